This is an optimization exercise on Yosys and OpenROAD, whose aim is small area, a short achievable clock period and few clock cycles per item, not a production implementation. The RTL was checked by simulation tests, not by an equivalence proof against the original design. The runs stand in the order in which they began. Some may have run side by side, so a run need not build on the results above it, and the first need not be the original design. The series may have gaps, and a smaller design here may also do less where the tests do not look. No activity file was given, so power comes from the tool's default toggle rates.

==> flow/run.sh <==
#!/bin/bash
# synth_recipe.tcl (not shown) runs the flow's synth.tcl, then flattens the netlist and writes it again
# the make line also repeats each setting of config.mk as NAME=value (left out here)
make -C /OpenROAD-flow-scripts/flow DESIGN_CONFIG=/design/flow/config.mk WORK_HOME=/design/flow/orfs CLKGATE_MAP_FILE= SYNTH_SCRIPT=/design/flow/synth_recipe.tcl finish
==> flow/constraint.sdc <==
create_clock -name core_clock -period 9.5 [get_ports {clk_i}]
set_input_delay 1.9000 -clock core_clock [delete_from_list [all_inputs] [get_ports {clk_i}]]
set_output_delay 1.9000 -clock core_clock [all_outputs]
set_load 0.01 [all_outputs]
==> flow/config.mk <==
export PLATFORM = sky130hd
export DESIGN_NAME = vertex_fetch_index_cache
export DESIGN_NICKNAME = vertex_fetch_index_cache
export VERILOG_FILES = /design/flow/design.v
export SDC_FILE = /design/flow/constraint.sdc
export NUM_CORES = 4
export LEC_CHECK = 0
export CAP_MARGIN = 20
export CORE_MARGIN = 2
export CORE_UTILIZATION = 40
export SLEW_MARGIN = 20
==> flow/design.v <==
package vfic_pkg;
  localparam int unsigned BatchSize  = 66;
  localparam int unsigned MaxAttribs = 16;
  localparam int unsigned SlotW      = 7;
  localparam int unsigned AttrW      = 4;
  localparam int unsigned DescW      = 117;
  localparam logic [1:0] RegDrawMode = 2'd0;
  localparam logic [1:0] RegAttrMask = 2'd1;
  localparam logic [1:0] RegInCount  = 2'd2;
  localparam logic CmdVertex = 1'b0;
  localparam logic CmdLoad   = 1'b1;
  localparam logic KindSlot  = 1'b0;
  localparam logic KindFetch = 1'b1;
  typedef struct packed {
    logic [63:0] base;
    logic [15:0] stride;
    logic [31:0] offset;
    logic [4:0]  size;
  } attr_desc_t;
endpackage
module vfic_ram #(
  parameter int unsigned WIDTH = 32,
  parameter int unsigned DEPTH = 66
) (
  input  logic                     clk_i,
  input  logic                     we_i,
  input  logic [$clog2(DEPTH)-1:0] waddr_i,
  input  logic [WIDTH-1:0]         wdata_i,
  input  logic                     re_i,
  input  logic [$clog2(DEPTH)-1:0] raddr_i,
  output logic [WIDTH-1:0]         rdata_o
);
  logic [WIDTH-1:0] mem_q [DEPTH];
  logic [WIDTH-1:0] rdata_q;
  always_ff @(posedge clk_i) begin
    if (we_i) begin
      mem_q[waddr_i] <= wdata_i;
    end
    if (re_i) begin
      rdata_q <= mem_q[raddr_i];
    end
  end
  assign rdata_o = rdata_q;
endmodule
module vfic_addr_unit (
  input  logic        clk_i,
  input  logic        mul_en_i,
  input  logic [15:0] stride_i,
  input  logic [31:0] index_i,
  input  logic [63:0] base_i,
  input  logic [31:0] offset_i,
  output logic [63:0] addr_o
);
  logic [47:0] prod_q;
  always_ff @(posedge clk_i) begin
    if (mul_en_i) begin
      prod_q <= 48'(stride_i) * 48'(index_i);
    end
  end
  assign addr_o = base_i + {16'd0, prod_q} + {32'd0, offset_i};
endmodule
module vertex_fetch_index_cache (
  input  logic         clk_i,
  input  logic         rst_ni,
  input  logic         psel,
  input  logic         penable,
  input  logic         pwrite,
  input  logic [3:0]   paddr,
  input  logic [31:0]  pwdata,
  output logic [31:0]  prdata,
  output logic         pready,
  input  logic         s_axis_tvalid,
  output logic         s_axis_tready,
  input  logic [159:0] s_axis_tdata,
  input  logic         s_axis_tuser,
  input  logic         s_axis_tlast,
  output logic         m_axis_tvalid,
  input  logic         m_axis_tready,
  output logic [87:0]  m_axis_tdata,
  output logic         m_axis_tuser,
  output logic         m_axis_tlast
);
  localparam logic [2:0] StIdle = 3'd0;
  localparam logic [2:0] StSrd  = 3'd1;
  localparam logic [2:0] StScmp = 3'd2;
  localparam logic [2:0] StArd  = 3'd3;
  localparam logic [2:0] StAmul = 3'd4;
  localparam logic [2:0] StAadd = 3'd5;
  localparam logic [2:0] StSlot = 3'd6;
  localparam int unsigned SW = vfic_pkg::SlotW;
  logic        draw_mode_q;
  logic [15:0] mask_q;
  logic [4:0]  in_count_q;
  logic [2:0]    state_q, state_d;
  logic [SW-1:0] fill_q, pos_q, i_q, slot_q;
  logic [31:0]   ctr_q, idx_q;
  logic          last_q, hit_q;
  logic [4:0]    j_q, n_cnt;
  logic          ov_q;
  logic [87:0]   od_q;
  logic          ou_q, ol_q;
  logic          load_ok;
  logic          ov_set;
  vfic_pkg::attr_desc_t in_desc, rd_desc;
  logic [vfic_pkg::DescW-1:0] desc_rdata;
  logic [31:0]   tag_rdata;
  logic [63:0]   addr;
  logic [15:0]   stride_eff;
  logic          bend;
  logic          in_acc;
  logic          tag_we, tag_re, desc_we, desc_re, mul_en;
  assign pready = 1'b1;
  always_ff @(posedge clk_i or negedge rst_ni) begin
    if (!rst_ni) begin
      draw_mode_q <= 1'b0;
      mask_q      <= 16'd0;
      in_count_q  <= 5'd1;
    end else if (psel && penable && pwrite) begin
      unique case (paddr[3:2])
        vfic_pkg::RegDrawMode: draw_mode_q <= pwdata[0];
        vfic_pkg::RegAttrMask: mask_q      <= pwdata[15:0];
        vfic_pkg::RegInCount:  in_count_q  <= pwdata[4:0];
        default: ;
      endcase
    end
  end
  always_comb begin
    unique case (paddr[3:2])
      vfic_pkg::RegDrawMode: prdata = {31'd0, draw_mode_q};
      vfic_pkg::RegAttrMask: prdata = {16'd0, mask_q};
      vfic_pkg::RegInCount:  prdata = {27'd0, in_count_q};
      default:               prdata = 32'd0;
    endcase
  end
  assign in_desc.base   = s_axis_tdata[99:36];
  assign in_desc.stride = s_axis_tdata[115:100];
  assign in_desc.offset = s_axis_tdata[147:116];
  assign in_desc.size   = s_axis_tdata[152:148];
  assign rd_desc        = vfic_pkg::attr_desc_t'(desc_rdata);
  assign s_axis_tready = (state_q == StIdle);
  assign in_acc        = s_axis_tvalid && s_axis_tready;
  assign load_ok       = !ov_q || m_axis_tready;
  assign ov_set        = load_ok && ((state_q == StAadd) || (state_q == StSlot));
  assign n_cnt         = (in_count_q > 5'(vfic_pkg::MaxAttribs)) ?
                         5'(vfic_pkg::MaxAttribs) : in_count_q;
  assign stride_eff    = (rd_desc.stride != 16'd0) ? rd_desc.stride :
                         {11'd0, rd_desc.size};
  assign bend          = (({1'b0, pos_q} + 8'd1) >= 8'(vfic_pkg::BatchSize)) || last_q;
  assign desc_we = in_acc && (s_axis_tuser == vfic_pkg::CmdLoad);
  assign desc_re = (state_q == StArd) && (j_q < n_cnt) && mask_q[j_q[3:0]];
  assign tag_re  = (state_q == StSrd) && (i_q < fill_q);
  assign tag_we  = (state_q == StSlot) && load_ok && !hit_q;
  assign mul_en  = (state_q == StAmul);
  vfic_ram #(.WIDTH(32), .DEPTH(vfic_pkg::BatchSize)) u_tag_ram (
    .clk_i  (clk_i),
    .we_i   (tag_we),
    .waddr_i(fill_q),
    .wdata_i(idx_q),
    .re_i   (tag_re),
    .raddr_i(i_q),
    .rdata_o(tag_rdata)
  );
  vfic_ram #(.WIDTH(vfic_pkg::DescW), .DEPTH(vfic_pkg::MaxAttribs)) u_desc_ram (
    .clk_i  (clk_i),
    .we_i   (desc_we),
    .waddr_i(s_axis_tdata[35:32]),
    .wdata_i(in_desc),
    .re_i   (desc_re),
    .raddr_i(j_q[3:0]),
    .rdata_o(desc_rdata)
  );
  vfic_addr_unit u_addr (
    .clk_i   (clk_i),
    .mul_en_i(mul_en),
    .stride_i(stride_eff),
    .index_i (idx_q),
    .base_i  (rd_desc.base),
    .offset_i(rd_desc.offset),
    .addr_o  (addr)
  );
  always_comb begin
    state_d = state_q;
    unique case (state_q)
      StIdle: if (in_acc && s_axis_tuser == vfic_pkg::CmdVertex) state_d = StSrd;
      StSrd:  state_d = (i_q < fill_q) ? StScmp : StArd;
      StScmp: state_d = (tag_rdata == idx_q) ? StSlot : StSrd;
      StArd:  begin
        if (j_q >= n_cnt) begin
          state_d = StSlot;
        end else if (mask_q[j_q[3:0]]) begin
          state_d = StAmul;
        end
      end
      StAmul: state_d = StAadd;
      StAadd: if (load_ok) state_d = StArd;
      StSlot: if (load_ok) state_d = StIdle;
      default: state_d = StIdle;
    endcase
  end
  always_ff @(posedge clk_i or negedge rst_ni) begin
    if (!rst_ni) begin
      state_q <= StIdle;
      fill_q  <= '0;
      pos_q   <= '0;
      ctr_q   <= 32'd0;
      i_q     <= '0;
      j_q     <= 5'd0;
      hit_q   <= 1'b0;
      ov_q    <= 1'b0;
    end else begin
      state_q <= state_d;
      ov_q    <= ov_set || (ov_q && !m_axis_tready);
      unique case (state_q)
        StIdle: begin
          i_q   <= '0;
          j_q   <= 5'd0;
          hit_q <= 1'b0;
        end
        StSrd: if (i_q >= fill_q) slot_q <= fill_q;
        StScmp: begin
          if (tag_rdata == idx_q) begin
            hit_q  <= 1'b1;
            slot_q <= i_q;
          end else begin
            i_q <= i_q + SW'(1);
          end
        end
        StArd: if (j_q < n_cnt && !mask_q[j_q[3:0]]) j_q <= j_q + 5'd1;
        StAadd: begin
          if (load_ok) begin
            j_q <= j_q + 5'd1;
          end
        end
        StSlot: begin
          if (load_ok) begin
            if (bend) begin
              fill_q <= '0;
              pos_q  <= '0;
            end else begin
              pos_q <= pos_q + SW'(1);
              if (!hit_q) fill_q <= fill_q + SW'(1);
            end
            ctr_q <= last_q ? 32'd0 : ctr_q + 32'd1;
          end
        end
        default: ;
      endcase
    end
  end
  always_ff @(posedge clk_i) begin
    if (in_acc) begin
      idx_q  <= draw_mode_q ? ctr_q : s_axis_tdata[31:0];
      last_q <= s_axis_tlast;
    end
    if (state_q == StAadd && load_ok) begin
      od_q <= {6'd0, 1'b0, rd_desc.size, addr, j_q[3:0], 1'b0, slot_q};
      ou_q <= vfic_pkg::KindFetch;
      ol_q <= 1'b0;
    end else if (state_q == StSlot && load_ok) begin
      od_q <= {6'd0, bend, 5'd0, 64'd0, 4'd0, hit_q, slot_q};
      ou_q <= vfic_pkg::KindSlot;
      ol_q <= 1'b1;
    end
  end
  assign m_axis_tvalid = ov_q;
  assign m_axis_tdata  = od_q;
  assign m_axis_tuser  = ou_q;
  assign m_axis_tlast  = ol_q;
endmodule
==> results of run 1 <==
## cells in the final DEF (no fill, tap or decap), drive strengths merged, types with 13 or more instances in the layout
| cell type | Yosys | routed |
|---|---|---|
| and2 | 256 | 256 |
| xnor2 | 57 | 57 |
| o21bai | 14 | 14 |
| nand2b | 17 | 17 |
| nor3 | 28 | 28 |
| o31ai | 13 | 13 |
| mux2i | 39 | 39 |
| diode | 0 | 25 |
| clkinv | 0 | 198 |
| edfxtp | 4301 | 4301 |
| buf | 149 | 287 |
| a21oi | 143 | 143 |
| o21a | 20 | 20 |
| bufinv | 0 | 37 |
| o21ai | 105 | 105 |
| clkdlybuf4s50 | 0 | 280 |
| nand3 | 59 | 59 |
| a31oi | 14 | 14 |
| nor2 | 252 | 252 |
| mux4 | 1262 | 1262 |
| and3 | 32 | 32 |
| fa | 451 | 451 |
| dfrtp | 84 | 84 |
| nor4 | 17 | 17 |
| clkbuf | 317 | 546 |
| clkinvlp | 0 | 15 |
| nor2b | 23 | 23 |
| inv | 478 | 496 |
| nand2 | 431 | 431 |
| nand4 | 32 | 32 |
| xor2 | 88 | 88 |
| a21o | 73 | 73 |
| or3 | 13 | 13 |
| ha | 202 | 202 |
| mux2 | 57 | 57 |
| conb | 2 | 23 |
## layout make-up
class	count	area [um2]
fill	38500	251000
sequential	4390	131000
multi-input combinational	3834	51700
clock buffer	546	11500
tap	6174	7720
timing repair buffer	567	5390
clock inverter	268	2640
inverter	478	1790
antenna	25	62.6
## critical path: cells and delay by family, from the launching register on
family | cells | cell delay [ns]
XOR/XNOR | 1 | 0.12
buffers and inverters | 5 | 0.74
flip-flops | 1 | 0.37
AND/OR/NAND/NOR | 3 | 0.73
AO/OA/AOI/OAI | 8 | 2.76
adder cells (fa/ha/maj) | 7 | 3.36
## state kept, by name, summed over array words and instances, names as in the netlist, 3 cells and up
signal              flops
in_count_q              5
u_desc_ram.rdata_q    117
mask_q                 16
pos_q                   7
fill_q                  7
slot_q                  7
m_axis_tdata           82
j_q                     5
u_addr.prod_q          48
u_tag_ram.mem_q      2112
u_desc_ram.mem_q     1872
state_q                 3
u_tag_ram.rdata_q      32
idx_q                  32
i_q                     7
ctr_q                  32
## cell families (layout without fill, tap and decap cells)
| logic type | count (synthesis) | in the layout |
|---|---|---|
| AO/OA/AOI/OAI | 452 | 452 |
| XOR/XNOR | 145 | 145 |
| adder cells (fa/ha/maj) | 653 | 653 |
| buffers and inverters | 945 | 1859 |
| flip-flops | 4390 | 4390 |
| multiplexers | 1358 | 1358 |
| other | 2 | 48 |
| AND/OR/NAND/NOR | 1203 | 1203 |
## layer usage
layer | routed length, um | track usage [%] | vias to the layer above
li1 | - | - | 37600
met1 | 192000 | 27.1 | 50200
met2 | 249000 | 35.7 | 3404
met3 | 32400 | 3.21 | 743
met4 | 15500 | 5.92 | 42
met5 | 276 | 0 | -
## worst paths after layout
kind / start / end / slack [ns]
max: u_desc_ram.rdata_q[50] / u_addr.prod_q[41] / 1.15
min: ou_q / ou_q / 0.45
max reg2reg: u_desc_ram.rdata_q[50] / u_addr.prod_q[41] / 1.15
min reg2reg: ou_q / ou_q / 0.45
max in group asynchronous: rst_ni / j_q[0] / 7.44
min in group asynchronous: rst_ni / ctr_q[8] / 0.90
## stage by stage
stage	TNS, ns	worst slack (ns)	hold WS [ns]	instance area, um2	cells
after floorplan	-12.48	-0.0356	0.464	186000	9169
after global placement	0	0.992	0.436	198000	15400
after detailed placement	0	1.04	0.450	198000	15400
after CTS	0	1.03	0.460	212000	16300
after global routing	0	0.644	0.478	212000	16300
final	0	1.15	0.448	212000	16300
==> impl_results.md, run 1 <==
* Most numerous cell in the Yosys netlist: edfxtp_1
* Total I/O pin count at 330
* Final slew viol count at 0
* Synth Register Bits at 4390
* Layout area overhead at 14.1%
* DRC at 0
* Post-synthesis mux area share at about 16%
* Post-CTS Setup Inserts at 0
* Setup violators final at 0
* Port Buffer Count at 281
* Post-synthesis compound-gate area fraction at 1.54%
* Critical Path Max Stage Delay at 0.75 ns
* Crit start category: flop
* Die Span X at 686 um
* CP max-delay cell: a21o_1
* Max Root-Sink Buffers at 4
* Post-synthesis sequential area ratio at a little over two thirds
* Core Util, Final at 45.8%
* FF-to-FF path depth at 24
* Core area at roughly 460000 um2
* Initial antenna violation count at slightly below 50
* Syn Inst Count at 9148
* DR vias at 92000
* First-pass GRT wire length at 701 mm
* Tightest Pin Transition at 1.10 ns
* Htree depth at 5
* CTS root buffer: clkbuf_16
* GP Congestion at 0.855
* Ys async rst share at 1.94%
* Hold buffers post-CTS at 0
* CTS tree: done
* Site row count at 250
* Die H at between 600 and 700 um
* Nets at roughly 11000
* Worst skew pair latency at approximately 1.0 ns
* Unique cell type count in the Yosys netlist at 79
* Syn avg cell area at roughly 20 um2
* All-Layer GR Usage at 20.6%
* Worst-path cell chain: buf_4 -> nor4_1 -> and4_1 -> a21o_1 -> buf_4 -> nand2_1 -> fa_1 -> fa_1 -> fa_1 -> inv_1 -> fa_1 -> fa_1 -> inv_1 -> fa_1 -> inv_1 -> ha_1 -> o21a_1 -> o21a_1 -> o211a_1 -> o2111ai_1 -> o21ai_0 -> o21ai_0 -> o31ai_1 -> xor2_1
* Post-DP HPWL at 290 mm
* Most frequent cells after synthesis: edfxtp_1 (4301), mux4_2 (1262), inv_1 (478)
* Cell area after synthesis at 186000 um2
* Overall routed net length at 490 mm
* Ys Warns at 4
* EDFF count, synth at 4301
* Hold Crit Class: flop to flop
* Largest net degree at the start of global routing at 122
* # clock sinks at 4390
* Resized cells post-CTS at 0
* Adder-cell share of the synthesized area at 6.21%
* Achievable frequency at 120 MHz
* Status: timing/DRC/antenna clean
* Clock-pin slew of the registers on the worst-case setup and hold paths at 0.06 ns
* Critical path type: flop to flop
* Number of DRC markers in iteration 0 at around 9300
* Initial core utilization at 40.2%
* Area share of and/or/nand/nor cells after synthesis at under 10%
* Routed wire length per instance at 30.1 um
* Clock Skew at 0.133 ns
* Final Critical Period at about 8.3 ns
* Required @ worst endpoint at 10.19 ns
* Final hold viol count at 0
* Layout cell share with drive strength beyond 1 at 23.3%
* Synth Flop Type: edfxtp_1
* Iteration count of the initial detailed-routing pass at 5
* Arr. time, crit path at 9.04 ns
* Total gr overflow at 0
* Period utilization at between 80 and 90%
* Top cell type's share of synthesized area at a little under 70%
* Vias in the first global route at 96100
* RSZ-0062 raised after global routing: false
* Worst-path fanout max at 33
* Synth top area cells: edfxtp_1 (69%), mux4_2 (15%), fa_1 (4.9%)
* Crit path capture type: flop
* Post-synthesis xor/xnor area fraction at 0.683%
* Vias per std cell at 5.65
* Most frequent cell on the critical path: fa_1
* Rel. slew slack at 26.2%
* Die ar. at 470000 um2
* Number of maximum-capacitance violations at 0
* Main combinational cell family by area after synthesis: multiplexers
* Antenna viol nets, final at 0
* Hold depth at 2
* Total CTS buffers at 441
* Area leader, netlist: edfxtp_1
Testbench counts, summed over its fixed seeds: cycles 773,980, vertices 22,812.
Power of run 1 is not shown: the default activity estimate is doubtful for this run.
==> inputs of run 2 (changes only) <==
==> flow/design.v (replaced) <==
package vfic_pkg;
  localparam int unsigned BatchSize  = 66;
  localparam int unsigned MaxAttribs = 16;
  localparam int unsigned SlotW      = 7;
  localparam int unsigned AttrW      = 4;
  localparam logic [1:0] RegDrawMode = 2'd0;
  localparam logic [1:0] RegAttrMask = 2'd1;
  localparam logic [1:0] RegInCount  = 2'd2;
  localparam logic CmdVertex = 1'b0;
  localparam logic CmdLoad   = 1'b1;
  localparam logic KindSlot  = 1'b0;
  localparam logic KindFetch = 1'b1;
endpackage
module vfic_addr_unit (
  input  logic [15:0] stride_i,
  input  logic [31:0] index_i,
  output logic [47:0] prod_o
);
  assign prod_o = 48'(stride_i) * 48'(index_i);
endmodule
module vertex_fetch_index_cache (
  input  logic         clk_i,
  input  logic         rst_ni,
  input  logic         psel,
  input  logic         penable,
  input  logic         pwrite,
  input  logic [3:0]   paddr,
  input  logic [31:0]  pwdata,
  output logic [31:0]  prdata,
  output logic         pready,
  input  logic         s_axis_tvalid,
  output logic         s_axis_tready,
  input  logic [159:0] s_axis_tdata,
  input  logic         s_axis_tuser,
  input  logic         s_axis_tlast,
  output logic         m_axis_tvalid,
  input  logic         m_axis_tready,
  output logic [87:0]  m_axis_tdata,
  output logic         m_axis_tuser,
  output logic         m_axis_tlast
);
  localparam int unsigned SW = vfic_pkg::SlotW;
  localparam int unsigned NB = vfic_pkg::BatchSize;
  localparam int unsigned NA = vfic_pkg::MaxAttribs;
  logic        draw_mode_q;
  logic [15:0] mask_q;
  logic [4:0]  in_count_q;
  logic [21:0] prdata_q;
  assign pready = 1'b1;
  always_ff @(posedge clk_i or negedge rst_ni) begin
    if (!rst_ni) begin
      draw_mode_q <= 1'b0;
      mask_q      <= 16'd0;
      in_count_q  <= 5'd1;
    end else if (psel && penable && pwrite) begin
      unique case (paddr[3:2])
        vfic_pkg::RegDrawMode: draw_mode_q <= pwdata[0];
        vfic_pkg::RegAttrMask: mask_q      <= pwdata[15:0];
        vfic_pkg::RegInCount:  in_count_q  <= pwdata[4:0];
        default: ;
      endcase
    end
  end
  always_ff @(posedge clk_i) begin
    unique case (paddr[3:2])
      vfic_pkg::RegDrawMode: prdata_q <= {21'd0, draw_mode_q};
      vfic_pkg::RegAttrMask: prdata_q <= {6'd0, mask_q};
      vfic_pkg::RegInCount:  prdata_q <= {17'd0, in_count_q};
      default:               prdata_q <= 22'd0;
    endcase
  end
  assign prdata = {10'd0, prdata_q};
  logic [NA-1:0] emask;
  always_comb begin
    for (int j = 0; j < NA; j++) begin
      emask[j] = mask_q[j] && (5'(j) < in_count_q);
    end
  end
  logic          adv;         
  logic          o_v;
  logic          a_v, a_cmd, a_last;
  logic [120:0]  a_pl;        
  logic [31:0]   ctr_q;
  logic [1:0]    q_cnt;
  logic          load_ok;
  logic          b_vtx, b_load, b_take;
  assign adv = !o_v || m_axis_tready;
  assign b_vtx         = a_v && !a_cmd && (q_cnt != 2'd2);
  assign b_load        = a_v && a_cmd && load_ok;
  assign b_take        = b_vtx || b_load;
  assign s_axis_tready = !a_v || b_take;
  always_ff @(posedge clk_i or negedge rst_ni) begin
    if (!rst_ni) begin
      a_v   <= 1'b0;
      ctr_q <= 32'd0;
    end else begin
      if (s_axis_tready) a_v <= s_axis_tvalid;
      if (s_axis_tready && s_axis_tvalid && s_axis_tuser == vfic_pkg::CmdVertex) begin
        ctr_q <= s_axis_tlast ? 32'd0 : ctr_q + 32'd1;
      end
    end
  end
  always_ff @(posedge clk_i) begin
    if (s_axis_tready) begin
      a_cmd          <= s_axis_tuser;
      a_last         <= s_axis_tlast;
      a_pl[120:32]   <= s_axis_tdata[152:64];
      a_pl[31:0]     <= (s_axis_tuser == vfic_pkg::CmdLoad) ? s_axis_tdata[63:32] :
                        draw_mode_q ? ctr_q : s_axis_tdata[31:0];
    end
  end
  logic [31:0]   tag_q [NB];
  logic [SW-1:0] fill_q, pos_q;
  logic [NB-1:0] match;
  logic          b_hit, b_bend;
  logic [SW-1:0] b_enc, b_slot;
  logic [31:0]   b_idx;
  assign b_idx = a_pl[31:0];
  always_comb begin
    for (int i = 0; i < NB; i++) begin
      match[i] = (tag_q[i] == b_idx) && (SW'(i) < fill_q);
    end
  end
  always_comb begin
    b_enc = '0;
    for (int i = 0; i < NB; i++) begin
      b_enc = b_enc | (match[i] ? SW'(i) : SW'(0));
    end
  end
  assign b_hit  = |match;
  assign b_slot = b_hit ? b_enc : fill_q;
  assign b_bend = (pos_q >= SW'(NB - 1)) || a_last;
  always_ff @(posedge clk_i) begin
    for (int i = 0; i < NB; i++) begin
      if (fill_q == SW'(i)) tag_q[i] <= b_idx;
    end
  end
  always_ff @(posedge clk_i or negedge rst_ni) begin
    if (!rst_ni) begin
      fill_q <= '0;
      pos_q  <= '0;
    end else if (b_vtx) begin
      if (b_bend) begin
        fill_q <= '0;
        pos_q  <= '0;
      end else begin
        pos_q  <= pos_q + SW'(1);
        fill_q <= fill_q + SW'(!b_hit);
      end
    end
  end
  logic [63:0] d_bo   [NA];
  logic [15:0] d_str  [NA];
  logic [4:0]  d_size [NA];
  logic [3:0]  ld_attr;
  logic [63:0] ld_base, ld_bo;
  logic [15:0] ld_stride, ld_str;
  logic [31:0] ld_offset;
  logic [4:0]  ld_size;
  assign ld_attr   = a_pl[3:0];
  assign ld_base   = a_pl[67:4];
  assign ld_stride = a_pl[83:68];
  assign ld_offset = a_pl[115:84];
  assign ld_size   = a_pl[120:116];
  assign ld_bo     = ld_base + {32'd0, ld_offset};
  assign ld_str    = (ld_stride != 16'd0) ? ld_stride : {11'd0, ld_size};
  always_ff @(posedge clk_i) begin
    for (int j = 0; j < NA; j++) begin
      if (b_load && ld_attr == 4'(j)) begin
        d_bo[j]   <= ld_bo;
        d_str[j]  <= ld_str;
        d_size[j] <= ld_size;
      end
    end
  end
  logic [31:0]   q_idx  [2];
  logic [SW-1:0] q_slot [2];
  logic [1:0]    q_hit, q_bend;
  logic          q_wp, q_rp;
  logic          s_pop;
  always_ff @(posedge clk_i) begin
    if (b_vtx) begin
      q_idx[q_wp]  <= b_idx;
      q_slot[q_wp] <= b_slot;
      q_hit[q_wp]  <= b_hit;
      q_bend[q_wp] <= b_bend;
    end
  end
  always_ff @(posedge clk_i or negedge rst_ni) begin
    if (!rst_ni) begin
      q_wp  <= 1'b0;
      q_rp  <= 1'b0;
      q_cnt <= 2'd0;
    end else begin
      if (b_vtx) q_wp <= !q_wp;
      if (s_pop) q_rp <= !q_rp;
      q_cnt <= q_cnt + 2'(b_vtx) - 2'(s_pop);
    end
  end
  logic [NA-1:0] rem_q, s_rem, s_oh;
  logic          s_any, s_issue;
  logic [3:0]    s_j;
  logic [15:0]   s_str;
  logic [31:0]   h_idx;
  assign h_idx   = q_idx[q_rp];
  assign s_rem   = q_hit[q_rp] ? '0 : rem_q;
  assign s_any   = |s_rem;
  assign s_oh    = s_rem & (~s_rem + NA'(1));
  assign s_issue = adv && (q_cnt != 2'd0);
  assign s_pop   = s_issue && !s_any;
  always_comb begin
    s_j   = '0;
    s_str = '0;
    for (int j = 0; j < NA; j++) begin
      s_j   = s_j | (s_oh[j] ? 4'(j) : 4'd0);
      s_str = s_str | (s_oh[j] ? d_str[j] : 16'd0);
    end
  end
  always_ff @(posedge clk_i or negedge rst_ni) begin
    if (!rst_ni) begin
      rem_q <= '0;
    end else if (q_cnt == 2'd0 || s_pop) begin
      rem_q <= emask;
    end else if (s_issue) begin
      rem_q <= s_rem & ~s_oh;
    end
  end
  logic          p1_v, p1_f, p1_hit, p1_bend;
  logic [3:0]    p1_j;
  logic [SW-1:0] p1_slot;
  logic [15:0]   p1_str;
  logic [47:0]   p1_prod;
  always_ff @(posedge clk_i or negedge rst_ni) begin
    if (!rst_ni) begin
      p1_v <= 1'b0;
    end else if (adv) begin
      p1_v <= q_cnt != 2'd0;
    end
  end
  always_ff @(posedge clk_i) begin
    if (adv) begin
      p1_f    <= s_any;
      p1_j    <= s_j;
      p1_slot <= q_slot[q_rp];
      p1_hit  <= q_hit[q_rp];
      p1_bend <= q_bend[q_rp];
      p1_str  <= s_str;
    end
  end
  vfic_addr_unit u_mul (
    .stride_i(p1_str),
    .index_i (h_idx),
    .prod_o  (p1_prod)
  );
  logic          p2_v, p2_f, p2_hit, p2_bend;
  logic [3:0]    p2_j;
  logic [SW-1:0] p2_slot;
  logic [47:0]   p2_prod;
  logic [63:0]   p2_addr;
  always_ff @(posedge clk_i or negedge rst_ni) begin
    if (!rst_ni) begin
      p2_v <= 1'b0;
    end else if (adv) begin
      p2_v <= p1_v;
    end
  end
  always_ff @(posedge clk_i) begin
    if (adv) begin
      p2_f    <= p1_f;
      p2_j    <= p1_j;
      p2_slot <= p1_slot;
      p2_hit  <= p1_hit;
      p2_bend <= p1_bend;
      p2_prod <= p1_prod;
    end
  end
  assign p2_addr = d_bo[p2_j] + {16'd0, p2_prod};
  logic [87:0] od_q;
  logic        ou_q;
  always_ff @(posedge clk_i or negedge rst_ni) begin
    if (!rst_ni) begin
      o_v <= 1'b0;
    end else if (adv) begin
      o_v <= p2_v;
    end
  end
  always_ff @(posedge clk_i) begin
    if (adv) begin
      if (p2_f) begin
        od_q <= {6'd0, 1'b0, d_size[p2_j], p2_addr, p2_j, 1'b0, p2_slot};
        ou_q <= vfic_pkg::KindFetch;
      end else begin
        od_q <= {6'd0, p2_bend, 5'd0, 64'd0, 4'd0, p2_hit, p2_slot};
        ou_q <= vfic_pkg::KindSlot;
      end
    end
  end
  assign load_ok = (q_cnt == 2'd0) && !(p1_v && p1_f) && !(p2_v && p2_f);
  assign m_axis_tvalid = o_v;
  assign m_axis_tdata  = od_q;
  assign m_axis_tuser  = ou_q;
  assign m_axis_tlast  = !ou_q;
endmodule
==> impl_results.md, run 2 <==
* Post-synthesis compound-gate area fraction at 5.56%
* Clock Skew at 0.0506 ns
* Post-CTS Setup Inserts at 0
* Initial core utilization at 40.2%
* Port Buffer Count at approximately 280
* Post-synthesis mux area share at 0.809%
* Synth Register Bits at 3960
* Status: timing/DRC/antenna clean
* Crit start category: flop
* Top flop regs: tag_q x2112, d_bo x1024, d_str x256
* Most numerous cell in the Yosys netlist: edfxtp_1
* Area share of and/or/nand/nor cells after synthesis at between 7 and 8%
* Vias in the first global route at 101000
* EDFF count, synth at 3852
* Period utilization at between 80% and 90%
* Worst-path fanout max at 20
* Antenna viol nets, final at 0
* Hold Crit Class: flop to flop
* CTS tree: done
* Main combinational cell family by area after synthesis: XOR/XNOR gates
* Vias per std cell at about 5.5
* DR vias at 104000
* Post-synthesis sequential area ratio at 66.1%
* Synth Flop Type: edfxtp_1
* Site row count at 245
* Synth top area cells: edfxtp_1 (65%), xor2_1 (6.3%), xnor2_1 (4.9%)
* Unique cell type count in the Yosys netlist at 88
* Top cell type's share of synthesized area at 64.7%
* All-Layer GR Usage at 21.8%
* Max Root-Sink Buffers at 4
* Ys async rst share at around 2.3%
* Layout area overhead at 13.5%
* Die H at 673 um
* Number of DRC markers in iteration 0 at ~10000
* CP max-delay cell: dfrtp_2
* Iteration count of the initial detailed-routing pass at 6
* Total CTS buffers at 399
* Ys Warns at 5
* Syn Inst Count at 12100
* Cell area after synthesis at approximately 180000 um2
* Required @ worst endpoint at just over 10 ns
* Routed wire length per instance at 26.8 um
* Die ar. at 453000 um2
* RSZ-0062 raised after global routing: false
* Layout cell share with drive strength beyond 1 at 9.03%
* Setup TNS at 0 ns
* Die Span X at 673 um
* Total I/O pin count at 330
* Critical path type: flop to flop
* Htree depth at 5
* Largest Register: tag_q
* Rel. slew slack at between 20% and 30%
* Most frequent cell on the critical path: fa_1
* Final hold viol count at 0
* Most common cell after layout, fill and taps aside: edfxtp_1
* CTS root buffer: clkbuf_16
* Initial antenna violation count at 20
* Arr. time, crit path at 8.51 ns
* DRC at 0
* Achievable frequency at 128 MHz
* Tightest Pin Transition at 1.20 ns
* Worst skew pair latency at 0.97 ns
* Area post-placement at 190000 um2
* Final non-filler cell total at 18800
* Worst-path cell chain: buf_4 -> mux2_2 -> nand2_1 -> fa_1 -> inv_1 -> fa_1 -> inv_1 -> fa_1 -> fa_1 -> fa_1 -> inv_1 -> fa_1 -> ha_1 -> a21o_1 -> a221o_1 -> a21oi_1 -> o21ai_0 -> a31oi_1 -> nand2_1 -> a31oi_1 -> o21ai_0 -> a31oi_1 -> xnor2_1
* Clock-pin slew of the registers on the worst-case setup and hold paths at about 0.06 ns
* Adder-cell share of the synthesized area at 6.15%
* Critical Path Max Stage Delay at 0.74 ns
* Commonest cells after routing, fill and taps aside: edfxtp_1 (3852), xor2_1 (1266), xnor2_1 (995)
* Nets at 13400
* Dpl cells at 18100
* Most frequent cells after synthesis: edfxtp_1 (3852), xor2_1 (1283), xnor2_1 (1008)
* Largest register FFs at ~2100
* First-pass GRT wire length at 725 mm
* Resized cells post-CTS at 0
* GP Congestion at 0.877
* Final slew viol count at 0
* Overall routed net length at approximately 500 mm
* Syn avg cell area at ~15 um2
* Largest net degree at the start of global routing at 86
* Post-DP HPWL at 301 mm
* Core area at around 450000 um2
* Area leader, netlist: edfxtp_1
* Number of maximum-capacitance violations at 0
* Final Critical Period at 7.82 ns
* Post-synthesis xor/xnor area fraction at 11.2%
* Design area at 203000 um2
* Hold buffers post-CTS at 0
* # clock sinks at 3960
* Total gr overflow at 0
* Setup violators final at 0
* Crit path capture type: flop
* # fillers at 39000
==> run 2: changes by cell type after synthesis, moves of 109 or more <==
cell	before	now
edfxtp_1	4301	3852
xnor2_1	57	1008
a221oi_1	3	162
nand2_1	430	695
nor3_1	28	137
buf_2	51	164
xor2_1	88	1283
a22o_1	5	129
nand3_1	59	281
mux4_2	1262	0
nand4_1	32	316
nor4_1	16	337
a22oi_1	1	230
==> run 2: critical path, delay by kind of cell (launching register included) <==
kind,cells,cell delay [ns]
buffers and inverters,4,0.54
XOR/XNOR,1,0.09
flip-flops,1,0.74
AO/OA/AOI/OAI,8,1.87
AND/OR/NAND/NOR,2,0.28
multiplexers,1,0.53
adder cells (fa/ha/maj),7,3.47
==> run 2: routing by layer <==
metal  up-vias  wire length [um]  global-route usage [%]
met5         -                13                       0
met2      3745            239000                    36.0
met4         2             17600                    7.11
met3       739             31700                    2.57
li1      45400                 -                       -
met1     54000            216000                    30.0
==> run 2: worst paths after layout <==
kind | from | endpoint | slack (ns) | cells after the start
min in group asynchronous | rst_ni | ctr_q[27] | 0.95 | 1
min | p2_slot[3] | od_q[3] | 0.42 | 0
max | q_rp | p2_prod[43] | 1.68 | 23
max in group asynchronous | rst_ni | q_rp | 7.24 | 2
max reg2reg | q_rp | p2_prod[43] | 1.68 | 23
min reg2reg | p2_slot[3] | od_q[3] | 0.42 | 0
==> run 2: stage by stage <==
step | setup slack (ns) | hold WS (ns) | util [%]
after floorplan | 0.175 | 0.400 | -
after global placement | 1.69 | 0.403 | 42.7
after detailed placement | 1.72 | 0.405 | 42.7
after CTS | 1.68 | 0.419 | 45.5
after global routing | 1.30 | 0.422 | 45.6
final | 1.68 | 0.418 | 45.6
==> run 2: kinds of logic after synthesis <==
| group | after synthesis |
|---|---|
| compound gates | 1384 |
| xor+xnor | 2291 |
| fa+ha+maj | 627 |
| buf+inv | 1065 |
| flops | 3960 |
| mux | 133 |
| other cells | 2 |
| simple gates | 2614 |
==> run 2: layout make-up <==
class,count,area (um2),area share [%]
flip-flops and latches,3960,118000,58.2
clock buffers,509,10600,5.21
clock inverters,205,1950,0.962
well taps,5928,7420,3.65
diodes,29,72.6,0.0357
multi-input cells,7072,56800,28.0
repair buffers,639,6270,3.09
inverters,454,1710,0.843
Testbench counts for the RTL of run 2, summed over its fixed seeds: cycles 64,522, vertices 22,812.
Power of run 2 is left out: the tool's default activity adds up to more than one toggle a clock period on the data nets, which glitch-free logic cannot reach.
==> inputs of run 3 (changes only) <==
--- a/flow/design.v
+++ b/flow/design.v
@@ -13,8 +13,53 @@
 endpackage
-module vfic_addr_unit (
+module vfic_booth_enc (
   input  logic [15:0] stride_i,
+  output logic [8:0]  neg_o,
+  output logic [8:0]  one_o,
+  output logic [8:0]  two_o
+);
+  logic [18:0] s;
+  assign s = {2'b00, stride_i, 1'b0};
+  always_comb begin
+    for (int i = 0; i < 9; i++) begin
+      neg_o[i] = s[2*i+2];
+      one_o[i] = s[2*i+1] ^ s[2*i];
+      two_o[i] = (s[2*i+2] & ~s[2*i+1] & ~s[2*i]) | (~s[2*i+2] & s[2*i+1] & s[2*i]);
+    end
+  end
+endmodule
+module vfic_addr_unit (
+  input  logic [8:0]  neg_i,
+  input  logic [8:0]  one_i,
+  input  logic [8:0]  two_i,
   input  logic [31:0] index_i,
-  output logic [47:0] prod_o
+  output logic [63:0] sum_o,
+  output logic [63:0] carry_o
 );
-  assign prod_o = 48'(stride_i) * 48'(index_i);
+  logic [63:0] r [9];
+  logic [32:0] low [9];
+  always_comb begin
+    for (int i = 0; i < 9; i++) begin
+      low[i] = (one_i[i] ? {1'b0, index_i} : 33'd0) | (two_i[i] ? {index_i, 1'b0} : 33'd0);
+      low[i] = neg_i[i] ? ~low[i] : low[i];
+    end
+    r[0] = {(neg_i[0] ? 31'h7ffeaaab : 31'h7ffeaaac), low[0]};
+    for (int i = 1; i < 9; i++) begin
+      r[i] = 64'({~neg_i[i], low[i], 1'b0, neg_i[i-1]}) << (2 * i - 2);
+    end
+  end
+  function automatic logic [127:0] csa(input logic [63:0] a, input logic [63:0] b,
+                                       input logic [63:0] c);
+    logic [63:0] s, cy;
+    s  = a ^ b ^ c;
+    cy = (a & b) | (a & c) | (b & c);
+    csa = {cy[62:0], 1'b0, s};
+  endfunction
+  logic [63:0] s1a, c1a, s1b, c1b, s1c, c1c, s2a, c2a, s2b, c2b, s3, c3;
+  assign {c1a, s1a} = csa(r[0], r[1], r[2]);
+  assign {c1b, s1b} = csa(r[3], r[4], r[5]);
+  assign {c1c, s1c} = csa(r[6], r[7], r[8]);
+  assign {c2a, s2a} = csa(s1a, c1a, s1b);
+  assign {c2b, s2b} = csa(c1b, s1c, c1c);
+  assign {c3, s3}   = csa(s2a, c2a, s2b);
+  assign {carry_o, sum_o} = csa(s3, c3, c2b);
 endmodule
@@ -83,10 +128,16 @@
   logic [31:0]   ctr_q;
-  logic [1:0]    q_cnt;
-  logic          load_ok;
+  logic [1:0]    q_cnt, q_cnt_d;
   logic          b_vtx, b_load, b_take;
+  logic          a_v_d, a_cmd_d;
+  logic          p1_v, p1_f, p1_v_d, p1_f_d;
+  logic          rdy_q, s_pop;
+  logic          in_acc;
   assign adv = !o_v || m_axis_tready;
-  assign b_vtx         = a_v && !a_cmd && (q_cnt != 2'd2);
-  assign b_load        = a_v && a_cmd && load_ok;
-  assign b_take        = b_vtx || b_load;
-  assign s_axis_tready = !a_v || b_take;
+  assign b_vtx  = a_v && !a_cmd && (q_cnt != 2'd2);
+  assign b_load = a_v && a_cmd && (q_cnt == 2'd0) && !(p1_v && p1_f);
+  assign b_take = b_vtx || b_load;
+  assign s_axis_tready = rdy_q;
+  assign in_acc = s_axis_tvalid && rdy_q;
+  assign a_v_d   = rdy_q ? s_axis_tvalid : a_v;
+  assign a_cmd_d = rdy_q ? s_axis_tuser : a_cmd;
   always_ff @(posedge clk_i or negedge rst_ni) begin
@@ -95,5 +146,8 @@
       ctr_q <= 32'd0;
+      rdy_q <= 1'b1;
     end else begin
-      if (s_axis_tready) a_v <= s_axis_tvalid;
-      if (s_axis_tready && s_axis_tvalid && s_axis_tuser == vfic_pkg::CmdVertex) begin
+      a_v   <= a_v_d;
+      rdy_q <= !a_v_d ||
+               (a_cmd_d ? (q_cnt_d == 2'd0 && !(p1_v_d && p1_f_d)) : (q_cnt_d != 2'd2));
+      if (in_acc && s_axis_tuser == vfic_pkg::CmdVertex) begin
         ctr_q <= s_axis_tlast ? 32'd0 : ctr_q + 32'd1;
@@ -103,8 +157,8 @@
   always_ff @(posedge clk_i) begin
-    if (s_axis_tready) begin
-      a_cmd          <= s_axis_tuser;
-      a_last         <= s_axis_tlast;
-      a_pl[120:32]   <= s_axis_tdata[152:64];
-      a_pl[31:0]     <= (s_axis_tuser == vfic_pkg::CmdLoad) ? s_axis_tdata[63:32] :
-                        draw_mode_q ? ctr_q : s_axis_tdata[31:0];
+    if (rdy_q) begin
+      a_cmd        <= s_axis_tuser;
+      a_last       <= s_axis_tlast;
+      a_pl[120:32] <= s_axis_tdata[152:64];
+      a_pl[31:0]   <= (s_axis_tuser == vfic_pkg::CmdLoad) ? s_axis_tdata[63:32] :
+                      draw_mode_q ? ctr_q : s_axis_tdata[31:0];
     end
@@ -178,10 +232,24 @@
   logic [1:0]    q_hit, q_bend;
-  logic          q_wp, q_rp;
-  logic          s_pop;
+  logic          q0_new, q0_shift, q1_new;
+  assign q0_new   = b_vtx && (q_cnt == 2'd0 || (q_cnt == 2'd1 && s_pop));
+  assign q0_shift = s_pop && q_cnt == 2'd2;
+  assign q1_new   = b_vtx && q_cnt == 2'd1 && !s_pop;
+  assign q_cnt_d  = q_cnt + 2'(b_vtx) - 2'(s_pop);
   always_ff @(posedge clk_i) begin
-    if (b_vtx) begin
-      q_idx[q_wp]  <= b_idx;
-      q_slot[q_wp] <= b_slot;
-      q_hit[q_wp]  <= b_hit;
-      q_bend[q_wp] <= b_bend;
+    if (q0_new) begin
+      q_idx[0]  <= b_idx;
+      q_slot[0] <= b_slot;
+      q_hit[0]  <= b_hit;
+      q_bend[0] <= b_bend;
+    end else if (q0_shift) begin
+      q_idx[0]  <= q_idx[1];
+      q_slot[0] <= q_slot[1];
+      q_hit[0]  <= q_hit[1];
+      q_bend[0] <= q_bend[1];
+    end
+    if (q1_new) begin
+      q_idx[1]  <= b_idx;
+      q_slot[1] <= b_slot;
+      q_hit[1]  <= b_hit;
+      q_bend[1] <= b_bend;
     end
@@ -190,9 +258,5 @@
     if (!rst_ni) begin
-      q_wp  <= 1'b0;
-      q_rp  <= 1'b0;
       q_cnt <= 2'd0;
     end else begin
-      if (b_vtx) q_wp <= !q_wp;
-      if (s_pop) q_rp <= !q_rp;
-      q_cnt <= q_cnt + 2'(b_vtx) - 2'(s_pop);
+      q_cnt <= q_cnt_d;
     end
@@ -203,5 +267,4 @@
   logic [15:0]   s_str;
-  logic [31:0]   h_idx;
-  assign h_idx   = q_idx[q_rp];
-  assign s_rem   = q_hit[q_rp] ? '0 : rem_q;
+  logic [8:0]    s_neg, s_one, s_two;
+  assign s_rem   = q_hit[0] ? '0 : rem_q;
   assign s_any   = |s_rem;
@@ -218,2 +281,8 @@
   end
+  vfic_booth_enc u_enc (
+    .stride_i(s_str),
+    .neg_o   (s_neg),
+    .one_o   (s_one),
+    .two_o   (s_two)
+  );
   always_ff @(posedge clk_i or negedge rst_ni) begin
@@ -227,7 +296,9 @@
   end
-  logic          p1_v, p1_f, p1_hit, p1_bend;
+  logic          p1_hit, p1_bend;
   logic [3:0]    p1_j;
   logic [SW-1:0] p1_slot;
-  logic [15:0]   p1_str;
-  logic [47:0]   p1_prod;
+  logic [8:0]    p1_neg, p1_one, p1_two;
+  logic [63:0]   p1_sum, p1_carry;
+  assign p1_v_d = adv ? (q_cnt != 2'd0) : p1_v;
+  assign p1_f_d = adv ? s_any : p1_f;
   always_ff @(posedge clk_i or negedge rst_ni) begin
@@ -235,4 +306,4 @@
       p1_v <= 1'b0;
-    end else if (adv) begin
-      p1_v <= q_cnt != 2'd0;
+    end else begin
+      p1_v <= p1_v_d;
     end
@@ -240,9 +311,11 @@
   always_ff @(posedge clk_i) begin
+    p1_f <= p1_f_d;
     if (adv) begin
-      p1_f    <= s_any;
       p1_j    <= s_j;
-      p1_slot <= q_slot[q_rp];
-      p1_hit  <= q_hit[q_rp];
-      p1_bend <= q_bend[q_rp];
-      p1_str  <= s_str;
+      p1_slot <= q_slot[0];
+      p1_hit  <= q_hit[0];
+      p1_bend <= q_bend[0];
+      p1_neg  <= s_neg;
+      p1_one  <= s_one;
+      p1_two  <= s_two;
     end
@@ -250,5 +323,8 @@
   vfic_addr_unit u_mul (
-    .stride_i(p1_str),
-    .index_i (h_idx),
-    .prod_o  (p1_prod)
+    .neg_i  (p1_neg),
+    .one_i  (p1_one),
+    .two_i  (p1_two),
+    .index_i(q_idx[0]),
+    .sum_o  (p1_sum),
+    .carry_o(p1_carry)
   );
@@ -257,4 +333,4 @@
   logic [SW-1:0] p2_slot;
-  logic [47:0]   p2_prod;
-  logic [63:0]   p2_addr;
+  logic [4:0]    p2_size;
+  logic [63:0]   p2_sum, p2_carry, p2_bo, p2_s, p2_c, p2_addr;
   always_ff @(posedge clk_i or negedge rst_ni) begin
@@ -268,13 +344,19 @@
     if (adv) begin
-      p2_f    <= p1_f;
-      p2_j    <= p1_j;
-      p2_slot <= p1_slot;
-      p2_hit  <= p1_hit;
-      p2_bend <= p1_bend;
-      p2_prod <= p1_prod;
+      p2_f     <= p1_f;
+      p2_j     <= p1_j;
+      p2_slot  <= p1_slot;
+      p2_hit   <= p1_hit;
+      p2_bend  <= p1_bend;
+      p2_sum   <= p1_sum;
+      p2_carry <= p1_carry;
+      p2_bo    <= d_bo[p1_j];
+      p2_size  <= d_size[p1_j];
     end
   end
-  assign p2_addr = d_bo[p2_j] + {16'd0, p2_prod};
+  assign p2_s    = p2_bo ^ p2_sum ^ p2_carry;
+  assign p2_c    = {((p2_bo[62:0] & p2_sum[62:0]) | (p2_bo[62:0] & p2_carry[62:0]) |
+                     (p2_sum[62:0] & p2_carry[62:0])), 1'b0};
+  assign p2_addr = p2_s + p2_c;
   logic [87:0] od_q;
-  logic        ou_q;
+  logic        ou_q, ol_q;
   always_ff @(posedge clk_i or negedge rst_ni) begin
@@ -289,4 +371,5 @@
       if (p2_f) begin
-        od_q <= {6'd0, 1'b0, d_size[p2_j], p2_addr, p2_j, 1'b0, p2_slot};
+        od_q <= {6'd0, 1'b0, p2_size, p2_addr, p2_j, 1'b0, p2_slot};
         ou_q <= vfic_pkg::KindFetch;
+        ol_q <= 1'b0;
       end else begin
@@ -294,2 +377,3 @@
         ou_q <= vfic_pkg::KindSlot;
+        ol_q <= 1'b1;
       end
@@ -297,3 +381,2 @@
   end
-  assign load_ok = (q_cnt == 2'd0) && !(p1_v && p1_f) && !(p2_v && p2_f);
   assign m_axis_tvalid = o_v;
@@ -301,3 +384,3 @@
   assign m_axis_tuser  = ou_q;
-  assign m_axis_tlast  = !ou_q;
+  assign m_axis_tlast  = ol_q;
 endmodule
==> impl_results.md, run 3 <==
* Status: timing/DRC/antenna clean
* Syn Inst Count at 11600
* Worst skew pair latency at 1.01 ns
* Setup violators final at 0
* Core area at 445000 um2
* Top flop regs: tag_q x2112, d_bo x1024, d_str x256
* Largest register FFs at 2112
* Hold depth at 0
* Iteration count of the initial detailed-routing pass at 7
* Crit path capture type: flop
* Max Root-Sink Buffers at 4
* Htree depth at 5
* Period utilization at 61.3%
* Final Critical Period at 5.83 ns
* Nets at 12600
* Die H at 672 um
* Synth Register Bits at 4085
* FF-to-FF path depth at 13
* Largest Register: tag_q
* Routed wire length per instance at 28.5 um
* DRC at 0
* EDFF count, synth at about 4000
* Commonest cells after routing, fill and taps aside: edfxtp_1 (3976), xor2_1 (1386), xnor2_1 (1081)
* Ys async rst share at between 2 and 2.5%
* Layout area overhead at 13.8%
* Area leader, netlist: edfxtp_1
* Most numerous cell in the Yosys netlist: edfxtp_1
* Total gr overflow at 0
* CTS tree: done
* Antenna viol nets, final at 0
* Worst-path cell chain: buf_4 -> nor2b_1 -> nand2_1 -> o311ai_0 -> nor3_1 -> a2111oi_0 -> nand4_1 -> nor2_2 -> ha_1 -> ha_1 -> a41oi_1 -> o21ai_0 -> o41ai_1
* Synth top area cells: edfxtp_1 (67%), xor2_1 (6.8%), xnor2_1 (5.5%)
* First-pass GRT wire length at 744 mm
* Critical path type: flop to flop
* Post-DP HPWL at 312 mm
* Most common cell after layout, fill and taps aside: edfxtp_1
* Final hold viol count at 0
* Power per cell area at roughly 380 nW/um2
* RSZ-0062 raised after global routing: false
* CTS root buffer: clkbuf_16
* CP max-delay cell: o311ai_0
* Die Span X at roughly 670 um
* Cell area after synthesis at 179000 um2
* Peak VDD IR at 0.630 mV
* Final slew viol count at 0
* Die ar. at 452000 um2
* Number of DRC markers in iteration 0 at 12100
* Synth Flop Type: edfxtp_1
* Overall routed net length at 523 mm
* Tightest Pin Transition at 1.22 ns
* DR vias at 104000
* Arr. time, crit path at 6.69 ns
* Site row count at 245
* CP top delay family: compound AO/OA/AOI/OAI gates
* Crit start category: flop
* Ys Warns at 17
* Syn avg cell area at ~15 um2
* Clock-pin slew of the registers on the worst-case setup and hold paths at about 0.06 ns
* Core Util, Final at 45.7%
* Worst Path Buf+Inv at 1
* Clock Skew at 0.0902 ns
* Required @ worst endpoint at 10.36 ns
* All-Layer GR Usage at 22.5%
* Hold buffers post-CTS at 0
* Most frequent cell on the critical path: ha_1
* Setup TNS at 0 ns
* Initial antenna violation count at 37
* Initial core utilization at 40.1%
* Post-synthesis sequential area ratio at 68.3%
* Most frequent cells after synthesis: edfxtp_1 (3976), xor2_1 (1396), xnor2_1 (1113)
* Post-CTS Setup Inserts at 0
* Vias in the first global route at about 100k
* Unique cell type count in the Yosys netlist at ~100
* Leakage power at about 67 nW
* Critical path depth in cells at 13
* Rel. slew slack at 18.0%
* Total I/O pin count at 330
* Tot Pwr at 76.5 mW
* # clock sinks at 4085
* Worst-path fanout max at 27
* Number of maximum-capacitance violations at 0
* Critical Path Max Stage Delay at 1.04 ns
* GP Congestion at 0.871
* Achievable frequency at 172 MHz
* Resized cells post-CTS at 0
* Total CTS buffers at 417
* Top cell type's share of synthesized area at 66.8%
* Layout cell share with drive strength beyond 1 at 9.87%
* Vias per std cell at 5.69
* Hold Crit Class: flop to flop
* Port Buffer Count at about 280
* Largest net degree at the start of global routing at 140
[run 3: cell count changes in the layout (fill, tap and decap cells not counted), sizes merged, moves of 95 or more]
cell	delta
xor2	+113
edfxtp	+124
and2	-95
a22oi	+449
xnor2	+105
fa	-152
nand2	-368
inv	-172
[run 3: final timing paths]
path                               from           to  slack [ns]
min reg2reg                q_slot[0][0]   p1_slot[0]        0.41
max in group asynchronous        rst_ni  draw_mode_q        7.29
max reg2reg                   fill_q[5]    fill_q[6]        3.67
min                        q_slot[0][0]   p1_slot[0]        0.41
min in group asynchronous        rst_ni     ctr_q[5]        0.89
max                           fill_q[5]    fill_q[6]        3.67
[run 3: per-stage QoR]
step	std cells	area [um2]	hold slack [ns]	setup slack, ns
global placement	17500	189000	0.403	3.85
detailed placement	17500	189000	0.407	3.83
finish	18300	203000	0.408	3.67
CTS	18300	203000	0.414	3.78
floorplan	11600	179000	0.400	0.800
global route	18300	203000	0.424	3.25
[run 3: cells by family after synthesis]
family	share of synthesized area, %
adders and majority gates	3.99
muxes	0.658
DFF	68.3
other	0.00420
buffers and inverters	2.55
and+or+nand+nor	6.15
AOI/OAI and AO/OA	6.03
xor gates and xnor gates	12.3
[run 3: worst reg2reg max path, delay by kind of cell (launching register included)]
family | cells | cell delay, ns
buf+inv | 1 | 0.46
flops | 1 | 0.35
simple gates | 5 | 1.89
fa+ha+maj | 2 | 0.51
compound gates | 5 | 2.48
[run 3: layout make-up]
class	count	area, um2
Multi-Input combinational cell	6579	53000
Inverter	279	1050
Clock buffer	521	11000
Tap cell	5928	7420
Sequential cell	4085	122000
Clock inverter	247	2380
Antenna cell	42	105
Fill cell	38400	242000
Timing Repair Buffer	655	6300
[run 3: where the power goes]
part           internal (mW)  switching [mW]
logic                   12.6            21.4
registers               25.1            1.36
clock network           9.06            6.99
total                   46.7            29.8
[run 3: metal layers]
layer  vias up  share of wire, %  track usage, %
met5         -            0.0025               0
met4         2               3.0            6.92
met3       783               9.4            4.42
met2      5009                46            35.2
met1     54100                42            31.8
li1      44400                 -               -
Testbench counts for the RTL of run 3, summed over its fixed seeds: cycles 64,498, vertices 22,812.
==> inputs of run 4 (changes only) <==
--- a/flow/config.mk
+++ b/flow/config.mk
@@ -10,2 +10,3 @@
 export CORE_UTILIZATION = 40
+export SETUP_SLACK_MARGIN = 5
 export SLEW_MARGIN = 20
==> impl_results.md, run 4 <==
* Period utilization at between 40% and 50%
* Clock power share at 20.4%
* EDFF count, synth at approximately 4000
* Combinational Power Share at 46.0%
* FF-to-FF path depth at 14
* Port Buffer Count at 281
* Ys Warns at 17
* R2R Path Start: fill_q[2]
* Die Span X at 672 um
* Design area at between 200000 and 250000 um2
* Critical Path Max Stage Delay at 0.98 ns
* Final hold viol count at 0
* First-pass GRT wire length at 763 mm
* Crit start category: flop
* Synth Flop Type: edfxtp_1
* Power per cell area at 379 nW/um2
* Ys async rst share at 2.23%
* Total gr overflow at 0
* Number of maximum-capacitance violations at 0
* Area leader, netlist: edfxtp_1
* Reg power frac at 33.7%
* Clock Skew at 0.120 ns
* Site row count at ~250
* Total CTS buffers at 421
* CTS root buffer: clkbuf_16
* Most frequent cell on the critical path: buf_4
* All-Layer GR Usage at between 20% and 30%
* Rel. slew slack at ~18%
* Largest Register: tag_q
* Commonest cells after routing, fill and taps aside: edfxtp_1 (3976), xor2_1 (1381), xnor2_1 (1076)
* Layout cell share with drive strength beyond 1 at 11.4%
* Endpoint of the worst-slack reg-to-reg timing path: q_slot[0][2]
* Iteration count of the initial detailed-routing pass at 12
* Layout area overhead at 15.4%
* Unique cell type count in the Yosys netlist at between 100 and 150
* Setup TNS at 0 ns
* Hold Path Sink: od_q[5]
* Htree depth at 5
* Worst-path cell chain: buf_4 -> nand2_1 -> buf_4 -> nor2_1 -> buf_4 -> o21ai_1 -> nor4_1 -> buf_4 -> nor4_1 -> nand2_1 -> nor3_1 -> nand3_1 -> mux2_1 -> mux2_2
* Arr. time, crit path at ~5.4 ns
* RSZ-0062 raised after global routing: true
* Final Critical Period at 4.61 ns
* Dpl cells at ~18000
* Post-synthesis sequential area ratio at 68.3%
* Achievable frequency at about 220 MHz
* Required @ worst endpoint at 10.27 ns
* Status: timing/DRC/antenna clean
* Most common cell after layout, fill and taps aside: edfxtp_1
* Top flop regs: tag_q x2112, d_bo x1024, d_str x256
* Setup violators final at 0
* Critical path type: flop to flop
* Switching share of power at 39.2%
* Nets at 12700
* Die H at 672 um
* Total I/O pin count at 330
* Hold Crit Class: flop to flop
* Vias in the first global route at 105000
* Area post-placement at roughly 190000 um2
* Final non-filler cell total at approximately 18000
* Cell area after synthesis at 179000 um2
* Most numerous cell in the Yosys netlist: edfxtp_1
* Total internal power at 47.5 mW
* Overall routed net length at 554 mm
* GP Congestion at about 0.85
* Sw power at around 31 mW
* Largest register FFs at 2112
* Clock-pin slew of the registers on the worst-case setup and hold paths at 0.06 ns
* Core area at around 450000 um2
* Worst skew pair latency at roughly 1 ns
* Hold_sp: p2_slot[5]
* CP max-delay cell: nor4_1
* Post-DP HPWL at 311 mm
* Largest net degree at the start of global routing at approximately 120
* Syn Inst Count at 11600
* Antenna viol nets, final at 0
* Final slew viol count at 0
* Initial antenna violation count at 47
* CTS tree: done
* Worst-path fanout max at 28
* Hold slack at approximately 0.42 ns
* Peak VDD IR at 0.479 mV
* Initial core utilization at 40.1%
* Hold depth at 0
* Die ar. at 452000 um2
* Syn avg cell area at 15.4 um2
* Routed wire length per instance at 30.1 um
* Tightest Pin Transition at 1.23 ns
* Number of DRC markers in iteration 0 at 13600
* Synth top area cells: edfxtp_1 (67%), xor2_1 (6.8%), xnor2_1 (5.5%)
* DRC at 0
* Most frequent cells after synthesis: edfxtp_1 (3976), xor2_1 (1396), xnor2_1 (1113)
* Synth Register Bits at a little over 4000
* Top cell type's share of synthesized area at 66.8%
* Crit path capture type: flop
* Reg2Reg Setup Slack at 4.89 ns
* # fillers at 38000
* Leakage power at ~70 nW
* DR vias at about 110k
* # clock sinks at 4085
* Tot Pwr at about 80 mW
* Vias per std cell at 5.78
* Max Root-Sink Buffers at 4
==> run 4: cell counts after synthesis <==
Identical to the previous run, type by type.
==> run 4: metrics by stage <==
stage,setup WS [ns],utilization [%]
2_1_floorplan,4.27,-
3_3_place_gp,3.62,42.6
3_5_place_dp,3.64,42.6
4_1_cts,4.86,45.9
5_1_grt,4.85,46.3
6_report,4.89,46.3
==> run 4: logic make-up after synthesis <==
logic type,share of synthesized area [%]
other,0.00420
buffers and inverters,2.55
muxes,0.658
DFF,68.3
and+or+nand+nor,6.15
adders and majority gates,3.99
AOI/OAI and AO/OA,6.03
xor gates and xnor gates,12.3
==> run 4: routing by layer <==
layer	GRT usage, %	share of wire, %
met1	32.7	41
met2	36.4	45
met3	4.38	10
met4	7.55	3.8
met5	0	0.0070
==> run 4: area by class of cell <==
type | instances | area, um2 | area share (%)
inverters | 279 | 1050 | 0.512
flip-flops and latches | 4085 | 122000 | 59.2
diodes | 46 | 115 | 0.0558
clock buffers | 540 | 11100 | 5.39
well taps | 5928 | 7420 | 3.60
repair buffers | 754 | 8140 | 3.95
multi-input cells | 6580 | 54200 | 26.3
clock inverters | 219 | 2070 | 1.01
==> run 4: worst max-delay path: cells and delay by family (launching register included) <==
| kind | cells | cell delay (ns) |
|---|---|---|
| simple gates | 7 | 2.13 |
| buf+inv | 4 | 1.02 |
| compound gates | 1 | 0.21 |
| flops | 1 | 0.41 |
| mux | 2 | 0.59 |
==> run 4: power by group through the flow <==
stage	clock, mW	sequential (mW)	combinational (mW)
after floorplan	0	26.4	22.2
after global placement	0	26.7	33.4
after detailed placement	0	26.7	34.1
after global routing	16.8	26.4	40.1
final	15.9	26.3	35.9
after CTS	16.1	26.3	35.1
==> run 4: worst max-delay path by stage <==
stage                   start      endpoint  cells past startpoint
floorplan             a_pl[5]   d_bo[0][46]                     18
global placement      a_pl[8]     fill_q[4]                     15
detailed placement    a_pl[8]     fill_q[6]                     15
CTS                   a_pl[8]     fill_q[4]                     19
global route         a_pl[14]     fill_q[6]                     16
finish              fill_q[2]  q_slot[0][2]                     14
==> run 4: what timing repair did <==
action,in CTS,in global routing
gates cloned,12,12
pin swaps,13,34
setup buffers,40,41
hold buffers,0,0
endpoints found under the setup margin,730,649
gates resized for setup,151,157
==> inputs of run 5 (changes only) <==
==> flow/flow/run.sh (new file) <==
#!/bin/bash
# The standard layout (standard.sh, standard synthesis unchanged), with
# two layout knobs: repair_timing aims for a larger setup margin, and the port
# buffers are plain buffers instead of the delay cells buffer_ports picks.
# Constraints (clock period, I/O delays, loads) are the standard flow's, untouched.
set -euo pipefail
bash standard.sh \
  SETUP_SLACK_MARGIN=${MARGIN:-6} \
  "BUFFER_PORTS_ARGS=-buffer_cell sky130_fd_sc_hd__buf_2" \
  finish > make_finish.log 2>&1
==> flow/standard.sh (new file) <==
#!/bin/bash
# synth_recipe.tcl (not shown) runs the flow's synth.tcl, then flattens the netlist and writes it again
# the make line also repeats each setting of config.mk as NAME=value (left out here)
make -C /OpenROAD-flow-scripts/flow DESIGN_CONFIG=/design/flow/config.mk WORK_HOME=/design/flow/orfs CLKGATE_MAP_FILE= SYNTH_SCRIPT=/design/flow/synth_recipe.tcl "${@:-finish}"
--- a/flow/config.mk
+++ b/flow/config.mk
@@ -10,3 +10,2 @@
 export CORE_UTILIZATION = 40
-export SETUP_SLACK_MARGIN = 5
 export SLEW_MARGIN = 20
removed: flow/run.sh
==> impl_results.md, run 5 <==
* Status: timing/DRC/antenna clean
* Critical Path Max Stage Delay at around 0.77 ns
* Syn avg cell area at 15.4 um2
* Largest Register: tag_q
* Tot Pwr at 87.9 mW
* # clock sinks at roughly 4000
* Initial antenna violation count at 66
* Final Critical Period at 4.46 ns
* Initial core utilization at 40.1%
* DRC at 0
* Crit path to: od_q[71]
* Synth top area cells: edfxtp_1 (67%), xor2_1 (6.8%), xnor2_1 (5.5%)
* Die Span X at a little under 700 um
* Synth Register Bits at 4085
* Htree depth at 5
* Most common cell after layout, fill and taps aside: edfxtp_1
* DR vias at 117000
* GP Congestion at 0.852
* Commonest cells after routing, fill and taps aside: edfxtp_1 (3976), xor2_1 (1343), xnor2_1 (1045)
* Worst-path fanout max at 5
* EDFF count, synth at slightly below 4000
* Ys Warns at 17
* Hold Crit Class: flop to flop
* Achievable frequency at roughly 220 MHz
* Arr. time, crit path at 5.19 ns
* Nets at 13600
* Final slew viol count at 0
* Overall routed net length at 667 mm
* Number of maximum-capacitance violations at 0
* Clock Skew at about 0.14 ns
* Most numerous cell in the Yosys netlist: edfxtp_1
* Core Util, Final at 50.0%
* Die H at 672 um
* Cell area after synthesis at around 180000 um2
* CP max-delay cell: edfxtp_1
* Post-DP HPWL at 312 mm
* Area leader, netlist: edfxtp_1
* Peak VDD IR at 0.650 mV
* Crit path capture type: flop
* Total I/O pin count at 330
* Number of DRC markers in iteration 0 at about 18000
* Setup crit start: p2_bo[12]
* Period utilization at 47.0%
* Synth Flop Type: edfxtp_1
* Setup violators final at 0
* Power per cell area at about 390 nW/um2
* Largest net degree at the start of global routing at 86
* Clock-pin slew of the registers on the worst-case setup and hold paths at 0.06 ns
* All-Layer GR Usage at 28.1%
* Endpoint of the worst-slack reg-to-reg timing path: od_q[71]
* Tightest Pin Transition at 1.08 ns
* RSZ-0062 raised after global routing: true
* Top cell type's share of synthesized area at about two thirds
* Most frequent cells after synthesis: edfxtp_1 (3976), xor2_1 (1396), xnor2_1 (1113)
* Most frequent cell on the critical path: buf_6
* Layout area overhead at 24.6%
* Hold slack at about 0.42 ns
* Crit start category: flop
* Site row count at 245
* Port Buffer Count at 281
* Antenna viol nets, final at 0
* Reg2Reg Setup Slack at 5.04 ns
* First-pass GRT wire length at 892 mm
* Rel. slew slack at 27.6%
* Leakage power at 76.8 nW
* Largest register FFs at between 2000 and 2500
* FF-to-FF path depth at 15
* R2R Path Start: p2_bo[12]
* Vias per std cell at 6.05
* Vias in the first global route at 112000
* Syn Inst Count at ~12000
* Routed wire length per instance at 34.5 um
* Unique cell type count in the Yosys netlist at 102
* Critical path type: flop to flop
* Post-synthesis sequential area ratio at between 60% and 70%
* Ys async rst share at 2.23%
* Layout cell share with drive strength beyond 1 at 23.6%
* Iteration count of the initial detailed-routing pass at 8
* Worst skew pair latency at 1.04 ns
* Worst-path cell chain: fa_1 -> ha_4 -> nand2_2 -> or4_4 -> o211ai_4 -> a2111oi_4 -> or2_4 -> o221a_4 -> buf_6 -> o31ai_4 -> buf_6 -> a21oi_4 -> buf_4 -> o21ai_2 -> mux2i_1
* CTS tree: done
* Final hold viol count at 0
* Max Root-Sink Buffers at 4
* Required @ worst endpoint at 10.23 ns
* CTS root buffer: clkbuf_16
* Total CTS buffers at 420
* Setup TNS at 0 ns
* Die ar. at ~450000 um2
* Core area at 445000 um2
* Top flop regs: tag_q x2112, d_bo x1024, d_str x256
* Total gr overflow at 0
-- run 5: cell counts after synthesis --
No cell type changed its count.
-- run 5: area by class of cell --
type                    count  area (um2)
fillers                 36200      222000
well taps                5928        7420
multi-input cells        6585       58200
repair buffers           1617       20000
inverters                 279        1090
diodes                     83         208
clock inverters           268        2780
flip-flops and latches   4085      122000
clock buffers             498       10900
-- run 5: worst max-delay path: cells and delay by family, from the launching register on --
family	cells	cell delay [ns]
AO/OA/AOI/OAI	6	0.96
adder cells (fa/ha/maj)	2	0.88
AND/OR/NAND/NOR	3	0.84
flip-flops	1	0.77
buffers and inverters	3	0.44
multiplexers	1	0.28
-- run 5: how the worst min path moves through the flow --
stage          depth (start not counted)  slack [ns]          to    startpoint
6_report                               0        0.42  p2_slot[4]    p1_slot[4]
5_1_grt                                0        0.42  p2_slot[4]    p1_slot[4]
4_1_cts                                0        0.42  p1_slot[3]  q_slot[0][3]
3_5_place_dp                           0        0.41  p2_slot[4]    p1_slot[4]
3_3_place_gp                           0        0.40  p1_slot[3]  q_slot[0][3]
2_1_floorplan                          0        0.40     od_q[0]    p2_slot[0]
-- run 5: power by group --
| part | switching [mW] | leakage (nW) | internal [mW] | total, mW |
|---|---|---|---|---|
| logic | 26.7 | 32.5 | 18.5 | 45.1 |
| clock network | 7.21 | 6.62 | 9.34 | 16.6 |
| registers | 1.20 | 37.7 | 25.0 | 26.2 |
| total | 35.1 | 76.8 | 52.8 | 87.9 |
-- run 5: cell families after synthesis --
group	count (synthesis)	share of synthesized area, %
muxes	109	0.658
adders and majority gates	409	3.99
xor gates and xnor gates	2509	12.3
AOI/OAI and AO/OA	1485	6.03
buffers and inverters	948	2.55
other	2	0.00420
DFF	4085	68.3
and+or+nand+nor	2041	6.15
-- run 5: repair_timing --
item	4_1_cts	5_1_grt
hold buffers	0	0
setup endpoints to repair	1905	1495
cloned	139	26
gates resized for setup	1138	481
endpoints found under the hold margin	0	0
setup buffers	587	217
pin swaps	294	339
-- run 5: metal layers --
metal  track usage, %  up-vias  share of wire (%)
li1                 -    46500                  -
met5                0        -              0.020
met4             12.9       20                5.7
met3             7.19     1630                 14
met1             38.5    60400                 37
met2             42.0     8579                 43
-- run 5: through the flow --
step / instance area [um2] / std cells / setup slack (ns)
after floorplan: 179000 / 11600 / 4.69
after global placement: 188000 / 17500 / 3.76
after detailed placement: 188000 / 17500 / 3.80
after CTS: 218000 / 19000 / 5.06
after global routing: 223000 / 19300 / 4.95
final: 223000 / 19300 / 5.04
==> inputs of run 6 (changes only) <==
--- a/flow/design.v
+++ b/flow/design.v
@@ -126,3 +126,3 @@
   logic          a_v, a_cmd, a_last;
-  logic [120:0]  a_pl;        
+  logic [89:0]   a_pl;        
   logic [31:0]   ctr_q;
@@ -156,2 +156,7 @@
   end
+  logic [32:0] in_lo;
+  logic [15:0] in_str;
+  assign in_lo  = {1'b0, s_axis_tdata[67:36]} + {1'b0, s_axis_tdata[147:116]};
+  assign in_str = (s_axis_tdata[115:100] != 16'd0) ? s_axis_tdata[115:100] :
+                  {11'd0, s_axis_tdata[152:148]};
   always_ff @(posedge clk_i) begin
@@ -160,4 +165,5 @@
       a_last       <= s_axis_tlast;
-      a_pl[120:32] <= s_axis_tdata[152:64];
-      a_pl[31:0]   <= (s_axis_tuser == vfic_pkg::CmdLoad) ? s_axis_tdata[63:32] :
+      a_pl[89:32]  <= {s_axis_tdata[35:32], s_axis_tdata[152:148], in_str,
+                       s_axis_tdata[99:68], in_lo[32]};
+      a_pl[31:0]   <= (s_axis_tuser == vfic_pkg::CmdLoad) ? in_lo[31:0] :
                       draw_mode_q ? ctr_q : s_axis_tdata[31:0];
@@ -166,4 +172,4 @@
   logic [31:0]   tag_q [NB];
-  logic [SW-1:0] fill_q, pos_q;
-  logic [NB-1:0] match;
+  logic [SW-1:0] fill_q, pos_q, fill_inc;
+  logic [NB-1:0] match, vld_q;
   logic          b_hit, b_bend;
@@ -174,3 +180,3 @@
     for (int i = 0; i < NB; i++) begin
-      match[i] = (tag_q[i] == b_idx) && (SW'(i) < fill_q);
+      match[i] = (tag_q[i] == b_idx) && vld_q[i];
     end
@@ -191,2 +197,3 @@
   end
+  assign fill_inc = fill_q + SW'(1);
   always_ff @(posedge clk_i or negedge rst_ni) begin
@@ -195,2 +202,3 @@
       pos_q  <= '0;
+      vld_q  <= '0;
     end else if (b_vtx) begin
@@ -199,5 +207,9 @@
         pos_q  <= '0;
+        vld_q  <= '0;
       end else begin
         pos_q  <= pos_q + SW'(1);
-        fill_q <= fill_q + SW'(!b_hit);
+        if (!b_hit) begin
+          fill_q <= fill_inc;
+          vld_q  <= {vld_q[NB-2:0], 1'b1};
+        end
       end
@@ -209,13 +221,9 @@
   logic [3:0]  ld_attr;
-  logic [63:0] ld_base, ld_bo;
-  logic [15:0] ld_stride, ld_str;
-  logic [31:0] ld_offset;
+  logic [63:0] ld_bo;
+  logic [15:0] ld_str;
   logic [4:0]  ld_size;
-  assign ld_attr   = a_pl[3:0];
-  assign ld_base   = a_pl[67:4];
-  assign ld_stride = a_pl[83:68];
-  assign ld_offset = a_pl[115:84];
-  assign ld_size   = a_pl[120:116];
-  assign ld_bo     = ld_base + {32'd0, ld_offset};
-  assign ld_str    = (ld_stride != 16'd0) ? ld_stride : {11'd0, ld_size};
+  assign ld_attr   = a_pl[89:86];
+  assign ld_size   = a_pl[85:81];
+  assign ld_str    = a_pl[80:65];
+  assign ld_bo     = {a_pl[64:33] + {31'd0, a_pl[32]}, a_pl[31:0]};
   always_ff @(posedge clk_i) begin
@@ -263,3 +271,3 @@
   end
-  logic [NA-1:0] rem_q, s_rem, s_oh;
+  logic [NA-1:0] rem_q, oh_q, rem_nx;
   logic          s_any, s_issue;
@@ -268,5 +276,10 @@
   logic [8:0]    s_neg, s_one, s_two;
-  assign s_rem   = q_hit[0] ? '0 : rem_q;
-  assign s_any   = |s_rem;
-  assign s_oh    = s_rem & (~s_rem + NA'(1));
+  function automatic logic [NA-1:0] lowest(input logic [NA-1:0] v);
+    logic [NA-1:0] below;
+    below[0] = 1'b0;
+    for (int j = 1; j < NA; j++) below[j] = below[j-1] | v[j-1];
+    lowest = v & ~below;
+  endfunction
+  assign rem_nx  = rem_q & ~oh_q;
+  assign s_any   = !q_hit[0] && (rem_q != '0);
   assign s_issue = adv && (q_cnt != 2'd0);
@@ -277,4 +290,4 @@
     for (int j = 0; j < NA; j++) begin
-      s_j   = s_j | (s_oh[j] ? 4'(j) : 4'd0);
-      s_str = s_str | (s_oh[j] ? d_str[j] : 16'd0);
+      s_j   = s_j | (oh_q[j] ? 4'(j) : 4'd0);
+      s_str = s_str | (oh_q[j] ? d_str[j] : 16'd0);
     end
@@ -290,6 +303,9 @@
       rem_q <= '0;
+      oh_q  <= '0;
     end else if (q_cnt == 2'd0 || s_pop) begin
       rem_q <= emask;
+      oh_q  <= lowest(emask);
     end else if (s_issue) begin
-      rem_q <= s_rem & ~s_oh;
+      rem_q <= rem_nx;
+      oh_q  <= lowest(rem_nx);
     end
==> flow/run.sh (new file) <==
#!/bin/bash
# synth_recipe.tcl (not shown) runs the flow's synth.tcl, then flattens the netlist and writes it again
# the make line also repeats each setting of config.mk as NAME=value (left out here)
make -C /OpenROAD-flow-scripts/flow DESIGN_CONFIG=/design/flow/config.mk WORK_HOME=/design/flow/orfs CLKGATE_MAP_FILE= SYNTH_SCRIPT=/design/flow/synth_recipe.tcl finish
--- a/flow/config.mk
+++ b/flow/config.mk
@@ -10,2 +10,3 @@
 export CORE_UTILIZATION = 40
+export SETUP_SLACK_MARGIN = 5
 export SLEW_MARGIN = 20
removed: flow/flow/run.sh
removed: flow/standard.sh
==> impl_results.md, run 6 <==
* Status: timing/DRC/antenna clean
* Synth Register Bits at 4135
* Antenna viol nets, final at 0
* EDFF count, synth at 3945
* Syn avg cell area at around 16 um2
* Final hold viol count at 0
* CP top delay family: simple AND/OR/NAND/NOR gates
* Required @ worst endpoint at 10.20 ns
* Clock Skew at about 0.091 ns
* Initial core utilization at about two fifths
* Overall routed net length at 516 mm
* Hold depth at 0
* Core area at 449000 um2
* Most frequent cells after synthesis: edfxtp_1 (3945), xnor2_1 (1306), xor2_1 (1182)
* CTS tree: done
* DRC at 0
* Initial antenna violation count at 15
* Crit start category: flop
* Largest Register: tag_q
* Layout cell share with drive strength beyond 1 at between 10% and 20%
* Syn Inst Count at 11600
* Die Span X at 676 um
* Most numerous cell in the Yosys netlist: edfxtp_1
* Htree depth at 5
* All-Layer GR Usage at a little over a fifth
* RSZ-0062 raised after global routing: true
* Commonest cells after routing, fill and taps aside: edfxtp_1 (3945), xnor2_1 (1286), xor2_1 (1179)
* Vias per std cell at around 5.6
* Post-synthesis sequential area ratio at 68.2%
* Largest net degree at the start of global routing at 137
* Final slew viol count at 0
* Synth top area cells: edfxtp_1 (66%), xnor2_1 (6.3%), xor2_1 (5.7%)
* FF-to-FF path depth at 13
* Setup TNS at 0 ns
* Top cell type's share of synthesized area at 65.6%
* Site row count at 246
* Total gr overflow at 0
* Ys async rst share at 4.16%
* Worst skew pair latency at 1.01 ns
* Port Buffer Count at 281
* CP max-delay cell: or3_1
* Critical path type: flop to flop
* Max Root-Sink Buffers at 4
* Rel. slew slack at around 23%
* Area leader, netlist: edfxtp_1
* Synth Flop Type: edfxtp_1
* # fillers at roughly 38000
* Crit path capture type: flop
* Layout area overhead at 13.8%
* Hold Crit Class: flop to flop
* GP Congestion at 0.863
* Clock-pin slew of the registers on the worst-case setup and hold paths at about 0.060 ns
* Ys Warns at 17
* Cell area after synthesis at between 150000 and 200000 um2
* # clock sinks at 4135
* Achievable frequency at between 200 and 250 MHz
* Critical Path Max Stage Delay at 0.67 ns
* CTS root buffer: clkbuf_16
* Die H at 676 um
* Worst-path fanout max at 67
* Hold buffers post-CTS at 0
* Iteration count of the initial detailed-routing pass at 6
* Top flop regs: tag_q x2112, d_bo x1024, d_str x256
* Total CTS buffers at roughly 420
* First-pass GRT wire length at 733 mm
* DR vias at about 100k
* Period utilization at 47.5%
* Critical path depth in cells at 13
* Largest register FFs at 2112
* Worst Path Buf+Inv at 3
* Post-DP HPWL at between 200 and 300 mm
* Routed wire length per instance at 28.1 um
* Arr. time, crit path at approximately 5.2 ns
* Number of maximum-capacitance violations at 0
* Number of DRC markers in iteration 0 at 10100
* Vias in the first global route at a little over 100k
* Setup violators final at 0
* Total I/O pin count at 330
* Final Critical Period at 4.51 ns
* Most common cell after layout, fill and taps aside: edfxtp_1
* Die ar. at roughly 460000 um2
* Nets at 12600
* Unique cell type count in the Yosys netlist at 95
* Tightest Pin Transition at 1.15 ns
* Worst-path cell chain: buf_4 -> buf_12 -> xor2_1 -> nor4_1 -> nand4_1 -> or3_1 -> nand4_1 -> nor3_2 -> nand4_4 -> nor2_4 -> buf_12 -> a211o_1 -> mux2_2
## run 6: path summary, 6_finish.rpt
| kind | start | slack, ns | end |
|---|---|---|---|
| worst max register to register | a_pl[30] | 4.99 | q_slot[0][4] |
| worst min register to register | p1_hit | 0.42 | p2_hit |
| worst min-delay path | p1_hit | 0.42 | p2_hit |
| min in group asynchronous | rst_ni | 1.02 | mask_q[10] |
| max in group asynchronous | rst_ni | 6.75 | vld_q[54] |
| worst max-delay path | a_pl[30] | 4.99 | q_slot[0][4] |
## run 6: through the flow
step	instance area, um2	hold slack [ns]	setup slack (ns)	util, %	instances
finish	205000	0.419	4.99	45.8	18300
global placement	190000	0.405	3.30	42.3	17500
floorplan	181000	0.400	4.08	-	11600
global route	205000	0.430	4.89	45.8	18300
CTS	205000	0.421	5.00	45.6	18300
detailed placement	190000	0.405	3.48	42.3	17500
## run 6: area by class of cell
cell class	instances	area, um2	area share [%]
inverter	307	1150	0.561
clock inverter	231	2510	1.22
clock buffer	550	11400	5.55
timing repair buffer	665	7080	3.44
sequential	4135	123000	59.9
multi-input combinational	6491	52700	25.7
antenna	11	27.5	0.0134
tap	5952	7450	3.62
## run 6: kinds of logic after synthesis
family,after synthesis,synth area share [%]
other,2,0.00416
adder cells (fa/ha/maj),413,3.98
multiplexers,99,0.595
AND/OR/NAND/NOR,1890,5.67
XOR/XNOR,2489,12.1
flip-flops,4135,68.2
AO/OA/AOI/OAI,1573,6.33
buffers and inverters,974,3.13
## run 6: worst reg2reg max path: cells and delay by family (launching register included)
family / cells / cell delay (ns)
AO/OA/AOI/OAI: 1 / 0.41
XOR/XNOR: 1 / 0.39
AND/OR/NAND/NOR: 7 / 2.03
buffers and inverters: 3 / 0.79
flip-flops: 1 / 0.32
multiplexers: 1 / 0.33
## run 6: what timing repair did
| item | in CTS | in global routing |
|---|---|---|
| gates cloned | 6 | 2 |
| resized for setup | 74 | 42 |
| pin swaps | 8 | 9 |
| setup buffers | 41 | 15 |
| setup endpoints to repair | 122 | 34 |
## run 6: layer usage
| layer | up-vias | global-route usage (%) | part of all wire [%] | wire length, um |
|---|---|---|---|---|
| met5 | - | 0 | 0 | 0 |
| met4 | 0 | 8.42 | 4.1 | 21000 |
| met3 | 835 | 2.70 | 6.7 | 34800 |
| met2 | 4238 | 37.2 | 49 | 253000 |
| met1 | 53900 | 28.8 | 40 | 207000 |
| li1 | 44300 | - | - | - |
Testbench counts for the RTL of run 6, summed over its fixed seeds: cycles 64,498, vertices 22,812.
Power of run 6 is not shown: the default activity estimate is doubtful for this run.
==> inputs of run 7 (changes only) <==
--- a/flow/design.v
+++ b/flow/design.v
@@ -132,3 +132,3 @@
   logic          p1_v, p1_f, p1_v_d, p1_f_d;
-  logic          rdy_q, s_pop;
+  logic          rdy_q, rdy_o_q, rdy_d, s_pop;
   logic          in_acc;
@@ -138,3 +138,5 @@
   assign b_take = b_vtx || b_load;
-  assign s_axis_tready = rdy_q;
+  assign s_axis_tready = rdy_o_q;
+  assign rdy_d = !a_v_d ||
+                 (a_cmd_d ? (q_cnt_d == 2'd0 && !(p1_v_d && p1_f_d)) : (q_cnt_d != 2'd2));
   assign in_acc = s_axis_tvalid && rdy_q;
@@ -146,7 +148,9 @@
       ctr_q <= 32'd0;
-      rdy_q <= 1'b1;
+      rdy_q   <= 1'b1;
+      rdy_o_q <= 1'b1;
     end else begin
-      a_v   <= a_v_d;
-      rdy_q <= !a_v_d ||
-               (a_cmd_d ? (q_cnt_d == 2'd0 && !(p1_v_d && p1_f_d)) : (q_cnt_d != 2'd2));
+      a_v     <= a_v_d;
+      rdy_q   <= rdy_d;
+      rdy_o_q <= !(a_v_d && (a_cmd_d ? (q_cnt_d != 2'd0 || (p1_v_d && p1_f_d)) :
+                                       (q_cnt_d == 2'd2)));
       if (in_acc && s_axis_tuser == vfic_pkg::CmdVertex) begin
@@ -175,3 +179,3 @@
   logic          b_hit, b_bend;
-  logic [SW-1:0] b_enc, b_slot;
+  logic [SW-1:0] b_enc;
   logic [31:0]   b_idx;
@@ -190,3 +194,2 @@
   assign b_hit  = |match;
-  assign b_slot = b_hit ? b_enc : fill_q;
   assign b_bend = (pos_q >= SW'(NB - 1)) || a_last;
@@ -238,5 +241,9 @@
   logic [31:0]   q_idx  [2];
-  logic [SW-1:0] q_slot [2];
+  logic [SW-1:0] q_enc  [2];
+  logic [SW-1:0] q_fill [2];
   logic [1:0]    q_hit, q_bend;
+  logic          q_wp, q_rp;
   logic          q0_new, q0_shift, q1_new;
+  logic          h_hit, h_bend;
+  logic [SW-1:0] h_slot;
   assign q0_new   = b_vtx && (q_cnt == 2'd0 || (q_cnt == 2'd1 && s_pop));
@@ -247,17 +254,14 @@
     if (q0_new) begin
-      q_idx[0]  <= b_idx;
-      q_slot[0] <= b_slot;
-      q_hit[0]  <= b_hit;
-      q_bend[0] <= b_bend;
+      q_idx[0] <= b_idx;
     end else if (q0_shift) begin
-      q_idx[0]  <= q_idx[1];
-      q_slot[0] <= q_slot[1];
-      q_hit[0]  <= q_hit[1];
-      q_bend[0] <= q_bend[1];
+      q_idx[0] <= q_idx[1];
     end
     if (q1_new) begin
-      q_idx[1]  <= b_idx;
-      q_slot[1] <= b_slot;
-      q_hit[1]  <= b_hit;
-      q_bend[1] <= b_bend;
+      q_idx[1] <= b_idx;
+    end
+    if (b_vtx) begin
+      q_enc[q_wp]  <= b_enc;
+      q_fill[q_wp] <= fill_q;
+      q_hit[q_wp]  <= b_hit;
+      q_bend[q_wp] <= b_bend;
     end
@@ -267,6 +271,13 @@
       q_cnt <= 2'd0;
+      q_wp  <= 1'b0;
+      q_rp  <= 1'b0;
     end else begin
       q_cnt <= q_cnt_d;
+      if (b_vtx) q_wp <= !q_wp;
+      if (s_pop) q_rp <= !q_rp;
     end
   end
+  assign h_hit  = q_hit[q_rp];
+  assign h_bend = q_bend[q_rp];
+  assign h_slot = h_hit ? q_enc[q_rp] : q_fill[q_rp];
   logic [NA-1:0] rem_q, oh_q, rem_nx;
@@ -283,3 +294,3 @@
   assign rem_nx  = rem_q & ~oh_q;
-  assign s_any   = !q_hit[0] && (rem_q != '0);
+  assign s_any   = !h_hit && (rem_q != '0);
   assign s_issue = adv && (q_cnt != 2'd0);
@@ -290,4 +301,4 @@
     for (int j = 0; j < NA; j++) begin
-      s_j   = s_j | (oh_q[j] ? 4'(j) : 4'd0);
-      s_str = s_str | (oh_q[j] ? d_str[j] : 16'd0);
+      s_j   = s_j | ((oh_q[j] && s_any) ? 4'(j) : 4'd0);
+      s_str = s_str | ((oh_q[j] && s_any) ? d_str[j] : 16'd0);
     end
@@ -330,5 +341,5 @@
       p1_j    <= s_j;
-      p1_slot <= q_slot[0];
-      p1_hit  <= q_hit[0];
-      p1_bend <= q_bend[0];
+      p1_slot <= h_slot;
+      p1_hit  <= h_hit && !s_any;
+      p1_bend <= h_bend && !s_any;
       p1_neg  <= s_neg;
@@ -350,3 +361,4 @@
   logic [4:0]    p2_size;
-  logic [63:0]   p2_sum, p2_carry, p2_bo, p2_s, p2_c, p2_addr;
+  logic [63:0]   p2_sum, p2_carry, p2_bo, p2_s, p2_c;
+  logic [32:0]   p2_lo;
   always_ff @(posedge clk_i or negedge rst_ni) begin
@@ -367,10 +379,37 @@
       p2_carry <= p1_carry;
-      p2_bo    <= d_bo[p1_j];
-      p2_size  <= d_size[p1_j];
+      p2_bo    <= p1_f ? d_bo[p1_j] : 64'd0;
+      p2_size  <= p1_f ? d_size[p1_j] : 5'd0;
+    end
+  end
+  assign p2_s  = p2_bo ^ p2_sum ^ p2_carry;
+  assign p2_c  = {((p2_bo[62:0] & p2_sum[62:0]) | (p2_bo[62:0] & p2_carry[62:0]) |
+                   (p2_sum[62:0] & p2_carry[62:0])), 1'b0};
+  assign p2_lo = {1'b0, p2_s[31:0]} + {1'b0, p2_c[31:0]};
+  logic          p3_v, p3_f, p3_hit, p3_bend, p3_cy;
+  logic [3:0]    p3_j;
+  logic [SW-1:0] p3_slot;
+  logic [4:0]    p3_size;
+  logic [31:0]   p3_lo, p3_s, p3_c, p3_hi;
+  always_ff @(posedge clk_i or negedge rst_ni) begin
+    if (!rst_ni) begin
+      p3_v <= 1'b0;
+    end else if (adv) begin
+      p3_v <= p2_v;
     end
   end
-  assign p2_s    = p2_bo ^ p2_sum ^ p2_carry;
-  assign p2_c    = {((p2_bo[62:0] & p2_sum[62:0]) | (p2_bo[62:0] & p2_carry[62:0]) |
-                     (p2_sum[62:0] & p2_carry[62:0])), 1'b0};
-  assign p2_addr = p2_s + p2_c;
+  always_ff @(posedge clk_i) begin
+    if (adv) begin
+      p3_f    <= p2_f;
+      p3_j    <= p2_j;
+      p3_slot <= p2_slot;
+      p3_hit  <= p2_hit;
+      p3_bend <= p2_bend;
+      p3_size <= p2_size;
+      p3_lo   <= p2_lo[31:0];
+      p3_cy   <= p2_lo[32];
+      p3_s    <= p2_s[63:32];
+      p3_c    <= p2_c[63:32];
+    end
+  end
+  assign p3_hi = p3_s + p3_c + {31'd0, p3_cy};
   logic [87:0] od_q;
@@ -381,3 +420,3 @@
     end else if (adv) begin
-      o_v <= p2_v;
+      o_v <= p3_v;
     end
@@ -386,11 +425,5 @@
     if (adv) begin
-      if (p2_f) begin
-        od_q <= {6'd0, 1'b0, p2_size, p2_addr, p2_j, 1'b0, p2_slot};
-        ou_q <= vfic_pkg::KindFetch;
-        ol_q <= 1'b0;
-      end else begin
-        od_q <= {6'd0, p2_bend, 5'd0, 64'd0, 4'd0, p2_hit, p2_slot};
-        ou_q <= vfic_pkg::KindSlot;
-        ol_q <= 1'b1;
-      end
+      od_q <= {6'd0, p3_bend, p3_size, p3_hi, p3_lo, p3_j, p3_hit, p3_slot};
+      ou_q <= p3_f;
+      ol_q <= !p3_f;
     end
==> impl_results.md, run 7 <==
* DRC at 0
* Worst-path fanout max at 43
* Vias per std cell at 5.70
* Commonest cells after routing, fill and taps aside: edfxtp_1 (4075), xnor2_1 (1324), xor2_1 (1170)
* Most numerous cell in the Yosys netlist: edfxtp_1
* Period utilization at 46.8%
* Vias in the first global route at between 100k and 150k
* Combinational Power Share at 43.2%
* Final hold viol count at 0
* Die Span X at roughly 680 um
* FF-to-FF path depth at 14
* Iteration count of the initial detailed-routing pass at 8
* Initial antenna violation count at 43
* Largest register FFs at approximately 2100
* Nets at 12600
* Overall routed net length at between 500 and 600 mm
* Final Critical Period at 4.45 ns
* DR vias at about 100k
* EDFF count, synth at 4075
* GP Congestion at roughly 0.8
* All-Layer GR Usage at between 20% and 30%
* Clock Skew at about 0.11 ns
* First-pass GRT wire length at between 700 and 800 mm
* Max Root-Sink Buffers at 4
* Total gr overflow at 0
* Setup TNS at 0 ns
* Hold Crit Class: flop to flop
* Routed wire length per instance at a little under 30 um
* Syn Inst Count at 11500
* Status: timing/DRC/antenna clean
* Largest net degree at the start of global routing at 156
* Crit start category: flop
* Rel. slew slack at 17.3%
* Htree depth at 5
* Reg2Reg Setup Slack at 5.05 ns
* Reg power frac at between 30% and 40%
* Switching share of power at a little under two fifths
* Unique cell type count in the Yosys netlist at between 80 and 90
* Most common cell after layout, fill and taps aside: edfxtp_1
* Syn avg cell area at 16.0 um2
* Site row count at 248
* Met2 Usage GRT at 34.9%
* Number of maximum-capacitance violations at 0
* Tightest Pin Transition at 1.24 ns
* RSZ-0062 raised after global routing: true
* Area leader, netlist: edfxtp_1
* Cell area after synthesis at roughly 180000 um2
* Required @ worst endpoint at 10.35 ns
* Die ar. at around 460000 um2
* Largest Register: tag_q
* Most frequent cells after synthesis: edfxtp_1 (4075), xnor2_1 (1338), xor2_1 (1173)
* Ys async rst share at around 4%
* Hold depth at 0
* CTS root buffer: clkbuf_16
* Ys Warns at 15
* Top flop regs: tag_q x2112, d_bo x1024, d_str x256
* Antenna viol nets, final at 0
* Power per cell area at 373 nW/um2
* Initial core utilization at 40.1%
* Clock-pin slew of the registers on the worst-case setup and hold paths at 0.07 ns
* Final slew viol count at 0
* Synth Flop Type: edfxtp_1
* Post-DP HPWL at around 280 mm
* Post-synthesis sequential area ratio at a little over two thirds
* Total CTS buffers at 432
* Peak VDD IR at ~0.64 mV
* Area post-placement at 193000 um2
* Synth Register Bits at 4268
* Met1 Resource Use GR at roughly 32%
* Clock power share at a little over a fifth
* Sw power at 29.4 mW
* Layout cell share with drive strength beyond 1 at 11.2%
* Arr. time, crit path at between 5 and 6 ns
* Total I/O pin count at 330
* Synth top area cells: edfxtp_1 (67%), xnor2_1 (6.4%), xor2_1 (5.6%)
* Number of DRC markers in iteration 0 at roughly 12000
* Critical path type: flop to flop
* Core area at 456000 um2
* Setup violators final at 0
* Hold slack at 0.414 ns
* Crit path capture type: flop
* Design area at about 210000 um2
* Worst skew pair latency at ~1.1 ns
* Total internal power at roughly 50 mW
* Leakage power at between 60 and 70 nW
* Top cell type's share of synthesized area at 66.8%
* Achievable frequency at 225 MHz
* CTS tree: done
* Port Buffer Count at 281
* Met3 GRT Util at 3.84%
* Die H at 681 um
* Layout area overhead at 14.4%
* Global route hottest layer: met2
* # clock sinks at between 4000 and 5000
## run 7: area by class of cell
class | instances | area [um2]
diodes | 18 | 45.0
clock buffers | 569 | 11800
clock inverters | 233 | 2320
fillers | 38900 | 247000
inverters | 290 | 1120
multi-input cells | 6282 | 51900
flip-flops and latches | 4268 | 127000
well taps | 6000 | 7510
repair buffers | 700 | 7740
## run 7: timing repair
item,in CTS,in global routing
setup buffers,56,3
gates cloned,22,2
setup endpoints to repair,88,93
pin swaps,1,2
resized for setup,120,31
hold endpoints to repair,0,0
hold buffers,0,0
## run 7: worst paths after layout
check / startpoint / endpoint
max: a_pl[13] / fill_q[0]
min: p3_lo[28] / od_q[40]
max reg2reg: a_pl[13] / fill_q[0]
min reg2reg: p3_lo[28] / od_q[40]
max in group asynchronous: rst_ni / vld_q[50]
min in group asynchronous: rst_ni / ctr_q[8]
## run 7: cell families after synthesis
| kind of cell | after synthesis | share of synthesized area [%] |
|---|---|---|
| flip-flops | 4268 | 69.4 |
| XOR/XNOR | 2512 | 12.0 |
| AND/OR/NAND/NOR | 1696 | 5.05 |
| AO/OA/AOI/OAI | 1529 | 6.17 |
| buffers and inverters | 953 | 2.78 |
| adder cells (fa/ha/maj) | 414 | 3.94 |
| multiplexers | 104 | 0.610 |
| other | 2 | 0.00410 |
## run 7: per-stage QoR
step	total power, mW	setup WS, ns	std cells	util [%]
floorplan	48.8	4.16	11500	-
global placement	60.1	3.76	17500	42.3
detailed placement	60.7	3.71	17500	42.4
CTS	78.7	5.00	18300	45.8
global route	83.4	4.96	18300	45.9
finish	78.2	5.05	18400	45.9
## run 7: metal layers
| layer | vias up | share of wire, % |
|---|---|---|
| met3 | 787 | 9.3 |
| met5 | - | 0.020 |
| li1 | 44200 | - |
| met4 | 16 | 2.4 |
| met1 | 54500 | 43 |
| met2 | 5059 | 46 |
## run 7: power groups by stage
stage | clock network [mW] | registers [mW] | logic (mW)
final | 17.0 | 27.4 | 33.8
after global routing | 17.9 | 27.6 | 37.9
after CTS | 17.2 | 27.4 | 34.1
after detailed placement | 0 | 27.9 | 32.8
after global placement | 0 | 27.9 | 32.2
after floorplan | 0 | 27.7 | 21.1
## run 7: critical path, cell delays in order (launching register included)
cell	delay [ns]
edfxtp_1	0.42
buf_4	0.20
buf_4	0.62
xor2_1	0.21
nor4_1	0.07
and3_1	0.20
nand3_1	0.40
o2111ai_2	0.31
nor4_2	0.37
and4_4	0.38
and2_4	0.20
o21ai_4	0.07
buf_4	0.18
buf_16	0.21
mux2_2	0.31
Testbench counts for the RTL of run 7, summed over its fixed seeds: cycles 64,506, vertices 22,812.
==> inputs of run 8 (changes only) <==
==> flow/flow/run.sh (new file) <==
#!/bin/bash
# The standard layout (standard.sh, standard synthesis unchanged), with
# two layout knobs: repair_timing aims for a larger setup margin, and the port
# buffers are plain buffers instead of the delay cells buffer_ports picks.
# Constraints (clock period, I/O delays, loads) are the standard flow's, untouched.
set -euo pipefail
bash standard.sh \
  SETUP_SLACK_MARGIN=${MARGIN:-5.5} \
  "BUFFER_PORTS_ARGS=-buffer_cell sky130_fd_sc_hd__buf_2" \
  finish > make_finish.log 2>&1
==> flow/standard.sh (new file) <==
#!/bin/bash
# synth_recipe.tcl (not shown) runs the flow's synth.tcl, then flattens the netlist and writes it again
# the make line also repeats each setting of config.mk as NAME=value (left out here)
make -C /OpenROAD-flow-scripts/flow DESIGN_CONFIG=/design/flow/config.mk WORK_HOME=/design/flow/orfs CLKGATE_MAP_FILE= SYNTH_SCRIPT=/design/flow/synth_recipe.tcl "${@:-finish}"
--- a/flow/config.mk
+++ b/flow/config.mk
@@ -10,3 +10,2 @@
 export CORE_UTILIZATION = 40
-export SETUP_SLACK_MARGIN = 5
 export SLEW_MARGIN = 20
removed: flow/run.sh
==> impl_results.md, run 8 <==
* GP Congestion at slightly above 0.8
* Area leader, netlist: edfxtp_1
* Largest Register: tag_q
* Setup TNS at 0 ns
* Unique cell type count in the Yosys netlist at 85
* All-Layer GR Usage at around a quarter
* Core Util, Final at 46.8%
* Critical path type: flop to flop
* Syn avg cell area at ~16 um2
* Power per cell area at about 380 nW/um2
* Arr. time, crit path at around 5 ns
* CTS root buffer: clkbuf_16
* Total I/O pin count at 330
* Initial core utilization at 40.1%
* Hold Path Sink: p2_slot[6]
* Ys async rst share at 4.10%
* Final slew viol count at 0
* Total gr overflow at 0
* Endpoint of the worst-slack reg-to-reg timing path: vld_q[42]
* Antenna viol nets, final at 0
* Clock Skew at 0.111 ns
* Period utilization at 42.7%
* Register area at 127000 um2
* Leakage power at 72.3 nW
* Iteration count of the initial detailed-routing pass at 8
* Hold slack at ~0.4 ns
* # fillers at a little under 40000
* Port Buffer Count at about 280
* Post-DP HPWL at 282 mm
* R2R Path Start: a_pl[31]
* Tightest Pin Transition at 1.15 ns
* Hold Crit Class: flop to flop
* Crit start category: flop
* Core area at 456000 um2
* Largest register FFs at between 2000 and 2500
* Ys Warns at 15
* Final Critical Period at around 4.1 ns
* Layout cell share with drive strength beyond 1 at 15.8%
* Multi-input gate area in the final layout at 52700 um2
* Worst skew pair latency at 1.07 ns
* RSZ-0062 raised after global routing: true
* Hold depth at 0
* Achievable frequency at 247 MHz
* Worst-path fanout max at 27
* Clock-pin slew of the registers on the worst-case setup and hold paths at ~0.060 ns
* Reg2Reg Setup Slack at 5.45 ns
* Post-synthesis sequential area ratio at 69.4%
* Commonest cells after routing, fill and taps aside: edfxtp_1 (4075), xnor2_1 (1320), xor2_1 (1167)
* Synth top area cells: edfxtp_1 (67%), xnor2_1 (6.4%), xor2_1 (5.6%)
* Initial antenna violation count at 67
* Syn Inst Count at 11500
* Most frequent cells after synthesis: edfxtp_1 (4075), xnor2_1 (1338), xor2_1 (1173)
* EDFF count, synth at 4075
* Nets at 12800
* CTS tree: done
* Final hold viol count at 0
* Cell area after synthesis at 183000 um2
* Most numerous cell in the Yosys netlist: edfxtp_1
* First-pass GRT wire length at 812 mm
* Tot Pwr at 80.7 mW
* # clock sinks at 4268
* Htree depth at 5
* Max Root-Sink Buffers at 4
* Final non-filler cell total at 18600
* Area post-placement at 192000 um2
* Top cell type's share of synthesized area at 66.8%
* Hold buffers post-CTS at 0
* Dpl cells at 17400
* Largest net degree at the start of global routing at 167
* Number of DRC markers in iteration 0 at roughly 16000
* Synth Flop Type: edfxtp_1
* Vias per std cell at 5.89
* Overall routed net length at 592 mm
* Peak VDD IR at 0.572 mV
* Die H at 681 um
* Layout area overhead at 16.5%
* Die Span X at approximately 700 um
* DRC at 0
* Site row count at about 250
* Hold_sp: p1_slot[6]
* Number of maximum-capacitance violations at 0
* DR vias at 109000
* Synth Register Bits at 4268
* Design area at around 210000 um2
* Top flop regs: tag_q x2112, d_bo x1024, d_str x256
* FF-to-FF path depth at 16
* Total CTS buffers at ~440
* Status: timing/DRC/antenna clean
* Routed wire length per instance at between 30 and 40 um
* Crit path capture type: flop
* Rel. slew slack at 23.3%
* Most common cell after layout, fill and taps aside: edfxtp_1
* Die ar. at 463000 um2
* Worst setup slack after placement at 3.70 ns
* Required @ worst endpoint at 10.43 ns
* Setup violators final at 0
* Vias in the first global route at between 100k and 150k
* Setup slack after layout at between 5 and 6 ns
==> run 8: how the worst max path moves through the flow <==
stage                          from          end  slack (ns)  depth (start not counted)
after floorplan            q_cnt[1]  d_bo[12][0]        4.16                          4
after global placement      a_pl[5]    fill_q[0]        3.66                         12
after detailed placement    a_pl[5]    fill_q[0]        3.70                         12
after CTS                      q_rp     oh_q[15]        5.44                          9
after global routing      p2_sum[4]    p3_lo[31]        5.30                         15
final                      a_pl[31]    vld_q[42]        5.45                         16
==> run 8: timing repair <==
item / CTS / global route
gates cloned: 91 / 12
gates resized for setup: 272 / 103
setup buffers: 117 / 80
pin swaps: 15 / 30
endpoints found under the setup margin: 459 / 639
==> run 8: cell type report <==
| cell class | instances | area share (%) |
|---|---|---|
| diodes | 14 | 0.0164 |
| clock buffers | 539 | 5.42 |
| clock inverters | 269 | 1.25 |
| inverters | 290 | 0.526 |
| multi-input cells | 6286 | 24.7 |
| flip-flops and latches | 4268 | 59.6 |
| well taps | 6000 | 3.52 |
| repair buffers | 906 | 4.96 |
==> run 8: where the power goes <==
| group | switching [mW] | leakage, nW | internal [mW] |
|---|---|---|---|
| Sequential | 1.36 | 39.9 | 26.1 |
| Clock | 7.43 | 6.95 | 9.76 |
| Combinational | 22.2 | 25.5 | 13.9 |
==> run 8: metal layers <==
layer | GRT usage, % | wire, um | up-vias
met1 | 35.3 | 240000 | 57000
li1 | - | - | 44700
met3 | 5.07 | 68700 | 985
met4 | 6.66 | 17600 | 34
met5 | 0 | 218 | -
met2 | 38.1 | 266000 | 6619
==> run 8: cells by family (layout without fill, tap and decap cells) <==
kind of cell | count (synthesis) | after routing | share of synthesized area, %
flip-flops | 4268 | 4268 | 69.4
XOR/XNOR | 2512 | 2512 | 12.0
AND/OR/NAND/NOR | 1696 | 1700 | 5.05
AO/OA/AOI/OAI | 1529 | 1530 | 6.17
buffers and inverters | 953 | 2004 | 2.78
adder cells (fa/ha/maj) | 414 | 414 | 3.94
multiplexers | 104 | 104 | 0.610
other | 2 | 40 | 0.00410
==> run 8: critical path: stages (launching register included) <==
cell	delay [ns]
edfxtp_1	0.41
buf_12	0.18
buf_16	0.20
buf_16	0.26
buf_12	0.14
xnor2_1	0.16
nand4_1	0.12
nor4_1	0.39
nand4_1	0.30
nand4_1	0.30
nor4_4	0.09
and4_4	0.21
and2_4	0.18
o21ai_4	0.19
buf_12	0.16
bufbuf_16	0.32
a22o_1	0.14
==> inputs of run 9 (changes only) <==
--- a/flow/design.v
+++ b/flow/design.v
@@ -34,6 +34,6 @@
   input  logic [31:0] index_i,
-  output logic [63:0] sum_o,
-  output logic [63:0] carry_o
+  output logic [47:0] sum_o,
+  output logic [47:0] carry_o
 );
-  logic [63:0] r [9];
+  logic [47:0] r [9];
   logic [32:0] low [9];
@@ -44,15 +44,15 @@
     end
-    r[0] = {(neg_i[0] ? 31'h7ffeaaab : 31'h7ffeaaac), low[0]};
+    r[0] = {(neg_i[0] ? 15'h2aab : 15'h2aac), low[0]};
     for (int i = 1; i < 9; i++) begin
-      r[i] = 64'({~neg_i[i], low[i], 1'b0, neg_i[i-1]}) << (2 * i - 2);
+      r[i] = 48'(64'({~neg_i[i], low[i], 1'b0, neg_i[i-1]}) << (2 * i - 2));
     end
   end
-  function automatic logic [127:0] csa(input logic [63:0] a, input logic [63:0] b,
-                                       input logic [63:0] c);
-    logic [63:0] s, cy;
+  function automatic logic [95:0] csa(input logic [47:0] a, input logic [47:0] b,
+                                      input logic [47:0] c);
+    logic [47:0] s, cy;
     s  = a ^ b ^ c;
     cy = (a & b) | (a & c) | (b & c);
-    csa = {cy[62:0], 1'b0, s};
+    csa = {cy[46:0], 1'b0, s};
   endfunction
-  logic [63:0] s1a, c1a, s1b, c1b, s1c, c1c, s2a, c2a, s2b, c2b, s3, c3;
+  logic [47:0] s1a, c1a, s1b, c1b, s1c, c1c, s2a, c2a, s2b, c2b, s3, c3;
   assign {c1a, s1a} = csa(r[0], r[1], r[2]);
@@ -132,2 +132,3 @@
   logic          p1_v, p1_f, p1_v_d, p1_f_d;
+  logic          p2_v, p2_f, p2_v_d, p2_f_d;
   logic          rdy_q, rdy_o_q, rdy_d, s_pop;
@@ -136,3 +137,3 @@
   assign b_vtx  = a_v && !a_cmd && (q_cnt != 2'd2);
-  assign b_load = a_v && a_cmd && (q_cnt == 2'd0) && !(p1_v && p1_f);
+  assign b_load = a_v && a_cmd && (q_cnt == 2'd0) && !(p1_v && p1_f) && !(p2_v && p2_f);
   assign b_take = b_vtx || b_load;
@@ -140,3 +141,4 @@
   assign rdy_d = !a_v_d ||
-                 (a_cmd_d ? (q_cnt_d == 2'd0 && !(p1_v_d && p1_f_d)) : (q_cnt_d != 2'd2));
+                 (a_cmd_d ? (q_cnt_d == 2'd0 && !(p1_v_d && p1_f_d) && !(p2_v_d && p2_f_d)) :
+                            (q_cnt_d != 2'd2));
   assign in_acc = s_axis_tvalid && rdy_q;
@@ -153,3 +155,4 @@
       rdy_q   <= rdy_d;
-      rdy_o_q <= !(a_v_d && (a_cmd_d ? (q_cnt_d != 2'd0 || (p1_v_d && p1_f_d)) :
+      rdy_o_q <= !(a_v_d && (a_cmd_d ? (q_cnt_d != 2'd0 || (p1_v_d && p1_f_d) ||
+                                        (p2_v_d && p2_f_d)) :
                                        (q_cnt_d == 2'd2)));
@@ -176,4 +179,5 @@
   logic [31:0]   tag_q [NB];
-  logic [SW-1:0] fill_q, pos_q, fill_inc;
-  logic [NB-1:0] match, vld_q;
+  logic [SW-1:0] fill_q, pos_q, fill_e;
+  logic [NB-1:0] match, vld_q, vld_e;
+  logic          pm_q;
   logic          b_hit, b_bend;
@@ -184,3 +188,3 @@
     for (int i = 0; i < NB; i++) begin
-      match[i] = (tag_q[i] == b_idx) && vld_q[i];
+      match[i] = (tag_q[i] == b_idx) && vld_e[i];
     end
@@ -195,8 +199,9 @@
   assign b_bend = (pos_q >= SW'(NB - 1)) || a_last;
+  assign fill_e = fill_q + SW'(pm_q);
+  assign vld_e  = pm_q ? {vld_q[NB-2:0], 1'b1} : vld_q;
   always_ff @(posedge clk_i) begin
     for (int i = 0; i < NB; i++) begin
-      if (fill_q == SW'(i)) tag_q[i] <= b_idx;
+      if (fill_e == SW'(i)) tag_q[i] <= b_idx;
     end
   end
-  assign fill_inc = fill_q + SW'(1);
   always_ff @(posedge clk_i or negedge rst_ni) begin
@@ -206,14 +211,13 @@
       vld_q  <= '0;
-    end else if (b_vtx) begin
-      if (b_bend) begin
-        fill_q <= '0;
-        pos_q  <= '0;
-        vld_q  <= '0;
-      end else begin
-        pos_q  <= pos_q + SW'(1);
-        if (!b_hit) begin
-          fill_q <= fill_inc;
-          vld_q  <= {vld_q[NB-2:0], 1'b1};
-        end
-      end
+      pm_q   <= 1'b0;
+    end else if (b_vtx && b_bend) begin
+      fill_q <= '0;
+      pos_q  <= '0;
+      vld_q  <= '0;
+      pm_q   <= 1'b0;
+    end else begin
+      fill_q <= fill_e;
+      vld_q  <= vld_e;
+      pm_q   <= b_vtx && !b_hit;
+      if (b_vtx) pos_q <= pos_q + SW'(1);
     end
@@ -263,3 +267,3 @@
       q_enc[q_wp]  <= b_enc;
-      q_fill[q_wp] <= fill_q;
+      q_fill[q_wp] <= fill_e;
       q_hit[q_wp]  <= b_hit;
@@ -301,4 +305,4 @@
     for (int j = 0; j < NA; j++) begin
-      s_j   = s_j | ((oh_q[j] && s_any) ? 4'(j) : 4'd0);
-      s_str = s_str | ((oh_q[j] && s_any) ? d_str[j] : 16'd0);
+      s_j   = s_j | (oh_q[j] ? 4'(j) : 4'd0);
+      s_str = s_str | (oh_q[j] ? d_str[j] : 16'd0);
     end
@@ -327,3 +331,3 @@
   logic [8:0]    p1_neg, p1_one, p1_two;
-  logic [63:0]   p1_sum, p1_carry;
+  logic [47:0]   p1_sum, p1_carry;
   assign p1_v_d = adv ? (q_cnt != 2'd0) : p1_v;
@@ -342,4 +346,4 @@
       p1_slot <= h_slot;
-      p1_hit  <= h_hit && !s_any;
-      p1_bend <= h_bend && !s_any;
+      p1_hit  <= h_hit;
+      p1_bend <= h_bend;
       p1_neg  <= s_neg;
@@ -357,8 +361,8 @@
   );
-  logic          p2_v, p2_f, p2_hit, p2_bend;
+  logic          p2_hit, p2_bend;
   logic [3:0]    p2_j;
   logic [SW-1:0] p2_slot;
-  logic [4:0]    p2_size;
-  logic [63:0]   p2_sum, p2_carry, p2_bo, p2_s, p2_c;
-  logic [32:0]   p2_lo;
+  logic [47:0]   p2_sum, p2_carry, p2_prod;
+  assign p2_v_d = adv ? p1_v : p2_v;
+  assign p2_f_d = adv ? p1_f : p2_f;
   always_ff @(posedge clk_i or negedge rst_ni) begin
@@ -366,4 +370,4 @@
       p2_v <= 1'b0;
-    end else if (adv) begin
-      p2_v <= p1_v;
+    end else begin
+      p2_v <= p2_v_d;
     end
@@ -371,4 +375,4 @@
   always_ff @(posedge clk_i) begin
+    p2_f <= p2_f_d;
     if (adv) begin
-      p2_f     <= p1_f;
       p2_j     <= p1_j;
@@ -379,11 +383,6 @@
       p2_carry <= p1_carry;
-      p2_bo    <= p1_f ? d_bo[p1_j] : 64'd0;
-      p2_size  <= p1_f ? d_size[p1_j] : 5'd0;
     end
   end
-  assign p2_s  = p2_bo ^ p2_sum ^ p2_carry;
-  assign p2_c  = {((p2_bo[62:0] & p2_sum[62:0]) | (p2_bo[62:0] & p2_carry[62:0]) |
-                   (p2_sum[62:0] & p2_carry[62:0])), 1'b0};
-  assign p2_lo = {1'b0, p2_s[31:0]} + {1'b0, p2_c[31:0]};
-  logic          p3_v, p3_f, p3_hit, p3_bend, p3_cy;
+  assign p2_prod = p2_sum + p2_carry;
+  logic          p3_v, p3_f, p3_hit, p3_bend;
   logic [3:0]    p3_j;
@@ -391,3 +390,4 @@
   logic [4:0]    p3_size;
-  logic [31:0]   p3_lo, p3_s, p3_c, p3_hi;
+  logic [47:0]   p3_prod;
+  logic [63:0]   p3_bo, p3_addr;
   always_ff @(posedge clk_i or negedge rst_ni) begin
@@ -402,14 +402,12 @@
       p3_f    <= p2_f;
-      p3_j    <= p2_j;
+      p3_j    <= p2_f ? p2_j : 4'd0;
       p3_slot <= p2_slot;
       p3_hit  <= p2_hit;
-      p3_bend <= p2_bend;
-      p3_size <= p2_size;
-      p3_lo   <= p2_lo[31:0];
-      p3_cy   <= p2_lo[32];
-      p3_s    <= p2_s[63:32];
-      p3_c    <= p2_c[63:32];
+      p3_bend <= p2_bend && !p2_f;
+      p3_prod <= p2_f ? p2_prod : 48'd0;
+      p3_bo   <= p2_f ? d_bo[p2_j] : 64'd0;
+      p3_size <= p2_f ? d_size[p2_j] : 5'd0;
     end
   end
-  assign p3_hi = p3_s + p3_c + {31'd0, p3_cy};
+  assign p3_addr = p3_bo + {16'd0, p3_prod};
   logic [87:0] od_q;
@@ -425,3 +423,3 @@
     if (adv) begin
-      od_q <= {6'd0, p3_bend, p3_size, p3_hi, p3_lo, p3_j, p3_hit, p3_slot};
+      od_q <= {6'd0, p3_bend, p3_size, p3_addr, p3_j, p3_hit, p3_slot};
       ou_q <= p3_f;
==> impl_results.md, run 9 <==
* Reg2Reg Setup Slack at roughly 5.6 ns
* Top flop regs: tag_q x2112, d_bo x1024, d_str x256
* Setup TNS at 0 ns
* Commonest cells after routing, fill and taps aside: edfxtp_1 (4015), xor2_1 (1761), xnor2_1 (773)
* Die Span X at approximately 680 um
* Die ar. at 463000 um2
* Core area at between 400000 and 500000 um2
* All-Layer GR Usage at 21.2%
* Most frequent cells after synthesis: edfxtp_1 (4015), xor2_1 (1765), xnor2_1 (788)
* Clock Skew at 0.127 ns
* Clock-pin slew of the registers on the worst-case setup and hold paths at about 0.060 ns
* Status: timing/DRC/antenna clean
* Period utilization at slightly above 40%
* Port Buffer Count at between 200 and 300
* Die H at 681 um
* FF-to-FF path depth at 11
* Layout area overhead at 13.3%
* Routed wire length per instance at 27.0 um
* DR vias at ~100k
* GP Congestion at around 0.84
* Largest register FFs at 2112
* Synth Flop Type: edfxtp_1
* Crit path to: a_pl[30]
* Critical path type: input port to flop
* Antenna viol nets, final at 0
* Synth top area cells: edfxtp_1 (66%), xor2_1 (8.4%), xnor2_1 (3.8%)
* Syn avg cell area at 15.5 um2
* Iteration count of the initial detailed-routing pass at 7
* # fillers at 39800
* Achievable frequency at 254 MHz
* Crit path capture type: flop
* Site row count at 248
* CTS tree: done
* Crit start category: input port
* Worst skew pair latency at 1.04 ns
* Setup crit start: s_axis_tdata[36]
* Area post-placement at 192000 um2
* # clock sinks at 4210
* Final slew viol count at 0
* Htree depth at 5
* DRC at 0
* Final Critical Period at about 4 ns
* Largest Register: tag_q
* Post-synthesis sequential area ratio at about two thirds
* CTS root buffer: clkbuf_16
* Hold Crit Class: flop to flop
* Initial core utilization at 40.2%
* Layout cell share with drive strength beyond 1 at 13.2%
* Ys async rst share at 4.18%
* Most common cell after layout, fill and taps aside: edfxtp_1
* Hold slack at 0.418 ns
* Total gr overflow at 0
* Top cell type's share of synthesized area at 65.8%
* Final hold viol count at 0
* EDFF count, synth at 4015
* Number of DRC markers in iteration 0 at 10700
* Design area at 208000 um2
* Arr. time, crit path at 4.63 ns
* Syn Inst Count at about 12000
* Total CTS buffers at 427
* Required @ worst endpoint at 10.18 ns
* Vias per std cell at 5.54
* First-pass GRT wire length at 723 mm
* Ys Warns at 15
* Nets at ~13000
* Rel. slew slack at a little under a quarter
* Hold_sp: p3_bend
* Total I/O pin count at 330
* Vias in the first global route at 101000
* Number of maximum-capacitance violations at 0
* Post-DP HPWL at 291 mm
* Area leader, netlist: edfxtp_1
* Overall routed net length at 505 mm
* Synth Register Bits at 4210
* RSZ-0062 raised after global routing: true
* Setup violators final at 0
* Cell area after synthesis at 183000 um2
* Unique cell type count in the Yosys netlist at approximately 100
* Max Root-Sink Buffers at 4
* Most numerous cell in the Yosys netlist: edfxtp_1
* R2R Path Start: a_pl[18]
* Largest net degree at the start of global routing at 98
* Tightest Pin Transition at 1.16 ns
* Worst-path fanout max at 4
* Initial antenna violation count at 37
## run 9: cell count changes after synthesis, moves of 47 or more
cell      delta
xor2_1     +592
xnor2_1    -550
nor4_1     +126
nand4_1     -93
a22o_1      -89
nor2_1      +89
nor3_1      +63
edfxtp_1    -60
mux2i_1     +59
fa_1        -48
a22oi_1     +47
## run 9: kinds of logic after synthesis
kind of cell	count (synthesis)	share of synthesized area (%)
XOR/XNOR	2553	12.2
AND/OR/NAND/NOR	1986	5.86
flip-flops	4210	68.4
multiplexers	162	0.925
buffers and inverters	963	2.77
other	2	0.00410
adder cells (fa/ha/maj)	386	3.55
AO/OA/AOI/OAI	1572	6.27
## run 9: critical path: stages
cell and delay [ns]:
buf_2 0.08, ha_2 0.18, inv_1 0.06, fa_2 0.37
buf_12 0.16, nand2b_4 0.16, a21oi_4 0.17, o21ai_2 0.12
a311oi_2 0.42, o211ai_1 0.25, a21oi_2 0.22, o41ai_1 0.10
buf_4 0.17, xnor2_1 0.12, nand2_1 0.07, o21ai_1 0.07
## run 9: what timing repair did
action / CTS / global route
setup buffers: 30 / 16
pin swaps: 6 / 8
setup endpoints to repair: 1101 / 498
cloned: 3 / 1
hold buffers: 0 / 0
resized for setup: 64 / 45
## run 9: how the worst min path moves through the flow
stage	endpoint	slack (ns)	cells after the start
final	od_q[81]	0.42	0
after global routing	p2_slot[0]	0.43	0
after CTS	p3_slot[6]	0.42	0
after detailed placement	od_q[81]	0.40	0
after global placement	p2_j[1]	0.40	0
after floorplan	od_q[0]	0.40	0
## run 9: layout make-up
cell class,count,area [um2],share of cell area (%)
inverters,283,1090,0.524
well taps,6000,7510,3.62
multi-input cells,6684,54000,26.0
repair buffers,702,5520,2.66
diodes,23,57.6,0.0277
clock inverters,227,2410,1.16
flip-flops and latches,4210,125000,60.4
clock buffers,567,11700,5.63
## run 9: metal layers
layer	wire length, um	global-route usage [%]	vias to the layer above	share of wire [%]
met2	237000	34.4	3823	47
met3	34600	2.79	674	6.8
met4	12800	5.30	2	2.5
li1	-	-	45400	-
met1	221000	30.2	53600	44
met5	13	0	-	0.0026
## run 9: through the flow
| stage | cells | utilization [%] | setup slack [ns] |
|---|---|---|---|
| finish | 18700 | 45.5 | 5.56 |
| global route | 18700 | 45.5 | 5.48 |
| CTS | 18700 | 45.4 | 5.44 |
| detailed placement | 17800 | 42.2 | 3.92 |
| global placement | 17800 | 42.1 | 3.88 |
| floorplan | 11900 | - | 4.10 |
Testbench counts for the RTL of run 9, summed over its fixed seeds: cycles 64,530, vertices 22,812.
Power of run 9 is not shown: the default activity estimate is doubtful for this run.
==> inputs of run 10 (changes only) <==
--- a/flow/flow/run.sh
+++ b/flow/flow/run.sh
@@ -7,3 +7,3 @@
 bash standard.sh \
-  SETUP_SLACK_MARGIN=${MARGIN:-5.5} \
+  SETUP_SLACK_MARGIN=${MARGIN:-5.8} \
   "BUFFER_PORTS_ARGS=-buffer_cell sky130_fd_sc_hd__buf_2" \
==> impl_results.md, run 10 <==
* Status: timing/DRC/antenna clean
* Iteration count of the initial detailed-routing pass at 6
* Top cell type's share of synthesized area at 65.8%
* Power per cell area at 371 nW/um2
* Crit start category: flop
* Largest net degree at the start of global routing at 163
* Hold Crit Class: flop to flop
* Worst setup slack after placement at 4.25 ns
* RSZ-0062 raised after global routing: true
* Period utilization at 40.9%
* Hold buffers post-CTS at 0
* Most frequent cells after synthesis: edfxtp_1 (4015), xor2_1 (1765), xnor2_1 (788)
* Reg2Reg Setup Slack at 5.70 ns
* Setup slack after layout at between 5 and 6 ns
* Most common cell after layout, fill and taps aside: edfxtp_1
* Arr. time, crit path at 1.98 ns
* Number of maximum-capacitance violations at 0
* Initial core utilization at between 40% and 50%
* Largest register FFs at 2112
* Port Buffer Count at 281
* Crit path capture type: output port
* CP top delay family: flip-flops
* Peak VDD IR at roughly 0.63 mV
* Hold slack at 0.419 ns
* # fillers at 39300
* Clock-pin slew of the registers on the worst-case setup and hold paths at 0.06 ns
* Syn avg cell area at approximately 15 um2
* FF-to-FF path depth at 12
* Syn Inst Count at 11800
* Commonest cells after routing, fill and taps aside: edfxtp_1 (4015), xor2_1 (1760), xnor2_1 (769)
* Site row count at between 200 and 250
* Max Root-Sink Buffers at 4
* Total I/O pin count at 330
* Worst-path fanout max at 2
* Final non-filler cell total at 18800
* Post-DP HPWL at 279 mm
* All-Layer GR Usage at 22.5%
* Rel. slew slack at approximately a quarter
* Clock Skew at 0.0566 ns
* Leakage power at 72.4 nW
* Die Span X at 681 um
* Hold_sp: p1_slot[6]
* First-pass GRT wire length at 756 mm
* Worst skew pair latency at 1.03 ns
* Hold Path Sink: p2_slot[6]
* Critical Path Max Stage Delay at 0.78 ns
* Vias in the first global route at 102000
* Post-synthesis sequential area ratio at 68.4%
* Synth Register Bits at 4210
* Layout area overhead at 15.1%
* Layout cell share with drive strength beyond 1 at 14.4%
* Die H at 681 um
* Overall routed net length at 541 mm
* Routed wire length per instance at between 20 and 30 um
* Setup TNS at 0 ns
* Dpl cells at 17800
* Final Critical Period at 3.88 ns
* Ys Warns at 15
* Setup violators final at 0
* Synth Flop Type: edfxtp_1
* Hold depth at 0
* Unique cell type count in the Yosys netlist at 102
* Vias per std cell at 5.63
* Tightest Pin Transition at 1.13 ns
* Endpoint of the worst-slack reg-to-reg timing path: q_enc[1][1]
* Total gr overflow at 0
* Largest Register: tag_q
* Synth top area cells: edfxtp_1 (66%), xor2_1 (8.4%), xnor2_1 (3.8%)
* Area leader, netlist: edfxtp_1
* Core area at about 460000 um2
* Total CTS buffers at 424
* Cell area after synthesis at approximately 180000 um2
* Number of DRC markers in iteration 0 at 11500
* # clock sinks at approximately 4200
* Nets at 13000
* DRC at 0
* Antenna viol nets, final at 0
* CTS tree: done
* Required @ worst endpoint at 7.60 ns
* Achievable frequency at 257 MHz
* Htree depth at 5
* Final slew viol count at 0
* CTS root buffer: clkbuf_16
* DR vias at 106000
* Worst Path Buf+Inv at 1
* Final hold viol count at 0
* Critical path type: flop to output port
* CP max-delay cell: dfstp_4
* GP Congestion at 0.850
* Die ar. at 463000 um2
* Top flop regs: tag_q x2112, d_bo x1024, d_str x256
* Ys async rst share at 4.18%
* R2R Path Start: pm_q
* Initial antenna violation count at 29
* EDFF count, synth at roughly 4000
* Worst-path cell chain: buf_6
* Most numerous cell in the Yosys netlist: edfxtp_1
==> run 10: cell types whose count changed in the layout (fill, tap and decap cells not counted), sizes merged, moves of 7 or more <==
cell	previous run	this run
buf	697	789
clkinv	161	180
diode	23	16
clkbuf	570	544
bufbuf	2	32
nor2	321	337
==> run 10: how the worst max path moves through the flow <==
stage	from	end	slack, ns	cells past startpoint
2_1_floorplan	s_axis_tdata[40]	a_pl[27]	5.12	10
3_3_place_gp	s_axis_tdata[36]	a_pl[32]	4.23	13
3_5_place_dp	s_axis_tdata[43]	a_pl[32]	4.25	11
4_1_cts	rdy_q	s_axis_tready	5.54	1
5_1_grt	rdy_q	s_axis_tready	5.60	1
6_report	rdy_q	s_axis_tready	5.62	1
==> run 10: cells by family after synthesis <==
| kind of cell | after synthesis | share of synthesized area, % |
|---|---|---|
| flops | 4210 | 68.4 |
| xor+xnor | 2553 | 12.2 |
| compound gates | 1572 | 6.27 |
| other cells | 2 | 0.00410 |
| buf+inv | 963 | 2.77 |
| fa+ha+maj | 386 | 3.55 |
| mux | 162 | 0.925 |
| simple gates | 1986 | 5.86 |
==> run 10: cell type report <==
cell class / instances / area (um2) / share of cell area, %
multi-input cells: 6700 / 54700 / 25.9
clock inverters: 245 / 2400 / 1.14
well taps: 6000 / 7510 / 3.56
diodes: 16 / 40.0 / 0.0190
inverters: 283 / 1090 / 0.517
clock buffers: 536 / 11300 / 5.34
flip-flops and latches: 4210 / 125000 / 59.5
repair buffers: 829 / 8510 / 4.04
==> run 10: what timing repair did <==
action	in CTS	in global routing
cloned	47	9
setup endpoints to repair	2337	1285
pin swaps	29	29
setup buffers	127	38
resized for setup	175	106
==> run 10: where the power goes <==
group          internal [mW]  switching (mW)  leakage (nW)
combinational           13.4            21.6          26.5
sequential              25.5            1.08          39.3
clock                   9.38            7.28          6.68
total                   48.4            30.0          72.4
==> run 10: stage by stage <==
stage	area, um2	util (%)	power (mW)
final	211000	46.2	78.3
after global routing	211000	46.2	82.9
after CTS	210000	46.0	78.7
after detailed placement	192000	42.2	60.4
after global placement	192000	42.2	60.3
after floorplan	184000	-	47.9
==> run 10: per-layer routing <==
layer  global-route usage [%]  share of wire, %  vias to the layer above
met5                        0            0.0078                        -
met4                     6.76               3.3                        6
met3                     2.88               7.1                      835
met2                     37.3                48                     4270
met1                     30.8                42                    55200
li1                         -                 -                    45700
==> inputs of run 11 (changes only) <==
--- a/flow/design.v
+++ b/flow/design.v
@@ -133,3 +133,3 @@
   logic          p2_v, p2_f, p2_v_d, p2_f_d;
-  logic          rdy_q, rdy_o_q, rdy_d, s_pop;
+  logic          rdy_q, rdy_d, a_free, s_pop;
   logic          in_acc;
@@ -139,3 +139,4 @@
   assign b_take = b_vtx || b_load;
-  assign s_axis_tready = rdy_o_q;
+  assign a_free = !a_v || b_take;
+  assign s_axis_tready = rdy_q;
   assign rdy_d = !a_v_d ||
@@ -143,5 +144,5 @@
                             (q_cnt_d != 2'd2));
-  assign in_acc = s_axis_tvalid && rdy_q;
-  assign a_v_d   = rdy_q ? s_axis_tvalid : a_v;
-  assign a_cmd_d = rdy_q ? s_axis_tuser : a_cmd;
+  assign in_acc = s_axis_tvalid && a_free;
+  assign a_v_d   = a_free ? s_axis_tvalid : a_v;
+  assign a_cmd_d = a_free ? s_axis_tuser : a_cmd;
   always_ff @(posedge clk_i or negedge rst_ni) begin
@@ -150,10 +151,6 @@
       ctr_q <= 32'd0;
-      rdy_q   <= 1'b1;
-      rdy_o_q <= 1'b1;
+      rdy_q <= 1'b1;
     end else begin
-      a_v     <= a_v_d;
-      rdy_q   <= rdy_d;
-      rdy_o_q <= !(a_v_d && (a_cmd_d ? (q_cnt_d != 2'd0 || (p1_v_d && p1_f_d) ||
-                                        (p2_v_d && p2_f_d)) :
-                                       (q_cnt_d == 2'd2)));
+      a_v   <= a_v_d;
+      rdy_q <= rdy_d;
       if (in_acc && s_axis_tuser == vfic_pkg::CmdVertex) begin
@@ -169,3 +166,3 @@
   always_ff @(posedge clk_i) begin
-    if (rdy_q) begin
+    if (a_free) begin
       a_cmd        <= s_axis_tuser;
@@ -201,5 +198,10 @@
   assign vld_e  = pm_q ? {vld_q[NB-2:0], 1'b1} : vld_q;
+  logic [NB-1:0] fill_dec, tag_we;
+  always_comb begin
+    for (int i = 0; i < NB; i++) fill_dec[i] = (fill_q == SW'(i));
+  end
+  assign tag_we = pm_q ? {fill_dec[NB-2:0], 1'b0} : fill_dec;
   always_ff @(posedge clk_i) begin
     for (int i = 0; i < NB; i++) begin
-      if (fill_e == SW'(i)) tag_q[i] <= b_idx;
+      if (tag_we[i]) tag_q[i] <= b_idx;
     end
--- a/flow/flow/run.sh
+++ b/flow/flow/run.sh
@@ -7,3 +7,3 @@
 bash standard.sh \
-  SETUP_SLACK_MARGIN=${MARGIN:-5.8} \
+  SETUP_SLACK_MARGIN=${MARGIN:-6.0} \
   "BUFFER_PORTS_ARGS=-buffer_cell sky130_fd_sc_hd__buf_2" \
==> impl_results.md, run 11 <==
* CP top delay family: flip-flops
* RSZ-0062 raised after global routing: true
* Number of DRC markers in iteration 0 at 13800
* Critical path type: flop to output port
* Hold slack at 0.396 ns
* Total I/O pin count at 330
* Worst setup slack after placement at 4.33 ns
* Vias per std cell at between 5 and 6
* Largest net degree at the start of global routing at ~100
* Max Root-Sink Buffers at 4
* Ys async rst share at under 10%
* Arr. time, crit path at 1.85 ns
* Synth Register Bits at roughly 4200
* Iteration count of the initial detailed-routing pass at 8
* DR vias at between 100k and 150k
* Rel. slew slack at roughly 17%
* Tightest Pin Transition at 1.25 ns
* Worst-path fanout max at 2
* # clock sinks at 4210
* Nets at between 10000 and 15000
* All-Layer GR Usage at 24.3%
* Final Critical Period at 3.75 ns
* Most frequent cells after synthesis: edfxtp_1 (4015), xor2_1 (1642), xnor2_1 (924)
* EDFF count, synth at roughly 4000
* Cell area after synthesis at 184000 um2
* Core area at 457000 um2
* Period utilization at 39.5%
* Initial antenna violation count at 38
* Final hold viol count at 0
* First-pass GRT wire length at 806 mm
* Site row count at 248
* Critical path depth in cells at 1
* Die Span X at 682 um
* Hold depth at 0
* Reg2Reg Setup Slack at 5.79 ns
* Commonest cells after routing, fill and taps aside: edfxtp_1 (4015), xor2_1 (1633), xnor2_1 (905)
* Final slew viol count at 0
* Setup TNS at 0 ns
* Total gr overflow at 0
* Port Buffer Count at between 200 and 300
* Number of maximum-capacitance violations at 0
* Post-synthesis sequential area ratio at between 60 and 70%
* Worst skew pair latency at 1.06 ns
* Clock Skew at 0.120 ns
* Total CTS buffers at 429
* Initial core utilization at 40.2%
* DRC at 0
* Critical Path Max Stage Delay at 0.63 ns
* Worst-path cell chain: buf_2
* Routed wire length per instance at 30.6 um
* Hold buffers post-CTS at 0
* GP Congestion at 0.810
* Die H at 682 um
* Unique cell type count in the Yosys netlist at 86
* Core Util, Final at 47.1%
* Top cell type's share of synthesized area at 65.7%
* FF-to-FF path depth at 11
* CTS tree: done
* Worst Path Buf+Inv at 1
* Status: finished with violations
* Clock-pin slew of the registers on the worst-case setup and hold paths at 0.06 ns
* Syn avg cell area at 15.5 um2
* Crit start category: flop
* Vias in the first global route at ~100k
* Hold Crit Class: flop to flop
* Largest register FFs at 2112
* Layout cell share with drive strength beyond 1 at 16.7%
* CP max-delay cell: edfxtp_1
* Top flop regs: tag_q x2112, d_bo x1024, d_str x256
* Setup violators final at 0
* Antenna viol nets, final at 1
* Required @ worst endpoint at 7.60 ns
* Most numerous cell in the Yosys netlist: edfxtp_1
* Syn Inst Count at 11800
* Layout area overhead at 17.2%
* Setup slack after layout at roughly 5.7 ns
* Post-DP HPWL at 284 mm
* Largest Register: tag_q
* Synth top area cells: edfxtp_1 (66%), xor2_1 (7.8%), xnor2_1 (4.4%)
* Crit path capture type: output port
* CTS root buffer: clkbuf_16
* Most common cell after layout, fill and taps aside: edfxtp_1
* Synth Flop Type: edfxtp_1
* Overall routed net length at 585 mm
* Htree depth at 5
* Die ar. at 465000 um2
* Area leader, netlist: edfxtp_1
* Ys Warns at 15
* Fail Reasons: antenna rules
* Achievable frequency at 267 MHz
## run 11: cell families (layout without fill, tap and decap cells)
family,after synthesis,after routing,synth area share [%]
XOR/XNOR,2566,2566,12.2
buffers and inverters,969,2121,3.12
AO/OA/AOI/OAI,1565,1565,6.26
other,2,45,0.00409
adder cells (fa/ha/maj),386,386,3.54
AND/OR/NAND/NOR,1951,1960,5.64
multiplexers,167,167,0.951
flip-flops,4210,4210,68.3
## run 11: routing by layer
layer,part of all wire (%),track usage [%],vias to the layer above
met5,0.019,0,-
met4,3.0,6.23,16
met3,10,4.56,866
met2,45,37.9,5582
met1,42,35.1,57000
li1,-,-,46100
## run 11: worst paths after layout
check                           start              end
hold reg to reg            p2_slot[5]       p3_slot[5]
hold / removal             p2_slot[5]       p3_slot[5]
max in group asynchronous      rst_ni      draw_mode_q
setup reg to reg                 pm_q             flop
min in group asynchronous      rst_ni        vld_q[65]
setup / recovery              od_q[4]  m_axis_tdata[4]
## run 11: cell type report
type / instances / area, um2
clock buffers: 561 / 11500
clock inverters: 235 / 2110
inverters: 283 / 1090
diodes: 22 / 55.1
repair buffers: 1042 / 12100
multi-input cells: 6667 / 55300
well taps: 6125 / 7660
flip-flops and latches: 4210 / 125000
fillers: 39100 / 242000
## run 11: what timing repair did
item	4_1_cts	5_1_grt
setup buffers	247	66
resized for setup	440	216
endpoints found under the setup margin	1150	860
cloned	86	10
pin swaps	76	85
## run 11: metrics by stage
stage	instances	area, um2
detailed placement	17900	192000
CTS	19000	213000
global placement	17900	192000
floorplan	11800	184000
global route	19100	215000
finish	19100	215000
Testbench counts for the RTL of run 11, summed over its fixed seeds: cycles 64,530, vertices 22,812.
Power of run 11 is not shown: the default activity estimate is doubtful for this run.
==> inputs of run 12 (changes only) <==
--- a/flow/config.mk
+++ b/flow/config.mk
@@ -10,2 +10,3 @@
 export CORE_UTILIZATION = 40
+export CTS_BUF_LIST = sky130_fd_sc_hd__clkbuf_8
 export SLEW_MARGIN = 20
==> impl_results.md, run 12 <==
* Hold slack at 0.408 ns
* Final Critical Period at approximately 4.0 ns
* Layout cell share with drive strength beyond 1 at 18.1%
* Die H at just under 700 um
* Hold Crit Class: flop to flop
* Final hold viol count at 0
* Critical Path Max Stage Delay at between 0.6 and 0.7 ns
* Area leader, netlist: edfxtp_1
* Ys Warns at 15
* CP max-delay cell: edfxtp_1
* Htree depth at 6
* Synth top area cells: edfxtp_1 (66%), xor2_1 (7.8%), xnor2_1 (4.4%)
* Vias per std cell at 5.67
* Largest Register: tag_q
* # clock sinks at 4210
* DR vias at approximately 110k
* Worst skew pair latency at 1.27 ns
* Largest net degree at the start of global routing at 103
* Arr. time, crit path at between 2 and 2.5 ns
* Routed wire length per instance at approximately 30 um
* DRC at 0
* Total gr overflow at 0
* # fillers at just under 40000
* Worst-path cell chain: buf_2
* Worst Path Buf+Inv at 1
* Max Root-Sink Buffers at 4
* Required @ worst endpoint at 7.60 ns
* Metal1 wirelength at ~240 mm
* Syn avg cell area at 15.5 um2
* Site row count at 248
* Worst setup slack after placement at 4.33 ns
* RSZ-0062 raised after global routing: true
* Synth Flop Type: edfxtp_1
* Cell area after synthesis at roughly 180000 um2
* Nets at 13500
* Commonest cells after routing, fill and taps aside: edfxtp_1 (4015), xor2_1 (1634), xnor2_1 (905)
* Met2 WL at between 200 and 300 mm
* Most frequent cells after synthesis: edfxtp_1 (4015), xor2_1 (1642), xnor2_1 (924)
* CTS tree: done
* Ys async rst share at 4.18%
* GP Congestion at 0.810
* Antenna viol nets, final at 0
* Setup violators final at 0
* Vias in the first global route at 107000
* Most numerous cell in the Yosys netlist: edfxtp_1
* Number of maximum-capacitance violations at 0
* Core area at 457000 um2
* Hold buffers post-CTS at 0
* Setup slack after layout at about 5.5 ns
* Reg2Reg Setup Slack at 5.74 ns
* Die Span X at 682 um
* Top flop regs: tag_q x2112, d_bo x1024, d_str x256
* Syn Inst Count at 11800
* Most common cell after layout, fill and taps aside: edfxtp_1
* Post-DP HPWL at 284 mm
* Iteration count of the initial detailed-routing pass at 6
* Largest register FFs at 2112
* Total I/O pin count at 330
* Post-synthesis sequential area ratio at 68.3%
* Top cell type's share of synthesized area at between 60% and 70%
* Rel. slew slack at between 2 and 2.5%
* CTS root buffer: clkbuf_8
* Critical path type: flop to output port
* Crit path capture type: output port
* Initial core utilization at about two fifths
* Achievable frequency at between 200 and 250 MHz
* Clock Skew at 0.112 ns
* Clock-pin slew of the registers on the worst-case setup and hold paths at 0.06 ns
* Status: timing/DRC/antenna clean
* Worst-path fanout max at 1
* Total CTS buffers at 685
* Overall routed net length at approximately 590 mm
* Die ar. at 465000 um2
* CP top delay family: flip-flops
* Number of DRC markers in iteration 0 at 13500
* Layout area overhead at 16.7%
* Crit start category: flop
* Metal3 WL at 61.4 mm
* All-Layer GR Usage at 24.1%
* Initial antenna violation count at 42
* Final slew viol count at 0
* Highest Signal Layer: met5
* Setup TNS at 0 ns
* Unique cell type count in the Yosys netlist at 86
* Port Buffer Count at 281
* Tightest Pin Transition at 1.46 ns
* Period utilization at 42.2%
* First-pass GRT wire length at roughly 800 mm
* Synth Register Bits at ~4200
* EDFF count, synth at 4015
[run 12: cell counts after synthesis]
Identical to the previous run, type by type.
[run 12: logic make-up (layout without fill, tap and decap cells)]
kind of cell	Yosys count	after routing	share of synthesized area, %
AOI/OAI and AO/OA	1565	1565	6.26
xor gates and xnor gates	2566	2566	12.2
adders and majority gates	386	386	3.54
buffers and inverters	969	2591	3.12
DFF	4210	4210	68.3
muxes	167	167	0.951
other	2	49	0.00409
and+or+nand+nor	1951	1962	5.64
[run 12: final cells by class]
| type | count | area [um2] | area share [%] |
|---|---|---|---|
| well taps | 6125 | 7660 | 3.58 |
| repair buffers | 1066 | 12300 | 5.73 |
| diodes | 26 | 65.1 | 0.0304 |
| clock buffers | 719 | 9900 | 4.62 |
| multi-input cells | 6669 | 55300 | 25.8 |
| clock inverters | 523 | 2620 | 1.22 |
| flip-flops and latches | 4210 | 125000 | 58.5 |
| inverters | 283 | 1090 | 0.510 |
[run 12: worst paths after layout]
| check | start | to | cells past startpoint |
|---|---|---|---|
| min in group asynchronous | rst_ni | ctr_q[9] | 1 |
| worst max register to register | a_pl[23] | flop | 12 |
| max in group asynchronous | rst_ni | draw_mode_q | 2 |
| worst min register to register | p1_slot[2] | p2_slot[2] | 0 |
| worst max-delay path | od_q[4] | m_axis_tdata[4] | 1 |
| worst min-delay path | p1_slot[2] | p2_slot[2] | 0 |
[run 12: timing repair]
item                                   in CTS  in global routing
endpoints found under the hold margin       0                  0
resized for setup                         392                327
setup buffers                             229                109
gates cloned                               71                 26
pin swaps                                  49                135
setup endpoints to repair                1223                879
[run 12: worst reg2reg max path, delay by kind of cell (launching register included)]
family          cells  cell delay, ns
buf+inv             5            0.77
xor+xnor            1            0.28
flops               1            0.41
compound gates      1            0.56
simple gates        5            1.43
[run 12: per-stage QoR]
step,std cells,utilization (%),cell area (um2)
floorplan,11800,-,184000
global placement,17900,42.1,192000
detailed placement,17900,42.1,192000
CTS,19500,46.2,211000
global route,19600,46.9,214000
finish,19600,46.9,214000
[run 12: metal layers]
layer	vias to the layer above	track usage, %
li1	46700	-
met2	6093	37.4
met5	-	0
met1	57500	34.4
met4	18	6.82
met3	1014	4.97
Power of run 12 is not shown: the default activity estimate is doubtful for this run.
==> inputs of run 13 (changes only) <==
--- a/flow/design.v
+++ b/flow/design.v
@@ -177,3 +177,3 @@
   logic [SW-1:0] fill_q, pos_q, fill_e;
-  logic [NB-1:0] match, vld_q, vld_e;
+  logic [NB-1:0] match, vld_e;
   logic          pm_q;
@@ -197,3 +197,5 @@
   assign fill_e = fill_q + SW'(pm_q);
-  assign vld_e  = pm_q ? {vld_q[NB-2:0], 1'b1} : vld_q;
+  always_comb begin
+    for (int i = 0; i < NB; i++) vld_e[i] = (SW'(i) < fill_q) || (pm_q && fill_q == SW'(i));
+  end
   logic [NB-1:0] fill_dec, tag_we;
@@ -212,3 +214,2 @@
       pos_q  <= '0;
-      vld_q  <= '0;
       pm_q   <= 1'b0;
@@ -217,3 +218,2 @@
       pos_q  <= '0;
-      vld_q  <= '0;
       pm_q   <= 1'b0;
@@ -221,3 +221,2 @@
       fill_q <= fill_e;
-      vld_q  <= vld_e;
       pm_q   <= b_vtx && !b_hit;
--- a/flow/flow/run.sh
+++ b/flow/flow/run.sh
@@ -7,3 +7,3 @@
 bash standard.sh \
-  SETUP_SLACK_MARGIN=${MARGIN:-6.0} \
+  SETUP_SLACK_MARGIN=${MARGIN:-5.8} \
   "BUFFER_PORTS_ARGS=-buffer_cell sky130_fd_sc_hd__buf_2" \
--- a/flow/config.mk
+++ b/flow/config.mk
@@ -10,3 +10,2 @@
 export CORE_UTILIZATION = 40
-export CTS_BUF_LIST = sky130_fd_sc_hd__clkbuf_8
 export SLEW_MARGIN = 20
==> impl_results.md, run 13 <==
* Layout area overhead at 15.2%
* Most frequent cells after synthesis: edfxtp_1 (4015), xor2_1 (1303), xnor2_1 (1246)
* Total gr overflow at 0
* Final hold viol count at 0
* Period utilization at 39.3%
* Largest net degree at the start of global routing at 108
* Cell area after synthesis at 181000 um2
* # clock sinks at 4144
* Arr. time, crit path at 4.42 ns
* First-pass GRT wire length at 737 mm
* Critical path type: flop to flop
* Commonest cells after routing, fill and taps aside: edfxtp_1 (4015), xor2_1 (1302), xnor2_1 (1225)
* Htree depth at 5
* Die Span X at 676 um
* All-Layer GR Usage at 21.8%
* CTS root buffer: clkbuf_16
* Ys async rst share at ~2.7%
* Achievable frequency at 268 MHz
* Hold Crit Class: flop to flop
* Worst setup slack after placement at roughly 4.5 ns
* RSZ-0062 raised after global routing: true
* Worst-path fanout max at 22
* Unique cell type count in the Yosys netlist at between 80 and 90
* Largest register FFs at between 2000 and 2500
* Site row count at 246
* Most common cell after layout, fill and taps aside: edfxtp_1
* Die ar. at 457000 um2
* Die H at 676 um
* Initial antenna violation count at 55
* Syn avg cell area at roughly 15 um2
* Core area at 449000 um2
* Tightest Pin Transition at 1.26 ns
* Routed wire length per instance at 28.8 um
* EDFF count, synth at 4015
* Post-synthesis sequential area ratio at around two thirds
* Setup TNS at 0 ns
* DR vias at 106000
* Total I/O pin count at 330
* Vias in the first global route at between 100k and 150k
* Synth Flop Type: edfxtp_1
* Post-DP HPWL at 288 mm
* DRC at 0
* Number of maximum-capacitance violations at 0
* Setup violators final at 0
* Max Root-Sink Buffers at 4
* Clock Skew at 0.111 ns
* Rel. slew slack at between 10% and 20%
* Port Buffer Count at 281
* Total CTS buffers at 425
* Final Critical Period at 3.74 ns
* Top flop regs: tag_q x2112, d_bo x1024, d_str x256
* Nets at 13000
* Final slew viol count at 0
* Clock-pin slew of the registers on the worst-case setup and hold paths at around 0.070 ns
* Worst skew pair latency at roughly 1.0 ns
* Synth top area cells: edfxtp_1 (67%), xor2_1 (6.3%), xnor2_1 (6.0%)
* Top cell type's share of synthesized area at 66.7%
* Vias per std cell at 5.67
* CTS tree: done
* Largest Register: tag_q
* Required @ worst endpoint at 10.18 ns
* Overall routed net length at between 500 and 600 mm
* Crit path capture type: flop
* Synth Register Bits at 4144
* Layout cell share with drive strength beyond 1 at between 10% and 20%
* Syn Inst Count at 11800
* Ys Warns at 15
* Most numerous cell in the Yosys netlist: edfxtp_1
* GP Congestion at 0.937
* Area leader, netlist: edfxtp_1
* Number of DRC markers in iteration 0 at 13100
* Initial core utilization at approximately two fifths
* Setup slack after layout at 5.76 ns
* Antenna viol nets, final at 0
* Status: timing/DRC/antenna clean
* Crit start category: flop
* Iteration count of the initial detailed-routing pass at 6
==> run 13: cell count changes after synthesis, sizes merged, moves of 23 or more <==
cell,change
nand4,+128
xor2,-339
nor4,-39
nor2,-66
xnor2,+322
nor3,-33
o22ai,+23
and2,-32
nand3,-58
a21oi,+34
mux2i,-70
dfrtp,-66
o21ai,+42
==> run 13: worst paths after layout <==
path / start / endpoint / slack [ns] / depth (start not counted)
worst max-delay path: fill_q[2] / flop / 5.76 / 8
worst min-delay path: p3_slot[2] / od_q[2] / 0.35 / 0
worst max register to register: fill_q[2] / flop / 5.76 / 8
worst min register to register: p3_slot[2] / od_q[2] / 0.35 / 0
max in group asynchronous: rst_ni / fill_q[6] / 7.11 / 2
min in group asynchronous: rst_ni / mask_q[12] / 0.93 / 1
==> run 13: cell type report <==
class                           count  area (um2)
Fill cell                       38900      241000
Sequential cell                  4144      124000
Multi-Input combinational cell   6715       54600
Clock buffer                      525       11200
Timing Repair Buffer              799        7980
Tap cell                         5952        7450
Clock inverter                    256        2330
Inverter                          282        1090
Antenna cell                       19        47.5
==> run 13: worst max-delay path, stage by stage, from the launching register on <==
cell       delay (ns)
dfrtp_2          0.60
or2_2            0.49
or3_1            0.47
a21oi_2          0.37
nor3_4           0.13
nor2_2           0.35
nand4_1          0.35
and4b_1          0.38
nand4bb_2        0.21
==> run 13: what timing repair did <==
action | in CTS | in global routing
setup endpoints to repair | 837 | 424
setup buffers | 68 | 58
hold buffers | 0 | 0
resized for setup | 179 | 167
gates cloned | 16 | 28
pin swaps | 18 | 27
==> run 13: metrics by stage <==
step | area (um2) | utilization, % | instances | hold slack (ns)
floorplan | 181000 | - | 11800 | 0.400
global placement | 191000 | 42.4 | 17700 | 0.401
detailed placement | 191000 | 42.5 | 17700 | 0.405
CTS | 206000 | 45.9 | 18600 | 0.350
global route | 208000 | 46.4 | 18700 | 0.352
finish | 208000 | 46.4 | 18700 | 0.350
==> run 13: per-layer routing <==
layer / share of wire, % / vias up / GRT usage, %
li1: - / 45700 / -
met1: 42 / 54500 / 31.3
met2: 45 / 5005 / 33.9
met3: 9.9 / 805 / 4.43
met4: 2.8 / 22 / 5.59
met5: 0.027 / - / 0
==> run 13: kinds of logic (layout without fill, tap and decap cells) <==
family                     count (synthesis)  after routing  share of synthesized area [%]
other                                      2             42                        0.00415
AOI/OAI and AO/OA                       1737           1737                           6.92
and+or+nand+nor                         1922           1927                           5.78
DFF                                     4144           4144                           68.4
buffers and inverters                    981           1862                           2.39
adders and majority gates                386            386                           3.59
xor gates and xnor gates                2549           2549                           12.3
muxes                                     93             93                          0.554
Testbench counts for the RTL of run 13, summed over its fixed seeds: cycles 64,530, vertices 22,812.
Power of run 13 is not shown: the default activity estimate is doubtful for this run.
==> inputs of run 14 (changes only) <==
--- a/flow/config.mk
+++ b/flow/config.mk
@@ -10,2 +10,4 @@
 export CORE_UTILIZATION = 40
+export CTS_CLUSTER_DIAMETER = 100
+export CTS_CLUSTER_SIZE = 30
 export SLEW_MARGIN = 20
==> impl_results.md, run 14 <==
* Post-DP HPWL at 288 mm
* Total I/O pin count at 330
* Iteration count of the initial detailed-routing pass at 6
* Ys async rst share at under 10%
* Total gr overflow at 0
* Htree depth at 4
* Period utilization at 39.3%
* Max Root-Sink Buffers at 4
* Overall routed net length at just over 500 mm
* Post-synthesis sequential area ratio at 68.4%
* # fillers at slightly below 40000
* Site row count at 246
* Crit path capture type: flop
* Layout cell share with drive strength beyond 1 at a little under an eighth
* Setup violators final at 0
* Port Buffer Count at about 280
* Core area at 449000 um2
* Syn avg cell area at 15.3 um2
* Unique cell type count in the Yosys netlist at 86
* Cell area after synthesis at 181000 um2
* Number of maximum-capacitance violations at 0
* Layout area overhead at 10.1%
* Clock Skew at 0.162 ns
* DR vias at 103000
* Syn Inst Count at 11800
* Worst-path fanout max at 3
* Hold Crit Class: flop to flop
* Tightest Pin Transition at 1.31 ns
* Clock-pin slew of the registers on the worst-case setup and hold paths at approximately 0.11 ns
* Area post-placement at between 150000 and 200000 um2
* Initial antenna violation count at 52
* Ys Warns at 15
* Achievable frequency at 268 MHz
* Largest net degree at the start of global routing at 108
* GP Congestion at 0.937
* Most common cell after layout, fill and taps aside: edfxtp_1
* Status: timing/DRC/antenna clean
* Most numerous cell in the Yosys netlist: edfxtp_1
* Top cell type's share of synthesized area at 66.7%
* Die H at 676 um
* Setup TNS at 0 ns
* Reg2Reg Setup Slack at 5.77 ns
* Setup slack after layout at 5.76 ns
* Total CTS buffers at 170
* Worst setup slack after placement at around 4.5 ns
* Final slew viol count at 0
* CTS root buffer: clkbuf_16
* Die ar. at 457000 um2
* Number of DRC markers in iteration 0 at 13200
* Top flop regs: tag_q x2112, d_bo x1024, d_str x256
* Final Critical Period at between 3 and 4 ns
* Antenna viol nets, final at 0
* Rel. slew slack at 12.9%
* # clock sinks at a little over 4000
* Initial core utilization at 40.2%
* Nets at between 10000 and 15000
* First-pass GRT wire length at 714 mm
* Hold buffers post-CTS at 0
* Routed wire length per instance at 28.7 um
* Area leader, netlist: edfxtp_1
* Synth Flop Type: edfxtp_1
* RSZ-0062 raised after global routing: true
* Synth top area cells: edfxtp_1 (67%), xor2_1 (6.3%), xnor2_1 (6.0%)
* Vias in the first global route at 98300
* Largest register FFs at 2112
* Critical path type: input port to flop
* Arr. time, crit path at about 4.4 ns
* Vias per std cell at 5.70
* Crit start category: input port
* Worst skew pair latency at approximately 0.98 ns
* All-Layer GR Usage at 21.1%
* DRC at 0
* Commonest cells after routing, fill and taps aside: edfxtp_1 (4015), xor2_1 (1302), xnor2_1 (1225)
* Final hold viol count at 0
* Design area at between 150000 and 200000 um2
* Most frequent cells after synthesis: edfxtp_1 (4015), xor2_1 (1303), xnor2_1 (1246)
* EDFF count, synth at approximately 4000
* Synth Register Bits at a little over 4000
* Die Span X at 676 um
* Required @ worst endpoint at 10.18 ns
* CTS tree: done
* Largest Register: tag_q
-- run 14: cell count changes in the layout (fill, tap and decap cells not counted), sizes merged --
| cell | previous run | this run |
|---|---|---|
| clkinv | 206 | 16 |
| clkbuf | 556 | 227 |
| bufbuf | 13 | 5 |
| buf | 755 | 751 |
| clkinvlp | 13 | 3 |
| inv | 295 | 297 |
| bufinv | 24 | 0 |
| diode | 19 | 16 |
-- run 14: final cells by class --
cell class                 instances  area, um2  area share, %
clock inverter                    34        526          0.264
antenna                           16       40.0         0.0201
timing repair buffer             778       7310           3.67
clock buffer                     205       4390           2.20
tap                             5952       7450           3.74
sequential                      4144     124000           62.1
multi-input combinational       6715      54600           27.4
inverter                         282       1090          0.548
-- run 14: per-stage QoR --
| step | instances | hold slack, ns | util (%) |
|---|---|---|---|
| after floorplan | 11800 | 0.400 | - |
| after global placement | 17700 | 0.401 | 42.4 |
| after detailed placement | 17700 | 0.405 | 42.5 |
| after CTS | 18000 | 0.430 | 43.9 |
| after global routing | 18100 | 0.438 | 44.3 |
| final | 18100 | 0.426 | 44.3 |
-- run 14: cell families after synthesis --
logic type	synth area share [%]
buf+inv	2.39
other cells	0.00415
compound gates	6.92
xor+xnor	12.3
simple gates	5.78
fa+ha+maj	3.59
flops	68.4
mux	0.554
-- run 14: final timing paths --
check                             startpoint    endpoint  cells after the start
min reg2reg                          p3_j[2]    od_q[10]                      0
min                                  p3_j[2]    od_q[10]                      0
max reg2reg                        fill_q[6]        flop                     10
max in group asynchronous             rst_ni   fill_q[1]                      2
min in group asynchronous             rst_ni  mask_q[12]                      1
max                        s_axis_tdata[121]    a_pl[30]                     12
-- run 14: layer usage --
metal	share of wire, %	track usage, %
met1	43	30.7
met2	45	32.9
met3	9.4	4.01
met4	2.3	4.44
met5	0.034	0
-- run 14: what timing repair did --
| action | CTS | global route |
|---|---|---|
| setup buffers | 62 | 55 |
| cloned | 8 | 24 |
| gates resized for setup | 166 | 165 |
| hold endpoints to repair | 0 | 0 |
| endpoints found under the setup margin | 804 | 441 |
| pin swaps | 19 | 26 |
-- run 14: worst max-delay path: stages --
cell      delay, ns
buf_2          0.12
ha_4           0.24
a21o_1         0.18
or3_4          0.33
o211ai_1       0.29
a31oi_2        0.17
a21oi_2        0.21
a21oi_2        0.08
a41o_1         0.21
o41a_1         0.41
xnor2_1        0.19
a21oi_1        0.08
Power of run 14 is not shown: the default activity estimate is doubtful for this run.
==> inputs of run 15 (changes only) <==
--- a/flow/config.mk
+++ b/flow/config.mk
@@ -9,3 +9,3 @@
 export CORE_MARGIN = 2
-export CORE_UTILIZATION = 40
+export CORE_UTILIZATION = 55
 export CTS_CLUSTER_DIAMETER = 100
==> impl_results.md, run 15 <==
* Worst skew pair latency at 0.96 ns
* Worst-path cell chain: buf_12 -> buf_16 -> xor2_1 -> nor4_2 -> nand4_1 -> a211oi_4 -> a31oi_2 -> o31ai_2 -> a311oi_2 -> nand4b_1 -> nand4bb_2 -> nor2_1
* Cell area after synthesis at 181000 um2
* Die Span X at 577 um
* Status: timing/DRC/antenna clean
* CTS tree: done
* Total CTS buffers at around 170
* Top cell type's share of synthesized area at 66.7%
* # fillers at between 20000 and 25000
* Total gr overflow at 0
* # clock sinks at 4144
* Largest register FFs at 2112
* Clock Skew at 0.0810 ns
* Arr. time, crit path at ~4.6 ns
* Met3 GRT Util at ~4.7%
* Max Root-Sink Buffers at 4
* Nets at 12700
* Final slew viol count at 0
* Total I/O pin count at 330
* All-Layer GR Usage at 31.7%
* CP top delay family: simple AND/OR/NAND/NOR gates
* Rel. slew slack at 8.34%
* Syn avg cell area at ~15 um2
* DR vias at around 110k
* Commonest cells after routing, fill and taps aside: edfxtp_1 (4015), xor2_1 (1300), xnor2_1 (1224)
* Unique cell type count in the Yosys netlist at between 80 and 90
* CP max-delay cell: a211oi_4
* Ys Warns at 15
* Number of maximum-capacitance violations at 0
* First-pass GRT wire length at 757 mm
* Largest net degree at the start of global routing at 88
* Crit start category: flop
* Met1 Resource Use GR at 47.6%
* DRC at 0
* Crit path capture type: flop
* Layout cell share with drive strength beyond 1 at roughly 12%
* RSZ-0062 raised after global routing: true
* Antenna viol nets, final at 0
* Post-synthesis sequential area ratio at just under 70%
* Setup slack after layout at about 5.7 ns
* Die H at 577 um
* Routed wire length per instance at ~33 um
* Final hold viol count at 0
* Overall routed net length at 542 mm
* Site row count at 210
* Most numerous cell in the Yosys netlist: edfxtp_1
* Largest Register: tag_q
* Post-DP HPWL at about 310 mm
* Worst-path fanout max at between 40 and 50
* Worst setup slack after placement at 4.37 ns
* Setup violators final at 0
* Area leader, netlist: edfxtp_1
* Iteration count of the initial detailed-routing pass at 6
* Syn Inst Count at 11800
* Die ar. at 333000 um2
* Final Critical Period at 3.79 ns
* Required @ worst endpoint at 10.34 ns
* Vias per std cell at 6.43
* Achievable frequency at 264 MHz
* Initial antenna violation count at 34
* R2R Path Start: a_pl[16]
* Multi-input gate area in the final layout at 55000 um2
* Synth top area cells: edfxtp_1 (67%), xor2_1 (6.3%), xnor2_1 (6.0%)
* Initial core utilization at ~55%
* Worst Path Buf+Inv at 2
* Most common cell after layout, fill and taps aside: edfxtp_1
* EDFF count, synth at about 4000
* Top flop regs: tag_q x2112, d_bo x1024, d_str x256
* Number of DRC markers in iteration 0 at 13000
* Vias in the first global route at a little over 100k
* Ys async rst share at 2.65%
* Hold Crit Class: flop to flop
* Clock-pin slew of the registers on the worst-case setup and hold paths at 0.11 ns
* Most frequent cells after synthesis: edfxtp_1 (4015), xor2_1 (1303), xnor2_1 (1246)
* Register area at 124000 um2
* Synth Register Bits at 4144
* Synth Flop Type: edfxtp_1
* Setup crit start: a_pl[16]
* Global route hottest layer: met2
* Critical Path Max Stage Delay at around 0.52 ns
* Tightest Pin Transition at about 1.4 ns
* Htree depth at 4
* Hold_sp: p1_hit
* Met2 Usage GRT at 49.0%
* Port Buffer Count at 281
* Setup TNS at 0 ns
* Layout area overhead at 9.65%
* CTS root buffer: clkbuf_16
* Core area at 327000 um2
* Critical path type: flop to flop
* GP Congestion at roughly 0.94
* Period utilization at 39.9%
## run 15: path summary, 6_finish.rpt
path	endpoint	slack [ns]	cells after the start
setup / recovery	pm_q	5.71	12
hold / removal	p2_hit	0.43	0
setup reg to reg	pm_q	5.71	12
hold reg to reg	p2_hit	0.43	0
max in group asynchronous	fill_q[2]	6.97	2
min in group asynchronous	in_count_q[1]	1.02	1
## run 15: worst reg2reg max path: cells and delay by family, from the launching register on
| kind | cells | cell delay (ns) |
|---|---|---|
| compound gates | 4 | 0.98 |
| xor+xnor | 1 | 0.21 |
| buf+inv | 2 | 0.76 |
| flops | 1 | 0.44 |
| simple gates | 5 | 1.32 |
## run 15: kinds of logic after synthesis
family	Yosys count	share of synthesized area [%]
AO/OA/AOI/OAI	1737	6.92
XOR/XNOR	2549	12.3
adder cells (fa/ha/maj)	386	3.59
buffers and inverters	981	2.39
flip-flops	4144	68.4
multiplexers	93	0.554
other	2	0.00415
AND/OR/NAND/NOR	1922	5.78
## run 15: area by class of cell
cell class	count	area share, %
Clock inverter	31	0.219
Inverter	282	0.547
Antenna cell	12	0.0151
Tap cell	4346	2.74
Timing Repair Buffer	845	4.04
Sequential cell	4144	62.4
Multi-Input combinational cell	6713	27.7
Clock buffer	222	2.31
## run 15: repair_timing
item / in CTS / in global routing
resized for setup: 212 / 167
cloned: 11 / 8
pin swaps: 31 / 44
setup endpoints to repair: 733 / 526
hold buffers: 0 / 0
setup buffers: 120 / 34
## run 15: per-stage QoR
stage	util, %	cells	hold slack, ns	area, um2
after global placement	57.7	16100	0.401	189000
after CTS	60.1	16500	0.431	197000
after floorplan	-	11800	0.400	181000
after detailed placement	57.7	16100	0.405	189000
final	60.6	16600	0.432	198000
after global routing	60.6	16600	0.441	198000
## run 15: metal layers
layer	vias up	share of wire [%]
met3	651	8.9
li1	45000	-
met4	16	2.7
met5	-	0.022
met1	56000	43
met2	5017	45
Power of run 15 is not shown: the default activity estimate is doubtful for this run.
==> inputs of run 16 (changes only) <==
--- a/flow/config.mk
+++ b/flow/config.mk
@@ -9,3 +9,3 @@
 export CORE_MARGIN = 2
-export CORE_UTILIZATION = 55
+export CORE_UTILIZATION = 40
 export CTS_CLUSTER_DIAMETER = 100
@@ -13 +13,2 @@
 export SLEW_MARGIN = 20
+export TNS_END_PERCENT = 20
==> impl_results.md, run 16 <==
* Status: timing/DRC/antenna clean
* Total gr overflow at 0
* Period utilization at roughly two fifths
* Clock-pin slew of the registers on the worst-case setup and hold paths at 0.12 ns
* Antenna viol nets, final at 0
* Overall routed net length at 520 mm
* Most frequent cells after synthesis: edfxtp_1 (4015), xor2_1 (1303), xnor2_1 (1246)
* Max Root-Sink Buffers at 4
* Largest register FFs at 2112
* Design area at between 150000 and 200000 um2
* Setup TNS at 0 ns
* Critical Path Max Stage Delay at 0.85 ns
* Total I/O pin count at 330
* Initial core utilization at 40.2%
* EDFF count, synth at 4015
* Hold Crit Class: flop to flop
* Top cell type's share of synthesized area at 66.7%
* Synth top area cells: edfxtp_1 (67%), xor2_1 (6.3%), xnor2_1 (6.0%)
* Layout cell share with drive strength beyond 1 at 11.4%
* Clock Skew at 0.136 ns
* Ys Warns at 15
* Total CTS buffers at 171
* Register area at 124000 um2
* Core area at between 400000 and 500000 um2
* Die Span X at 676 um
* Die H at around 680 um
* Nets at 12700
* Final hold viol count at 0
* Synth Register Bits at between 4000 and 5000
* CTS root buffer: clkbuf_16
* Die ar. at 457000 um2
* DRC at 0
* Commonest cells after routing, fill and taps aside: edfxtp_1 (4015), xor2_1 (1302), xnor2_1 (1223)
* Most numerous cell in the Yosys netlist: edfxtp_1
* Port Buffer Count at 281
* Largest Register: tag_q
* Tightest Pin Transition at 1.18 ns
* Area post-placement at 191000 um2
* Worst-path cell chain: buf_4 -> and2_2 -> nand2_1 -> o21ai_0 -> nand3_1 -> nor2_4
* Initial antenna violation count at 57
* Top flop regs: tag_q x2112, d_bo x1024, d_str x256
* Required @ worst endpoint at 10.06 ns
* Rel. slew slack at 21.1%
* Syn avg cell area at 15.3 um2
* Area leader, netlist: edfxtp_1
* RSZ-0062 raised after global routing: true
* Worst-path fanout max at 32
* Unique cell type count in the Yosys netlist at between 80 and 90
* Crit start category: flop
* Largest net degree at the start of global routing at 136
* Layout area overhead at 10.2%
* Ys async rst share at 2.65%
* Cell area after synthesis at between 150000 and 200000 um2
* Post-synthesis sequential area ratio at 68.4%
* Final slew viol count at 0
* Crit path capture type: flop
* Achievable frequency at roughly 260 MHz
* Worst skew pair latency at around 1 ns
* # clock sinks at 4144
* Vias per std cell at ~5.7
* Most common cell after layout, fill and taps aside: edfxtp_1
* CTS tree: done
* Post-DP HPWL at about 290 mm
* Hold buffers post-CTS at 0
* Htree depth at 4
* Vias in the first global route at 99000
* Multi-input gate area in the final layout at 54600 um2
* Site row count at between 200 and 250
* Setup violators final at 0
* Synth Flop Type: edfxtp_1
* Syn Inst Count at around 12000
* Arr. time, crit path at approximately 4.4 ns
* DR vias at 104000
* Iteration count of the initial detailed-routing pass at 6
* Final Critical Period at roughly 3.8 ns
* GP Congestion at 0.957
* First-pass GRT wire length at slightly above 700 mm
* Number of maximum-capacitance violations at 0
* All-Layer GR Usage at 21.6%
* Critical path type: flop to flop
* # fillers at 39600
* Routed wire length per instance at 28.7 um
* CP max-delay cell: nor2_4
* Number of DRC markers in iteration 0 at 12800
-- run 16: cell counts after synthesis --
Identical to the previous run, type by type.
-- run 16: path summary, 6_finish.rpt --
kind / slack [ns] / depth (start not counted) / end / startpoint
min in group asynchronous: 1.08 / 1 / mask_q[9] / rst_ni
hold reg to reg: 0.43 / 0 / p3_hit / p2_hit
setup / recovery: 5.67 / 6 / tag_q[12][13] / pm_q
setup reg to reg: 5.67 / 6 / tag_q[12][13] / pm_q
hold / removal: 0.43 / 0 / p3_hit / p2_hit
max in group asynchronous: 7.16 / 2 / fill_q[6] / rst_ni
-- run 16: area by class of cell --
cell class / instances / share of cell area [%]
Antenna cell: 33 / 0.0414
Clock buffer: 209 / 2.23
Clock inverter: 43 / 0.291
Inverter: 282 / 0.546
Multi-Input combinational cell: 6712 / 27.4
Sequential cell: 4144 / 62.1
Tap cell: 5952 / 3.74
Timing Repair Buffer: 759 / 3.67
-- run 16: logic make-up (layout without fill, tap and decap cells) --
| logic type | after synthesis | after routing | synth area share (%) |
|---|---|---|---|
| flip-flops | 4144 | 4144 | 68.4 |
| XOR/XNOR | 2549 | 2549 | 12.3 |
| AND/OR/NAND/NOR | 1922 | 1924 | 5.78 |
| AO/OA/AOI/OAI | 1737 | 1737 | 6.92 |
| buffers and inverters | 981 | 1293 | 2.39 |
| adder cells (fa/ha/maj) | 386 | 386 | 3.59 |
| multiplexers | 93 | 93 | 0.554 |
| other | 2 | 56 | 0.00415 |
-- run 16: timing repair --
item                       in CTS  in global routing
setup buffers                  17                 74
gates cloned                   13                 11
resized for setup             125                190
hold endpoints to repair        0                  0
pin swaps                       7                 22
setup endpoints to repair     747                522
-- run 16: stage by stage --
stage          util, %  worst slack, ns  cells  hold slack (ns)
3_3_place_gp      42.4             4.46  17700            0.405
5_1_grt           44.3             5.59  18100            0.443
2_1_floorplan        -             4.66  11800            0.400
3_5_place_dp      42.5             4.52  17700            0.405
6_report          44.3             5.67  18100            0.428
4_1_cts           43.8             5.55  18000            0.432
-- run 16: worst max-delay path, delay by kind of cell, from the launching register on --
kind	cells	cell delay, ns
simple gates	4	1.96
compound gates	1	0.64
buf+inv	1	0.40
flops	1	0.35
-- run 16: metal layers --
| layer | vias up | part of all wire [%] | track usage [%] |
|---|---|---|---|
| met5 | - | 0.022 | 0 |
| met3 | 614 | 8.9 | 3.83 |
| met1 | 53800 | 43 | 31.1 |
| li1 | 44800 | - | - |
| met2 | 4490 | 46 | 34.0 |
| met4 | 18 | 2.3 | 4.95 |
Power of run 16 is not shown: the default activity estimate is doubtful for this run.
==> inputs of run 17 (changes only) <==
--- a/flow/config.mk
+++ b/flow/config.mk
@@ -7,3 +7,3 @@
 export LEC_CHECK = 0
-export CAP_MARGIN = 20
+export CAP_MARGIN = 10
 export CORE_MARGIN = 2
@@ -12,3 +12,2 @@
 export CTS_CLUSTER_SIZE = 30
-export SLEW_MARGIN = 20
-export TNS_END_PERCENT = 20
+export SLEW_MARGIN = 10
==> impl_results.md, run 17 <==
* Status: timing/DRC/antenna clean
* Vias in the first global route at 99300
* Top flop regs: tag_q x2112, d_bo x1024, d_str x256
* Cell area after synthesis at 181000 um2
* Critical Path Max Stage Delay at 0.70 ns
* Area leader, netlist: edfxtp_1
* Nets at 12700
* Largest net degree at the start of global routing at around 110
* Most common cell after layout, fill and taps aside: edfxtp_1
* Htree depth at 4
* Max Root-Sink Buffers at 4
* DRC at 0
* First-pass GRT wire length at 729 mm
* Post-synthesis sequential area ratio at 68.4%
* Most numerous cell in the Yosys netlist: edfxtp_1
* Period utilization at around 40%
* Crit start category: flop
* CP top delay family: simple AND/OR/NAND/NOR gates
* Worst-path cell chain: and2_1 -> nand2_2 -> o22ai_1 -> nand3_1 -> o211ai_1 -> a41o_1 -> or3_1 -> nor2_1 -> nand4_1
* Synth Register Bits at 4144
* Clock Skew at approximately 0.11 ns
* Clock-pin slew of the registers on the worst-case setup and hold paths at 0.11 ns
* Site row count at 246
* All-Layer GR Usage at 21.6%
* DR vias at 104000
* Initial core utilization at 40.2%
* Setup TNS at 0 ns
* Largest Register: tag_q
* CP max-delay cell: dfrtp_2
* Commonest cells after routing, fill and taps aside: edfxtp_1 (4015), xor2_1 (1301), xnor2_1 (1231)
* Die H at roughly 680 um
* Vias per std cell at 5.73
* Routed wire length per instance at 29.0 um
* Worst-path fanout max at 22
* Arr. time, crit path at 4.55 ns
* Number of DRC markers in iteration 0 at 12600
* EDFF count, synth at about 4000
* Synth top area cells: edfxtp_1 (67%), xor2_1 (6.3%), xnor2_1 (6.0%)
* Most frequent cells after synthesis: edfxtp_1 (4015), xor2_1 (1303), xnor2_1 (1246)
* CTS root buffer: clkbuf_16
* Largest register FFs at 2112
* Die ar. at ~460000 um2
* Hold buffers post-CTS at 0
* RSZ-0062 raised after global routing: true
* Worst Path Buf+Inv at 0
* Final non-filler cell total at around 18000
* Port Buffer Count at around 280
* Syn avg cell area at 15.3 um2
* Total gr overflow at 0
* Post-DP HPWL at 288 mm
* Final slew viol count at 0
* Ys Warns at 15
* Core area at 449000 um2
* Setup violators final at 0
* Total CTS buffers at 171
* Layout cell share with drive strength beyond 1 at 11.8%
* Overall routed net length at 527 mm
* Hold Crit Class: flop to flop
* Synth Flop Type: edfxtp_1
* Ys async rst share at 2.65%
* Dpl cells at 17700
* GP Congestion at ~0.94
* Top cell type's share of synthesized area at 66.7%
* Layout area overhead at 10.5%
* Number of maximum-capacitance violations at 0
* Achievable frequency at 264 MHz
* # clock sinks at between 4000 and 5000
* Rel. slew slack at 13.4%
* Worst skew pair latency at 0.97 ns
* Critical path type: flop to flop
* Final Critical Period at 3.79 ns
* Initial antenna violation count at 55
* Final hold viol count at 0
* Crit path capture type: flop
* Unique cell type count in the Yosys netlist at 86
* CTS tree: done
* Hold slack at 0.379 ns
* Required @ worst endpoint at 10.26 ns
* Iteration count of the initial detailed-routing pass at 6
* Total I/O pin count at 330
* Antenna viol nets, final at 0
* Tightest Pin Transition at roughly 1.3 ns
* Syn Inst Count at 11800
* Die Span X at 676 um
==> run 17: logic make-up (layout without fill, tap and decap cells) <==
| group | Yosys count | count (layout) | share of synthesized area (%) |
|---|---|---|---|
| flops | 4144 | 4144 | 68.4 |
| xor+xnor | 2549 | 2549 | 12.3 |
| simple gates | 1922 | 1929 | 5.78 |
| compound gates | 1737 | 1737 | 6.92 |
| buf+inv | 981 | 1327 | 2.39 |
| fa+ha+maj | 386 | 386 | 3.59 |
| mux | 93 | 93 | 0.554 |
| other cells | 2 | 36 | 0.00415 |
==> run 17: layer usage <==
metal | vias to the layer above | wire [um] | global-route usage, %
li1 | 44900 | - | -
met1 | 53800 | 225000 | 31.4
met2 | 4612 | 239000 | 33.8
met3 | 633 | 49900 | 4.20
met4 | 30 | 13300 | 4.78
met5 | - | 207 | 0
==> run 17: final cells by class <==
type / count / area, um2
fillers: 39500 / 250000
flip-flops and latches: 4144 / 124000
multi-input cells: 6717 / 54600
repair buffers: 801 / 7720
well taps: 5952 / 7450
clock buffers: 207 / 4490
inverters: 282 / 1090
clock inverters: 37 / 621
diodes: 13 / 32.5
==> run 17: path summary, 6_finish.rpt <==
check                      startpoint          end  slack [ns]  cells past startpoint
max in group asynchronous      rst_ni    fill_q[6]        7.10                      2
min reg2reg                p3_slot[2]      od_q[2]        0.38                      0
max                         fill_q[2]  q_enc[0][3]        5.71                      9
min                        p3_slot[2]      od_q[2]        0.38                      0
max reg2reg                 fill_q[2]  q_enc[0][3]        5.71                      9
min in group asynchronous      rst_ni   mask_q[12]        0.96                      1
==> run 17: what timing repair did <==
item	4_1_cts	5_1_grt
cloned	18	24
pin swaps	18	31
resized for setup	184	181
setup buffers	64	77
setup endpoints to repair	817	384
==> run 17: stage by stage <==
step | utilization, % | instance area, um2 | worst slack (ns)
2_1_floorplan | - | 181000 | 4.70
3_3_place_gp | 42.4 | 191000 | 4.41
3_5_place_dp | 42.4 | 191000 | 4.43
4_1_cts | 44.0 | 198000 | 5.59
5_1_grt | 44.4 | 200000 | 5.66
6_report | 44.4 | 200000 | 5.71
Power of run 17 is not shown: the default activity estimate is doubtful for this run.
==> inputs of run 18 (changes only) <==
--- a/flow/flow/run.sh
+++ b/flow/flow/run.sh
@@ -7,3 +7,3 @@
 bash standard.sh \
-  SETUP_SLACK_MARGIN=${MARGIN:-5.8} \
+  SETUP_SLACK_MARGIN=${MARGIN:-5.9} \
   "BUFFER_PORTS_ARGS=-buffer_cell sky130_fd_sc_hd__buf_2" \
--- a/flow/config.mk
+++ b/flow/config.mk
@@ -7,3 +7,3 @@
 export LEC_CHECK = 0
-export CAP_MARGIN = 10
+export CAP_MARGIN = 20
 export CORE_MARGIN = 2
@@ -12,2 +12,2 @@
 export CTS_CLUSTER_SIZE = 30
-export SLEW_MARGIN = 10
+export SLEW_MARGIN = 20
==> impl_results.md, run 18 <==
* Post-synthesis sequential area ratio at roughly 70%
* Total CTS buffers at 170
* Nets at 12800
* First-pass GRT wire length at roughly 800 mm
* R2R Path Start: pm_q
* Initial antenna violation count at 53
* Largest Register: tag_q
* Setup slack after layout at 5.78 ns
* Site row count at 246
* CP top delay family: simple AND/OR/NAND/NOR gates
* Die ar. at between 400000 and 500000 um2
* Vias per std cell at 5.90
* Antenna viol nets, final at 0
* Top cell type's share of synthesized area at about two thirds
* Most frequent cell on the critical path: nand2_1
* Ys async rst share at under 10%
* Worst setup slack after placement at 4.48 ns
* DR vias at between 100k and 150k
* Setup TNS at 0 ns
* Top flop regs: tag_q x2112, d_bo x1024, d_str x256
* Hold Path Sink: od_q[79]
* Crit start category: flop
* Status: timing/DRC/antenna clean
* # clock sinks at 4144
* All-Layer GR Usage at approximately a quarter
* Syn avg cell area at 15.3 um2
* Clock Skew at 0.116 ns
* Required @ worst endpoint at 10.11 ns
* Clock-pin slew of the registers on the worst-case setup and hold paths at around 0.11 ns
* DRC at 0
* Final Critical Period at 3.72 ns
* Total gr overflow at 0
* Die Span X at 676 um
* EDFF count, synth at 4015
* Ys Warns at 15
* Max Root-Sink Buffers at 4
* Vias in the first global route at 101000
* Final slew viol count at 0
* CTS tree: done
* Synth Register Bits at around 4100
* Layout cell share with drive strength beyond 1 at 13.3%
* Period utilization at 39.2%
* Initial core utilization at 40.2%
* Worst skew pair latency at a little under 1 ns
* Iteration count of the initial detailed-routing pass at 7
* Number of DRC markers in iteration 0 at 14900
* Area leader, netlist: edfxtp_1
* Critical path depth in cells at 6
* CP max-delay cell: nor2_4
* Synth Flop Type: edfxtp_1
* Htree depth at 4
* Number of maximum-capacitance violations at 0
* Hold Crit Class: flop to flop
* Most numerous cell in the Yosys netlist: edfxtp_1
* Syn Inst Count at 11800
* Endpoint of the worst-slack reg-to-reg timing path: tag_q[52][26]
* Total I/O pin count at 330
* Achievable frequency at ~270 MHz
* Worst-path fanout max at 32
* Unique cell type count in the Yosys netlist at 86
* GP Congestion at between 0.9 and 1
* Cell area after synthesis at 181000 um2
* Routed wire length per instance at 31.6 um
* Reg2Reg Setup Slack at just under 6 ns
* Setup violators final at 0
* Hold depth at 0
* Largest register FFs at 2112
* Dpl cells at about 18000
* Layout area overhead at 12.4%
* Port Buffer Count at 281
* Die H at 676 um
* Core area at 449000 um2
* Crit path capture type: flop
* Hold slack at between 0.4 and 0.5 ns
* FF-to-FF path depth at 6
* Rel. slew slack at 16.6%
* Overall routed net length at 579 mm
* Most common cell after layout, fill and taps aside: edfxtp_1
* RSZ-0062 raised after global routing: true
* Final hold viol count at 0
* Critical Path Max Stage Delay at roughly 0.89 ns
* Largest net degree at the start of global routing at between 100 and 150
* Arr. time, crit path at 4.33 ns
* Final non-filler cell total at between 15000 and 20000
* Worst Path Buf+Inv at 1
* Hold buffers post-CTS at 0
* Commonest cells after routing, fill and taps aside: edfxtp_1 (4015), xor2_1 (1301), xnor2_1 (1223)
* Critical path type: flop to flop
* Post-DP HPWL at 286 mm
* Hold_sp: p3_size[3]
* Synth top area cells: edfxtp_1 (67%), xor2_1 (6.3%), xnor2_1 (6.0%)
* Tightest Pin Transition at 1.25 ns
* CTS root buffer: clkbuf_16
* Most frequent cells after synthesis: edfxtp_1 (4015), xor2_1 (1303), xnor2_1 (1246)
* Worst-path cell chain: buf_4 -> and2_2 -> nand2_1 -> o21ai_0 -> nand2_1 -> nor2_4
==> run 18: cell counts after synthesis <==
Identical to the previous run, type by type.
==> run 18: repair_timing <==
action | CTS | global route
pin swaps | 29 | 80
setup buffers | 137 | 82
gates cloned | 63 | 35
endpoints found under the setup margin | 863 | 371
resized for setup | 256 | 261
==> run 18: final cells by class <==
| class | count | area, um2 |
|---|---|---|
| inverter | 282 | 1100 |
| clock inverter | 38 | 637 |
| sequential | 4144 | 124000 |
| multi-input combinational | 6714 | 55200 |
| tap | 5952 | 7450 |
| antenna | 38 | 95.1 |
| fill | 39100 | 246000 |
| timing repair buffer | 929 | 10600 |
| clock buffer | 204 | 4420 |
==> run 18: how the worst max path moves through the flow <==
stage,from,end
floorplan,fill_q[6],tag_q[15][0]
global route,s_axis_tdata[50],a_pl[30]
global placement,a_pl[31],pm_q
finish,pm_q,tag_q[52][26]
detailed placement,s_axis_tdata[49],a_pl[30]
CTS,s_axis_tdata[121],a_pl[30]
==> run 18: cell families after synthesis <==
kind of cell | share of synthesized area [%]
AND/OR/NAND/NOR | 5.78
AO/OA/AOI/OAI | 6.92
multiplexers | 0.554
adder cells (fa/ha/maj) | 3.59
flip-flops | 68.4
XOR/XNOR | 12.3
other | 0.00415
buffers and inverters | 2.39
==> run 18: routing by layer <==
layer	wire length, um	track usage, %
met5	105	0
met4	20400	6.43
met3	63800	4.74
met2	258000	37.0
met1	237000	33.8
==> run 18: metrics by stage <==
step	utilization [%]	area [um2]
6_report	45.2	203000
3_5_place_dp	42.4	191000
3_3_place_gp	42.4	191000
5_1_grt	45.2	203000
2_1_floorplan	-	181000
4_1_cts	44.6	200000
==> run 18: worst register-to-register path, cell delays in order (launching register included) <==
cell	delay, ns
dfrtp_1	0.34
buf_4	0.38
and2_2	0.46
nand2_1	0.28
o21ai_0	0.63
nand2_1	0.32
nor2_4	0.89
Power of run 18 is not shown: the default activity estimate is doubtful for this run.
==> inputs of run 19 (changes only) <==
--- a/flow/flow/run.sh
+++ b/flow/flow/run.sh
@@ -7,3 +7,3 @@
 bash standard.sh \
-  SETUP_SLACK_MARGIN=${MARGIN:-5.9} \
+  SETUP_SLACK_MARGIN=${MARGIN:-5.7} \
   "BUFFER_PORTS_ARGS=-buffer_cell sky130_fd_sc_hd__buf_2" \
==> impl_results.md, run 19 <==
* Status: timing/DRC/antenna clean
* Post-DP HPWL at 284 mm
* Most common cell after layout, fill and taps aside: edfxtp_1
* Die ar. at approximately 460000 um2
* Reg2Reg Setup Slack at 5.67 ns
* Commonest cells after routing, fill and taps aside: edfxtp_1 (4015), xor2_1 (1301), xnor2_1 (1224)
* First-pass GRT wire length at 738 mm
* Vias in the first global route at ~100000
* Layout cell share with drive strength beyond 1 at 11.2%
* Total I/O pin count at 330
* Max Root-Sink Buffers at 4
* Largest Register: tag_q
* Crit start category: flop
* Antenna viol nets, final at 0
* FF-to-FF path depth at 12
* Largest register FFs at 2112
* Nets at 12700
* Die H at 676 um
* Die Span X at 676 um
* Most numerous cell in the Yosys netlist: edfxtp_1
* Layout area overhead at 10.1%
* Worst skew pair latency at 1.00 ns
* Top flop regs: tag_q x2112, d_bo x1024, d_str x256
* Routed wire length per instance at 29.4 um
* Final Critical Period at 3.83 ns
* Overall routed net length at 532 mm
* Port Buffer Count at about 280
* Period utilization at 40.3%
* CTS tree: done
* Total CTS buffers at 168
* Top cell type's share of synthesized area at 66.7%
* Rel. slew slack at between 20% and 30%
* Site row count at between 200 and 250
* Arr. time, crit path at 4.46 ns
* Initial antenna violation count at 38
* Post-synthesis sequential area ratio at about two thirds
* DRC at 0
* Synth Register Bits at around 4100
* CTS root buffer: clkbuf_16
* Syn avg cell area at 15.3 um2
* Unique cell type count in the Yosys netlist at 86
* DR vias at 104000
* RSZ-0062 raised after global routing: true
* Setup crit start: a_pl[29]
* Hold depth at 0
* Initial core utilization at 40.2%
* R2R Path Start: a_pl[29]
* Hold buffers post-CTS at 0
* Cell area after synthesis at 181000 um2
* Area leader, netlist: edfxtp_1
* Clock Skew at approximately 0.13 ns
* Required @ worst endpoint at 10.13 ns
* Hold Crit Class: flop to flop
* # fillers at 39500
* All-Layer GR Usage at between 20% and 30%
* GP Congestion at 0.965
* Setup violators final at 0
* Iteration count of the initial detailed-routing pass at 6
* Syn Inst Count at about 12000
* Critical path type: flop to flop
* Number of maximum-capacitance violations at 0
* Most frequent cells after synthesis: edfxtp_1 (4015), xor2_1 (1303), xnor2_1 (1246)
* Core area at approximately 450000 um2
* Largest net degree at the start of global routing at 184
* Ys Warns at 15
* Synth Flop Type: edfxtp_1
* EDFF count, synth at 4015
* Setup TNS at 0 ns
* Synth top area cells: edfxtp_1 (67%), xor2_1 (6.3%), xnor2_1 (6.0%)
* Htree depth at 4
* Worst-path fanout max at 43
* Crit path capture type: flop
* Tightest Pin Transition at roughly 1.2 ns
* Achievable frequency at about 260 MHz
* Ys async rst share at under 10%
* Vias per std cell at a little under 6
* Total gr overflow at 0
* Clock-pin slew of the registers on the worst-case setup and hold paths at 0.11 ns
* Final hold viol count at 0
* Final slew viol count at 0
* Number of DRC markers in iteration 0 at 13300
* # clock sinks at 4144
-- run 19: what timing repair did --
item / 4_1_cts / 5_1_grt
setup buffers: 44 / 64
endpoints found under the setup margin: 770 / 370
gates resized for setup: 130 / 130
cloned: 22 / 18
pin swaps: 12 / 20
-- run 19: how the worst min path moves through the flow --
| stage | from | end | slack (ns) |
|---|---|---|---|
| 4_1_cts | p1_j[2] | p2_j[2] | 0.37 |
| 5_1_grt | p1_slot[6] | p2_slot[6] | 0.36 |
| 3_5_place_dp | p3_size[2] | od_q[78] | 0.40 |
| 2_1_floorplan | p3_slot[0] | od_q[0] | 0.40 |
| 6_report | p1_slot[6] | p2_slot[6] | 0.36 |
| 3_3_place_gp | p3_slot[3] | od_q[3] | 0.40 |
-- run 19: kinds of logic (layout without fill, tap and decap cells) --
kind of cell / count (synthesis) / count (layout) / synth area share [%]
buffers and inverters: 981 / 1271 / 2.39
other: 2 / 33 / 0.00415
muxes: 93 / 93 / 0.554
DFF: 4144 / 4144 / 68.4
xor gates and xnor gates: 2549 / 2549 / 12.3
adders and majority gates: 386 / 386 / 3.59
AOI/OAI and AO/OA: 1737 / 1737 / 6.92
and+or+nand+nor: 1922 / 1926 / 5.78
-- run 19: layout make-up --
cell class	instances	area, um2	area share [%]
inverter	282	1090	0.545
multi-input combinational	6714	54500	27.4
clock buffer	192	4290	2.16
tap	5952	7450	3.74
sequential	4144	124000	62.1
timing repair buffer	761	7510	3.77
clock inverter	36	588	0.295
antenna	10	25.0	0.0126
-- run 19: worst max-delay path, cell delays in order, from the launching register on --
cell and delay, ns:
edfxtp_1 0.39, buf_12 0.28, buf_16 0.35, xnor2_1 0.12
nand4_1 0.10, nor4_2 0.06, buf_4 0.17, and3_1 0.26
a2111oi_2 0.47, and4_1 0.29, nand3_1 0.10, nand4b_1 0.25
nand4bb_2 0.37
-- run 19: stage by stage --
step	area (um2)	utilization [%]	cells	hold slack [ns]	setup WS, ns
after floorplan	181000	-	11800	0.400	4.28
after global placement	191000	42.4	17700	0.402	4.34
after detailed placement	191000	42.4	17700	0.405	4.30
after CTS	197000	43.9	18000	0.371	5.71
after global routing	199000	44.3	18100	0.364	5.58
final	199000	44.3	18100	0.357	5.67
-- run 19: routing by layer --
layer,wire (um),vias to the layer above,share of wire (%),global-route usage (%)
met3,48600,620,9.1,3.46
met4,12800,8,2.4,4.37
li1,-,44800,-,-
met5,61,-,0.011,0
met2,241000,4790,45,34.7
met1,230000,54200,43,32.3
Power of run 19 is not shown: the default activity estimate is doubtful for this run.
==> inputs of run 20 (changes only) <==
--- a/flow/design.v
+++ b/flow/design.v
@@ -126,6 +126,7 @@
   logic          a_v, a_cmd, a_last;
-  logic [89:0]   a_pl;        
+  logic [105:0]  a_pl;        
   logic [31:0]   ctr_q;
   logic [1:0]    q_cnt, q_cnt_d;
-  logic          b_vtx, b_load, b_take;
+  logic          c_v, c_v_d;
+  logic          a_to_c, b_vtx, b_load, b_take;
   logic          a_v_d, a_cmd_d;
@@ -136,5 +137,8 @@
   assign adv = !o_v || m_axis_tready;
-  assign b_vtx  = a_v && !a_cmd && (q_cnt != 2'd2);
-  assign b_load = a_v && a_cmd && (q_cnt == 2'd0) && !(p1_v && p1_f) && !(p2_v && p2_f);
-  assign b_take = b_vtx || b_load;
+  assign b_vtx  = c_v && (q_cnt != 2'd2);
+  assign a_to_c = a_v && !a_cmd && (!c_v || b_vtx);
+  assign b_load = a_v && a_cmd && !c_v && (q_cnt == 2'd0) && !(p1_v && p1_f) &&
+                  !(p2_v && p2_f);
+  assign b_take = a_to_c || b_load;
+  assign c_v_d  = a_to_c || (c_v && !b_vtx);
   assign a_free = !a_v || b_take;
@@ -142,4 +146,5 @@
   assign rdy_d = !a_v_d ||
-                 (a_cmd_d ? (q_cnt_d == 2'd0 && !(p1_v_d && p1_f_d) && !(p2_v_d && p2_f_d)) :
-                            (q_cnt_d != 2'd2));
+                 (a_cmd_d ? (!c_v_d && q_cnt_d == 2'd0 && !(p1_v_d && p1_f_d) &&
+                             !(p2_v_d && p2_f_d)) :
+                            (!c_v_d || q_cnt_d != 2'd2));
   assign in_acc = s_axis_tvalid && a_free;
@@ -150,2 +155,3 @@
       a_v   <= 1'b0;
+      c_v   <= 1'b0;
       ctr_q <= 32'd0;
@@ -154,2 +160,3 @@
       a_v   <= a_v_d;
+      c_v   <= c_v_d;
       rdy_q <= rdy_d;
@@ -160,5 +167,5 @@
   end
-  logic [32:0] in_lo;
+  logic [16:0] in_lo;
   logic [15:0] in_str;
-  assign in_lo  = {1'b0, s_axis_tdata[67:36]} + {1'b0, s_axis_tdata[147:116]};
+  assign in_lo  = {1'b0, s_axis_tdata[51:36]} + {1'b0, s_axis_tdata[131:116]};
   assign in_str = (s_axis_tdata[115:100] != 16'd0) ? s_axis_tdata[115:100] :
@@ -167,8 +174,9 @@
     if (a_free) begin
-      a_cmd        <= s_axis_tuser;
-      a_last       <= s_axis_tlast;
-      a_pl[89:32]  <= {s_axis_tdata[35:32], s_axis_tdata[152:148], in_str,
-                       s_axis_tdata[99:68], in_lo[32]};
-      a_pl[31:0]   <= (s_axis_tuser == vfic_pkg::CmdLoad) ? in_lo[31:0] :
-                      draw_mode_q ? ctr_q : s_axis_tdata[31:0];
+      a_cmd         <= s_axis_tuser;
+      a_last        <= s_axis_tlast;
+      a_pl[105:32]  <= {s_axis_tdata[35:32], s_axis_tdata[152:148], in_str,
+                        s_axis_tdata[147:132], s_axis_tdata[99:67]};
+      a_pl[31:0]    <= (s_axis_tuser == vfic_pkg::CmdLoad) ?
+                       {s_axis_tdata[66:52], in_lo} :
+                       draw_mode_q ? ctr_q : s_axis_tdata[31:0];
     end
@@ -176,5 +184,20 @@
   logic [31:0]   tag_q [NB];
+  logic [31:0]   a_idx, c_idx;
+  logic [NB-1:0] a_eq, c_eq;
+  logic          c_eqp, c_last;
+  assign a_idx = a_pl[31:0];
+  always_comb begin
+    for (int i = 0; i < NB; i++) a_eq[i] = (tag_q[i] == a_idx);
+  end
+  always_ff @(posedge clk_i) begin
+    if (a_to_c) begin
+      c_idx  <= a_idx;
+      c_last <= a_last;
+      c_eq   <= a_eq;
+      c_eqp  <= (a_idx == c_idx);
+    end
+  end
   logic [SW-1:0] fill_q, pos_q, fill_e;
-  logic [NB-1:0] match, vld_e;
-  logic          pm_q;
+  logic [NB-1:0] match;
+  logic          pm_q, b_byp;
   logic          b_hit, b_bend;
@@ -182,10 +205,9 @@
   logic [31:0]   b_idx;
-  assign b_idx = a_pl[31:0];
+  assign b_idx = c_idx;
+  assign b_byp = pm_q && c_eqp;
   always_comb begin
-    for (int i = 0; i < NB; i++) begin
-      match[i] = (tag_q[i] == b_idx) && vld_e[i];
-    end
+    for (int i = 0; i < NB; i++) match[i] = c_eq[i] && (SW'(i) < fill_q);
   end
   always_comb begin
-    b_enc = '0;
+    b_enc = b_byp ? fill_q : SW'(0);
     for (int i = 0; i < NB; i++) begin
@@ -194,8 +216,5 @@
   end
-  assign b_hit  = |match;
-  assign b_bend = (pos_q >= SW'(NB - 1)) || a_last;
+  assign b_hit  = (|match) || b_byp;
+  assign b_bend = (pos_q >= SW'(NB - 1)) || c_last;
   assign fill_e = fill_q + SW'(pm_q);
-  always_comb begin
-    for (int i = 0; i < NB; i++) vld_e[i] = (SW'(i) < fill_q) || (pm_q && fill_q == SW'(i));
-  end
   logic [NB-1:0] fill_dec, tag_we;
@@ -219,6 +238,6 @@
       pm_q   <= 1'b0;
-    end else begin
+    end else if (b_vtx) begin
       fill_q <= fill_e;
-      pm_q   <= b_vtx && !b_hit;
-      if (b_vtx) pos_q <= pos_q + SW'(1);
+      pm_q   <= !b_hit;
+      pos_q  <= pos_q + SW'(1);
     end
@@ -232,6 +251,6 @@
   logic [4:0]  ld_size;
-  assign ld_attr   = a_pl[89:86];
-  assign ld_size   = a_pl[85:81];
-  assign ld_str    = a_pl[80:65];
-  assign ld_bo     = {a_pl[64:33] + {31'd0, a_pl[32]}, a_pl[31:0]};
+  assign ld_attr   = a_pl[105:102];
+  assign ld_size   = a_pl[101:97];
+  assign ld_str    = a_pl[96:81];
+  assign ld_bo     = {a_pl[64:17] + {32'd0, a_pl[80:65]} + {47'd0, a_pl[16]}, a_pl[15:0]};
   always_ff @(posedge clk_i) begin
--- a/flow/flow/run.sh
+++ b/flow/flow/run.sh
@@ -7,3 +7,3 @@
 bash standard.sh \
-  SETUP_SLACK_MARGIN=${MARGIN:-5.7} \
+  SETUP_SLACK_MARGIN=${MARGIN:-5.8} \
   "BUFFER_PORTS_ARGS=-buffer_cell sky130_fd_sc_hd__buf_2" \
==> impl_results.md, run 20 <==
* Status: timing/DRC/antenna clean
* Site row count at 248
* Final slew viol count at 0
* Largest register FFs at 2112
* Largest Register: tag_q
* Final hold viol count at 0
* Area share of and/or/nand/nor cells after synthesis at 5.60%
* Iteration count of the initial detailed-routing pass at 8
* Hold Crit Class: flop to flop
* Routed wire length per instance at approximately 32 um
* Max Root-Sink Buffers at 4
* Synth Register Bits at between 4000 and 5000
* DR vias at 108000
* Initial core utilization at between 40 and 50%
* Achievable frequency at around 270 MHz
* Synth top area cells: edfxtp_1 (68%), xor2_1 (11%), a22oi_1 (2.8%)
* Layout cell share with drive strength beyond 1 at between 10% and 20%
* Crit start category: flop
* Clock-pin slew of the registers on the worst-case setup and hold paths at 0.12 ns
* Main combinational cell family by area after synthesis: XOR/XNOR gates
* Adder-cell share of the synthesized area at about 3.5%
* Nets at 12800
* Critical path type: flop to flop
* Top flop regs: tag_q x2112, d_bo x1024, d_str x256
* Ys Warns at 15
* Arr. time, crit path at 4.38 ns
* Critical Path Max Stage Delay at 0.44 ns
* Die H at around 680 um
* Worst skew pair latency at 0.97 ns
* Overall routed net length at 585 mm
* Total I/O pin count at 330
* Most frequent cell on the critical path: buf_12
* # clock sinks at 4261
* Post-synthesis sequential area ratio at 69.3%
* Antenna viol nets, final at 0
* Rel. slew slack at between 20% and 30%
* Tightest Pin Transition at 1.19 ns
* Area leader, netlist: edfxtp_1
* DRC at 0
* All-Layer GR Usage at 24.4%
* Ys async rst share at under 10%
* Total gr overflow at 0
* Core Util, Final at 44.3%
* EDFF count, synth at 4131
* Post-synthesis compound-gate area fraction at 6.52%
* Syn Inst Count at around 12000
* Cell area after synthesis at 184000 um2
* Initial antenna violation count at 34
* CP top delay family: compound AO/OA/AOI/OAI gates
* Die ar. at around 460000 um2
* Post-synthesis mux area share at 0.593%
* Period utilization at 38.9%
* Number of DRC markers in iteration 0 at 14100
* Number of maximum-capacitance violations at 0
* CTS root buffer: clkbuf_16
* Vias per std cell at 5.84
* Final non-filler cell total at around 18000
* Port Buffer Count at 281
* Most frequent cells after synthesis: edfxtp_1 (4131), xor2_1 (2276), a22oi_1 (688)
* Required @ worst endpoint at 10.18 ns
* Most numerous cell in the Yosys netlist: edfxtp_1
* Final Critical Period at 3.70 ns
* Unique cell type count in the Yosys netlist at 107
* CTS tree: done
* RSZ-0062 raised after global routing: true
* Setup TNS at 0 ns
* Layout area overhead at 10.3%
* Syn avg cell area at about 15 um2
* Vias in the first global route at 102000
* Largest net degree at the start of global routing at 86
* Core area at 457000 um2
* Worst Path Buf+Inv at 7
* Worst-path fanout max at 8
* First-pass GRT wire length at 807 mm
* Top cell type's share of synthesized area at 67.5%
* Htree depth at 4
* GP Congestion at 0.921
* Post-synthesis xor/xnor area fraction at 12.4%
* Hold buffers post-CTS at 0
* Worst-path cell chain: clkbuf_16 -> clkinv_4 -> fa_2 -> inv_2 -> fa_2 -> a21o_1 -> a21oi_2 -> o21ai_2 -> a21oi_2 -> o21ai_2 -> a211oi_4 -> o221ai_4 -> a21o_4 -> buf_12 -> buf_12 -> buf_8 -> xor2_4 -> buf_12
* Setup violators final at 0
* Post-DP HPWL at 309 mm
* Setup slack after layout at 5.80 ns
* CP max-delay cell: edfxtp_1
* Most common cell after layout, fill and taps aside: edfxtp_1
* Crit path capture type: flop
* Worst setup slack after placement at 4.10 ns
* Total CTS buffers at approximately 170
* Commonest cells after routing, fill and taps aside: edfxtp_1 (4131), xor2_1 (2267), a22oi_1 (688)
* Dpl cells at approximately 18000
* Die Span X at around 700 um
* Synth Flop Type: edfxtp_1
* Clock Skew at 0.0982 ns
[run 20: changes by cell type in the layout (fill, tap and decap cells not counted), sizes merged, moves of 45 or more]
cell | before | now
edfxtp | 4015 | 4131
buf | 720 | 794
xor2 | 1303 | 2276
nand4 | 446 | 254
nor4 | 370 | 559
nor2 | 272 | 344
nor3 | 105 | 60
xnor2 | 1246 | 332
[run 20: per-layer routing]
metal	vias up	GRT usage, %	wire length, um
met1	56500	33.7	237000
li1	44900	-	-
met4	2	7.46	20000
met5	-	0	12
met3	857	2.89	47200
met2	5195	40.7	281000
[run 20: what timing repair did]
action / CTS / global route
pin swaps: 45 / 27
gates resized for setup: 101 / 71
cloned: 16 / 4
setup endpoints to repair: 1154 / 867
setup buffers: 101 / 50
endpoints found under the hold margin: 0 / 0
[run 20: worst reg2reg max path: stages, from the launching register on]
cell	delay [ns]
edfxtp_1	0.44
clkbuf_16	0.18
clkinv_4	0.04
fa_2	0.20
inv_2	0.04
fa_2	0.34
a21o_1	0.18
a21oi_2	0.18
o21ai_2	0.08
a21oi_2	0.16
o21ai_2	0.11
a211oi_4	0.28
o221ai_4	0.19
a21o_4	0.25
buf_12	0.14
buf_12	0.13
buf_8	0.12
xor2_4	0.17
buf_12	0.17
[run 20: final cells by class]
cell class | count | area [um2]
inverters | 289 | 1120
fillers | 40100 | 254000
diodes | 17 | 42.5
repair buffers | 802 | 6740
well taps | 6125 | 7660
clock inverters | 27 | 387
multi-input cells | 6683 | 54800
clock buffers | 209 | 4530
flip-flops and latches | 4261 | 127000
[run 20: cells by family after synthesis]
| group | after synthesis |
|---|---|
| buffers and inverters | 983 |
| flip-flops | 4261 |
| adder cells (fa/ha/maj) | 387 |
| XOR/XNOR | 2602 |
| other | 2 |
| AND/OR/NAND/NOR | 1905 |
| AO/OA/AOI/OAI | 1653 |
| multiplexers | 101 |
[run 20: path summary, 6_finish.rpt]
check                           start     endpoint  slack, ns  cells past startpoint
setup / recovery             a_pl[16]  d_bo[0][32]       5.80                     18
max in group asynchronous      rst_ni  draw_mode_q       7.07                      2
setup reg to reg             a_pl[16]  d_bo[0][32]       5.80                     18
hold reg to reg            p1_slot[5]   p2_slot[5]       0.43                      0
min in group asynchronous      rst_ni    ctr_q[17]       0.99                      1
hold / removal             p1_slot[5]   p2_slot[5]       0.43                      0
[run 20: stage by stage]
stage,instance area (um2),hold WS (ns)
floorplan,185000,0.400
global placement,195000,0.404
detailed placement,195000,0.405
CTS,202000,0.432
global route,203000,0.443
finish,203000,0.431
Testbench counts for the RTL of run 20, summed over its fixed seeds: cycles 64,562, vertices 22,812.
Power of run 20 is not shown: the default activity estimate is doubtful for this run.
==> inputs of run 21 (changes only) <==
--- a/flow/flow/run.sh
+++ b/flow/flow/run.sh
@@ -7,3 +7,3 @@
 bash standard.sh \
-  SETUP_SLACK_MARGIN=${MARGIN:-5.8} \
+  SETUP_SLACK_MARGIN=${MARGIN:-6.1} \
   "BUFFER_PORTS_ARGS=-buffer_cell sky130_fd_sc_hd__buf_2" \
==> impl_results.md, run 21 <==
* Synth Register Bits at 4261
* Met3 GRT Util at under 10%
* Required @ worst endpoint at 7.60 ns
* Arr. time, crit path at 1.81 ns
* Rel. slew slack at 19.1%
* Synth top area cells: edfxtp_1 (68%), xor2_1 (11%), a22oi_1 (2.8%)
* Top cell type's share of synthesized area at a little under 70%
* First-pass GRT wire length at approximately 800 mm
* Largest Register: tag_q
* Adder-cell share of the synthesized area at 3.55%
* Layout area overhead at 12.0%
* Top flop regs: tag_q x2112, d_bo x1024, d_str x256
* Main combinational cell family by area after synthesis: XOR/XNOR gates
* Vias in the first global route at approximately 100k
* Overall routed net length at 592 mm
* Most numerous cell in the Yosys netlist: edfxtp_1
* Most frequent cells after synthesis: edfxtp_1 (4131), xor2_1 (2276), a22oi_1 (688)
* Worst-path cell chain: buf_2
* Cell area after synthesis at 184000 um2
* Antenna viol nets, final at 0
* Critical path type: flop to output port
* Final slew viol count at 0
* Global route hottest layer: met2
* Largest register FFs at 2112
* Port Buffer Count at 281
* Die ar. at approximately 460000 um2
* Syn avg cell area at around 15 um2
* DRC at 0
* RSZ-0062 raised after global routing: true
* Met2 Usage GRT at 40.8%
* Die Span X at 682 um
* Area share of and/or/nand/nor cells after synthesis at 5.60%
* Crit path capture type: output port
* Hold depth at 0
* Syn Inst Count at between 10000 and 15000
* Total I/O pin count at 330
* Final Critical Period at 3.71 ns
* Total gr overflow at 0
* Max Root-Sink Buffers at 4
* GP Congestion at approximately 0.93
* Hold buffers post-CTS at 0
* Reg2Reg Setup Slack at between 5 and 6 ns
* All-Layer GR Usage at 24.7%
* Tightest Pin Transition at 1.21 ns
* Setup violators final at 0
* Post-synthesis xor/xnor area fraction at 12.4%
* R2R Path Start: a_pl[16]
* Number of maximum-capacitance violations at 0
* EDFF count, synth at between 4000 and 5000
* Synth Flop Type: edfxtp_1
* Area leader, netlist: edfxtp_1
* Unique cell type count in the Yosys netlist at 107
* Layout cell share with drive strength beyond 1 at between 10% and 20%
* Worst-path fanout max at 3
* Period utilization at 39.0%
* Routed wire length per instance at 32.0 um
* Vias per std cell at between 5 and 6
* # clock sinks at 4261
* Register area at ~130000 um2
* Total CTS buffers at 172
* Hold Path Sink: od_q[6]
* Hold_sp: p3_slot[6]
* Most common cell after layout, fill and taps aside: edfxtp_1
* Post-synthesis compound-gate area fraction at 6.52%
* CP top delay family: flip-flops
* Met1 Resource Use GR at 34.2%
* Ys Warns at 15
* Number of DRC markers in iteration 0 at 14200
* Endpoint of the worst-slack reg-to-reg timing path: d_bo[9][60]
* Nets at 12900
* Post-synthesis mux area share at 0.593%
* Worst skew pair latency at roughly 0.97 ns
* CTS root buffer: clkbuf_16
* CTS tree: done
* Iteration count of the initial detailed-routing pass at 8
* # fillers at ~40000
* Initial antenna violation count at 33
* Core area at 457000 um2
* Hold Crit Class: flop to flop
* Ys async rst share at approximately 2.6%
* Multi-input gate area in the final layout at 56200 um2
* Post-synthesis sequential area ratio at about 69%
* Die H at 682 um
* Commonest cells after routing, fill and taps aside: edfxtp_1 (4131), xor2_1 (2259), a22oi_1 (587)
* Post-DP HPWL at 317 mm
* Initial core utilization at 40.2%
* Final hold viol count at 0
* Site row count at about 250
* Clock-pin slew of the registers on the worst-case setup and hold paths at 0.11 ns
* CP max-delay cell: edfxtp_1
* Crit start category: flop
* Status: timing/DRC/antenna clean
* Achievable frequency at around 270 MHz
* Worst Path Buf+Inv at 1
* Htree depth at 4
* FF-to-FF path depth at 17
* Critical Path Max Stage Delay at 0.67 ns
* Largest net degree at the start of global routing at 194
* Clock Skew at 0.0923 ns
* Setup TNS at 0 ns
* DR vias at 109000
## run 21: cell counts after synthesis
Identical to the previous run, type by type.
## run 21: logic make-up (layout without fill, tap and decap cells)
group | Yosys count | in the layout
AOI/OAI and AO/OA | 1653 | 1653
adders and majority gates | 387 | 387
DFF | 4261 | 4261
buffers and inverters | 983 | 1423
and+or+nand+nor | 1905 | 1908
muxes | 101 | 101
other | 2 | 40
xor gates and xnor gates | 2602 | 2616
## run 21: per-stage QoR
step	utilization, %	instance area (um2)	cells	hold WS (ns)	worst slack (ns)
detailed placement	42.6	195000	18000	0.405	4.19
global placement	42.6	195000	18000	0.400	4.18
CTS	44.6	204000	18400	0.414	5.72
global route	45.0	206000	18500	0.424	5.74
finish	45.0	206000	18500	0.413	5.79
floorplan	-	185000	11900	0.400	5.04
## run 21: what timing repair did
action / CTS / global route
cloned: 29 / 10
resized for setup: 375 / 231
setup endpoints to repair: 1865 / 1073
pin swaps: 154 / 165
setup buffers: 166 / 56
## run 21: worst max path at each step
stage                        from               to  cells past startpoint
finish                    od_q[5]  m_axis_tdata[5]                      1
global route             a_pl[16]      d_bo[6][60]                     17
CTS                      a_pl[16]     d_bo[12][58]                     17
detailed placement       a_pl[17]      d_bo[2][52]                     15
global placement         a_pl[17]     d_bo[15][52]                     15
floorplan           m_axis_tready         oh_q[15]                     11
## run 21: area by class of cell
cell class,instances,area share [%]
inverters,289,0.550
repair buffers,905,4.13
multi-input cells,6688,27.3
well taps,6125,3.73
flip-flops and latches,4261,61.8
diodes,17,0.0207
clock inverters,22,0.179
clock buffers,207,2.23
## run 21: routing by layer
layer,wire (um),part of all wire (%)
met1,241000,41
met2,283000,48
met3,48500,8.2
met4,20700,3.5
met5,13,0.0022
Power of run 21 is not shown: the default activity estimate is doubtful for this run.
==> inputs of run 22 (changes only) <==
--- a/flow/design.v
+++ b/flow/design.v
@@ -126,7 +126,6 @@
   logic          a_v, a_cmd, a_last;
-  logic [105:0]  a_pl;        
+  logic [89:0]   a_pl;        
   logic [31:0]   ctr_q;
   logic [1:0]    q_cnt, q_cnt_d;
-  logic          c_v, c_v_d;
-  logic          a_to_c, b_vtx, b_load, b_take;
+  logic          b_vtx, b_load, b_take;
   logic          a_v_d, a_cmd_d;
@@ -137,8 +136,5 @@
   assign adv = !o_v || m_axis_tready;
-  assign b_vtx  = c_v && (q_cnt != 2'd2);
-  assign a_to_c = a_v && !a_cmd && (!c_v || b_vtx);
-  assign b_load = a_v && a_cmd && !c_v && (q_cnt == 2'd0) && !(p1_v && p1_f) &&
-                  !(p2_v && p2_f);
-  assign b_take = a_to_c || b_load;
-  assign c_v_d  = a_to_c || (c_v && !b_vtx);
+  assign b_vtx  = a_v && !a_cmd && (q_cnt != 2'd2);
+  assign b_load = a_v && a_cmd && (q_cnt == 2'd0) && !(p1_v && p1_f) && !(p2_v && p2_f);
+  assign b_take = b_vtx || b_load;
   assign a_free = !a_v || b_take;
@@ -146,5 +142,4 @@
   assign rdy_d = !a_v_d ||
-                 (a_cmd_d ? (!c_v_d && q_cnt_d == 2'd0 && !(p1_v_d && p1_f_d) &&
-                             !(p2_v_d && p2_f_d)) :
-                            (!c_v_d || q_cnt_d != 2'd2));
+                 (a_cmd_d ? (q_cnt_d == 2'd0 && !(p1_v_d && p1_f_d) && !(p2_v_d && p2_f_d)) :
+                            (q_cnt_d != 2'd2));
   assign in_acc = s_axis_tvalid && a_free;
@@ -155,3 +150,2 @@
       a_v   <= 1'b0;
-      c_v   <= 1'b0;
       ctr_q <= 32'd0;
@@ -160,3 +154,2 @@
       a_v   <= a_v_d;
-      c_v   <= c_v_d;
       rdy_q <= rdy_d;
@@ -167,5 +160,5 @@
   end
-  logic [16:0] in_lo;
+  logic [32:0] in_lo;
   logic [15:0] in_str;
-  assign in_lo  = {1'b0, s_axis_tdata[51:36]} + {1'b0, s_axis_tdata[131:116]};
+  assign in_lo  = {1'b0, s_axis_tdata[67:36]} + {1'b0, s_axis_tdata[147:116]};
   assign in_str = (s_axis_tdata[115:100] != 16'd0) ? s_axis_tdata[115:100] :
@@ -174,9 +167,8 @@
     if (a_free) begin
-      a_cmd         <= s_axis_tuser;
-      a_last        <= s_axis_tlast;
-      a_pl[105:32]  <= {s_axis_tdata[35:32], s_axis_tdata[152:148], in_str,
-                        s_axis_tdata[147:132], s_axis_tdata[99:67]};
-      a_pl[31:0]    <= (s_axis_tuser == vfic_pkg::CmdLoad) ?
-                       {s_axis_tdata[66:52], in_lo} :
-                       draw_mode_q ? ctr_q : s_axis_tdata[31:0];
+      a_cmd        <= s_axis_tuser;
+      a_last       <= s_axis_tlast;
+      a_pl[89:32]  <= {s_axis_tdata[35:32], s_axis_tdata[152:148], in_str,
+                       s_axis_tdata[99:68], in_lo[32]};
+      a_pl[31:0]   <= (s_axis_tuser == vfic_pkg::CmdLoad) ? in_lo[31:0] :
+                      draw_mode_q ? ctr_q : s_axis_tdata[31:0];
     end
@@ -184,20 +176,5 @@
   logic [31:0]   tag_q [NB];
-  logic [31:0]   a_idx, c_idx;
-  logic [NB-1:0] a_eq, c_eq;
-  logic          c_eqp, c_last;
-  assign a_idx = a_pl[31:0];
-  always_comb begin
-    for (int i = 0; i < NB; i++) a_eq[i] = (tag_q[i] == a_idx);
-  end
-  always_ff @(posedge clk_i) begin
-    if (a_to_c) begin
-      c_idx  <= a_idx;
-      c_last <= a_last;
-      c_eq   <= a_eq;
-      c_eqp  <= (a_idx == c_idx);
-    end
-  end
   logic [SW-1:0] fill_q, pos_q, fill_e;
-  logic [NB-1:0] match;
-  logic          pm_q, b_byp;
+  logic [NB-1:0] match, vld_e;
+  logic          pm_q;
   logic          b_hit, b_bend;
@@ -205,9 +182,10 @@
   logic [31:0]   b_idx;
-  assign b_idx = c_idx;
-  assign b_byp = pm_q && c_eqp;
+  assign b_idx = a_pl[31:0];
   always_comb begin
-    for (int i = 0; i < NB; i++) match[i] = c_eq[i] && (SW'(i) < fill_q);
+    for (int i = 0; i < NB; i++) begin
+      match[i] = (tag_q[i] == b_idx) && vld_e[i];
+    end
   end
   always_comb begin
-    b_enc = b_byp ? fill_q : SW'(0);
+    b_enc = '0;
     for (int i = 0; i < NB; i++) begin
@@ -216,5 +194,8 @@
   end
-  assign b_hit  = (|match) || b_byp;
-  assign b_bend = (pos_q >= SW'(NB - 1)) || c_last;
+  assign b_hit  = |match;
+  assign b_bend = (pos_q >= SW'(NB - 1)) || a_last;
   assign fill_e = fill_q + SW'(pm_q);
+  always_comb begin
+    for (int i = 0; i < NB; i++) vld_e[i] = (SW'(i) < fill_q) || (pm_q && fill_q == SW'(i));
+  end
   logic [NB-1:0] fill_dec, tag_we;
@@ -238,6 +219,6 @@
       pm_q   <= 1'b0;
-    end else if (b_vtx) begin
+    end else begin
       fill_q <= fill_e;
-      pm_q   <= !b_hit;
-      pos_q  <= pos_q + SW'(1);
+      pm_q   <= b_vtx && !b_hit;
+      if (b_vtx) pos_q <= pos_q + SW'(1);
     end
@@ -251,6 +232,6 @@
   logic [4:0]  ld_size;
-  assign ld_attr   = a_pl[105:102];
-  assign ld_size   = a_pl[101:97];
-  assign ld_str    = a_pl[96:81];
-  assign ld_bo     = {a_pl[64:17] + {32'd0, a_pl[80:65]} + {47'd0, a_pl[16]}, a_pl[15:0]};
+  assign ld_attr   = a_pl[89:86];
+  assign ld_size   = a_pl[85:81];
+  assign ld_str    = a_pl[80:65];
+  assign ld_bo     = {a_pl[64:33] + {31'd0, a_pl[32]}, a_pl[31:0]};
   always_ff @(posedge clk_i) begin
@@ -384,3 +365,3 @@
   logic [SW-1:0] p2_slot;
-  logic [47:0]   p2_sum, p2_carry, p2_prod;
+  logic [47:0]   p2_sum, p2_carry;
   assign p2_v_d = adv ? p1_v : p2_v;
@@ -405,29 +386,22 @@
   end
-  assign p2_prod = p2_sum + p2_carry;
-  logic          p3_v, p3_f, p3_hit, p3_bend;
-  logic [3:0]    p3_j;
-  logic [SW-1:0] p3_slot;
-  logic [4:0]    p3_size;
-  logic [47:0]   p3_prod;
-  logic [63:0]   p3_bo, p3_addr;
-  always_ff @(posedge clk_i or negedge rst_ni) begin
-    if (!rst_ni) begin
-      p3_v <= 1'b0;
-    end else if (adv) begin
-      p3_v <= p2_v;
-    end
-  end
-  always_ff @(posedge clk_i) begin
-    if (adv) begin
-      p3_f    <= p2_f;
-      p3_j    <= p2_f ? p2_j : 4'd0;
-      p3_slot <= p2_slot;
-      p3_hit  <= p2_hit;
-      p3_bend <= p2_bend && !p2_f;
-      p3_prod <= p2_f ? p2_prod : 48'd0;
-      p3_bo   <= p2_f ? d_bo[p2_j] : 64'd0;
-      p3_size <= p2_f ? d_size[p2_j] : 5'd0;
-    end
-  end
-  assign p3_addr = p3_bo + {16'd0, p3_prod};
+  logic [47:0]   p2_sg, p2_cg;
+  logic [63:0]   p2_bo, p2_s1, p2_c1, p2_addr;
+  logic [48:0]   p2_t, p2_lo;
+  logic [15:0]   p2_k, p2_hs, p2_hc, p2_hi;
+  logic [4:0]    p2_size;
+  assign p2_sg   = p2_f ? p2_sum : 48'd0;
+  assign p2_cg   = p2_f ? p2_carry : 48'd0;
+  assign p2_bo   = p2_f ? d_bo[p2_j] : 64'd0;
+  assign p2_size = p2_f ? d_size[p2_j] : 5'd0;
+  assign p2_t    = {1'b0, p2_sg} + {1'b0, p2_cg};
+  assign p2_k    = {16{p2_t[48]}};
+  assign p2_s1   = p2_bo ^ {16'd0, p2_sg} ^ {16'd0, p2_cg};
+  assign p2_c1   = {((p2_bo[62:0] & {15'd0, p2_sg}) | (p2_bo[62:0] & {15'd0, p2_cg}) |
+                     ({15'd0, p2_sg} & {15'd0, p2_cg})), 1'b0};
+  assign p2_lo   = {1'b0, p2_s1[47:0]} + {1'b0, p2_c1[47:0]};
+  assign p2_hs   = p2_s1[63:48] ^ p2_c1[63:48] ^ p2_k;
+  assign p2_hc   = {((p2_s1[62:48] & p2_c1[62:48]) | (p2_s1[62:48] & p2_k[14:0]) |
+                     (p2_c1[62:48] & p2_k[14:0])), 1'b0};
+  assign p2_hi   = p2_hs + p2_hc + {15'd0, p2_lo[48]};
+  assign p2_addr = {p2_hi, p2_lo[47:0]};
   logic [87:0] od_q;
@@ -438,3 +412,3 @@
     end else if (adv) begin
-      o_v <= p3_v;
+      o_v <= p2_v;
     end
@@ -443,5 +417,6 @@
     if (adv) begin
-      od_q <= {6'd0, p3_bend, p3_size, p3_addr, p3_j, p3_hit, p3_slot};
-      ou_q <= p3_f;
-      ol_q <= !p3_f;
+      od_q <= {6'd0, p2_bend && !p2_f, p2_size, p2_addr, p2_f ? p2_j : 4'd0, p2_hit,
+               p2_slot};
+      ou_q <= p2_f;
+      ol_q <= !p2_f;
     end
--- a/flow/flow/run.sh
+++ b/flow/flow/run.sh
@@ -7,3 +7,3 @@
 bash standard.sh \
-  SETUP_SLACK_MARGIN=${MARGIN:-6.1} \
+  SETUP_SLACK_MARGIN=${MARGIN:-5.8} \
   "BUFFER_PORTS_ARGS=-buffer_cell sky130_fd_sc_hd__buf_2" \
==> impl_results.md, run 22 <==
* Arr. time, crit path at 7.63 ns
* EDFF count, synth at 3884
* Synth top area cells: edfxtp_1 (66%), xor2_1 (7.5%), xnor2_1 (5.0%)
* # fillers at between 30000 and 40000
* CTS tree: done
* Hold buffers post-CTS at 0
* Period utilization at 72.2%
* Setup crit start: p2_j[2]
* Syn Inst Count at 11700
* Rel. slew slack at 19.3%
* Vias per std cell at 5.87
* Total I/O pin count at 330
* Cell area after synthesis at 177000 um2
* Clock-pin slew of the registers on the worst-case setup and hold paths at 0.11 ns
* Crit start category: flop
* Htree depth at 4
* Clock Skew at 0.121 ns
* Top cell type's share of synthesized area at 65.8%
* Critical Path Max Stage Delay at 0.50 ns
* Ys async rst share at around 2.7%
* Setup violators final at 0
* Vias in the first global route at between 100k and 150k
* Syn avg cell area at between 15 and 20 um2
* Iteration count of the initial detailed-routing pass at 6
* Most numerous cell in the Yosys netlist: edfxtp_1
* RSZ-0062 raised after global routing: true
* Layout cell share with drive strength beyond 1 at 15.5%
* Overall routed net length at between 500 and 600 mm
* Most frequent cells after synthesis: edfxtp_1 (3884), xor2_1 (1519), xnor2_1 (1009)
* Most common cell after layout, fill and taps aside: edfxtp_1
* Worst skew pair latency at 1.00 ns
* Final slew viol count at 0
* Dpl cells at about 18000
* FF-to-FF path depth at 33
* Setup slack after layout at 2.64 ns
* Total gr overflow at 0
* Commonest cells after routing, fill and taps aside: edfxtp_1 (3884), xor2_1 (1504), xnor2_1 (963)
* Antenna viol nets, final at 0
* Final Critical Period at 6.86 ns
* Largest register FFs at 2112
* Top flop regs: tag_q x2112, d_bo x1024, d_str x256
* Die ar. at between 400000 and 500000 um2
* Area leader, netlist: edfxtp_1
* Routed wire length per instance at 31.4 um
* Worst setup slack after placement at 1.28 ns
* CTS root buffer: clkbuf_16
* Core area at about 440000 um2
* Setup TNS at 0 ns
* Port Buffer Count at 281
* Endpoint of the worst-slack reg-to-reg timing path: m_axis_tdata[74]
* Critical path type: flop to flop
* Required @ worst endpoint at 10.27 ns
* Die H at between 600 and 700 um
* Worst-path fanout max at 7
* DR vias at 107000
* Status: timing/DRC/antenna clean
* All-Layer GR Usage at a little under a quarter
* Nets at 12900
* Number of DRC markers in iteration 0 at 12800
* Number of maximum-capacitance violations at 0
* Post-DP HPWL at 298 mm
* Ys Warns at 15
* Crit path to: m_axis_tdata[74]
* Tightest Pin Transition at around 1.2 ns
* Crit path capture type: flop
* CP max-delay cell: fa_1
* Hold Crit Class: flop to flop
* Final hold viol count at 0
* Reg2Reg Setup Slack at around 2.6 ns
* DRC at 0
* R2R Path Start: p2_j[2]
* Largest net degree at the start of global routing at 97
* Unique cell type count in the Yosys netlist at 93
* Achievable frequency at 146 MHz
* Layout area overhead at 14.1%
* Die Span X at 670 um
* Max Root-Sink Buffers at 4
* Post-synthesis sequential area ratio at 67.5%
* Initial antenna violation count at 39
* Final non-filler cell total at around 18000
* Site row count at 244
* Initial core utilization at about two fifths
* # clock sinks at between 4000 and 5000
* Synth Flop Type: edfxtp_1
* First-pass GRT wire length at between 700 and 800 mm
* GP Congestion at between 0.9 and 1
* Synth Register Bits at 4012
* Largest Register: tag_q
* Total CTS buffers at approximately 170
## run 22: cell types whose count changed in the layout (fill, tap and decap cells not counted), moves of 93 or more
cell,delta
a22oi_2,-93
edfxtp_1,-247
inv_1,+97
nand4_1,+104
nor4_1,-149
xnor2_1,+691
xor2_1,-755
## run 22: kinds of logic (layout without fill, tap and decap cells)
kind of cell    count (synthesis)  after routing  synth area share (%)
flops                        4012           4012                  67.5
buf+inv                      1063           1663                  2.61
xor+xnor                     2528           2528                  12.5
compound gates               1648           1648                  6.62
mux                            97             97                 0.593
fa+ha+maj                     463            463                  4.40
simple gates                 1851           1860                  5.75
other cells                     2             48               0.00424
## run 22: per-layer routing
layer	global-route usage, %	part of all wire (%)	vias up
met5	0	0.0079	-
met4	8.64	4.9	6
met3	2.81	8.1	979
met2	39.5	48	5221
met1	31.5	39	56300
li1	-	-	44600
## run 22: worst min-delay path by stage
stage               startpoint         endpoint  slack [ns]  depth (start not counted)
global placement       p1_j[3]          p2_j[3]        0.41                          0
finish                 p1_j[2]          p2_j[2]        0.40                          0
detailed placement  p2_slot[2]  m_axis_tdata[2]        0.41                          0
floorplan           p2_slot[0]  m_axis_tdata[0]        0.40                          0
global route           p1_j[2]          p2_j[2]        0.41                          0
CTS                    p1_j[2]          p2_j[2]        0.41                          0
## run 22: repair_timing
item / CTS / global route
resized for setup: 420 / 335
pin swaps: 117 / 144
gates cloned: 45 / 28
setup buffers: 244 / 110
setup endpoints to repair: 506 / 433
## run 22: final cells by class
cell class	count	area, um2	area share (%)
inverter	368	1420	0.699
multi-input combinational	6619	57300	28.3
timing repair buffer	1050	11400	5.62
tap	5904	7390	3.65
clock buffer	201	4370	2.16
sequential	4012	120000	59.2
antenna	25	62.6	0.0309
timing repair inverter	1	11.3	0.00556
clock inverter	43	707	0.349
## run 22: metrics by stage
step | hold WS (ns) | util (%) | instance area, um2
finish | 0.404 | 45.8 | 202000
global route | 0.414 | 45.8 | 202000
CTS | 0.407 | 45.1 | 199000
detailed placement | 0.410 | 42.6 | 188000
global placement | 0.408 | 42.5 | 188000
floorplan | 0.400 | - | 179000
## run 22: worst max-delay path: cells and delay by family, from the launching register on
kind            cells  cell delay (ns)
compound gates     17             3.11
fa+ha+maj           4             1.42
simple gates        6             0.90
buf+inv             6             0.78
flops               1             0.41
Testbench counts for the RTL of run 22, summed over its fixed seeds: cycles 64,522, vertices 22,812.
Power of run 22 is not shown: the default activity estimate is doubtful for this run.
==> inputs of run 23 (changes only) <==
--- a/flow/flow/run.sh
+++ b/flow/flow/run.sh
@@ -7,3 +7,3 @@
 bash standard.sh \
-  SETUP_SLACK_MARGIN=${MARGIN:-5.8} \
+  SETUP_SLACK_MARGIN=${MARGIN:-6.0} \
   "BUFFER_PORTS_ARGS=-buffer_cell sky130_fd_sc_hd__buf_2" \
==> impl_results.md, run 23 <==
* Layout cell share with drive strength beyond 1 at 17.6%
* Core area at 441000 um2
* Most numerous cell in the Yosys netlist: edfxtp_1
* Syn Inst Count at between 10000 and 15000
* Core Util, Final at 46.4%
* Hold_sp: p2_slot[3]
* RSZ-0062 raised after global routing: true
* Endpoint of the worst-slack reg-to-reg timing path: m_axis_tdata[75]
* Crit start category: flop
* Routed wire length per instance at 32.0 um
* Overall routed net length at 586 mm
* Required @ worst endpoint at 10.24 ns
* Number of maximum-capacitance violations at 0
* # clock sinks at 4012
* Final Critical Period at 6.89 ns
* Post-DP HPWL at roughly 300 mm
* CP top delay family: compound AO/OA/AOI/OAI gates
* GP Congestion at 0.929
* Final slew viol count at 0
* Hold Path Sink: m_axis_tdata[3]
* Setup TNS at 0 ns
* Max Root-Sink Buffers at 4
* Iteration count of the initial detailed-routing pass at 6
* All-Layer GR Usage at 24.4%
* Setup violators final at 0
* Synth Flop Type: edfxtp_1
* Ys Warns at 15
* Worst Path Buf+Inv at 7
* Hold Crit Class: flop to flop
* Post-synthesis sequential area ratio at 67.5%
* Status: timing/DRC/antenna clean
* R2R Path Start: p2_j[2]
* Antenna viol nets, final at 0
* Total gr overflow at 0
* Rel. slew slack at 19.5%
* DRC at 0
* Period utilization at 72.5%
* Worst skew pair latency at between 0.9 and 1 ns
* Tightest Pin Transition at about 1.2 ns
* Vias per std cell at 5.89
* Hold buffers post-CTS at 0
* Crit path capture type: flop
* Area leader, netlist: edfxtp_1
* First-pass GRT wire length at slightly below 800 mm
* # fillers at 37700
* Die ar. at around 450000 um2
* Ys async rst share at 2.72%
* Hold depth at 0
* Critical path type: flop to flop
* Most frequent cells after synthesis: edfxtp_1 (3884), xor2_1 (1519), xnor2_1 (1009)
* Site row count at 244
* Top cell type's share of synthesized area at 65.8%
* CTS root buffer: clkbuf_16
* Synth top area cells: edfxtp_1 (66%), xor2_1 (7.5%), xnor2_1 (5.0%)
* Worst-path fanout max at 8
* Register area at 120000 um2
* Commonest cells after routing, fill and taps aside: edfxtp_1 (3884), xor2_1 (1494), xnor2_1 (945)
* Largest Register: tag_q
* Htree depth at 4
* Port Buffer Count at 281
* DR vias at 108000
* Total I/O pin count at 330
* Dpl cells at 17500
* Largest register FFs at between 2000 and 2500
* Multi-input gate area in the final layout at 58400 um2
* Critical Path Max Stage Delay at 0.51 ns
* Layout area overhead at 15.6%
* FF-to-FF path depth at 33
* Die Span X at 670 um
* Largest net degree at the start of global routing at 106
* Cell area after synthesis at around 180000 um2
* Number of DRC markers in iteration 0 at 13400
* Clock-pin slew of the registers on the worst-case setup and hold paths at 0.11 ns
* Die H at 670 um
* Top flop regs: tag_q x2112, d_bo x1024, d_str x256
* EDFF count, synth at between 3000 and 4000
* Final non-filler cell total at around 18000
* Achievable frequency at 145 MHz
* Total CTS buffers at about 170
* Most common cell after layout, fill and taps aside: edfxtp_1
* Vias in the first global route at 105000
* Initial antenna violation count at 46
* Clock Skew at between 0.09 and 0.1 ns
* Synth Register Bits at 4012
* CTS tree: done
* Nets at about 13000
* Reg2Reg Setup Slack at 2.61 ns
* Unique cell type count in the Yosys netlist at 93
* Initial core utilization at 40.2%
* Syn avg cell area at 15.2 um2
* Most frequent cell on the critical path: o21a_1
* CP max-delay cell: edfxtp_1
* Final hold viol count at 0
* Arr. time, crit path at 7.62 ns
==> run 23: cell counts after synthesis <==
No cell type changed its count.
==> run 23: final cells by class <==
class	instances	share of cell area, %
flip-flops and latches	4012	58.4
repair inverters	1	0.00549
diodes	42	0.0513
inverters	368	0.695
repair buffers	1111	6.35
clock buffers	200	2.12
well taps	5904	3.60
clock inverters	37	0.244
multi-input cells	6617	28.5
==> run 23: worst reg2reg max path: cells and delay by family, from the launching register on <==
kind | cells | cell delay, ns
buffers and inverters | 7 | 0.98
DFF | 1 | 0.51
adders and majority gates | 3 | 0.95
and+or+nand+nor | 4 | 0.37
xor gates and xnor gates | 1 | 0.12
AOI/OAI and AO/OA | 18 | 3.75
==> run 23: metal layers <==
layer	wire length [um]	global-route usage [%]	part of all wire (%)
met5	80	0	0.014
met4	29100	9.12	5.0
met3	48900	3.09	8.3
met2	277000	40.6	47
met1	231000	32.9	39
==> run 23: repair_timing <==
action	CTS	global route
setup endpoints to repair	708	548
pin swaps	169	280
resized for setup	655	456
cloned	67	32
setup buffers	288	97
==> run 23: worst max-delay path by stage <==
stage,startpoint,to,cells after the start
2_1_floorplan,p2_j[3],m_axis_tdata[74],32
3_3_place_gp,p2_j[2],m_axis_tdata[74],31
6_report,p2_j[2],m_axis_tdata[75],33
4_1_cts,p2_j[2],m_axis_tdata[75],31
5_1_grt,p2_j[2],m_axis_tdata[74],31
3_5_place_dp,p2_j[2],m_axis_tdata[74],29
==> run 23: cell families after synthesis <==
kind of cell | Yosys count | synth area share, %
AO/OA/AOI/OAI | 1648 | 6.62
XOR/XNOR | 2528 | 12.5
adder cells (fa/ha/maj) | 463 | 4.40
buffers and inverters | 1063 | 2.61
flip-flops | 4012 | 67.5
multiplexers | 97 | 0.593
other | 2 | 0.00424
AND/OR/NAND/NOR | 1851 | 5.75
==> run 23: stage by stage <==
step                hold slack [ns]  cell area [um2]  setup slack [ns]
finish                        0.430           205000              2.61
floorplan                     0.400           180000              3.44
detailed placement            0.405           188000              1.23
global route                  0.440           205000              2.42
global placement              0.407           188000              1.39
CTS                           0.431           201000              2.85
Power of run 23 is not shown: the default activity estimate is doubtful for this run.

## what the ideal ports hide
The results above use ideal ports. As a check the final layouts listed here were re-extracted and re-timed, cells and wires unchanged.
Step 1 sets driving cells, clkbuf_16 on the clock port and buf_2 on the other inputs (assumed; they add their load-dependent delay and slew).
Step 2, shift: input delay + t, output delay - t, t = (earliest + latest rising clock arrival at the registers) / 2. This alone moves slack from input paths to output paths.
Three values: no drivers, after step 1, after step 2; two values: the first two.
run	t (ns)	slack for setup (ns)	slew at the worst register clock pin (ns)
run 1	1.083	1.151 / 1.151 / 1.151	0.07 / 0.07
run 2	1.065	1.677 / 1.677 / 1.677	0.07 / 0.07
run 3	1.086	3.674 / 3.674 / 3.674	0.07 / 0.07
run 4	1.083	4.887 / 4.887 / 4.167	0.07 / 0.07
run 5	1.113	5.039 / 5.039 / 5.039	0.07 / 0.07
run 6	1.088	4.987 / 4.987 / 4.085	0.07 / 0.07
run 7	1.116	5.055 / 5.055 / 4.146	0.07 / 0.07
run 8	1.143	5.446 / 5.446 / 4.550	0.07 / 0.07
run 9	1.087	5.556 / 5.529 / 4.548	0.07 / 0.07
run 10	1.123	5.616 / 5.490 / 4.852	0.07 / 0.07
run 11	1.091	5.748 / 5.637 / 4.904	0.07 / 0.07
run 12	1.329	5.496 / 5.389 / 4.806	0.07 / 0.07
run 13	1.081	5.764 / 5.705 / 4.810	0.08 / 0.08
run 14	1.009	5.765 / 5.742 / 4.840	0.12 / 0.12
run 15	1.022	5.711 / 5.711 / 4.864	0.12 / 0.12
run 16	1.022	5.671 / 5.671 / 4.749	0.12 / 0.12
run 17	1.028	5.709 / 5.709 / 4.805	0.12 / 0.12
run 18	1.039	5.780 / 5.780 / 4.832	0.12 / 0.12
run 19	1.034	5.675 / 5.675 / 4.794	0.12 / 0.12
run 20	1.050	5.802 / 5.786 / 4.944	0.12 / 0.12
run 21	1.054	5.793 / 5.668 / 5.074	0.12 / 0.12
run 22	1.049	2.645 / 2.645 / 2.645	0.12 / 0.12
run 23	1.068	2.614 / 2.614 / 2.614	0.12 / 0.12
For run 9, which loses most, drivers alone change the setup slack by -0.027 ns; drivers and shift together by -1.008 ns.
